This is an optimization exercise on Yosys and OpenROAD, whose aim is small area, a short achievable clock period and few clock cycles per item, not a production implementation.
The RTL was checked by simulation tests, not by an equivalence proof against the original design.
Order is by start time. A run may have started before the one above it ended, and the first run may already hold edits.
Some runs may be left out. An edit can pass the tests and still lose a function that they never use.
Power is estimated from default activity; no workload was simulated.

## flow/config.mk

```make
export PLATFORM = sky130hd
export DESIGN_NAME = column_running_statistics_unit
export DESIGN_NICKNAME = column_running_statistics_unit
export VERILOG_FILES = /design/flow/design.v
export SDC_FILE = /design/flow/constraint.sdc
export NUM_CORES = 4
export LEC_CHECK = 0
export CAP_MARGIN = 20
export CORE_MARGIN = 2
export CORE_UTILIZATION = 40
export SLEW_MARGIN = 20
```

## flow/constraint.sdc

```tcl
create_clock -name core_clock -period 7.0 [get_ports {clk}]
set_input_delay 1.4000 -clock core_clock [delete_from_list [all_inputs] [get_ports {clk}]]
set_output_delay 1.4000 -clock core_clock [all_outputs]
set_load 0.01 [all_outputs]
```

## flow/design.v

```verilog
package csu_pkg;
	localparam int SUM_W = 64;
	typedef struct packed {
		logic start;
		logic ack;
	} div_cmd_t;
endpackage
module csu_accum #(
	parameter int DATA_WIDTH  = 32,
	parameter int COUNT_WIDTH = 32
) (
	input  logic                   clk,
	input  logic                   arst_n,
	input  logic                   cfg_we,
	input  logic                   cfg_wdata,
	input  logic                   upd,
	input  logic [DATA_WIDTH-1:0]  value,
	input  logic                   is_null,
	output logic [DATA_WIDTH-1:0]  minimum,
	output logic [DATA_WIDTH-1:0]  maximum,
	output logic [csu_pkg::SUM_W-1:0] total_sum,
	output logic [COUNT_WIDTH-1:0] non_null_count,
	output logic [COUNT_WIDTH-1:0] item_count
);
	localparam int SUM_W = csu_pkg::SUM_W;
	logic                   frozen_q;
	logic [COUNT_WIDTH-1:0] items_q;
	logic [COUNT_WIDTH-1:0] values_q;
	logic [DATA_WIDTH-1:0]  min_q;
	logic [DATA_WIDTH-1:0]  max_q;
	logic [SUM_W-1:0]       sum_q;
	logic                   take;
	logic                   take_val;
	assign take     = upd && !frozen_q;
	assign take_val = take && !is_null;
	always_ff @(posedge clk or negedge arst_n) begin
		if (!arst_n) begin
			frozen_q <= 1'b0;
		end else if (cfg_we) begin
			frozen_q <= cfg_wdata;
		end
	end
	always_ff @(posedge clk or negedge arst_n) begin
		if (!arst_n) begin
			items_q  <= '0;
			values_q <= '0;
			min_q    <= '0;
			max_q    <= '0;
			sum_q    <= '0;
		end else begin
			if (take && !(&items_q)) begin
				items_q <= items_q + 1'b1;
			end
			if (take_val) begin
				if (!(&values_q)) begin
					values_q <= values_q + 1'b1;
				end
				sum_q <= sum_q + SUM_W'($signed(value));
				if (values_q == '0) begin
					min_q <= value;
					max_q <= value;
				end else begin
					if ($signed(value) < $signed(min_q)) begin
						min_q <= value;
					end
					if ($signed(value) > $signed(max_q)) begin
						max_q <= value;
					end
				end
			end
		end
	end
	assign minimum        = min_q;
	assign maximum        = max_q;
	assign total_sum      = sum_q;
	assign non_null_count = values_q;
	assign item_count     = items_q;
endmodule
module csu_div #(
	parameter int COUNT_WIDTH = 32,
	parameter int FRAC_BITS   = 8,
	parameter int MEAN_W      = 40
) (
	input  logic                   clk,
	input  logic                   arst_n,
	input  csu_pkg::div_cmd_t      cmd,
	input  logic [csu_pkg::SUM_W-1:0] sum,
	input  logic [COUNT_WIDTH-1:0] cnt,
	output logic                   done,
	output logic [MEAN_W-1:0]      mean
);
	localparam int SUM_W = csu_pkg::SUM_W;
	localparam int DVW    = SUM_W + FRAC_BITS + 1;
	localparam int QW     = MEAN_W;
	localparam int HW     = DVW - QW;
	localparam int CMP_W  = (HW > COUNT_WIDTH) ? HW : COUNT_WIDTH;
	localparam int STEP_W = $clog2(QW);
	typedef enum logic [4:0] {
		D_IDLE  = 5'b00001,
		D_CHECK = 5'b00010,
		D_RUN   = 5'b00100,
		D_FIX   = 5'b01000,
		D_DONE  = 5'b10000
	} div_state_t;
	div_state_t             state_q;
	logic                   neg_q;
	logic [SUM_W-1:0]       mag_q;
	logic [COUNT_WIDTH-1:0] cnt_q;
	logic [COUNT_WIDTH-1:0] rem_q;
	logic [QW-1:0]          lo_q;
	logic [STEP_W-1:0]      step_q;
	logic [DVW-1:0]         dividend;
	logic [HW-1:0]          hi;
	logic                   ovf;
	logic [QW-1:0]          lim;
	logic [COUNT_WIDTH:0]   shifted;
	logic                   ge;
	assign dividend = DVW'(mag_q) << FRAC_BITS;
	assign hi       = dividend[DVW-1:QW];
	assign ovf      = CMP_W'(hi) >= CMP_W'(cnt_q);
	assign lim      = neg_q ? (QW'(1) << (QW - 1)) : ((QW'(1) << (QW - 1)) - 1'b1);
	assign shifted  = {rem_q, lo_q[QW-1]};
	assign ge       = shifted >= {1'b0, cnt_q};
	always_ff @(posedge clk or negedge arst_n) begin
		if (!arst_n) begin
			state_q <= D_IDLE;
			step_q  <= '0;
		end else begin
			unique case (state_q)
				D_IDLE: begin
					if (cmd.start) begin
						state_q <= (cnt == '0) ? D_DONE : D_CHECK;
					end
				end
				D_CHECK: begin
					state_q <= ovf ? D_FIX : D_RUN;
					step_q  <= STEP_W'(QW - 1);
				end
				D_RUN: begin
					step_q <= step_q - 1'b1;
					if (step_q == '0) begin
						state_q <= D_FIX;
					end
				end
				D_FIX: begin
					state_q <= D_DONE;
				end
				D_DONE: begin
					if (cmd.ack) begin
						state_q <= D_IDLE;
					end
				end
				default: begin
					state_q <= D_IDLE;
				end
			endcase
		end
	end
	always_ff @(posedge clk) begin
		unique case (state_q)
			D_IDLE: begin
				if (cmd.start) begin
					neg_q <= (cnt != '0) && sum[SUM_W-1];
					mag_q <= sum[SUM_W-1] ? (SUM_W'(0) - sum) : sum;
					cnt_q <= cnt;
					lo_q  <= '0;
				end
			end
			D_CHECK: begin
				rem_q <= COUNT_WIDTH'(hi);
				lo_q  <= ovf ? lim : dividend[QW-1:0];
			end
			D_RUN: begin
				rem_q <= ge ? COUNT_WIDTH'(shifted - {1'b0, cnt_q}) : shifted[COUNT_WIDTH-1:0];
				lo_q  <= {lo_q[QW-2:0], ge};
			end
			D_FIX: begin
				if (lo_q > lim) begin
					lo_q <= lim;
				end
			end
			D_DONE: begin
			end
			default: begin
			end
		endcase
	end
	assign done = (state_q == D_DONE);
	assign mean = neg_q ? (QW'(0) - lo_q) : lo_q;
endmodule
module column_running_statistics_unit #(
	parameter int DATA_WIDTH  = 32,
	parameter int COUNT_WIDTH = 32,
	parameter int FRAC_BITS   = 8
) (
	input  logic                clk,
	input  logic                arst_n,
	input  logic                cfg_we,
	input  logic                cfg_wdata,
	input  logic                s_tvalid,
	output logic                s_tready,
	input  logic [((DATA_WIDTH+7)/8)*8-1:0] s_tdata,
	input  logic                s_tuser,
	output logic                m_tvalid,
	input  logic                m_tready,
	output logic [((2*DATA_WIDTH + 64 + (((DATA_WIDTH+FRAC_BITS) > 64) ? 64 :
		(DATA_WIDTH+FRAC_BITS)) + 2*COUNT_WIDTH + 7)/8)*8-1:0] m_tdata,
	output logic                m_tuser
);
	localparam int SUM_W = csu_pkg::SUM_W;
	localparam int MEAN_W = ((DATA_WIDTH + FRAC_BITS) > 64) ? 64 : (DATA_WIDTH + FRAC_BITS);
	localparam int OUT_W  = 2*DATA_WIDTH + SUM_W + MEAN_W + 2*COUNT_WIDTH;
	localparam int OUT_TW = ((OUT_W + 7) / 8) * 8;
	logic                   accept;
	logic                   busy_q;
	logic                   start_q;
	logic                   m_valid_q;
	logic [OUT_TW-1:0]      m_data_q;
	logic                   m_user_q;
	csu_pkg::div_cmd_t      cmd;
	logic                   div_done;
	logic [MEAN_W-1:0]      mean;
	logic [DATA_WIDTH-1:0]  minimum;
	logic [DATA_WIDTH-1:0]  maximum;
	logic [SUM_W-1:0]       total_sum;
	logic [COUNT_WIDTH-1:0] non_null_count;
	logic [COUNT_WIDTH-1:0] item_count;
	assign s_tready  = !busy_q;
	assign accept    = s_tvalid && s_tready;
	assign cmd.start = start_q;
	assign cmd.ack   = div_done && (!m_valid_q || m_tready);
	csu_accum #(
		.DATA_WIDTH (DATA_WIDTH),
		.COUNT_WIDTH(COUNT_WIDTH)
	) u_accum (
		.clk           (clk),
		.arst_n        (arst_n),
		.cfg_we        (cfg_we),
		.cfg_wdata     (cfg_wdata),
		.upd           (accept),
		.value         (s_tdata[DATA_WIDTH-1:0]),
		.is_null       (s_tuser),
		.minimum       (minimum),
		.maximum       (maximum),
		.total_sum     (total_sum),
		.non_null_count(non_null_count),
		.item_count    (item_count)
	);
	csu_div #(
		.COUNT_WIDTH(COUNT_WIDTH),
		.FRAC_BITS  (FRAC_BITS),
		.MEAN_W     (MEAN_W)
	) u_div (
		.clk   (clk),
		.arst_n(arst_n),
		.cmd   (cmd),
		.sum   (total_sum),
		.cnt   (non_null_count),
		.done  (div_done),
		.mean  (mean)
	);
	always_ff @(posedge clk or negedge arst_n) begin
		if (!arst_n) begin
			busy_q    <= 1'b0;
			start_q   <= 1'b0;
			m_valid_q <= 1'b0;
		end else begin
			start_q <= accept;
			if (accept) begin
				busy_q <= 1'b1;
			end else if (cmd.ack) begin
				busy_q <= 1'b0;
			end
			if (cmd.ack) begin
				m_valid_q <= 1'b1;
			end else if (m_tready) begin
				m_valid_q <= 1'b0;
			end
		end
	end
	always_ff @(posedge clk) begin
		if (cmd.ack) begin
			m_data_q <= OUT_TW'({item_count, non_null_count, mean, total_sum, maximum, minimum});
			m_user_q <= (non_null_count == '0);
		end
	end
	assign m_tvalid = m_valid_q;
	assign m_tdata  = m_data_q;
	assign m_tuser  = m_user_q;
endmodule
```

## flow/run.sh

```bash
#!/bin/bash
# synth_recipe.tcl (not shown) runs the flow's synth.tcl, then flattens the netlist and writes it again
# the make line also repeats each setting of config.mk as NAME=value (left out here)
make -C /OpenROAD-flow-scripts/flow DESIGN_CONFIG=/design/flow/config.mk WORK_HOME=/design/flow/orfs CLKGATE_MAP_FILE= SYNTH_SCRIPT=/design/flow/synth_recipe.tcl finish
```

==> impl_metrics.toml, run 1 <==
[worst_setup_path]
arrival_ns = 5.77
crit_type = "in -> reg"
path_delay_family = "compound AO/OA/AOI/OAI gates"
startpoint_type = "input pin"
endpoint_kind = "register"
cpMostUsedCell = "o211ai_1"
cp_cell_sequence = "clkdlybuf4s50_1, ha_1, inv_1, fa_1, nor2b_1, o31a_1, a41oi_1, o31ai_1, nand3_1, o21ai_0, nand2_1, o211ai_1, o22ai_1, mux2i_1, o211ai_1"
cpPeakStageDelay_ns = 0.56
path_max_fanout = 5
cp_data_required_time_ns = 7.44
critPathBufInv = 2
cp_slowest_cell = "clkdlybuf4s50_1"

[power]
power_frac_comb = 0.314
seq_power_share = 0.414
p_switching_mw = 4.83
p_leak_nw = 15.5
p_int_mw = 8.81
p_per_area_nw_per_um2 = 358
p_sw_frac = 0.354
total_power_mw = 13.6
clockPowerShare = 0.273
max-vdd-ir-drop_mv = 0.188

[timing]
setup_violations = 0
setup_tns_ns = 0
period_minus_slack_ns = 5.33
max_slew_margin = 0.289
whs_ns = 0.449
fmax_mhz = 188
maxSlewViolCount = 0
fin_worst_skew_ns = 0.0339
setup_ws_ns = 1.67
worst_slew_pin_slew_ns = 1.07
min_period_over_period = 0.761
rsz0062_at_grt = "false"
hold_viol = 0

[routing]
dr.pass1.iters = 7
detail-route-antenna-nets = 0
drt-initial-drc-count = 1369
post_drt_via_cell_ratio = 5.41
wirelength_um = 82000
wl_met3_um = 4430
highest_layer = "met4"
post_drt_wl_per_cell_um = 19.7
num_vias = 22500
drc = 0
wl_met1_um = 37500
wl_met2_um = 38300

[clock_tree]
h-tree-depth = 3
cts.sink_count = 609
cts_tree = "done"
cts_setup_buffers = 0
cts_hold_buf = 0
cts_buffers = 70
cts_buffer_depth = 3
worst_skew_pair.late_latency_ns = 0.62
cts-resized-gates = 0
clockRootBuffer = "clkbuf_16"
path_clk_slew_ns = 0.06

[synth]
synth_top_area_cell = "edfxtp_1"
yosysWarningCount = 3
postSynthAreaPerCell_sq_um = 11.5
synth_ff_type = "edfxtp_1"
synth_nets = 3052
synthCells = 2774
synth.area.top_cells = "edfxtp_1, dfrtp_1, ha_1"
async_flop_share = 0.340
synth_cell_types = 73
synth_top_area_share = 0.379
synth_edf_count = 402
synthesis.area_sq_um = 31800
ys_ff_latch = 609
synth-seq-area-share = 0.542

[grt]
grt_max_degree = 155
overflow = 0
grt_usage = 0.198
antenna_found_initial = 3
grt_pass1_vias = 22400
grt_first_pass_wirelength_um = 128000

[final_layout]
final_nets = 3321
final_common_cell = "edfxtp_1"
drive_above_1_share = 0.0632
postLayoutCoreUtil = 0.484
synthToLayoutAreaGrowth_pct = 19.8
mostFrequentLayoutCells = "edfxtp_1, clkdlybuf4s50_1, nand2_1, ha_1, o21ai_0"

[status]
status = "timing/DRC/antenna clean"

[floorplan]
die_w_um = 286
rows = 103
start_util = 0.404
pin_count = 274
die_h_um = 286
coreArea_sq_um = 78900
die_area_sq_um = 81900

[place]
hpwl_um = 60300
io_buffers = 273
gp_congestion = 0.883
dp_slack_ns = 1.05

[run]
max_cap_viol_count = 0

[worst_hold_path]
hold_path_class = "reg -> reg"
cells in the mapped netlist, drive strengths merged, types with 6 or more instances:
cell type / number
nor4: 19
nand2b: 24
nor3: 29
nand3: 43
dfrtp: 206
nor2b: 26
clkbuf: 89
o31ai: 42
or4: 10
a31oi: 13
a221o: 33
nand4: 70
xor2: 54
o21a: 16
o21bai: 16
mux2i: 31
or2: 6
nand2: 255
and3: 25
xnor2: 193
o21ai: 233
nor3b: 6
a211oi: 11
inv: 132
buf: 6
a21oi: 151
a21o: 119
and2: 7
o211ai: 12
o41ai: 9
or3: 39
ha: 237
edfxtp: 402
o31a: 6
nor2: 103
mux2: 35
power by group through the flow:
stage | Sequential (mW) | Combinational, mW | Clock, mW
floorplan | 5.29 | 3.27 | 0
global route | 5.74 | 4.84 | 3.96
detailed placement | 5.70 | 4.26 | 0
finish | 5.64 | 4.28 | 3.72
CTS | 5.63 | 4.29 | 3.82
global placement | 5.68 | 4.17 | 0
routing by layer:
| layer | vias to the layer above | GRT usage |
|---|---|---|
| li1 | 10900 | - |
| met1 | 11000 | 0.270 |
| met2 | 492 | 0.322 |
| met3 | 107 | 0.0383 |
| met4 | 0 | 0.0564 |
| met5 | - | 0 |
sequential cells by signal (all words and copies together), names as in the netlist, 5 cells and up:
signal            flops
u_div.rem_q          32
u_div.cnt_q          32
u_div.step_q          6
m_data_q            232
u_accum.max_q        32
u_div.state_q         5
u_accum.sum_q        64
u_div.lo_q           40
u_div.mag_q          64
u_accum.items_q      32
u_accum.values_q     32
u_accum.min_q        32
path summary, 6_finish.rpt:
path / from / cells past startpoint / endpoint / slack [ns]
worst min register to register: u_accum.max_q[11] / 0 / m_data_q[43] / 0.45
min in group asynchronous: arst_n / 1 / u_accum.min_q[0] / 0.74
worst max register to register: u_accum.sum_q[7] / 11 / u_div.mag_q[59] / 2.30
max in group asynchronous: arst_n / 2 / u_accum.max_q[29] / 4.95
worst min-delay path: u_accum.max_q[11] / 0 / m_data_q[43] / 0.45
worst max-delay path: s_tdata[0] / 15 / u_accum.sum_q[60] / 1.67
cells by family (layout without fill, tap and decap cells):
| kind of cell | Yosys count | in the layout | share of synthesized area |
|---|---|---|---|
| AO/OA/AOI/OAI | 710 | 710 | 0.142 |
| XOR/XNOR | 247 | 247 | 0.0679 |
| flip-flops | 609 | 609 | 0.542 |
| other | 0 | 3 | 0 |
| adder cells (fa/ha/maj) | 239 | 239 | 0.0944 |
| multiplexers | 66 | 66 | 0.0221 |
| buffers and inverters | 228 | 555 | 0.0272 |
| AND/OR/NAND/NOR | 675 | 675 | 0.105 |
through the flow:
| step | instances | area [sq um] |
|---|---|---|
| after floorplan | 2774 | 31800 |
| after global placement | 4020 | 35800 |
| after global routing | 4153 | 38200 |
| after detailed placement | 4021 | 35800 |
| after CTS | 4151 | 38100 |
| final | 4154 | 38200 |
area by class of cell:
type	instances	area, sq um
fill	7099	40700
sequential	609	17300
multi-input combinational	1937	13800
timing repair buffer	292	2920
clock buffer	94	1960
tap	1050	1310
inverter	133	499
clock inverter	36	392
antenna	3	7.51
Testbench counts, summed over its fixed seeds: cycles 143,966, items 3,200.
==> run 2, diff against run 1 <==
==> flow/design.v (replaced) <==
package csu_pkg;
	localparam int SUM_W = 64;
	typedef struct packed {
		logic start;
		logic ack;
	} div_cmd_t;
endpackage
module csu_accum #(
	parameter int DATA_WIDTH  = 32,
	parameter int COUNT_WIDTH = 32
) (
	input  logic                   clk,
	input  logic                   arst_n,
	input  logic                   upd,
	input  logic [DATA_WIDTH-1:0]  value,
	input  logic                   take,
	input  logic                   take_val,
	output logic [DATA_WIDTH-1:0]  minimum,
	output logic [DATA_WIDTH-1:0]  maximum,
	output logic [csu_pkg::SUM_W-1:0] total_sum,
	output logic [COUNT_WIDTH-1:0] non_null_count,
	output logic [COUNT_WIDTH-1:0] item_count,
	output logic                   all_null
);
	localparam int SUM_W = csu_pkg::SUM_W;
	logic                   seen_q;
	logic [COUNT_WIDTH-1:0] items_q;
	logic [COUNT_WIDTH-1:0] values_q;
	logic [DATA_WIDTH-1:0]  min_q;
	logic [DATA_WIDTH-1:0]  max_q;
	logic [SUM_W-1:0]       sum_q;
	always_ff @(posedge clk or negedge arst_n) begin
		if (!arst_n) begin
			seen_q   <= 1'b0;
			items_q  <= '0;
			values_q <= '0;
			min_q    <= '0;
			max_q    <= '0;
			sum_q    <= '0;
		end else if (upd) begin
			items_q  <= items_q + COUNT_WIDTH'(take && !(&items_q));
			values_q <= values_q + COUNT_WIDTH'(take_val && !(&values_q));
			sum_q    <= sum_q + (take_val ? SUM_W'($signed(value)) : '0);
			seen_q   <= seen_q || take_val;
			if (take_val && (!seen_q || $signed(value) < $signed(min_q))) begin
				min_q <= value;
			end
			if (take_val && (!seen_q || $signed(value) > $signed(max_q))) begin
				max_q <= value;
			end
		end
	end
	assign minimum        = min_q;
	assign maximum        = max_q;
	assign total_sum      = sum_q;
	assign non_null_count = values_q;
	assign item_count     = items_q;
	assign all_null       = !seen_q;
endmodule
module csu_div #(
	parameter int COUNT_WIDTH = 32,
	parameter int FRAC_BITS   = 8,
	parameter int MEAN_W      = 40,
	parameter int BEAT_W      = 34,
	parameter int STEPS       = 1
) (
	input  logic                      clk,
	input  logic                      arst_n,
	input  logic                      new_vld,
	input  logic [csu_pkg::SUM_W-1:0] new_sum,
	input  logic [COUNT_WIDTH-1:0]    new_cnt,
	input  logic [BEAT_W-1:0]         new_beat,
	input  logic                      recirc,
	output logic                      out_vld,
	output logic [MEAN_W-1:0]         out_quo,
	output logic                      out_neg,
	output logic [BEAT_W-1:0]         out_beat
);
	localparam int SUM_W = csu_pkg::SUM_W;
	localparam int CW    = COUNT_WIDTH;
	localparam int QW    = MEAN_W;
	localparam int NDIV  = QW / STEPS;
	localparam int NST   = NDIV + 3;
	logic              s0_vld;
	logic [SUM_W-1:0]  s0_sum;
	logic [FRAC_BITS-1:0] s0_x;
	logic [CW-1:0]     s0_cnt;
	logic              s0_neg;
	logic [BEAT_W-1:0] s0_beat;
	logic [NST-1:1]                vld_q;
	logic [NST-1:1][CW-1:0]        rem_q;
	logic [NST-1:1][QW-1:0]        lo_q;
	logic [NST-1:1][CW-1:0]        cnt_q;
	logic [NST-1:1]                neg_q;
	logic [NST-1:1][BEAT_W-1:0]    beat_q;
	always_ff @(posedge clk or negedge arst_n) begin
		if (!arst_n) begin
			s0_vld <= 1'b0;
		end else begin
			s0_vld <= recirc || new_vld;
		end
	end
	always_ff @(posedge clk) begin
		if (recirc) begin
			s0_sum  <= SUM_W'(out_quo[QW-1:FRAC_BITS]);
			s0_x    <= out_quo[FRAC_BITS-1:0];
			s0_cnt  <= CW'(1);
			s0_neg  <= out_neg;
			s0_beat <= out_beat;
		end else begin
			s0_sum  <= new_sum;
			s0_x    <= '0;
			s0_cnt  <= new_cnt;
			s0_neg  <= 1'b0;
			s0_beat <= new_beat;
		end
	end
	logic             s0_zero;
	logic             s0_sneg;
	logic [SUM_W-1:0] s0_mag;
	assign s0_zero = (s0_cnt == '0);
	assign s0_sneg = s0_sum[SUM_W-1];
	assign s0_mag  = s0_sneg ? (SUM_W'(0) - s0_sum) : s0_sum;
	always_ff @(posedge clk or negedge arst_n) begin
		if (!arst_n) begin
			vld_q[1] <= 1'b0;
		end else begin
			vld_q[1] <= s0_vld;
		end
	end
	always_ff @(posedge clk) begin
		rem_q[1]  <= s0_zero ? '0 : s0_mag[SUM_W-1:SUM_W-CW];
		lo_q[1]   <= s0_zero ? '0 : {s0_mag[SUM_W-CW-1:0], s0_x};
		cnt_q[1]  <= s0_zero ? CW'(1) : s0_cnt;
		neg_q[1]  <= !s0_zero && (s0_sneg || s0_neg);
		beat_q[1] <= s0_beat;
	end
	logic          s1_ovf;
	logic [QW-1:0] s1_lim;
	assign s1_ovf = rem_q[1] >= cnt_q[1];
	assign s1_lim = neg_q[1] ? (QW'(1) << (QW - 1)) : ((QW'(1) << (QW - 1)) - 1'b1);
	always_ff @(posedge clk or negedge arst_n) begin
		if (!arst_n) begin
			vld_q[2] <= 1'b0;
		end else begin
			vld_q[2] <= vld_q[1];
		end
	end
	always_ff @(posedge clk) begin
		rem_q[2]  <= s1_ovf ? '0 : rem_q[1];
		lo_q[2]   <= s1_ovf ? s1_lim : lo_q[1];
		cnt_q[2]  <= s1_ovf ? CW'(1) : cnt_q[1];
		neg_q[2]  <= neg_q[1];
		beat_q[2] <= beat_q[1];
	end
	for (genvar i = 3; i < NST; i++) begin : g_div
		logic [CW-1:0] rem_n;
		logic [QW-1:0] lo_n;
		always_comb begin
			logic [CW:0] sh;
			logic [CW:0] df;
			rem_n = rem_q[i-1];
			lo_n  = lo_q[i-1];
			for (int k = 0; k < STEPS; k++) begin
				sh    = {rem_n, lo_n[QW-1]};
				df    = sh - {1'b0, cnt_q[i-1]};
				rem_n = df[CW] ? sh[CW-1:0] : df[CW-1:0];
				lo_n  = {lo_n[QW-2:0], !df[CW]};
			end
		end
		always_ff @(posedge clk or negedge arst_n) begin
			if (!arst_n) begin
				vld_q[i] <= 1'b0;
			end else begin
				vld_q[i] <= vld_q[i-1];
			end
		end
		always_ff @(posedge clk) begin
			rem_q[i]  <= rem_n;
			lo_q[i]   <= lo_n;
			cnt_q[i]  <= cnt_q[i-1];
			neg_q[i]  <= neg_q[i-1];
			beat_q[i] <= beat_q[i-1];
		end
	end
	assign out_vld  = vld_q[NST-1];
	assign out_quo  = lo_q[NST-1];
	assign out_neg  = neg_q[NST-1];
	assign out_beat = beat_q[NST-1];
endmodule
module column_running_statistics_unit #(
	parameter int DATA_WIDTH  = 32,
	parameter int COUNT_WIDTH = 32,
	parameter int FRAC_BITS   = 8
) (
	input  logic                clk,
	input  logic                arst_n,
	input  logic                cfg_we,
	input  logic                cfg_wdata,
	input  logic                s_tvalid,
	output logic                s_tready,
	input  logic [((DATA_WIDTH+7)/8)*8-1:0] s_tdata,
	input  logic                s_tuser,
	output logic                m_tvalid,
	input  logic                m_tready,
	output logic [((2*DATA_WIDTH + 64 + (((DATA_WIDTH+FRAC_BITS) > 64) ? 64 :
		(DATA_WIDTH+FRAC_BITS)) + 2*COUNT_WIDTH + 7)/8)*8-1:0] m_tdata,
	output logic                m_tuser
);
	localparam int SUM_W  = csu_pkg::SUM_W;
	localparam int MEAN_W = ((DATA_WIDTH + FRAC_BITS) > 64) ? 64 : (DATA_WIDTH + FRAC_BITS);
	localparam int OUT_W  = 2*DATA_WIDTH + SUM_W + MEAN_W + 2*COUNT_WIDTH;
	localparam int OUT_TW = ((OUT_W + 7) / 8) * 8;
	localparam int BEAT_W = DATA_WIDTH + 2;
	localparam int STEPS  = 1;
	localparam int NST    = MEAN_W / STEPS + 3;
	localparam int ROT_W  = $clog2(NST);
	logic                   frozen_q;
	logic [BEAT_W-1:0]      port_beat;
	logic                   accept;
	logic                   in_vld_q;
	logic [BEAT_W-1:0]      in_beat_q;
	logic                   sk_vld_q;
	logic [BEAT_W-1:0]      sk_beat_q;
	logic [SUM_W-1:0]       sum_q;
	logic [COUNT_WIDTH-1:0] cnt_q;
	logic [SUM_W-1:0]       sum_n;
	logic [COUNT_WIDTH-1:0] cnt_n;
	logic [ROT_W-1:0]       rot_q;
	logic                   m_valid_q;
	logic [MEAN_W-1:0]      mean_q;
	logic                   out_vld;
	logic [MEAN_W-1:0]      out_quo;
	logic                   out_neg;
	logic [BEAT_W-1:0]      out_beat;
	logic                   rotating;
	logic                   can_out;
	logic                   recirc;
	logic                   load;
	logic                   go;
	logic                   in_free;
	logic [DATA_WIDTH-1:0]  minimum;
	logic [DATA_WIDTH-1:0]  maximum;
	logic [SUM_W-1:0]       total_sum;
	logic [COUNT_WIDTH-1:0] non_null_count;
	logic [COUNT_WIDTH-1:0] item_count;
	logic                   all_null;
	assign port_beat = {!frozen_q && !s_tuser, !frozen_q, s_tdata[DATA_WIDTH-1:0]};
	assign accept    = s_tvalid && !sk_vld_q;
	assign s_tready  = !sk_vld_q;
	assign rotating = (rot_q != '0);
	assign can_out  = !m_valid_q || m_tready;
	assign recirc   = out_vld && (rotating || !can_out);
	assign load     = out_vld && !rotating && can_out;
	assign go       = in_vld_q && !rotating && !(out_vld && !can_out);
	assign in_free  = !in_vld_q || go;
	always_ff @(posedge clk or negedge arst_n) begin
		if (!arst_n) begin
			frozen_q <= 1'b0;
		end else if (cfg_we) begin
			frozen_q <= cfg_wdata;
		end
	end
	always_ff @(posedge clk or negedge arst_n) begin
		if (!arst_n) begin
			in_vld_q <= 1'b0;
			sk_vld_q <= 1'b0;
		end else begin
			if (in_free) begin
				in_vld_q <= sk_vld_q || accept;
				sk_vld_q <= 1'b0;
			end else if (accept) begin
				sk_vld_q <= 1'b1;
			end
		end
	end
	always_ff @(posedge clk) begin
		if (in_free) begin
			in_beat_q <= sk_vld_q ? sk_beat_q : port_beat;
		end
		if (!in_free && !sk_vld_q) begin
			sk_beat_q <= port_beat;
		end
	end
	assign sum_n = sum_q + (in_beat_q[BEAT_W-1] ? SUM_W'($signed(in_beat_q[DATA_WIDTH-1:0])) : '0);
	assign cnt_n = cnt_q + COUNT_WIDTH'(in_beat_q[BEAT_W-1] && !(&cnt_q));
	always_ff @(posedge clk or negedge arst_n) begin
		if (!arst_n) begin
			sum_q <= '0;
			cnt_q <= '0;
		end else if (go) begin
			sum_q <= sum_n;
			cnt_q <= cnt_n;
		end
	end
	csu_div #(
		.COUNT_WIDTH(COUNT_WIDTH),
		.FRAC_BITS  (FRAC_BITS),
		.MEAN_W     (MEAN_W),
		.BEAT_W     (BEAT_W),
		.STEPS      (STEPS)
	) u_div (
		.clk     (clk),
		.arst_n  (arst_n),
		.new_vld (go),
		.new_sum (sum_n),
		.new_cnt (cnt_n),
		.new_beat(in_beat_q),
		.recirc  (recirc),
		.out_vld (out_vld),
		.out_quo (out_quo),
		.out_neg (out_neg),
		.out_beat(out_beat)
	);
	always_ff @(posedge clk or negedge arst_n) begin
		if (!arst_n) begin
			rot_q <= '0;
		end else if (out_vld && !rotating && !can_out) begin
			rot_q <= ROT_W'(NST - 1);
		end else if (rotating) begin
			rot_q <= rot_q - 1'b1;
		end
	end
	logic [MEAN_W-1:0] lim;
	logic [MEAN_W-1:0] quo_sat;
	assign lim     = out_neg ? (MEAN_W'(1) << (MEAN_W - 1)) : ((MEAN_W'(1) << (MEAN_W - 1)) - 1'b1);
	assign quo_sat = (out_quo > lim) ? lim : out_quo;
	always_ff @(posedge clk or negedge arst_n) begin
		if (!arst_n) begin
			m_valid_q <= 1'b0;
		end else if (load) begin
			m_valid_q <= 1'b1;
		end else if (m_tready) begin
			m_valid_q <= 1'b0;
		end
	end
	always_ff @(posedge clk) begin
		if (load) begin
			mean_q <= out_neg ? (MEAN_W'(0) - quo_sat) : quo_sat;
		end
	end
	csu_accum #(
		.DATA_WIDTH (DATA_WIDTH),
		.COUNT_WIDTH(COUNT_WIDTH)
	) u_accum (
		.clk           (clk),
		.arst_n        (arst_n),
		.upd           (load),
		.value         (out_beat[DATA_WIDTH-1:0]),
		.take          (out_beat[DATA_WIDTH]),
		.take_val      (out_beat[DATA_WIDTH+1]),
		.minimum       (minimum),
		.maximum       (maximum),
		.total_sum     (total_sum),
		.non_null_count(non_null_count),
		.item_count    (item_count),
		.all_null      (all_null)
	);
	assign m_tvalid = m_valid_q;
	assign m_tdata  = OUT_TW'({item_count, non_null_count, mean_q, total_sum, maximum, minimum});
	assign m_tuser  = all_null;
endmodule
==> run 2 against run 1 <==
- still clean on timing, DRC and antenna
- critical path depth is 5 higher
- setup slack worse by 0.28 ns
- worst hold slack worse by 0.15 ns
- first-iteration DRC count grew to 4.9 times the previous value
- critical endpoint is now mean_q[38]
==> impl_metrics.toml, run 2 <==
[status]
status = "timing/DRC/antenna clean"

[synth]
synth.most_common_cell = "dfxtp_1"
synth_nets = 21900
synth_cell_types = 98
yosysWarningCount = 3
synth.area.top_cells = "dfxtp_1, ha_1, mux2_2"
synth_ff_type = "dfxtp_1"
synth-seq-area-share = 0.570
synthesis.area_sq_um = 228000
synth_top_area_share = 0.519
yosys-top-cells-count = "dfxtp_1, inv_1, ha_1"
synthCells = 20200
ys_ff_latch = 6363
synth_top_area_cell = "dfxtp_1"
postSynthAreaPerCell_sq_um = 11.3
synth_edf_count = 108
async_flop_share = 0.0537

[clock_tree]
cts_tree = "done"
cts_hold_buf = 0
worst_skew_pair.late_latency_ns = 1.08
cts-resized-gates = 0
clockRootBuffer = "clkbuf_16"
h-tree-depth = 6
cts_buffer_depth = 4
cts_buffers = 646
path_clk_slew_ns = 0.06
cts.sink_count = 6363
cts_setup_buffers = 0

[worst_setup_path]
r2r_start = "u_div.neg_q[42]"
endpoint_kind = "register"
cpPeakStageDelay_ns = 0.65
startpoint_type = "register"
cp_cell_sequence = "buf_4, ha_1, nand4_1, or3_1, nor2_1, o211ai_1, a21oi_4, buf_4, nor2_1, a21o_1, inv_1, ha_1, buf_4, nand2_1, nor2_1, nand2_1, nor2_1, nand3_1, a211oi_1, a21oi_1"
cp_slowest_cell = "a21oi_4"
cp-startpoint = "u_div.neg_q[42]"
reg2reg_to = "mean_q[38]"
path_max_fanout = 75
crit_type = "reg -> reg"
crit_end = "mean_q[38]"
cp_data_required_time_ns = 7.77
arrival_ns = 6.38
cpMostUsedCell = "nor2_1"
reg2reg_depth = 20
worst-r2r-setup-slack_ns = 1.39

[timing]
maxSlewViolCount = 0
period_minus_slack_ns = 5.61
fmax_mhz = 178
worst_slew_pin_slew_ns = 1.15
setup_violations = 0
min_period_over_period = 0.801
rsz0062_at_grt = "false"
fin_worst_skew_ns = 0.0562
max_slew_margin = 0.228
setup_ws_ns = 1.39
setup_tns_ns = 0
hold_viol = 0

[final_layout]
synthToLayoutAreaGrowth_pct = 15.2
mostFrequentLayoutCells = "dfxtp_1, inv_1, ha_1, nor2_1, a21oi_1"
biggestRegsByFlops = "u_div.lo_q x1680, u_div.beat_q x1428"
drive_above_1_share = 0.110
fin_cells = 29000
top_register = "u_div.lo_q"
postLayoutCoreUtil = 0.462
final_nets = 22600
largest_reg_flops = 1680
final_common_cell = "dfxtp_1"

[place]
io_buffers = 273
hpwl_um = 384000
gp_congestion = 0.880
dp_cells = 27800
dp_slack_ns = 1.45

[routing]
detail-route-antenna-nets = 0
drc = 0
wirelength_um = 507000
dr.pass1.iters = 6
num_vias = 140000
drt-initial-drc-count = 6640
post_drt_wl_per_cell_um = 17.5
post_drt_via_cell_ratio = 4.82

[worst_hold_path]
hold_path_class = "reg -> reg"

[floorplan]
pin_count = 274
die_area_sq_um = 577000
die_h_um = 759
start_util = 0.401
rows = 277
die_w_um = 759
coreArea_sq_um = 569000

[run]
max_cap_viol_count = 0

[grt]
grt_first_pass_wirelength_um = 789000
grt_usage = 0.171
antenna_found_initial = 30
grt_pass1_vias = 140000
overflow = 0
grt_max_degree = 149

[power]
max-vdd-ir-drop_mv = 0.289
p_leak_nw = 108
p_per_area_nw_per_um2 = 333
-- run 2: cell types whose count changed after synthesis, moves of 702 or more --
| cell | before | now |
|---|---|---|
| inv_1 | 132 | 1686 |
| a21oi_1 | 151 | 1057 |
| nand2_1 | 255 | 957 |
| mux2_2 | 35 | 965 |
| nor2_1 | 103 | 1066 |
| ha_1 | 237 | 1549 |
| dfxtp_1 | 0 | 5913 |
-- run 2: power by group --
group	internal [mW]	switching [mW]	total, mW	leakage (nW)
logic	5.65	6.19	11.8	42.1
clock network	21.3	14.6	35.9	11.1
registers	38.4	1.48	39.9	55.0
-- run 2: routing by layer --
layer,wire length [um],up-vias,share of wire,GRT usage
li1,-,71000,-,-
met1,233000,66000,0.46,0.221
met2,240000,2073,0.47,0.295
met3,18400,848,0.036,0.0235
met4,16100,0,0.032,0.0546
met5,0,-,0,0
-- run 2: critical path: cells and delay by family, from the launching register on --
kind | cells | cell delay (ns)
and+or+nand+nor | 9 | 1.81
buffers and inverters | 4 | 1.44
AOI/OAI and AO/OA | 5 | 1.30
adders and majority gates | 2 | 0.39
DFF | 1 | 0.32
-- run 2: cell type report --
class / count / area [sq um]
timing repair buffer: 369 / 3550
fill: 51800 / 306000
inverter: 1687 / 6330
clock buffer: 908 / 18700
clock inverter: 278 / 4010
tap: 7533 / 9430
sequential: 6363 / 130000
multi-input combinational: 11900 / 90500
antenna: 22 / 55.1
-- run 2: cells by family after synthesis --
logic type,after synthesis,share of synthesized area
flip-flops,6363,0.570
adder cells (fa/ha/maj),1590,0.0885
AND/OR/NAND/NOR,3700,0.0782
AO/OA/AOI/OAI,3960,0.114
XOR/XNOR,1271,0.0493
multiplexers,1334,0.0650
buffers and inverters,2027,0.0349
-- run 2: how the worst min path moves through the flow --
stage	end	cells after the start	startpoint	slack [ns]
finish	u_div.lo_q[1333]	0	u_div.lo_q[1292]	0.30
global route	sum_q[61]	1	arst_n	0.29
CTS	u_div.vld_q[28]	1	arst_n	0.24
detailed placement	u_div.beat_q[1053]	0	u_div.beat_q[1019]	0.31
global placement	u_div.beat_q[554]	0	u_div.beat_q[520]	0.31
floorplan	u_div.beat_q[0]	0	u_div.s0_beat[0]	0.31
-- run 2: through the flow --
stage | hold slack [ns] | power [mW] | area [sq um]
2_1_floorplan | 0.310 | 49.3 | 228000
3_3_place_gp | 0.310 | 52.4 | 240000
3_5_place_dp | 0.312 | 52.4 | 240000
4_1_cts | 0.238 | 88.7 | 263000
5_1_grt | 0.293 | 91.7 | 263000
6_report | 0.299 | 87.6 | 263000
Testbench counts for the RTL of run 2, summed over its fixed seeds: cycles 3,560, items 3,200.
==> run 3, diff against run 2 <==
--- a/flow/design.v
+++ b/flow/design.v
@@ -80,7 +80,7 @@
 	localparam int CW    = COUNT_WIDTH;
 	localparam int QW    = MEAN_W;
 	localparam int NDIV  = QW / STEPS;
-	localparam int NST   = NDIV + 3;
+	localparam int NST   = NDIV + 2;
 	logic              s0_vld;
 	logic [SUM_W-1:0]  s0_sum;
 	logic [FRAC_BITS-1:0] s0_x;
@@ -90,7 +90,7 @@
 	logic [NST-1:1]                vld_q;
 	logic [NST-1:1][CW-1:0]        rem_q;
 	logic [NST-1:1][QW-1:0]        lo_q;
-	logic [NST-1:1][CW-1:0]        cnt_q;
+	logic [NST-1:1][CW-1:0]        ncnt_q;   
 	logic [NST-1:1]                neg_q;
 	logic [NST-1:1][BEAT_W-1:0]    beat_q;
 	always_ff @(posedge clk or negedge arst_n) begin
@@ -118,9 +118,15 @@
 	logic             s0_zero;
 	logic             s0_sneg;
 	logic [SUM_W-1:0] s0_mag;
+	logic [CW-1:0]    s0_hi;
+	logic             s0_ovf;
+	logic [QW-1:0]    s0_lim;
 	assign s0_zero = (s0_cnt == '0);
 	assign s0_sneg = s0_sum[SUM_W-1];
 	assign s0_mag  = s0_sneg ? (SUM_W'(0) - s0_sum) : s0_sum;
+	assign s0_hi   = s0_mag[SUM_W-1:SUM_W-CW];
+	assign s0_ovf  = s0_hi >= s0_cnt;
+	assign s0_lim  = s0_sneg ? (QW'(1) << (QW - 1)) : ((QW'(1) << (QW - 1)) - 1'b1);
 	always_ff @(posedge clk or negedge arst_n) begin
 		if (!arst_n) begin
 			vld_q[1] <= 1'b0;
@@ -129,43 +135,25 @@
 		end
 	end
 	always_ff @(posedge clk) begin
-		rem_q[1]  <= s0_zero ? '0 : s0_mag[SUM_W-1:SUM_W-CW];
-		lo_q[1]   <= s0_zero ? '0 : {s0_mag[SUM_W-CW-1:0], s0_x};
-		cnt_q[1]  <= s0_zero ? CW'(1) : s0_cnt;
+		rem_q[1]  <= (s0_zero || s0_ovf) ? '0 : s0_hi;
+		lo_q[1]   <= s0_zero ? '0 : (s0_ovf ? s0_lim : {s0_mag[SUM_W-CW-1:0], s0_x});
+		ncnt_q[1] <= (s0_zero || s0_ovf) ? '1 : (CW'(0) - s0_cnt);
 		neg_q[1]  <= !s0_zero && (s0_sneg || s0_neg);
 		beat_q[1] <= s0_beat;
 	end
-	logic          s1_ovf;
-	logic [QW-1:0] s1_lim;
-	assign s1_ovf = rem_q[1] >= cnt_q[1];
-	assign s1_lim = neg_q[1] ? (QW'(1) << (QW - 1)) : ((QW'(1) << (QW - 1)) - 1'b1);
-	always_ff @(posedge clk or negedge arst_n) begin
-		if (!arst_n) begin
-			vld_q[2] <= 1'b0;
-		end else begin
-			vld_q[2] <= vld_q[1];
-		end
-	end
-	always_ff @(posedge clk) begin
-		rem_q[2]  <= s1_ovf ? '0 : rem_q[1];
-		lo_q[2]   <= s1_ovf ? s1_lim : lo_q[1];
-		cnt_q[2]  <= s1_ovf ? CW'(1) : cnt_q[1];
-		neg_q[2]  <= neg_q[1];
-		beat_q[2] <= beat_q[1];
-	end
-	for (genvar i = 3; i < NST; i++) begin : g_div
+	for (genvar i = 2; i < NST; i++) begin : g_div
 		logic [CW-1:0] rem_n;
 		logic [QW-1:0] lo_n;
 		always_comb begin
-			logic [CW:0] sh;
-			logic [CW:0] df;
+			logic [CW:0]   sh;
+			logic [CW+1:0] df;
 			rem_n = rem_q[i-1];
 			lo_n  = lo_q[i-1];
 			for (int k = 0; k < STEPS; k++) begin
 				sh    = {rem_n, lo_n[QW-1]};
-				df    = sh - {1'b0, cnt_q[i-1]};
-				rem_n = df[CW] ? sh[CW-1:0] : df[CW-1:0];
-				lo_n  = {lo_n[QW-2:0], !df[CW]};
+				df    = {1'b0, sh} + {2'b01, ncnt_q[i-1]};
+				rem_n = df[CW+1] ? df[CW-1:0] : sh[CW-1:0];
+				lo_n  = {lo_n[QW-2:0], df[CW+1]};
 			end
 		end
 		always_ff @(posedge clk or negedge arst_n) begin
@@ -178,7 +166,7 @@
 		always_ff @(posedge clk) begin
 			rem_q[i]  <= rem_n;
 			lo_q[i]   <= lo_n;
-			cnt_q[i]  <= cnt_q[i-1];
+			ncnt_q[i] <= ncnt_q[i-1];
 			neg_q[i]  <= neg_q[i-1];
 			beat_q[i] <= beat_q[i-1];
 		end
@@ -212,8 +200,8 @@
 	localparam int OUT_W  = 2*DATA_WIDTH + SUM_W + MEAN_W + 2*COUNT_WIDTH;
 	localparam int OUT_TW = ((OUT_W + 7) / 8) * 8;
 	localparam int BEAT_W = DATA_WIDTH + 2;
-	localparam int STEPS  = 1;
-	localparam int NST    = MEAN_W / STEPS + 3;
+	localparam int STEPS  = 2;
+	localparam int NST    = MEAN_W / STEPS + 2;
 	localparam int ROT_W  = $clog2(NST);
 	logic                   frozen_q;
 	logic [BEAT_W-1:0]      port_beat;
@@ -321,10 +309,9 @@
 			rot_q <= rot_q - 1'b1;
 		end
 	end
-	logic [MEAN_W-1:0] lim;
-	logic [MEAN_W-1:0] quo_sat;
-	assign lim     = out_neg ? (MEAN_W'(1) << (MEAN_W - 1)) : ((MEAN_W'(1) << (MEAN_W - 1)) - 1'b1);
-	assign quo_sat = (out_quo > lim) ? lim : out_quo;
+	logic [MEAN_W-1:0] mean_n;
+	assign mean_n = out_quo[MEAN_W-1] ? {out_neg, {(MEAN_W-1){!out_neg}}} :
+		((out_quo ^ {MEAN_W{out_neg}}) + MEAN_W'(out_neg));
 	always_ff @(posedge clk or negedge arst_n) begin
 		if (!arst_n) begin
 			m_valid_q <= 1'b0;
@@ -336,7 +323,7 @@
 	end
 	always_ff @(posedge clk) begin
 		if (load) begin
-			mean_q <= out_neg ? (MEAN_W'(0) - quo_sat) : quo_sat;
+			mean_q <= mean_n;
 		end
 	end
 	csu_accum #(
--- a/flow/config.mk
+++ b/flow/config.mk
@@ -8,4 +8,5 @@
 export CAP_MARGIN = 20
 export CORE_MARGIN = 2
 export CORE_UTILIZATION = 40
+export SETUP_SLACK_MARGIN = 3.8
 export SLEW_MARGIN = 20
==> run 3 against run 2 <==
- design area fell by 18%
- cell count fell by 17%
- still clean
- fmax fell by 15%
- critical endpoint is now u_div.rem_q[254]
- clock skew grew 0.054 ns
- register-to-register slack got worse by 1.0 ns
- utilization rose by 6.9 points
- count of clock-buffer cells in the layout is 408 lower
- via count fell by 9.0%
- die area decreased by 29%
- critical path type unchanged
==> impl_metrics.toml, run 3 <==
[synth]
async_flop_share = 0.0935
synthCells = 16500
synth.most_common_cell = "dfxtp_1"
synthesis.area_sq_um = 162000
synth_nets = 18100
synth.area.top_cells = "dfxtp_1, ha_1, mux2_2"
synth_ff_type = "dfxtp_1"
synth_top_area_share = 0.369
postSynthAreaPerCell_sq_um = 9.81
ys_ff_latch = 3422
yosys-top-cells-count = "dfxtp_1, ha_1, nand2_1"
yosysWarningCount = 3
synth_top_area_cell = "dfxtp_1"
synth_edf_count = 108
synth-seq-area-share = 0.439
synth_cell_types = 105

[timing]
maxSlewViolCount = 0
fin_worst_skew_ns = 0.110
setup_violations = 0
min_period_over_period = 0.945
period_minus_slack_ns = 6.61
setup_tns_ns = 0
worst_slew_pin_slew_ns = 1.20
max_slew_margin = 0.198
fmax_mhz = 151
hold_viol = 0
rsz0062_at_grt = "true"

[worst_setup_path]
reg2reg_to = "u_div.rem_q[254]"
endpoint_kind = "register"
startpoint_type = "register"
crit_type = "reg -> reg"
worst-r2r-setup-slack_ns = 0.39
critPathBufInv = 4
path_delay_family = "compound AO/OA/AOI/OAI gates"
cp_slowest_cell = "or4b_2"
arrival_ns = 7.51
cpPeakStageDelay_ns = 0.65
reg2reg_depth = 26
r2r_start = "u_div.rem_q[192]"
cp_data_required_time_ns = 7.90
path_max_fanout = 6

[clock_tree]
cts_buffer_depth = 4
path_clk_slew_ns = 0.06
cts_tree = "done"
worst_skew_pair.late_latency_ns = 1.00
cts_hold_buf = 0
h-tree-depth = 5
clockRootBuffer = "clkbuf_16"
cts.sink_count = 3422
cts_buffers = 363

[routing]
drc = 0
detail-route-antenna-nets = 0
post_drt_wl_per_cell_um = 19.0
dr.pass1.iters = 6
post_drt_via_cell_ratio = 5.31
num_vias = 127000
wirelength_um = 455000
drt-initial-drc-count = 8606

[final_layout]
synthToLayoutAreaGrowth_pct = 32.0
top_register = "u_div.lo_q"
mostFrequentLayoutCells = "dfxtp_1, nand2_1, ha_1, a21oi_1, nor2_1"
drive_above_1_share = 0.275
final_common_cell = "dfxtp_1"
largest_reg_flops = 840
biggestRegsByFlops = "u_div.lo_q x840, u_div.beat_q x714"
final_nets = 19800
postLayoutCoreUtil = 0.531

[floorplan]
rows = 233
die_h_um = 641
pin_count = 274
coreArea_sq_um = 403000
die_area_sq_um = 411000
die_w_um = 641
start_util = 0.402

[place]
gp_congestion = 0.909
hpwl_um = 306000
io_buffers = 273

[worst_hold_path]
hold_start = "u_div.vld_q[19]"
hold_depth = 0
whs_endpoint = "u_div.vld_q[20]"
hold_path_class = "reg -> reg"

[status]
status = "timing/DRC/antenna clean"

[grt]
overflow = 0
antenna_found_initial = 22
grt_usage = 0.208
grt_max_degree = 132
grt_pass1_vias = 121000
grt_first_pass_wirelength_um = 687000

[run]
max_cap_viol_count = 0
[run 3: cell count changes after synthesis, moves of 64 or more]
cell / previous run / this run
xnor2_1: 764 / 902
nor3_1: 162 / 226
o21ai_0: 783 / 1027
inv_1: 1686 / 534
a21o_1: 760 / 630
nand2_1: 957 / 1381
mux2_2: 965 / 752
xor2_1: 492 / 418
dfxtp_1: 5913 / 2994
a21oi_1: 1057 / 1321
mux2_1: 228 / 0
a211oi_1: 212 / 135
[run 3: cell families (layout without fill, tap and decap cells)]
kind of cell / Yosys count / count (layout) / synth area share
fa+ha+maj: 1551 / 1551 / 0.121
buf+inv: 922 / 2912 / 0.0221
xor+xnor: 1320 / 1320 / 0.0712
compound gates: 4408 / 4415 / 0.171
simple gates: 4074 / 4089 / 0.117
flops: 3422 / 3422 / 0.439
other cells: 0 / 12 / 0
mux: 849 / 849 / 0.0581
[run 3: layout make-up]
class | count | area [sq um]
timing repair inverter | 10 | 159
tap | 5405 | 6760
antenna | 12 | 30.0
multi-input combinational | 12200 | 103000
inverter | 542 | 2170
fill | 35200 | 189000
clock inverter | 176 | 2270
timing repair buffer | 1684 | 17800
clock buffer | 500 | 10500
sequential | 3422 | 71800
[run 3: stage by stage]
step | area [sq um] | setup slack, ns | std cells | hold WS (ns)
final | 214000 | 0.386 | 24000 | 0.270
after global routing | 214000 | 0.176 | 24000 | 0.270
after CTS | 206000 | 0.485 | 23600 | 0.274
after detailed placement | 176000 | 0.321 | 22000 | 0.312
after global placement | 176000 | 0.310 | 22000 | 0.309
after floorplan | 168000 | 1.02 | 16500 | 0.309
[run 3: what timing repair did]
item	in CTS	in global routing
gates cloned	117	21
setup buffers	776	362
pin swaps	679	638
resized for setup	2251	1121
setup endpoints to repair	1398	984
[run 3: metal layers]
metal	up-vias	track usage	wire, um
li1	62900	-	-
met1	61000	0.285	210000
met2	2675	0.340	208000
met3	773	0.0228	18700
met4	0	0.0746	17700
met5	-	0	0
[run 3: worst max-delay path by stage]
| stage | startpoint | endpoint | slack [ns] | cells past startpoint |
|---|---|---|---|---|
| finish | u_div.rem_q[192] | u_div.rem_q[254] | 0.39 | 26 |
| global route | u_div.rem_q[192] | u_div.rem_q[238] | 0.18 | 31 |
| global placement | u_div.ncnt_q[101] | u_div.rem_q[158] | 0.31 | 26 |
| floorplan | u_div.ncnt_q[97] | u_div.rem_q[151] | 1.02 | 26 |
| detailed placement | u_div.ncnt_q[258] | u_div.rem_q[288] | 0.32 | 24 |
| CTS | u_div.ncnt_q[193] | u_div.rem_q[224] | 0.49 | 31 |
[run 3: worst reg2reg max path, delay by kind of cell, from the launching register on]
kind	cells	cell delay (ns)
adders and majority gates	2	0.41
muxes	2	0.48
AOI/OAI and AO/OA	15	3.53
DFF	1	0.35
and+or+nand+nor	3	1.12
buffers and inverters	4	0.66
Testbench counts for the RTL of run 3, summed over its fixed seeds: cycles 3,392, items 3,200.
Power of run 3 is left out: the tool's default activity adds up to more than one toggle a clock period on the data nets, which glitch-free logic cannot reach.
==> run 4, diff against run 3 <==
--- a/flow/config.mk
+++ b/flow/config.mk
@@ -8,5 +8,5 @@
 export CAP_MARGIN = 20
 export CORE_MARGIN = 2
 export CORE_UTILIZATION = 40
-export SETUP_SLACK_MARGIN = 3.8
+export SETUP_SLACK_MARGIN = 3.0
 export SLEW_MARGIN = 20
==> run 4 against run 3 <==
- critical path type unchanged
- die area did not move
- sequential cell count did not move
- clock skew fell by 0.036 ns
- wire length rose by 11%
- highest routed layer is now met5
- setup slack got worse by 0.022 ns
- critical endpoint is now u_div.rem_q[238]
- cell count fell by 0.58%
- non-clock buffer count fell by 122
==> impl_metrics.toml, run 4 <==
[status]
status = "timing/DRC/antenna clean"

[synth]
postSynthAreaPerCell_sq_um = 9.81
ys_ff_latch = 3422
synthCells = 16500
yosys-top-cells-count = "dfxtp_1, ha_1, nand2_1"
synth_edf_count = 108
synth_cell_types = 105
synthesis.area_sq_um = 162000
synth_top_area_share = 0.369
yosysWarningCount = 3
synth-seq-area-share = 0.439
synth.most_common_cell = "dfxtp_1"
async_flop_share = 0.0935
synth_ff_type = "dfxtp_1"
synth_top_area_cell = "dfxtp_1"
synth.area.top_cells = "dfxtp_1, ha_1, mux2_2"
synth_nets = 18100

[clock_tree]
cts_tree = "done"
worst_skew_pair.late_latency_ns = 0.99
cts_buffers = 348
path_clk_slew_ns = 0.06
clockRootBuffer = "clkbuf_16"
cts_hold_buf = 0
cts.sink_count = 3422
cts_buffer_depth = 4
h-tree-depth = 5

[final_layout]
biggestRegsByFlops = "u_div.lo_q x840, u_div.beat_q x714"
num-fill-cells = 35900
synthToLayoutAreaGrowth_pct = 28.1
final_common_cell = "dfxtp_1"
multi_input_comb_area_sq_um = 98400
final_nets = 19700
mostFrequentLayoutCells = "dfxtp_1, nand2_1, ha_1, a21oi_1, nor2_1"
largest_reg_flops = 840
seq_area_sq_um = 71600
drive_above_1_share = 0.234
top_register = "u_div.lo_q"

[floorplan]
start_util = 0.402
die_h_um = 641
rows = 233
coreArea_sq_um = 403000
die_area_sq_um = 411000
pin_count = 274
die_w_um = 641

[place]
gp_congestion = 0.976
hpwl_um = 367000
io_buffers = 273

[routing]
post_drt_via_cell_ratio = 5.37
detail-route-antenna-nets = 0
num_vias = 128000
wirelength_um = 507000
drt-initial-drc-count = 7786
dr.pass1.iters = 6
post_drt_wl_per_cell_um = 21.3
drc = 0

[timing]
setup_violations = 0
period_minus_slack_ns = 6.64
min_period_over_period = 0.948
hold_viol = 0
fmax_mhz = 151
max_slew_margin = 0.232
setup_tns_ns = 0
maxSlewViolCount = 0
rsz0062_at_grt = "true"
worst_slew_pin_slew_ns = 1.15
fin_worst_skew_ns = 0.0738

[worst_setup_path]
endpoint_kind = "register"
cpMostUsedCell = "buf_4"
r2r_start = "u_div.rem_q[192]"
cp_data_required_time_ns = 7.86
startpoint_type = "register"
worst-r2r-setup-slack_ns = 0.36
reg2reg_to = "u_div.rem_q[238]"
cpPeakStageDelay_ns = 0.52
cp_slowest_cell = "a221o_4"
path_max_fanout = 8
reg2reg_depth = 31
arrival_ns = 7.49
crit_type = "reg -> reg"

[grt]
grt_first_pass_wirelength_um = 753000
grt_pass1_vias = 126000
antenna_found_initial = 32
grt_usage = 0.238
overflow = 0
grt_max_degree = 115

[worst_hold_path]
hold_start = "u_div.beat_q[287]"
whs_endpoint = "u_div.beat_q[321]"
hold_path_class = "reg -> reg"
hold_depth = 0

[run]
max_cap_viol_count = 0
[run 4: cell counts after synthesis]
No cell type changed its count.
[run 4: worst max-delay path by stage]
| stage | slack (ns) | start | to |
|---|---|---|---|
| floorplan | 1.02 | u_div.ncnt_q[97] | u_div.rem_q[151] |
| global placement | 0.17 | u_div.ncnt_q[101] | u_div.rem_q[130] |
| detailed placement | 0.19 | u_div.ncnt_q[448] | u_div.rem_q[486] |
| CTS | 0.38 | u_div.rem_q[96] | u_div.rem_q[145] |
| global route | 0.14 | u_div.rem_q[192] | u_div.rem_q[238] |
| finish | 0.36 | u_div.rem_q[192] | u_div.rem_q[238] |
[run 4: final cells by class]
| class | instances | area share |
|---|---|---|
| multi-input combinational | 12200 | 0.473 |
| sequential | 3422 | 0.345 |
| timing repair buffer | 1562 | 0.0806 |
| clock buffer | 492 | 0.0492 |
| tap | 5405 | 0.0325 |
| inverter | 542 | 0.0103 |
| clock inverter | 148 | 0.00852 |
| antenna | 43 | 0.000518 |
| timing repair inverter | 6 | 0.000415 |
[run 4: per-layer routing]
layer | wire (um) | part of all wire | global-route usage
met1 | 200000 | 0.39 | 0.268
met2 | 244000 | 0.48 | 0.410
met3 | 22200 | 0.044 | 0.0347
met4 | 40400 | 0.080 | 0.170
met5 | 295 | 0.00058 | 0.00319
[run 4: critical path, delay by kind of cell (launching register included)]
kind | cells | cell delay (ns)
compound gates | 19 | 3.88
flops | 1 | 0.35
mux | 2 | 0.59
fa+ha+maj | 2 | 0.46
buf+inv | 8 | 1.19
[run 4: logic make-up after synthesis]
logic type	share of synthesized area
AO/OA/AOI/OAI	0.171
flip-flops	0.439
XOR/XNOR	0.0712
multiplexers	0.0581
AND/OR/NAND/NOR	0.117
adder cells (fa/ha/maj)	0.121
buffers and inverters	0.0221
[run 4: timing repair]
action	4_1_cts	5_1_grt
resized for setup	1746	218
endpoints found under the setup margin	977	826
setup buffers	573	68
cloned	115	2
pin swaps	533	167
[run 4: stage by stage]
stage	std cells	setup slack, ns	util	hold slack [ns]	cell area, sq um
floorplan	16500	1.02	-	0.310	167000
global placement	22400	0.172	0.443	0.310	179000
detailed placement	22400	0.188	0.443	0.312	179000
CTS	23700	0.375	0.511	0.287	206000
global route	23800	0.139	0.515	0.297	208000
finish	23800	0.364	0.515	0.289	208000
Power of run 4 is left out for the same reason.
==> run 5, diff against run 4 <==
==> flow/design.v (replaced) <==
package csu_pkg;
	localparam int SUM_W = 64;
	typedef struct packed {
		logic start;
		logic ack;
	} div_cmd_t;
endpackage
module csu_accum #(
	parameter int DATA_WIDTH  = 32,
	parameter int COUNT_WIDTH = 32
) (
	input  logic                   clk,
	input  logic                   arst_n,
	input  logic                   upd,
	input  logic [DATA_WIDTH-1:0]  value,
	input  logic                   take,
	input  logic                   take_val,
	output logic [DATA_WIDTH-1:0]  minimum,
	output logic [DATA_WIDTH-1:0]  maximum,
	output logic [csu_pkg::SUM_W-1:0] total_sum,
	output logic [COUNT_WIDTH-1:0] non_null_count,
	output logic [COUNT_WIDTH-1:0] item_count,
	output logic                   all_null
);
	localparam int SUM_W = csu_pkg::SUM_W;
	logic                   seen_q;
	logic [COUNT_WIDTH-1:0] items_q;
	logic [COUNT_WIDTH-1:0] values_q;
	logic [DATA_WIDTH-1:0]  min_q;
	logic [DATA_WIDTH-1:0]  max_q;
	logic [SUM_W-1:0]       sum_q;
	logic [SUM_W-1:0]       sum_add;
	csu_sum_add #(
		.SUM_W(SUM_W),
		.VAL_W(DATA_WIDTH)
	) u_add (
		.sum  (sum_q),
		.value(value),
		.en   (take_val),
		.res  (sum_add)
	);
	always_ff @(posedge clk or negedge arst_n) begin
		if (!arst_n) begin
			seen_q   <= 1'b0;
			items_q  <= '0;
			values_q <= '0;
			min_q    <= '0;
			max_q    <= '0;
			sum_q    <= '0;
		end else if (upd) begin
			items_q  <= items_q + COUNT_WIDTH'(take && !(&items_q));
			values_q <= values_q + COUNT_WIDTH'(take_val && !(&values_q));
			sum_q    <= sum_add;
			seen_q   <= seen_q || take_val;
			if (take_val && (!seen_q || $signed(value) < $signed(min_q))) begin
				min_q <= value;
			end
			if (take_val && (!seen_q || $signed(value) > $signed(max_q))) begin
				max_q <= value;
			end
		end
	end
	assign minimum        = min_q;
	assign maximum        = max_q;
	assign total_sum      = sum_q;
	assign non_null_count = values_q;
	assign item_count     = items_q;
	assign all_null       = !seen_q;
endmodule
module csu_sum_add #(
	parameter int SUM_W = 64,
	parameter int VAL_W = 32
) (
	input  logic [SUM_W-1:0] sum,
	input  logic [VAL_W-1:0] value,
	input  logic             en,
	output logic [SUM_W-1:0] res
);
	localparam int HI_W = SUM_W - VAL_W;
	logic [VAL_W:0]   lo;
	logic             vneg;
	logic [HI_W-1:0]  hi;
	logic [HI_W-1:0]  hi_inc;
	logic [HI_W-1:0]  hi_dec;
	logic             keep;
	logic             inc;
	logic             dec;
	assign lo     = {1'b0, sum[VAL_W-1:0]} + {1'b0, en ? value : '0};
	assign vneg   = en && value[VAL_W-1];
	assign hi     = sum[SUM_W-1:VAL_W];
	assign hi_inc = hi + 1'b1;
	assign hi_dec = hi - 1'b1;
	assign keep   = (lo[VAL_W] == vneg);
	assign inc    = lo[VAL_W] && !vneg;
	assign dec    = !lo[VAL_W] && vneg;
	assign res    = {({HI_W{keep}} & hi) | ({HI_W{inc}} & hi_inc) | ({HI_W{dec}} & hi_dec),
		lo[VAL_W-1:0]};
endmodule
module csu_div #(
	parameter int COUNT_WIDTH = 32,
	parameter int FRAC_BITS   = 8,
	parameter int MEAN_W      = 40,
	parameter int BEAT_W      = 34
) (
	input  logic                      clk,
	input  logic                      arst_n,
	input  logic                      new_vld,
	input  logic [csu_pkg::SUM_W-1:0] new_sum,
	input  logic [COUNT_WIDTH-1:0]    new_cnt,
	input  logic [BEAT_W-1:0]         new_beat,
	input  logic                      recirc,
	output logic                      out_vld,
	output logic [MEAN_W-1:0]         out_mean,
	output logic [BEAT_W-1:0]         out_beat,
	output logic                      last_vld
);
	localparam int SUM_W = csu_pkg::SUM_W;
	localparam int CW    = COUNT_WIDTH;
	localparam int QW    = MEAN_W;
	localparam int NDIV  = QW / 2;
	localparam int LAST  = NDIV + 1;        
	logic              s0_vld;
	logic [SUM_W-1:0]  s0_sum;
	logic [CW-1:0]     s0_cnt;
	logic [BEAT_W-1:0] s0_beat;
	logic [LAST:1]             vld_q;
	logic [LAST:1][CW-1:0]     rem_q;
	logic [LAST:1][QW-1:0]     lo_q;
	logic [LAST:1][CW-1:0]     nc_q;
	logic [LAST:1][CW+1:0]     n3_q;
	logic [LAST:1]             neg_q;
	logic [LAST:1][BEAT_W-1:0] beat_q;
	logic              p_vld;
	logic [QW-1:0]     p_mean;
	logic [BEAT_W-1:0] p_beat;
	always_ff @(posedge clk or negedge arst_n) begin
		if (!arst_n) begin
			s0_vld <= 1'b0;
		end else begin
			s0_vld <= recirc || new_vld;
		end
	end
	always_ff @(posedge clk) begin
		if (recirc) begin
			s0_sum  <= SUM_W'($signed(p_mean));
			s0_cnt  <= CW'(1) << FRAC_BITS;
			s0_beat <= p_beat;
		end else begin
			s0_sum  <= new_sum;
			s0_cnt  <= new_cnt;
			s0_beat <= new_beat;
		end
	end
	logic             s0_zero;
	logic             s0_sneg;
	logic [SUM_W-1:0] s0_nz;
	logic [SUM_W-1:0] s0_mag;
	logic [CW-1:0]    s0_nc;
	logic [CW+1:0]    s0_n3;
	assign s0_zero = (s0_cnt == '0);
	assign s0_sneg = s0_sum[SUM_W-1];
	always_comb begin
		s0_nz[0] = 1'b0;
		for (int i = 1; i < SUM_W; i++) begin
			s0_nz[i] = s0_nz[i-1] || s0_sum[i-1];
		end
	end
	assign s0_mag = s0_sum ^ (s0_nz & {SUM_W{s0_sneg}});
	assign s0_nc  = ~s0_cnt + CW'(1);
	assign s0_n3  = {2'b11, ~s0_cnt} + {1'b1, ~s0_cnt, 1'b1} + (CW+2)'(2);
	always_ff @(posedge clk or negedge arst_n) begin
		if (!arst_n) begin
			vld_q[1] <= 1'b0;
		end else begin
			vld_q[1] <= s0_vld;
		end
	end
	always_ff @(posedge clk) begin
		rem_q[1]  <= s0_zero ? '0 : s0_mag[SUM_W-1:SUM_W-CW];
		lo_q[1]   <= s0_zero ? '0 : {s0_mag[SUM_W-CW-1:0], FRAC_BITS'(0)};
		nc_q[1]   <= s0_zero ? '1 : s0_nc;
		n3_q[1]   <= s0_zero ? ((CW+2)'(0) - (CW+2)'(3)) : s0_n3;
		neg_q[1]  <= !s0_zero && s0_sneg;
		beat_q[1] <= s0_beat;
	end
	for (genvar i = 2; i <= LAST; i++) begin : g_div
		logic [CW+2:0] x;
		logic [CW+3:0] t1;
		logic [CW+3:0] t2;
		logic [CW+3:0] t3;
		logic          g1;
		logic          g2;
		logic          g3;
		logic [CW-1:0] rem_n;
		logic [QW-1:0] lo_n;
		logic [CW-1:0] nc_n;
		logic [CW+1:0] n3_n;
		assign x  = {1'b0, rem_q[i-1], lo_q[i-1][QW-1:QW-2]};
		assign t1 = {1'b0, x} + {1'b0, 3'b111, nc_q[i-1]};
		assign t2 = {1'b0, x} + {1'b0, 2'b11, nc_q[i-1], 1'b0};
		assign t3 = {1'b0, x} + {1'b0, 1'b1, n3_q[i-1]};
		assign g1 = t1[CW+3];
		assign g2 = t2[CW+3];
		assign g3 = t3[CW+3];
		if (i == 2) begin : g_first
			logic [CW+3:0] t4;
			logic          ovf;
			logic [QW-1:0] lim;
			assign t4  = {1'b0, x} + {1'b0, 1'b1, nc_q[i-1], 2'b00};
			assign ovf = t4[CW+3];
			assign lim = neg_q[i-1] ? (QW'(1) << (QW - 1)) : ((QW'(1) << (QW - 1)) - 1'b1);
			assign rem_n = ovf ? CW'({FRAC_BITS{!neg_q[i-1]}}) :
				(g3 ? t3[CW-1:0] : (g2 ? t2[CW-1:0] : (g1 ? t1[CW-1:0] : x[CW-1:0])));
			assign lo_n  = ovf ? {lim[QW-FRAC_BITS-3:0], FRAC_BITS'(0), lim[QW-1:QW-2]} :
				{lo_q[i-1][QW-3:0], g2, g3 || (g1 && !g2)};
			assign nc_n  = ovf ? (CW'(0) - (CW'(1) << FRAC_BITS)) : nc_q[i-1];
			assign n3_n  = ovf ? ((CW+2)'(0) - (CW+2)'(3 << FRAC_BITS)) : n3_q[i-1];
		end else begin : g_next
			assign rem_n = g3 ? t3[CW-1:0] : (g2 ? t2[CW-1:0] : (g1 ? t1[CW-1:0] : x[CW-1:0]));
			assign lo_n  = {lo_q[i-1][QW-3:0], g2, g3 || (g1 && !g2)};
			assign nc_n  = nc_q[i-1];
			assign n3_n  = n3_q[i-1];
		end
		always_ff @(posedge clk or negedge arst_n) begin
			if (!arst_n) begin
				vld_q[i] <= 1'b0;
			end else begin
				vld_q[i] <= vld_q[i-1];
			end
		end
		always_ff @(posedge clk) begin
			rem_q[i]  <= rem_n;
			lo_q[i]   <= lo_n;
			nc_q[i]   <= nc_n;
			n3_q[i]   <= n3_n;
			neg_q[i]  <= neg_q[i-1];
			beat_q[i] <= beat_q[i-1];
		end
	end
	logic [QW-1:0] quo;
	logic          qneg;
	logic [QW-1:0] qnz;
	logic [QW-1:0] mean_n;
	assign quo  = lo_q[LAST];
	assign qneg = neg_q[LAST];
	always_comb begin
		qnz[0] = 1'b0;
		for (int i = 1; i < QW; i++) begin
			qnz[i] = qnz[i-1] || quo[i-1];
		end
	end
	assign mean_n = quo[QW-1] ? {qneg, {(QW-1){!qneg}}} : (quo ^ (qnz & {QW{qneg}}));
	always_ff @(posedge clk or negedge arst_n) begin
		if (!arst_n) begin
			p_vld <= 1'b0;
		end else begin
			p_vld <= vld_q[LAST];
		end
	end
	always_ff @(posedge clk) begin
		p_mean <= mean_n;
		p_beat <= beat_q[LAST];
	end
	assign out_vld  = p_vld;
	assign out_mean = p_mean;
	assign out_beat = p_beat;
	assign last_vld = vld_q[LAST];
endmodule
module column_running_statistics_unit #(
	parameter int DATA_WIDTH  = 32,
	parameter int COUNT_WIDTH = 32,
	parameter int FRAC_BITS   = 8
) (
	input  logic                clk,
	input  logic                arst_n,
	input  logic                cfg_we,
	input  logic                cfg_wdata,
	input  logic                s_tvalid,
	output logic                s_tready,
	input  logic [((DATA_WIDTH+7)/8)*8-1:0] s_tdata,
	input  logic                s_tuser,
	output logic                m_tvalid,
	input  logic                m_tready,
	output logic [((2*DATA_WIDTH + 64 + (((DATA_WIDTH+FRAC_BITS) > 64) ? 64 :
		(DATA_WIDTH+FRAC_BITS)) + 2*COUNT_WIDTH + 7)/8)*8-1:0] m_tdata,
	output logic                m_tuser
);
	localparam int SUM_W  = csu_pkg::SUM_W;
	localparam int MEAN_W = ((DATA_WIDTH + FRAC_BITS) > 64) ? 64 : (DATA_WIDTH + FRAC_BITS);
	localparam int OUT_W  = 2*DATA_WIDTH + SUM_W + MEAN_W + 2*COUNT_WIDTH;
	localparam int OUT_TW = ((OUT_W + 7) / 8) * 8;
	localparam int BEAT_W = DATA_WIDTH + 2;
	localparam int NST    = MEAN_W / 2 + 3;     
	localparam int ROT_W  = $clog2(NST);
	logic                   frozen_q;
	logic                   accept;
	logic                   ready_q;
	logic                   in_vld_q;
	logic [BEAT_W-1:0]      in_beat_q;
	logic [SUM_W-1:0]       sum_q;
	logic [COUNT_WIDTH-1:0] cnt_q;
	logic [SUM_W-1:0]       sum_n;
	logic [COUNT_WIDTH-1:0] cnt_n;
	logic [ROT_W-1:0]       rot_q;
	logic [ROT_W-1:0]       rot_n;
	logic                   sk_vld_q;
	logic                   sk_vld_n;
	logic [MEAN_W-1:0]      sk_mean_q;
	logic [BEAT_W-1:0]      sk_beat_q;
	logic                   m_valid_q;
	logic [MEAN_W-1:0]      mean_q;
	logic                   out_vld;
	logic [MEAN_W-1:0]      out_mean;
	logic [BEAT_W-1:0]      out_beat;
	logic                   last_vld;
	logic                   rotating;
	logic                   recirc;
	logic                   stall;
	logic                   go;
	logic                   in_vld_n;
	logic                   can_out;
	logic                   load;
	logic [MEAN_W-1:0]      src_mean;
	logic [BEAT_W-1:0]      src_beat;
	assign accept   = s_tvalid && ready_q;
	assign s_tready = ready_q;
	assign rotating = (rot_q != '0);
	assign recirc   = out_vld && (rotating || sk_vld_q);
	assign stall    = rotating || (out_vld && sk_vld_q);
	assign go       = in_vld_q && !stall;
	always_ff @(posedge clk or negedge arst_n) begin
		if (!arst_n) begin
			frozen_q <= 1'b0;
		end else if (cfg_we) begin
			frozen_q <= cfg_wdata;
		end
	end
	assign in_vld_n = accept || (in_vld_q && stall);
	always_ff @(posedge clk or negedge arst_n) begin
		if (!arst_n) begin
			in_vld_q <= 1'b0;
			ready_q  <= 1'b1;
		end else begin
			in_vld_q <= in_vld_n;
			ready_q  <= !(in_vld_n && ((rot_n != '0) || (last_vld && sk_vld_n)));
		end
	end
	always_ff @(posedge clk) begin
		if (!(in_vld_q && stall)) begin
			in_beat_q <= {!frozen_q && !s_tuser, !frozen_q, s_tdata[DATA_WIDTH-1:0]};
		end
	end
	csu_sum_add #(
		.SUM_W(SUM_W),
		.VAL_W(DATA_WIDTH)
	) u_add (
		.sum  (sum_q),
		.value(in_beat_q[DATA_WIDTH-1:0]),
		.en   (in_beat_q[BEAT_W-1]),
		.res  (sum_n)
	);
	assign cnt_n  = cnt_q + COUNT_WIDTH'(in_beat_q[BEAT_W-1] && !(&cnt_q));
	always_ff @(posedge clk or negedge arst_n) begin
		if (!arst_n) begin
			sum_q <= '0;
			cnt_q <= '0;
		end else if (go) begin
			sum_q <= sum_n;
			cnt_q <= cnt_n;
		end
	end
	csu_div #(
		.COUNT_WIDTH(COUNT_WIDTH),
		.FRAC_BITS  (FRAC_BITS),
		.MEAN_W     (MEAN_W),
		.BEAT_W     (BEAT_W)
	) u_div (
		.clk     (clk),
		.arst_n  (arst_n),
		.new_vld (go),
		.new_sum (sum_n),
		.new_cnt (cnt_n),
		.new_beat(in_beat_q),
		.recirc  (recirc),
		.out_vld (out_vld),
		.out_mean(out_mean),
		.out_beat(out_beat),
		.last_vld(last_vld)
	);
	assign rot_n = (out_vld && sk_vld_q && !rotating) ? ROT_W'(NST - 1) :
		(rotating ? rot_q - 1'b1 : rot_q);
	always_ff @(posedge clk or negedge arst_n) begin
		if (!arst_n) begin
			rot_q <= '0;
		end else begin
			rot_q <= rot_n;
		end
	end
	assign can_out  = !m_valid_q || m_tready;
	assign load     = can_out && (sk_vld_q || (out_vld && !recirc));
	assign src_mean = sk_vld_q ? sk_mean_q : out_mean;
	assign src_beat = sk_vld_q ? sk_beat_q : out_beat;
	assign sk_vld_n = sk_vld_q ? !can_out : (out_vld && !recirc && !can_out);
	always_ff @(posedge clk or negedge arst_n) begin
		if (!arst_n) begin
			sk_vld_q  <= 1'b0;
			m_valid_q <= 1'b0;
		end else begin
			sk_vld_q  <= sk_vld_n;
			m_valid_q <= load || !can_out;
		end
	end
	always_ff @(posedge clk) begin
		if (!sk_vld_q) begin
			sk_mean_q <= out_mean;
			sk_beat_q <= out_beat;
		end
		if (load) begin
			mean_q <= src_mean;
		end
	end
	logic [DATA_WIDTH-1:0]  minimum;
	logic [DATA_WIDTH-1:0]  maximum;
	logic [SUM_W-1:0]       total_sum;
	logic [COUNT_WIDTH-1:0] non_null_count;
	logic [COUNT_WIDTH-1:0] item_count;
	logic                   all_null;
	csu_accum #(
		.DATA_WIDTH (DATA_WIDTH),
		.COUNT_WIDTH(COUNT_WIDTH)
	) u_accum (
		.clk           (clk),
		.arst_n        (arst_n),
		.upd           (load),
		.value         (src_beat[DATA_WIDTH-1:0]),
		.take          (src_beat[DATA_WIDTH]),
		.take_val      (src_beat[DATA_WIDTH+1]),
		.minimum       (minimum),
		.maximum       (maximum),
		.total_sum     (total_sum),
		.non_null_count(non_null_count),
		.item_count    (item_count),
		.all_null      (all_null)
	);
	assign m_tvalid = m_valid_q;
	assign m_tdata  = OUT_TW'({item_count, non_null_count, mean_q, total_sum, maximum, minimum});
	assign m_tuser  = all_null;
endmodule
--- a/flow/config.mk
+++ b/flow/config.mk
@@ -8,5 +8,4 @@
 export CAP_MARGIN = 20
 export CORE_MARGIN = 2
 export CORE_UTILIZATION = 40
-export SETUP_SLACK_MARGIN = 3.0
 export SLEW_MARGIN = 20
==> run 5 against run 4 <==
- clock skew grew 0.0086 ns
- register-to-register slack gained 0.42 ns
- fmax grew 6.8%
- count of clock-buffer cells in the layout grew 54
- utilization shrank 6.3 points
- critical path type unchanged
- critical endpoint is now u_accum.sum_q[58]
==> impl_metrics.toml, run 5 <==
[timing]
whs_ns = 0.258
fmax_mhz = 161
period_minus_slack_ns = 6.21
setup_tns_ns = 0
worst_slew_pin_slew_ns = 1.14
fin_worst_skew_ns = 0.0824
hold_viol = 0
maxSlewViolCount = 0
max_slew_margin = 0.223
rsz0062_at_grt = "false"
setup_violations = 0
min_period_over_period = 0.888

[synth]
synth-seq-area-share = 0.412
synth.area.top_cells = "dfxtp_1, ha_1, a21oi_1"
ys_ff_latch = 4039
synth_edf_count = 74
synth.most_common_cell = "dfxtp_1"
synth_top_area_cell = "dfxtp_1"
synth_ff_type = "dfxtp_1"
synthCells = 21600
yosys-top-cells-count = "dfxtp_1, ha_1, nand2_1"
postSynthAreaPerCell_sq_um = 9.33
synth_nets = 23900
synthesis.area_sq_um = 202000
yosysWarningCount = 3
synth_top_area_share = 0.361
synth_cell_types = 103
async_flop_share = 0.0797

[final_layout]
multi_input_comb_area_sq_um = 115000
postLayoutCoreUtil = 0.453
num-fill-cells = 47800
largest_reg_flops = 714
drive_above_1_share = 0.0547
top_register = "u_div.beat_q"
final_nets = 24200
biggestRegsByFlops = "u_div.beat_q x714, u_div.lo_q x692, u_div.n3_q x661"
seq_area_sq_um = 83200
mostFrequentLayoutCells = "dfxtp_1, ha_1, nand2_1, a21oi_1, nor2_1"
synthToLayoutAreaGrowth_pct = 12.6
final_common_cell = "dfxtp_1"

[routing]
wirelength_um = 558000
num_vias = 156000
wl_met3_um = 20800
post_drt_wl_per_cell_um = 19.3
highest_layer = "met5"
wl_met1_um = 254000
wl_met2_um = 261000
drt-initial-drc-count = 10300
detail-route-antenna-nets = 0
dr.pass1.iters = 5
post_drt_via_cell_ratio = 5.38
drc = 0

[worst_setup_path]
startpoint_type = "register"
cp_data_required_time_ns = 7.90
path_max_fanout = 33
cp_cell_sequence = "buf_4, mux2_2, and2_1, ha_1, a21o_1, nand2_1, nand4b_1, a21oi_1, o22a_1, o311a_1, o31ai_1, o21a_1, o21ai_0, nand2b_1, a31oi_1, o21ai_0, inv_1, ha_1, inv_2, buf_4, nor4_1, a21oi_1, o31ai_1"
path_delay_family = "compound AO/OA/AOI/OAI gates"
endpoint_kind = "register"
cpPeakStageDelay_ns = 0.56
cp_slowest_cell = "dfrtp_4"
crit_type = "reg -> reg"
arrival_ns = 7.12
critPathBufInv = 4

[floorplan]
rows = 260
coreArea_sq_um = 502000
start_util = 0.402
die_area_sq_um = 510000
pin_count = 274
die_h_um = 714
die_w_um = 714

[clock_tree]
path_clk_slew_ns = 0.06
cts.sink_count = 4039
clockRootBuffer = "clkbuf_16"
cts_buffers = 409
worst_skew_pair.late_latency_ns = 1.02
cts_setup_buffers = 0
h-tree-depth = 5
cts_hold_buf = 0
cts_tree = "done"
cts-resized-gates = 0
cts_buffer_depth = 4

[grt]
grt_max_degree = 112
grt_first_pass_wirelength_um = 865000
grt_usage = 0.211
grt_pass1_vias = 150000
antenna_found_initial = 37
overflow = 0

[run]
max_cap_viol_count = 0

[place]
hpwl_um = 439000
gp_congestion = 0.923
io_buffers = 273

[status]
status = "timing/DRC/antenna clean"

[worst_hold_path]
hold_path_class = "reg -> reg"
run 5: cell type report:
| type | count | share of cell area |
|---|---|---|
| Inverter | 602 | 0.00995 |
| Tap cell | 6681 | 0.0368 |
| Sequential cell | 4039 | 0.366 |
| Clock buffer | 546 | 0.0516 |
| Clock inverter | 217 | 0.0131 |
| Multi-Input combinational cell | 16500 | 0.505 |
| Antenna cell | 27 | 0.000297 |
| Timing Repair Buffer | 402 | 0.0168 |
run 5: worst paths after layout:
kind                                       from                end  slack (ns)  cells past startpoint
worst max-delay path                   sk_vld_q  u_accum.sum_q[58]        0.79                     23
worst min-delay path            u_div.lo_q[123]    u_div.lo_q[165]        0.26                      0
worst max register to register         sk_vld_q  u_accum.sum_q[58]        0.79                     23
worst min register to register  u_div.lo_q[123]    u_div.lo_q[165]        0.26                      0
max in group asynchronous                arst_n          sum_q[10]        5.25                      2
min in group asynchronous                arst_n           cnt_q[7]        0.45                      1
run 5: through the flow:
stage	instance area [sq um]	instances	worst slack [ns]
detailed placement	212000	28200	0.853
global placement	212000	28200	0.769
floorplan	202000	21600	1.30
finish	227000	29000	0.785
CTS	227000	28900	0.784
global route	227000	29000	0.279
run 5: worst register-to-register path, delay by kind of cell, from the launching register on:
| kind | cells | cell delay (ns) |
|---|---|---|
| buffers and inverters | 4 | 1.16 |
| muxes | 1 | 0.47 |
| AOI/OAI and AO/OA | 11 | 2.18 |
| adders and majority gates | 2 | 0.88 |
| DFF | 1 | 0.56 |
| and+or+nand+nor | 5 | 0.85 |
run 5: cell families after synthesis:
| kind of cell | count (synthesis) | share of synthesized area |
|---|---|---|
| xor+xnor | 1727 | 0.0750 |
| fa+ha+maj | 2216 | 0.140 |
| flops | 4039 | 0.412 |
| mux | 309 | 0.0165 |
| simple gates | 5852 | 0.136 |
| compound gates | 6353 | 0.200 |
| buf+inv | 1116 | 0.0208 |
run 5: routing by layer:
layer	vias up	GRT usage
li1	78700	-
met1	73000	0.278
met2	3192	0.359
met3	942	0.0199
met4	2	0.0796
met5	-	0
Testbench counts for the RTL of run 5, summed over its fixed seeds: cycles 3,400, items 3,200.
Power of run 5 is left out for the same reason.
==> run 6, diff against run 5 <==
--- a/flow/config.mk
+++ b/flow/config.mk
@@ -8,4 +8,5 @@
 export CAP_MARGIN = 20
 export CORE_MARGIN = 2
 export CORE_UTILIZATION = 40
+export SETUP_SLACK_MARGIN = 3.5
 export SLEW_MARGIN = 20
==> run 6 against run 5 <==
- via count grew 9.3%
- setup slack gained 1.0 ns
- still clean
- register-to-register slack gained 1.0 ns
- highest routed layer unchanged
- clock skew grew 0.068 ns
- critical endpoint is now u_accum.sum_q[51]
==> impl_metrics.toml, run 6 <==
[status]
status = "timing/DRC/antenna clean"

[synth]
synth-seq-area-share = 0.412
yosys-top-cells-count = "dfxtp_1, ha_1, nand2_1"
synth.area.top_cells = "dfxtp_1, ha_1, a21oi_1"
synth_top_area_cell = "dfxtp_1"
ys_ff_latch = 4039
postSynthAreaPerCell_sq_um = 9.33
synth_top_area_share = 0.361
synth_ff_type = "dfxtp_1"
synth.most_common_cell = "dfxtp_1"
synthCells = 21600
yosysWarningCount = 3
synth_edf_count = 74
synth_cell_types = 103
async_flop_share = 0.0797
synth_nets = 23900
synthesis.area_sq_um = 202000

[routing]
dr.pass1.iters = 7
drc = 0
post_drt_wl_per_cell_um = 21.8
post_drt_via_cell_ratio = 5.60
wirelength_um = 663000
num_vias = 170000
detail-route-antenna-nets = 0
drt-initial-drc-count = 13800

[grt]
grt.busiest_layer = "met2"
antenna_found_initial = 49
grt_first_pass_wirelength_um = 968000
overflow = 0
grt_pass1_vias = 162000
grt_use_met2 = 0.389
grt_use_met3 = 0.0274
grt_usage = 0.240
grt_max_degree = 126
grtUsageMet1 = 0.325

[worst_setup_path]
endpoint_kind = "register"
crit_type = "reg -> reg"
path_max_fanout = 16
startpoint_type = "register"
cp_data_required_time_ns = 7.90
arrival_ns = 6.10

[clock_tree]
cts_buffer_depth = 4
cts.sink_count = 4039
clockRootBuffer = "clkbuf_16"
cts_tree = "done"
cts_hold_buf = 0
h-tree-depth = 5
cts_buffers = 411
path_clk_slew_ns = 0.07
worst_skew_pair.late_latency_ns = 1.09

[timing]
worst_slew_pin_slew_ns = 1.34
hold_viol = 0
max_slew_margin = 0.0994
setup_tns_ns = 0
rsz0062_at_grt = "true"
fmax_mhz = 192
setup_ws_ns = 1.80
min_period_over_period = 0.743
period_minus_slack_ns = 5.20
maxSlewViolCount = 0
fin_worst_skew_ns = 0.150
setup_violations = 0

[final_layout]
top_register = "u_div.beat_q"
num-fill-cells = 43900
drive_above_1_share = 0.225
largest_reg_flops = 714
postLayoutCoreUtil = 0.525
multi_input_comb_area_sq_um = 132000
biggestRegsByFlops = "u_div.beat_q x714, u_div.lo_q x692, u_div.n3_q x661"
synthToLayoutAreaGrowth_pct = 30.6
seq_area_sq_um = 83900
mostFrequentLayoutCells = "dfxtp_1, ha_1, nand2_1, nor2_1, a21oi_1"
design_area_sq_um = 263000
final_nets = 25600
final_common_cell = "dfxtp_1"

[place]
dpl_cell_area_sq_um = 214000
io_buffers = 273
hpwl_um = 439000
dp_slack_ns = 1.03
gp_congestion = 0.940

[floorplan]
start_util = 0.402
rows = 260
die_h_um = 714
die_w_um = 714
pin_count = 274
coreArea_sq_um = 502000
die_area_sq_um = 510000

[worst_hold_path]
hold_path_class = "reg -> reg"

[run]
max_cap_viol_count = 0
-- run 6: metal layers --
metal | wire length, um | share of wire
met2 | 298000 | 0.45
met5 | 75 | 0.00011
met4 | 32400 | 0.049
met3 | 39200 | 0.059
met1 | 293000 | 0.44
-- run 6: cells by family (layout without fill, tap and decap cells) --
group / after synthesis / after routing / synth area share
AOI/OAI and AO/OA: 6353 / 6379 / 0.200
and+or+nand+nor: 5852 / 5865 / 0.136
DFF: 4039 / 4039 / 0.412
adders and majority gates: 2216 / 2216 / 0.140
xor gates and xnor gates: 1727 / 1727 / 0.0750
buffers and inverters: 1116 / 3197 / 0.0208
muxes: 309 / 309 / 0.0165
other: 0 / 34 / 0
-- run 6: final timing paths --
path | cells past startpoint | startpoint | endpoint | slack (ns)
max | 24 | sk_vld_q | u_accum.sum_q[51] | 1.80
min | 0 | u_div.lo_q[560] | u_div.lo_q[602] | 0.25
max reg2reg | 24 | sk_vld_q | u_accum.sum_q[51] | 1.80
min reg2reg | 0 | u_div.lo_q[560] | u_div.lo_q[602] | 0.25
max in group asynchronous | 2 | arst_n | u_accum.sum_q[59] | 5.25
min in group asynchronous | 1 | arst_n | u_accum.items_q[26] | 0.28
-- run 6: critical path, cell delays in order, from the launching register on --
cell and delay [ns]:
dfrtp_4 0.54, buf_12 0.15, buf_16 0.16, mux2_4 0.35
and2_1 0.17, ha_1 0.34, o21ai_0 0.12, a21oi_1 0.24
nand4_1 0.14, o22a_1 0.24, o311a_1 0.33, o31ai_2 0.23
o21a_1 0.18, o21ai_1 0.06, nand2b_1 0.12, a31oi_2 0.11
o21ai_2 0.26, ha_4 0.25, or3_4 0.35, buf_12 0.14
a21oi_4 0.12, and3_4 0.20, nor3_1 0.05, o21ai_1 0.16
o21ai_1 0.07
-- run 6: metrics by stage --
| step | hold WS (ns) | instances |
|---|---|---|
| 2_1_floorplan | 0.309 | 21600 |
| 3_3_place_gp | 0.310 | 28200 |
| 3_5_place_dp | 0.312 | 28200 |
| 4_1_cts | 0.227 | 30000 |
| 5_1_grt | 0.247 | 30400 |
| 6_report | 0.253 | 30400 |
-- run 6: timing repair --
action                                  4_1_cts  5_1_grt
pin swaps                                   922     1073
setup buffers                               822      387
gates resized for setup                    3074     1806
cloned                                      203       57
endpoints found under the setup margin     1260     1100
hold endpoints to repair                      0        0
-- run 6: final cells by class --
class                      count  area share
antenna                       34    0.000323
clock buffer                 542      0.0440
clock inverter               228      0.0109
inverter                     602     0.00947
multi-input combinational  16500       0.500
sequential                  4039       0.319
tap                         6681      0.0317
timing repair buffer        1815      0.0840
timing repair inverter        10    0.000504
Power of run 6 is left out for the same reason.
==> run 7, diff against run 6 <==
--- a/flow/design.v
+++ b/flow/design.v
@@ -4,6 +4,16 @@
 		logic start;
 		logic ack;
 	} div_cmd_t;
+	function automatic logic [63:0] below_or64(input logic [63:0] x);
+		logic [63:0] t;
+		t = x;
+		for (int d = 1; d < 64; d = d * 2) begin
+			for (int i = 63; i >= d; i--) begin
+				t[i] = t[i] | t[i-d];
+			end
+		end
+		below_or64 = {t[62:0], 1'b0};
+	endfunction
 endpackage
 module csu_accum #(
 	parameter int DATA_WIDTH  = 32,
@@ -36,7 +46,6 @@
 	) u_add (
 		.sum  (sum_q),
 		.value(value),
-		.en   (take_val),
 		.res  (sum_add)
 	);
 	always_ff @(posedge clk or negedge arst_n) begin
@@ -73,28 +82,24 @@
 ) (
 	input  logic [SUM_W-1:0] sum,
 	input  logic [VAL_W-1:0] value,
-	input  logic             en,
 	output logic [SUM_W-1:0] res
 );
 	localparam int HI_W = SUM_W - VAL_W;
 	logic [VAL_W:0]   lo;
 	logic             vneg;
 	logic [HI_W-1:0]  hi;
+	logic [HI_W-1:0]  hi_c0;
+	logic [HI_W-1:0]  hi_c1;
+	assign lo    = {1'b0, sum[VAL_W-1:0]} + {1'b0, value};
+	assign vneg  = value[VAL_W-1];
+	assign hi    = sum[SUM_W-1:VAL_W];
 	logic [HI_W-1:0]  hi_inc;
 	logic [HI_W-1:0]  hi_dec;
-	logic             keep;
-	logic             inc;
-	logic             dec;
-	assign lo     = {1'b0, sum[VAL_W-1:0]} + {1'b0, en ? value : '0};
-	assign vneg   = en && value[VAL_W-1];
-	assign hi     = sum[SUM_W-1:VAL_W];
 	assign hi_inc = hi + 1'b1;
 	assign hi_dec = hi - 1'b1;
-	assign keep   = (lo[VAL_W] == vneg);
-	assign inc    = lo[VAL_W] && !vneg;
-	assign dec    = !lo[VAL_W] && vneg;
-	assign res    = {({HI_W{keep}} & hi) | ({HI_W{inc}} & hi_inc) | ({HI_W{dec}} & hi_dec),
-		lo[VAL_W-1:0]};
+	assign hi_c0  = ({HI_W{vneg}} & hi_dec) | ({HI_W{!vneg}} & hi);
+	assign hi_c1  = ({HI_W{vneg}} & hi) | ({HI_W{!vneg}} & hi_inc);
+	assign res    = {({HI_W{lo[VAL_W]}} & hi_c1) | ({HI_W{!lo[VAL_W]}} & hi_c0), lo[VAL_W-1:0]};
 endmodule
 module csu_div #(
 	parameter int COUNT_WIDTH = 32,
@@ -159,12 +164,7 @@
 	logic [CW+1:0]    s0_n3;
 	assign s0_zero = (s0_cnt == '0);
 	assign s0_sneg = s0_sum[SUM_W-1];
-	always_comb begin
-		s0_nz[0] = 1'b0;
-		for (int i = 1; i < SUM_W; i++) begin
-			s0_nz[i] = s0_nz[i-1] || s0_sum[i-1];
-		end
-	end
+	assign s0_nz = csu_pkg::below_or64(s0_sum);
 	assign s0_mag = s0_sum ^ (s0_nz & {SUM_W{s0_sneg}});
 	assign s0_nc  = ~s0_cnt + CW'(1);
 	assign s0_n3  = {2'b11, ~s0_cnt} + {1'b1, ~s0_cnt, 1'b1} + (CW+2)'(2);
@@ -243,12 +243,7 @@
 	logic [QW-1:0] mean_n;
 	assign quo  = lo_q[LAST];
 	assign qneg = neg_q[LAST];
-	always_comb begin
-		qnz[0] = 1'b0;
-		for (int i = 1; i < QW; i++) begin
-			qnz[i] = qnz[i-1] || quo[i-1];
-		end
-	end
+	assign qnz = QW'(csu_pkg::below_or64(64'(quo)));
 	assign mean_n = quo[QW-1] ? {qneg, {(QW-1){!qneg}}} : (quo ^ (qnz & {QW{qneg}}));
 	always_ff @(posedge clk or negedge arst_n) begin
 		if (!arst_n) begin
@@ -303,10 +298,16 @@
 	logic [COUNT_WIDTH-1:0] cnt_n;
 	logic [ROT_W-1:0]       rot_q;
 	logic [ROT_W-1:0]       rot_n;
-	logic                   sk_vld_q;
+	logic                   q0_vld_q;
+	logic                   q0_vld_n;
+	logic [MEAN_W-1:0]      q0_mean_q;
+	logic [BEAT_W-1:0]      q0_beat_q;
+	logic                   q1_vld_q;
+	logic                   q1_vld_n;
+	logic [MEAN_W-1:0]      q1_mean_q;
+	logic [BEAT_W-1:0]      q1_beat_q;
+	logic                   q_push;
 	logic                   sk_vld_n;
-	logic [MEAN_W-1:0]      sk_mean_q;
-	logic [BEAT_W-1:0]      sk_beat_q;
 	logic                   m_valid_q;
 	logic [MEAN_W-1:0]      mean_q;
 	logic                   out_vld;
@@ -320,13 +321,11 @@
 	logic                   in_vld_n;
 	logic                   can_out;
 	logic                   load;
-	logic [MEAN_W-1:0]      src_mean;
-	logic [BEAT_W-1:0]      src_beat;
 	assign accept   = s_tvalid && ready_q;
 	assign s_tready = ready_q;
 	assign rotating = (rot_q != '0);
-	assign recirc   = out_vld && (rotating || sk_vld_q);
-	assign stall    = rotating || (out_vld && sk_vld_q);
+	assign recirc   = out_vld && (rotating || q1_vld_q);
+	assign stall    = rotating || (out_vld && q1_vld_q);
 	assign go       = in_vld_q && !stall;
 	always_ff @(posedge clk or negedge arst_n) begin
 		if (!arst_n) begin
@@ -347,7 +346,8 @@
 	end
 	always_ff @(posedge clk) begin
 		if (!(in_vld_q && stall)) begin
-			in_beat_q <= {!frozen_q && !s_tuser, !frozen_q, s_tdata[DATA_WIDTH-1:0]};
+			in_beat_q <= {!frozen_q && !s_tuser, !frozen_q,
+				(!frozen_q && !s_tuser) ? s_tdata[DATA_WIDTH-1:0] : '0};
 		end
 	end
 	csu_sum_add #(
@@ -356,7 +356,6 @@
 	) u_add (
 		.sum  (sum_q),
 		.value(in_beat_q[DATA_WIDTH-1:0]),
-		.en   (in_beat_q[BEAT_W-1]),
 		.res  (sum_n)
 	);
 	assign cnt_n  = cnt_q + COUNT_WIDTH'(in_beat_q[BEAT_W-1] && !(&cnt_q));
@@ -387,7 +386,7 @@
 		.out_beat(out_beat),
 		.last_vld(last_vld)
 	);
-	assign rot_n = (out_vld && sk_vld_q && !rotating) ? ROT_W'(NST - 1) :
+	assign rot_n = (out_vld && q1_vld_q && !rotating) ? ROT_W'(NST - 1) :
 		(rotating ? rot_q - 1'b1 : rot_q);
 	always_ff @(posedge clk or negedge arst_n) begin
 		if (!arst_n) begin
@@ -397,26 +396,33 @@
 		end
 	end
 	assign can_out  = !m_valid_q || m_tready;
-	assign load     = can_out && (sk_vld_q || (out_vld && !recirc));
-	assign src_mean = sk_vld_q ? sk_mean_q : out_mean;
-	assign src_beat = sk_vld_q ? sk_beat_q : out_beat;
-	assign sk_vld_n = sk_vld_q ? !can_out : (out_vld && !recirc && !can_out);
+	assign load     = can_out && q0_vld_q;
+	assign q_push   = out_vld && !recirc;
+	assign q0_vld_n = (q0_vld_q && !can_out) || q1_vld_q || q_push;
+	assign q1_vld_n = q0_vld_n && (q1_vld_q ? !can_out : (q_push && q0_vld_q && !can_out));
+	assign sk_vld_n = q1_vld_n;
 	always_ff @(posedge clk or negedge arst_n) begin
 		if (!arst_n) begin
-			sk_vld_q  <= 1'b0;
+			q0_vld_q  <= 1'b0;
+			q1_vld_q  <= 1'b0;
 			m_valid_q <= 1'b0;
 		end else begin
-			sk_vld_q  <= sk_vld_n;
+			q0_vld_q  <= q0_vld_n;
+			q1_vld_q  <= q1_vld_n;
 			m_valid_q <= load || !can_out;
 		end
 	end
 	always_ff @(posedge clk) begin
-		if (!sk_vld_q) begin
-			sk_mean_q <= out_mean;
-			sk_beat_q <= out_beat;
+		if (!q0_vld_q || can_out) begin
+			q0_mean_q <= q1_vld_q ? q1_mean_q : out_mean;
+			q0_beat_q <= q1_vld_q ? q1_beat_q : out_beat;
+		end
+		if (!q1_vld_q) begin
+			q1_mean_q <= out_mean;
+			q1_beat_q <= out_beat;
 		end
 		if (load) begin
-			mean_q <= src_mean;
+			mean_q <= q0_mean_q;
 		end
 	end
 	logic [DATA_WIDTH-1:0]  minimum;
@@ -432,9 +438,9 @@
 		.clk           (clk),
 		.arst_n        (arst_n),
 		.upd           (load),
-		.value         (src_beat[DATA_WIDTH-1:0]),
-		.take          (src_beat[DATA_WIDTH]),
-		.take_val      (src_beat[DATA_WIDTH+1]),
+		.value         (q0_beat_q[DATA_WIDTH-1:0]),
+		.take          (q0_beat_q[DATA_WIDTH]),
+		.take_val      (q0_beat_q[DATA_WIDTH+1]),
 		.minimum       (minimum),
 		.maximum       (maximum),
 		.total_sum     (total_sum),
--- a/flow/config.mk
+++ b/flow/config.mk
@@ -8,5 +8,5 @@
 export CAP_MARGIN = 20
 export CORE_MARGIN = 2
 export CORE_UTILIZATION = 40
-export SETUP_SLACK_MARGIN = 3.5
+export SETUP_SLACK_MARGIN = 3.0
 export SLEW_MARGIN = 20
==> run 7 against run 6 <==
- still clean
- first-iteration DRC count is 5.3% lower
- critical path depth is 13 lower
- cell count is 1.1% lower
- global-route usage is 0.080 points lower
- die area is 3.8% higher
- sequential cell count is 75 higher
- critical path type unchanged
- critical endpoint is now u_div.rem_q[30]
- highest routed layer unchanged
==> impl_metrics.toml, run 7 <==
[grt]
grt_usage = 0.240
overflow = 0
grt_max_degree = 147
antenna_found_initial = 51
grt_pass1_vias = 160000
grt_first_pass_wirelength_um = 987000

[worst_setup_path]
reg2reg_to = "u_div.rem_q[30]"
cp_data_required_time_ns = 7.87
startpoint_type = "register"
reg2reg_depth = 11
cp-startpoint = "u_div.s0_sum[3]"
crit_type = "reg -> reg"
crit_end = "u_div.rem_q[30]"
r2r_start = "u_div.s0_sum[3]"
arrival_ns = 5.05
endpoint_kind = "register"
path_max_fanout = 4
worst-r2r-setup-slack_ns = 2.82

[timing]
period_minus_slack_ns = 4.18
maxSlewViolCount = 0
whs_ns = 0.275
max_slew_margin = 0.272
worst_slew_pin_slew_ns = 1.08
min_period_over_period = 0.597
setup_violations = 0
hold_viol = 0
setup_tns_ns = 0
fmax_mhz = 239
fin_worst_skew_ns = 0.0974
rsz0062_at_grt = "true"

[clock_tree]
cts.sink_count = 4114
cts_tree = "done"
path_clk_slew_ns = 0.07
clockRootBuffer = "clkbuf_16"
worst_skew_pair.late_latency_ns = 1.05
cts_buffers = 410
cts_buffer_depth = 4
h-tree-depth = 5

[synth]
synth_top_area_share = 0.348
async_flop_share = 0.0785
synthCells = 22300
synth_edf_count = 148
ys_ff_latch = 4114
yosysWarningCount = 3
postSynthAreaPerCell_sq_um = 9.39
synth_ff_type = "dfxtp_1"
synth.area.top_cells = "dfxtp_1, ha_1, a21oi_1"
synth_top_area_cell = "dfxtp_1"
synthesis.area_sq_um = 209000
synth.most_common_cell = "dfxtp_1"
synth_nets = 24600
yosys-top-cells-count = "dfxtp_1, ha_1, a21oi_1"
synth_cell_types = 97
synth-seq-area-share = 0.408

[final_layout]
final_common_cell = "dfxtp_1"
mostFrequentLayoutCells = "dfxtp_1, ha_1, a21oi_1, nand2_1, nor2_1"
multi_input_comb_area_sq_um = 123000
num-fill-cells = 49200
biggestRegsByFlops = "u_div.beat_q x714, u_div.lo_q x692, u_div.n3_q x669"
synthToLayoutAreaGrowth_pct = 14.9
final_nets = 25000
postLayoutCoreUtil = 0.462
top_register = "u_div.beat_q"
seq_area_sq_um = 85500
drive_above_1_share = 0.0879
largest_reg_flops = 714

[routing]
num_vias = 170000
drt-initial-drc-count = 13000
detail-route-antenna-nets = 0
dr.pass1.iters = 19
post_drt_via_cell_ratio = 5.63
drc = 0
post_drt_wl_per_cell_um = 22.3
wirelength_um = 672000

[floorplan]
die_h_um = 728
die_area_sq_um = 530000
rows = 265
start_util = 0.402
die_w_um = 728
pin_count = 274
coreArea_sq_um = 521000

[status]
status = "timing/DRC/antenna clean"

[run]
max_cap_viol_count = 0

[worst_hold_path]
hold_path_class = "in -> async"

[place]
hpwl_um = 523000
gp_congestion = 0.949
io_buffers = 273
## run 7: logic make-up after synthesis
family / synth area share
buffers and inverters: 0.0214
AND/OR/NAND/NOR: 0.128
adder cells (fa/ha/maj): 0.134
multiplexers: 0.0243
AO/OA/AOI/OAI: 0.209
flip-flops: 0.408
XOR/XNOR: 0.0749
## run 7: cell type report
| type | count | share of cell area |
|---|---|---|
| Antenna cell | 77 | 0.000800 |
| Clock buffer | 553 | 0.0488 |
| Clock inverter | 215 | 0.0122 |
| Inverter | 600 | 0.00952 |
| Multi-Input combinational cell | 17000 | 0.512 |
| Sequential cell | 4114 | 0.355 |
| Tap cell | 6942 | 0.0361 |
| Timing Repair Buffer | 591 | 0.0254 |
| Timing Repair inverter | 1 | 0.0000312 |
## run 7: per-layer routing
layer  routed length [um]  track usage
met5                  131            0
met4                39100        0.121
met3                35100       0.0296
met2               309000        0.397
met1               289000        0.307
## run 7: metrics by stage
stage | setup WS, ns | instance area [sq um] | std cells
floorplan | 3.01 | 210000 | 22300
global placement | 1.43 | 220000 | 29100
detailed placement | 1.47 | 220000 | 29100
CTS | 2.55 | 238000 | 30000
global route | 2.70 | 241000 | 30100
finish | 2.82 | 241000 | 30100
## run 7: repair_timing
item,4_1_cts,5_1_grt
pin swaps,89,131
cloned,20,16
setup buffers,101,73
resized for setup,470,394
setup endpoints to repair,837,699
hold buffers,0,0
## run 7: worst min path at each step
stage	start	to	cells past startpoint
global route	arst_n	u_div.s0_vld	1
detailed placement	u_div.s0_beat[3]	u_div.beat_q[3]	0
global placement	u_div.beat_q[237]	u_div.beat_q[271]	0
CTS	arst_n	u_div.s0_vld	1
floorplan	u_div.s0_beat[0]	u_div.beat_q[0]	0
finish	arst_n	u_div.vld_q[1]	1
## run 7: critical path: stages (launching register included)
cell and delay [ns]:
dfxtp_2 0.33, or4_4 0.55, nor4_4 0.25, nand4b_4 0.16, or4_4 0.53, or4_4 0.54
or4_4 0.49, nand2b_4 0.17, or4_4 0.47, o41ai_4 0.24, xor2_1 0.24, nor2_1 0.07
Testbench counts for the RTL of run 7, summed over its fixed seeds: cycles 3,408, items 3,200.
Power of run 7 is left out for the same reason.
==> run 8, diff against run 7 <==
--- a/flow/design.v
+++ b/flow/design.v
@@ -122,17 +122,16 @@
 	localparam int SUM_W = csu_pkg::SUM_W;
 	localparam int CW    = COUNT_WIDTH;
 	localparam int QW    = MEAN_W;
-	localparam int NDIV  = QW / 2;
+	localparam int NDIV  = QW;
 	localparam int LAST  = NDIV + 1;        
 	logic              s0_vld;
 	logic [SUM_W-1:0]  s0_sum;
 	logic [CW-1:0]     s0_cnt;
 	logic [BEAT_W-1:0] s0_beat;
 	logic [LAST:1]             vld_q;
-	logic [LAST:1][CW-1:0]     rem_q;
+	logic [LAST:1][CW:0]       rem_q;
 	logic [LAST:1][QW-1:0]     lo_q;
-	logic [LAST:1][CW-1:0]     nc_q;
-	logic [LAST:1][CW+1:0]     n3_q;
+	logic [LAST:1][CW-1:0]     c_q;
 	logic [LAST:1]             neg_q;
 	logic [LAST:1][BEAT_W-1:0] beat_q;
 	logic              p_vld;
@@ -160,14 +159,10 @@
 	logic             s0_sneg;
 	logic [SUM_W-1:0] s0_nz;
 	logic [SUM_W-1:0] s0_mag;
-	logic [CW-1:0]    s0_nc;
-	logic [CW+1:0]    s0_n3;
 	assign s0_zero = (s0_cnt == '0);
 	assign s0_sneg = s0_sum[SUM_W-1];
 	assign s0_nz = csu_pkg::below_or64(s0_sum);
 	assign s0_mag = s0_sum ^ (s0_nz & {SUM_W{s0_sneg}});
-	assign s0_nc  = ~s0_cnt + CW'(1);
-	assign s0_n3  = {2'b11, ~s0_cnt} + {1'b1, ~s0_cnt, 1'b1} + (CW+2)'(2);
 	always_ff @(posedge clk or negedge arst_n) begin
 		if (!arst_n) begin
 			vld_q[1] <= 1'b0;
@@ -176,51 +171,27 @@
 		end
 	end
 	always_ff @(posedge clk) begin
-		rem_q[1]  <= s0_zero ? '0 : s0_mag[SUM_W-1:SUM_W-CW];
+		rem_q[1]  <= s0_zero ? '0 : {1'b0, s0_mag[SUM_W-1:SUM_W-CW]};
 		lo_q[1]   <= s0_zero ? '0 : {s0_mag[SUM_W-CW-1:0], FRAC_BITS'(0)};
-		nc_q[1]   <= s0_zero ? '1 : s0_nc;
-		n3_q[1]   <= s0_zero ? ((CW+2)'(0) - (CW+2)'(3)) : s0_n3;
+		c_q[1]    <= s0_zero ? CW'(1) : s0_cnt;
 		neg_q[1]  <= !s0_zero && s0_sneg;
 		beat_q[1] <= s0_beat;
 	end
 	for (genvar i = 2; i <= LAST; i++) begin : g_div
-		logic [CW+2:0] x;
-		logic [CW+3:0] t1;
-		logic [CW+3:0] t2;
-		logic [CW+3:0] t3;
-		logic          g1;
-		logic          g2;
-		logic          g3;
-		logic [CW-1:0] rem_n;
+		logic          rneg;
+		logic [CW+1:0] x;
+		logic [CW+1:0] t1;
+		logic          q1;
+		logic [CW:0]   rem_n;
 		logic [QW-1:0] lo_n;
-		logic [CW-1:0] nc_n;
-		logic [CW+1:0] n3_n;
-		assign x  = {1'b0, rem_q[i-1], lo_q[i-1][QW-1:QW-2]};
-		assign t1 = {1'b0, x} + {1'b0, 3'b111, nc_q[i-1]};
-		assign t2 = {1'b0, x} + {1'b0, 2'b11, nc_q[i-1], 1'b0};
-		assign t3 = {1'b0, x} + {1'b0, 1'b1, n3_q[i-1]};
-		assign g1 = t1[CW+3];
-		assign g2 = t2[CW+3];
-		assign g3 = t3[CW+3];
-		if (i == 2) begin : g_first
-			logic [CW+3:0] t4;
-			logic          ovf;
-			logic [QW-1:0] lim;
-			assign t4  = {1'b0, x} + {1'b0, 1'b1, nc_q[i-1], 2'b00};
-			assign ovf = t4[CW+3];
-			assign lim = neg_q[i-1] ? (QW'(1) << (QW - 1)) : ((QW'(1) << (QW - 1)) - 1'b1);
-			assign rem_n = ovf ? CW'({FRAC_BITS{!neg_q[i-1]}}) :
-				(g3 ? t3[CW-1:0] : (g2 ? t2[CW-1:0] : (g1 ? t1[CW-1:0] : x[CW-1:0])));
-			assign lo_n  = ovf ? {lim[QW-FRAC_BITS-3:0], FRAC_BITS'(0), lim[QW-1:QW-2]} :
-				{lo_q[i-1][QW-3:0], g2, g3 || (g1 && !g2)};
-			assign nc_n  = ovf ? (CW'(0) - (CW'(1) << FRAC_BITS)) : nc_q[i-1];
-			assign n3_n  = ovf ? ((CW+2)'(0) - (CW+2)'(3 << FRAC_BITS)) : n3_q[i-1];
-		end else begin : g_next
-			assign rem_n = g3 ? t3[CW-1:0] : (g2 ? t2[CW-1:0] : (g1 ? t1[CW-1:0] : x[CW-1:0]));
-			assign lo_n  = {lo_q[i-1][QW-3:0], g2, g3 || (g1 && !g2)};
-			assign nc_n  = nc_q[i-1];
-			assign n3_n  = n3_q[i-1];
-		end
+		logic [CW-1:0] c_n;
+		assign rneg = rem_q[i-1][CW];
+		assign x    = {rem_q[i-1], lo_q[i-1][QW-1]};
+		assign t1   = x + ({2'b00, c_q[i-1]} ^ {(CW+2){!rneg}}) + (CW+2)'(!rneg);
+		assign q1   = !t1[CW+1];
+		assign rem_n = t1[CW:0];
+		assign lo_n  = {lo_q[i-1][QW-2:0], q1};
+		assign c_n   = c_q[i-1];
 		always_ff @(posedge clk or negedge arst_n) begin
 			if (!arst_n) begin
 				vld_q[i] <= 1'b0;
@@ -231,8 +202,7 @@
 		always_ff @(posedge clk) begin
 			rem_q[i]  <= rem_n;
 			lo_q[i]   <= lo_n;
-			nc_q[i]   <= nc_n;
-			n3_q[i]   <= n3_n;
+			c_q[i]    <= c_n;
 			neg_q[i]  <= neg_q[i-1];
 			beat_q[i] <= beat_q[i-1];
 		end
@@ -285,7 +255,7 @@
 	localparam int OUT_W  = 2*DATA_WIDTH + SUM_W + MEAN_W + 2*COUNT_WIDTH;
 	localparam int OUT_TW = ((OUT_W + 7) / 8) * 8;
 	localparam int BEAT_W = DATA_WIDTH + 2;
-	localparam int NST    = MEAN_W / 2 + 3;     
+	localparam int NST    = MEAN_W + 3;     
 	localparam int ROT_W  = $clog2(NST);
 	logic                   frozen_q;
 	logic                   accept;
==> run 8 against run 7 <==
- critical path depth unchanged
- critical path type unchanged
- setup slack improved by 0.28 ns
- now fails the layout checks on antenna rules
- non-clock buffer count fell by 118
- largest cell class is now sequential cells
- clock skew decreased by 0.034 ns
- global-route usage is 8.9 points lower
- synthesized cell count shrank 17%
- worst hold slack improved by 0.015 ns
- highest routed layer is now met4
==> impl_metrics.toml, run 8 <==
[status]
status = "failed layout checks"
check.faults = "antenna rules"

[synth]
yosys-top-cells-count = "dfxtp_1, xnor2_1, ha_1"
muxShareOfSynthArea = 0.00833
synth_compound_area_frac = 0.112
synthesis.area_sq_um = 214000
async_flop_share = 0.0559
synth_edf_count = 148
ys_ff_latch = 6152
yosys.area_share.simple = 0.0788
synth_comb_area_leader = "compound AO/OA/AOI/OAI gates"
synth_top_area_cell = "dfxtp_1"
synth_top_area_share = 0.529
synth_nets = 20100
synth_fa_ha_area_frac = 0.0872
synth-seq-area-share = 0.590
synth.area.top_cells = "dfxtp_1, xnor2_1, ha_1"
synth.most_common_cell = "dfxtp_1"
postSynthAreaPerCell_sq_um = 11.5
synthCells = 18600
yosysWarningCount = 3
synth_ff_type = "dfxtp_1"
synth_xor_area_frac = 0.107
synth_cell_types = 89

[timing]
period_minus_slack_ns = 3.90
hold_viol = 0
fin_worst_skew_ns = 0.0637
maxSlewViolCount = 0
setup_ws_ns = 3.10
min_period_over_period = 0.558
worst_slew_pin_slew_ns = 1.09
max_slew_margin = 0.276
setup_tns_ns = 0
fmax_mhz = 256
setup_violations = 0
rsz0062_at_grt = "true"

[routing]
dr.pass1.iters = 6
post_drt_via_cell_ratio = 4.76
num_vias = 128000
post_drt_wl_per_cell_um = 15.8
drc = 0
wirelength_um = 423000
drt-initial-drc-count = 6486
detail-route-antenna-nets = 1

[grt]
grt_first_pass_wirelength_um = 669000
grt_pass1_vias = 125000
grt_max_degree = 158
antenna_found_initial = 32
overflow = 0
grt_usage = 0.151

[place]
gp_congestion = 0.858
hpwl_um = 308000
io_buffers = 273
dp_slack_ns = 1.52

[worst_setup_path]
endpoint_kind = "register"
cp_data_required_time_ns = 7.94
r2r_start = "u_div.lo_q[1604]"
startpoint_type = "register"
arrival_ns = 4.85
cp-startpoint = "u_div.lo_q[1604]"
crit_type = "reg -> reg"
path_max_fanout = 5

[floorplan]
pin_count = 274
die_area_sq_um = 542000
rows = 268
die_h_um = 736
die_w_um = 736
coreArea_sq_um = 533000
start_util = 0.402

[clock_tree]
cts_buffer_depth = 4
path_clk_slew_ns = 0.06
cts_tree = "done"
cts.sink_count = 6152
worst_skew_pair.late_latency_ns = 1.05
cts_buffers = 604
h-tree-depth = 6
clockRootBuffer = "clkbuf_16"

[final_layout]
drive_above_1_share = 0.0815
final_nets = 20800
synthToLayoutAreaGrowth_pct = 15.8
largest_reg_flops = 1394
biggestRegsByFlops = "u_div.beat_q x1394, u_div.lo_q x1348, u_div.rem_q x1319"
final_common_cell = "dfxtp_1"
mostFrequentLayoutCells = "dfxtp_1, xnor2_1, ha_1, a21oi_1, nor2_1"
top_register = "u_div.beat_q"

[worst_hold_path]
hold_path_class = "reg -> reg"
hold_start = "u_div.lo_q[643]"

[run]
max_cap_viol_count = 0
==> run 8: what timing repair did <==
item	4_1_cts	5_1_grt
gates resized for setup	99	180
hold buffers	0	0
pin swaps	21	43
endpoints found under the setup margin	145	266
setup buffers	22	108
==> run 8: critical path, cell delays in order (launching register included) <==
cell	delay [ns]
dfxtp_1	0.33
or4_1	0.59
nor4b_4	0.35
nand4bb_1	0.22
or4_4	0.51
or3_4	0.39
nor4b_4	0.31
nand2b_1	0.13
or4_4	0.47
nor3_1	0.21
a21oi_1	0.11
o21a_1	0.21
==> run 8: area by class of cell <==
cell class | count | area [sq um]
Fill cell | 48600 | 285000
Sequential cell | 6152 | 126000
Multi-Input combinational cell | 11500 | 85400
Clock buffer | 862 | 17600
Tap cell | 7020 | 8780
Timing Repair Buffer | 473 | 4500
Clock inverter | 236 | 3280
Inverter | 567 | 2140
Antenna cell | 24 | 60.1
==> run 8: worst paths after layout <==
path / to / slack, ns / cells past startpoint
worst max-delay path: u_div.p_mean[38] / 3.10 / 11
worst min-delay path: u_div.lo_q[684] / 0.29 / 0
worst max register to register: u_div.p_mean[38] / 3.10 / 11
max in group asynchronous: asynchronous set/reset pin / 5.04 / 2
min in group asynchronous: u_div.vld_q[3] / 0.37 / 1
worst min register to register: u_div.lo_q[684] / 0.29 / 0
==> run 8: cells by family (layout without fill, tap and decap cells) <==
| family | count (synthesis) | count (layout) |
|---|---|---|
| AOI/OAI and AO/OA | 3755 | 3755 |
| xor gates and xnor gates | 2629 | 2629 |
| adders and majority gates | 1469 | 1469 |
| buffers and inverters | 926 | 2138 |
| DFF | 6152 | 6152 |
| muxes | 160 | 160 |
| other | 0 | 24 |
| and+or+nand+nor | 3474 | 3474 |
==> run 8: through the flow <==
step                utilization  instances  hold WS (ns)  cell area [sq um]
floorplan                     -      18600         0.310             214000
global placement          0.422      25600         0.310             225000
detailed placement        0.422      25600         0.312             225000
CTS                       0.463      26700         0.289             247000
global route              0.466      26800         0.293             248000
finish                    0.466      26800         0.290             248000
==> run 8: routing by layer <==
layer	GRT usage	vias up	routed length (um)
li1	-	65300	-
met1	0.197	59900	197000
met2	0.258	1740	199000
met3	0.0203	761	14300
met4	0.0483	0	12800
met5	0	-	0
Testbench counts for the RTL of run 8, summed over its fixed seeds: cycles 3,568, items 3,200.
Power of run 8 is not shown: the default activity estimate is doubtful for this run.
==> run 9, diff against run 8 <==
--- a/flow/design.v
+++ b/flow/design.v
@@ -111,6 +111,7 @@
 	input  logic                      arst_n,
 	input  logic                      new_vld,
 	input  logic [csu_pkg::SUM_W-1:0] new_sum,
+	input  logic [csu_pkg::SUM_W-1:0] new_nsum,
 	input  logic [COUNT_WIDTH-1:0]    new_cnt,
 	input  logic [BEAT_W-1:0]         new_beat,
 	input  logic                      recirc,
@@ -122,20 +123,23 @@
 	localparam int SUM_W = csu_pkg::SUM_W;
 	localparam int CW    = COUNT_WIDTH;
 	localparam int QW    = MEAN_W;
-	localparam int NDIV  = QW;
+	localparam int NDIV  = QW / 2;
 	localparam int LAST  = NDIV + 1;        
 	logic              s0_vld;
 	logic [SUM_W-1:0]  s0_sum;
+	logic [SUM_W-1:0]  s0_nsum;
 	logic [CW-1:0]     s0_cnt;
 	logic [BEAT_W-1:0] s0_beat;
 	logic [LAST:1]             vld_q;
-	logic [LAST:1][CW:0]       rem_q;
+	logic [LAST:1][CW-1:0]     rem_q;
 	logic [LAST:1][QW-1:0]     lo_q;
-	logic [LAST:1][CW-1:0]     c_q;
+	logic [LAST:1][CW-1:0]     nc_q;
+	logic [LAST:1][CW+1:0]     n3_q;
 	logic [LAST:1]             neg_q;
 	logic [LAST:1][BEAT_W-1:0] beat_q;
 	logic              p_vld;
 	logic [QW-1:0]     p_mean;
+	logic [QW-1:0]     p_quo;
 	logic [BEAT_W-1:0] p_beat;
 	always_ff @(posedge clk or negedge arst_n) begin
 		if (!arst_n) begin
@@ -147,22 +151,26 @@
 	always_ff @(posedge clk) begin
 		if (recirc) begin
 			s0_sum  <= SUM_W'($signed(p_mean));
+			s0_nsum <= SUM_W'(p_quo);
 			s0_cnt  <= CW'(1) << FRAC_BITS;
 			s0_beat <= p_beat;
 		end else begin
 			s0_sum  <= new_sum;
+			s0_nsum <= new_nsum;
 			s0_cnt  <= new_cnt;
 			s0_beat <= new_beat;
 		end
 	end
 	logic             s0_zero;
 	logic             s0_sneg;
-	logic [SUM_W-1:0] s0_nz;
 	logic [SUM_W-1:0] s0_mag;
+	logic [CW-1:0]    s0_nc;
+	logic [CW+1:0]    s0_n3;
 	assign s0_zero = (s0_cnt == '0);
 	assign s0_sneg = s0_sum[SUM_W-1];
-	assign s0_nz = csu_pkg::below_or64(s0_sum);
-	assign s0_mag = s0_sum ^ (s0_nz & {SUM_W{s0_sneg}});
+	assign s0_mag  = s0_sneg ? s0_nsum : s0_sum;
+	assign s0_nc  = ~s0_cnt + CW'(1);
+	assign s0_n3  = {2'b11, ~s0_cnt} + {1'b1, ~s0_cnt, 1'b1} + (CW+2)'(2);
 	always_ff @(posedge clk or negedge arst_n) begin
 		if (!arst_n) begin
 			vld_q[1] <= 1'b0;
@@ -171,27 +179,36 @@
 		end
 	end
 	always_ff @(posedge clk) begin
-		rem_q[1]  <= s0_zero ? '0 : {1'b0, s0_mag[SUM_W-1:SUM_W-CW]};
+		rem_q[1]  <= s0_zero ? '0 : s0_mag[SUM_W-1:SUM_W-CW];
 		lo_q[1]   <= s0_zero ? '0 : {s0_mag[SUM_W-CW-1:0], FRAC_BITS'(0)};
-		c_q[1]    <= s0_zero ? CW'(1) : s0_cnt;
+		nc_q[1]   <= s0_zero ? '1 : s0_nc;
+		n3_q[1]   <= s0_zero ? ((CW+2)'(0) - (CW+2)'(3)) : s0_n3;
 		neg_q[1]  <= !s0_zero && s0_sneg;
 		beat_q[1] <= s0_beat;
 	end
 	for (genvar i = 2; i <= LAST; i++) begin : g_div
-		logic          rneg;
-		logic [CW+1:0] x;
-		logic [CW+1:0] t1;
-		logic          q1;
-		logic [CW:0]   rem_n;
+		logic [CW+2:0] x;
+		logic [CW+3:0] t1;
+		logic [CW+3:0] t2;
+		logic [CW+3:0] t3;
+		logic          g1;
+		logic          g2;
+		logic          g3;
+		logic [CW-1:0] rem_n;
 		logic [QW-1:0] lo_n;
-		logic [CW-1:0] c_n;
-		assign rneg = rem_q[i-1][CW];
-		assign x    = {rem_q[i-1], lo_q[i-1][QW-1]};
-		assign t1   = x + ({2'b00, c_q[i-1]} ^ {(CW+2){!rneg}}) + (CW+2)'(!rneg);
-		assign q1   = !t1[CW+1];
-		assign rem_n = t1[CW:0];
-		assign lo_n  = {lo_q[i-1][QW-2:0], q1};
-		assign c_n   = c_q[i-1];
+		logic [CW-1:0] nc_n;
+		logic [CW+1:0] n3_n;
+		assign x  = {1'b0, rem_q[i-1], lo_q[i-1][QW-1:QW-2]};
+		assign t1 = {1'b0, x} + {1'b0, 3'b111, nc_q[i-1]};
+		assign t2 = {1'b0, x} + {1'b0, 2'b11, nc_q[i-1], 1'b0};
+		assign t3 = {1'b0, x} + {1'b0, 1'b1, n3_q[i-1]};
+		assign g1 = t1[CW+3];
+		assign g2 = t2[CW+3];
+		assign g3 = t3[CW+3];
+		assign rem_n = g3 ? t3[CW-1:0] : (g2 ? t2[CW-1:0] : (g1 ? t1[CW-1:0] : x[CW-1:0]));
+		assign lo_n  = {lo_q[i-1][QW-3:0], g2, g3 || (g1 && !g2)};
+		assign nc_n  = nc_q[i-1];
+		assign n3_n  = n3_q[i-1];
 		always_ff @(posedge clk or negedge arst_n) begin
 			if (!arst_n) begin
 				vld_q[i] <= 1'b0;
@@ -202,7 +219,8 @@
 		always_ff @(posedge clk) begin
 			rem_q[i]  <= rem_n;
 			lo_q[i]   <= lo_n;
-			c_q[i]    <= c_n;
+			nc_q[i]   <= nc_n;
+			n3_q[i]   <= n3_n;
 			neg_q[i]  <= neg_q[i-1];
 			beat_q[i] <= beat_q[i-1];
 		end
@@ -224,6 +242,7 @@
 	end
 	always_ff @(posedge clk) begin
 		p_mean <= mean_n;
+		p_quo  <= quo;
 		p_beat <= beat_q[LAST];
 	end
 	assign out_vld  = p_vld;
@@ -255,7 +274,7 @@
 	localparam int OUT_W  = 2*DATA_WIDTH + SUM_W + MEAN_W + 2*COUNT_WIDTH;
 	localparam int OUT_TW = ((OUT_W + 7) / 8) * 8;
 	localparam int BEAT_W = DATA_WIDTH + 2;
-	localparam int NST    = MEAN_W + 3;     
+	localparam int NST    = MEAN_W / 2 + 3;     
 	localparam int ROT_W  = $clog2(NST);
 	logic                   frozen_q;
 	logic                   accept;
@@ -265,6 +284,8 @@
 	logic [SUM_W-1:0]       sum_q;
 	logic [COUNT_WIDTH-1:0] cnt_q;
 	logic [SUM_W-1:0]       sum_n;
+	logic [SUM_W-1:0]       nsum_q;
+	logic [SUM_W-1:0]       nsum_n;
 	logic [COUNT_WIDTH-1:0] cnt_n;
 	logic [ROT_W-1:0]       rot_q;
 	logic [ROT_W-1:0]       rot_n;
@@ -314,10 +335,13 @@
 			ready_q  <= !(in_vld_n && ((rot_n != '0) || (last_vld && sk_vld_n)));
 		end
 	end
+	logic [DATA_WIDTH:0]    in_nval_q;
 	always_ff @(posedge clk) begin
 		if (!(in_vld_q && stall)) begin
 			in_beat_q <= {!frozen_q && !s_tuser, !frozen_q,
 				(!frozen_q && !s_tuser) ? s_tdata[DATA_WIDTH-1:0] : '0};
+			in_nval_q <= (!frozen_q && !s_tuser) ?
+				((DATA_WIDTH+1)'(0) - {s_tdata[DATA_WIDTH-1], s_tdata[DATA_WIDTH-1:0]}) : '0;
 		end
 	end
 	csu_sum_add #(
@@ -328,14 +352,24 @@
 		.value(in_beat_q[DATA_WIDTH-1:0]),
 		.res  (sum_n)
 	);
+	csu_sum_add #(
+		.SUM_W(SUM_W),
+		.VAL_W(DATA_WIDTH + 1)
+	) u_nadd (
+		.sum  (nsum_q),
+		.value(in_nval_q),
+		.res  (nsum_n)
+	);
 	assign cnt_n  = cnt_q + COUNT_WIDTH'(in_beat_q[BEAT_W-1] && !(&cnt_q));
 	always_ff @(posedge clk or negedge arst_n) begin
 		if (!arst_n) begin
-			sum_q <= '0;
-			cnt_q <= '0;
+			sum_q  <= '0;
+			nsum_q <= '0;
+			cnt_q  <= '0;
 		end else if (go) begin
-			sum_q <= sum_n;
-			cnt_q <= cnt_n;
+			sum_q  <= sum_n;
+			nsum_q <= nsum_n;
+			cnt_q  <= cnt_n;
 		end
 	end
 	csu_div #(
@@ -348,6 +382,7 @@
 		.arst_n  (arst_n),
 		.new_vld (go),
 		.new_sum (sum_n),
+		.new_nsum(nsum_n),
 		.new_cnt (cnt_n),
 		.new_beat(in_beat_q),
 		.recirc  (recirc),
--- a/flow/config.mk
+++ b/flow/config.mk
@@ -8,5 +8,5 @@
 export CAP_MARGIN = 20
 export CORE_MARGIN = 2
 export CORE_UTILIZATION = 40
-export SETUP_SLACK_MARGIN = 3.0
+export SETUP_SLACK_MARGIN = 3.3
 export SLEW_MARGIN = 20
==> run 9 against run 8 <==
- now clean on timing, DRC and antenna
- first-iteration DRC count increased by 76%
- non-clock buffer count rose by 586
- fmax decreased by 6.0%
- cell count is 17% higher
- sequential cell count fell by 1838
- utilization grew 1.9 points
- global-route usage up 8.7 points
- setup slack worse by 0.25 ns
- count of clock-buffer cells in the layout shrank 251
==> impl_metrics.toml, run 9 <==
[status]
status = "timing/DRC/antenna clean"

[worst_hold_path]
hold_start = "u_div.lo_q[765]"
hold_path_class = "reg -> reg"
hold_depth = 0
whs_endpoint = "u_div.lo_q[807]"

[worst_setup_path]
endpoint_kind = "register"
arrival_ns = 5.05
crit_type = "reg -> reg"
cp_data_required_time_ns = 7.90
cp_slowest_cell = "o41a_4"
path_max_fanout = 6
worst-r2r-setup-slack_ns = 2.85
reg2reg_depth = 17
r2r_start = "q0_beat_q[17]"
cp_cell_sequence = "ha_4, a21oi_2, o21ai_1, a21o_1, a21o_1, a221o_1, a221oi_2, nor2_2, o41a_4, buf_12, nor2_4, buf_12, ha_4, nand2_8, or4_4, a21oi_2, a221o_1"
startpoint_type = "register"
cpPeakStageDelay_ns = 0.49

[routing]
drc = 0
detail-route-antenna-nets = 0
dr.pass1.iters = 6
drt-initial-drc-count = 11400
post_drt_wl_per_cell_um = 22.1
wirelength_um = 693000
post_drt_via_cell_ratio = 5.53
num_vias = 174000

[synth]
synth-seq-area-share = 0.418
synth_ff_type = "dfxtp_1"
postSynthAreaPerCell_sq_um = 9.44
synth.area.top_cells = "dfxtp_1, ha_1, a21oi_1"
ys_ff_latch = 4314
synthesis.area_sq_um = 215000
synth_edf_count = 180
synth_top_area_cell = "dfxtp_1"
synth_top_area_share = 0.348
async_flop_share = 0.0897
yosys-top-cells-count = "dfxtp_1, ha_1, a21oi_1"
synth.most_common_cell = "dfxtp_1"
synth_nets = 25100
yosysWarningCount = 3
synthCells = 22800
synth_cell_types = 106

[place]
gp_congestion = 0.940
hpwl_um = 501000
dp_slack_ns = 1.58
io_buffers = 273
dpl_cell_area_sq_um = 227000

[timing]
worst_slew_pin_slew_ns = 1.22
fmax_mhz = 241
maxSlewViolCount = 0
max_slew_margin = 0.183
period_minus_slack_ns = 4.15
fin_worst_skew_ns = 0.125
setup_ws_ns = 2.85
hold_viol = 0
rsz0062_at_grt = "true"
setup_violations = 0
setup_tns_ns = 0
whs_ns = 0.243
min_period_over_period = 0.593

[grt]
grt_first_pass_wirelength_um = 1020000
grt_usage = 0.238
grt_pass1_vias = 166000
overflow = 0
grt_max_degree = 155
antenna_found_initial = 24

[final_layout]
synthToLayoutAreaGrowth_pct = 20.6
seq_area_sq_um = 90400
biggestRegsByFlops = "u_div.beat_q x714, u_div.lo_q x692, u_div.n3_q x669"
design_area_sq_um = 260000
drive_above_1_share = 0.140
largest_reg_flops = 714
final_common_cell = "dfxtp_1"
multi_input_comb_area_sq_um = 130000
final_nets = 26000
top_register = "u_div.beat_q"
mostFrequentLayoutCells = "dfxtp_1, ha_1, nand2_1, a21oi_1, nor2_1"
num-fill-cells = 49800

[clock_tree]
cts_buffer_depth = 4
h-tree-depth = 5
cts_hold_buf = 0
clockRootBuffer = "clkbuf_16"
cts_buffers = 451
cts_tree = "done"
path_clk_slew_ns = 0.07
worst_skew_pair.late_latency_ns = 1.07
cts.sink_count = 4314

[floorplan]
coreArea_sq_um = 536000
start_util = 0.402
die_area_sq_um = 544000
pin_count = 274
die_h_um = 738
rows = 269
die_w_um = 738

[run]
max_cap_viol_count = 0
run 9: cell count changes after synthesis, sizes merged, moves of 297 or more:
cell    previous run  this run
dfxtp           5660      3747
nand2            915      1933
xnor2           2084      1077
o21ai            719      1523
a21oi           1142      1938
ha              1427      2160
nor2             948      1597
a21o             633      1002
a211oi           105       419
clkbuf           239       536
run 9: worst max path at each step:
stage                       from               to  slack (ns)  depth (start not counted)
2_1_floorplan       q0_beat_q[0]         register        3.27                         19
6_report           q0_beat_q[17]         register        2.85                         17
4_1_cts             q0_beat_q[0]         register        2.61                         19
3_5_place_dp      u_div.lo_q[79]  u_div.rem_q[64]        1.58                         14
3_3_place_gp      u_div.lo_q[79]  u_div.rem_q[64]        1.56                         14
5_1_grt        u_accum.sum_q[32]         register        2.72                         13
run 9: layout make-up:
type / count / area share
clock buffer: 611 / 0.0505
antenna: 14 / 0.000135
tap: 7181 / 0.0346
inverter: 606 / 0.00923
multi-input combinational: 17300 / 0.500
timing repair buffer: 1059 / 0.0456
sequential: 4314 / 0.348
timing repair inverter: 7 / 0.000275
clock inverter: 236 / 0.0115
run 9: worst max-delay path, delay by kind of cell (launching register included):
family          cells  cell delay (ns)
compound gates      9             1.94
simple gates        4             0.77
flops               1             0.48
fa+ha+maj           2             0.48
buf+inv             2             0.30
run 9: timing repair:
action / CTS / global route
endpoints found under the setup margin: 1014 / 860
resized for setup: 1222 / 1157
setup buffers: 278 / 278
pin swaps: 343 / 544
gates cloned: 72 / 53
run 9: routing by layer:
metal	up-vias	GRT usage	wire (um)
met3	1309	0.0272	30300
met1	83300	0.302	299000
li1	84800	-	-
met2	4156	0.406	324000
met5	-	0	73
met4	12	0.110	39400
run 9: per-stage QoR:
| step | utilization | instances |
|---|---|---|
| floorplan | - | 22800 |
| global placement | 0.423 | 29800 |
| detailed placement | 0.423 | 29800 |
| CTS | 0.469 | 31000 |
| global route | 0.484 | 31400 |
| finish | 0.484 | 31400 |
run 9: logic make-up (layout without fill, tap and decap cells):
logic type | count (synthesis) | count (layout) | share of synthesized area
xor gates and xnor gates | 1858 | 1858 | 0.0755
adders and majority gates | 2220 | 2220 | 0.131
muxes | 446 | 446 | 0.0219
other | 0 | 14 | 0
and+or+nand+nor | 5876 | 5889 | 0.128
AOI/OAI and AO/OA | 6912 | 6929 | 0.205
buffers and inverters | 1204 | 2519 | 0.0212
DFF | 4314 | 4314 | 0.418
Testbench counts for the RTL of run 9, summed over its fixed seeds: cycles 3,408, items 3,200.
Power of run 9 is not shown: default switching activity piles up to over one toggle a cycle in this logic, so the estimate is an artifact.
==> run 10, diff against run 9 <==
==> flow/flow/run.sh (new file) <==
#!/bin/bash
# The standard layout (standard.sh, with its standard synthesis), with two
# changes to how the layout is made: the input and output ports get a plain
# buffer (buf_4) instead of the clock delay buffer that buffer_ports picks by
# itself, and timing repair may change a cell's footprint when it resizes it.
set -euo pipefail
bash standard.sh \
	BUFFER_PORTS_ARGS="-buffer_cell sky130_fd_sc_hd__buf_4" \
	MATCH_CELL_FOOTPRINT=0 \
	finish > standard_flow.log 2>&1
==> flow/standard.sh (new file) <==
#!/bin/bash
# synth_recipe.tcl (not shown) runs the flow's synth.tcl, then flattens the netlist and writes it again
# the make line also repeats each setting of config.mk as NAME=value (left out here)
make -C /OpenROAD-flow-scripts/flow DESIGN_CONFIG=/design/flow/config.mk WORK_HOME=/design/flow/orfs CLKGATE_MAP_FILE= SYNTH_SCRIPT=/design/flow/synth_recipe.tcl "${@:-finish}"
--- a/flow/config.mk
+++ b/flow/config.mk
@@ -8,5 +8,5 @@
 export CAP_MARGIN = 20
 export CORE_MARGIN = 2
 export CORE_UTILIZATION = 40
-export SETUP_SLACK_MARGIN = 3.3
+export SETUP_SLACK_MARGIN = 3.5
 export SLEW_MARGIN = 20
removed: flow/run.sh
==> run 10 against run 9 <==
- die area stayed put
- setup slack worse by 0.064 ns
- global-route usage is 0.44 points higher
- count of clock-buffer cells in the layout is 7 lower
- non-clock buffer count is 441 higher
- fmax is 1.5% lower
- critical path type unchanged
- utilization is 1.8 points higher
- wire length is 3.0% higher
- still clean on timing, DRC and antenna
- via count is 2.5% higher
- largest cell class unchanged
- critical path depth is 1 lower
- design area is 3.8% higher
==> impl_metrics.toml, run 10 <==
[floorplan]
pin_count = 274
die_area_sq_um = 544000
die_w_um = 738
coreArea_sq_um = 536000
start_util = 0.402
die_h_um = 738
rows = 269

[timing]
fin_worst_skew_ns = 0.105
period_minus_slack_ns = 4.22
setup_tns_ns = 0
hold_viol = 0
min_period_over_period = 0.602
rsz0062_at_grt = "true"
worst_slew_pin_slew_ns = 1.39
max_slew_margin = 0.0615
fmax_mhz = 237
setup_violations = 0
maxSlewViolCount = 0

[grt]
grt_max_degree = 130
grt_pass1_vias = 170000
overflow = 0
antenna_found_initial = 50
grt_first_pass_wirelength_um = 1040000
grt_usage = 0.243

[worst_hold_path]
hold_path_class = "reg -> reg"
hold_start = "u_div.lo_q[416]"

[clock_tree]
h-tree-depth = 5
clockRootBuffer = "clkbuf_16"
path_clk_slew_ns = 0.07
cts_tree = "done"
worst_skew_pair.late_latency_ns = 1.07
cts.sink_count = 4314
cts_buffers = 443
cts_buffer_depth = 4

[final_layout]
drive_above_1_share = 0.197
multi_input_comb_area_sq_um = 135000
biggestRegsByFlops = "u_div.beat_q x714, u_div.lo_q x692, u_div.n3_q x669"
largest_reg_flops = 714
mostFrequentLayoutCells = "dfxtp_1, ha_1, nand2_1, a21oi_1, nor2_1"
top_register = "u_div.beat_q"
synthToLayoutAreaGrowth_pct = 25.1
final_nets = 26500
num-fill-cells = 48600
final_common_cell = "dfxtp_1"
seq_area_sq_um = 90600

[status]
status = "timing/DRC/antenna clean"

[synth]
synth_ff_type = "dfxtp_1"
synth_top_area_share = 0.348
synth_edf_count = 180
synthCells = 22800
yosysWarningCount = 3
synth.most_common_cell = "dfxtp_1"
yosys-top-cells-count = "dfxtp_1, ha_1, a21oi_1"
synth.area.top_cells = "dfxtp_1, ha_1, a21oi_1"
yosys.area_share.simple = 0.128
postSynthAreaPerCell_sq_um = 9.44
synth_nets = 25100
synthesis.area_sq_um = 215000
ys_ff_latch = 4314
synth_comb_area_leader = "compound AO/OA/AOI/OAI gates"
synth_xor_area_frac = 0.0755
synth_compound_area_frac = 0.205
synth_fa_ha_area_frac = 0.131
synth_cell_types = 106
synth-seq-area-share = 0.418
async_flop_share = 0.0897
muxShareOfSynthArea = 0.0219
synth_top_area_cell = "dfxtp_1"

[worst_setup_path]
endpoint_kind = "register"
path_max_fanout = 4
path_delay_family = "compound AO/OA/AOI/OAI gates"
critPathBufInv = 1
reg2reg_depth = 16
cp_data_required_time_ns = 7.94
r2r_start = "u_accum.sum_q[17]"
startpoint_type = "register"
cp_num_cells = 16
cpPeakStageDelay_ns = 0.62
worst-r2r-setup-slack_ns = 2.78
cp-startpoint = "u_accum.sum_q[17]"
cp_slowest_cell = "o41a_4"
cp_cell_sequence = "ha_4, a21oi_1, o21ai_0, a21o_1, a21o_1, a221o_1, a221oi_2, nor2_2, o41a_4, nor2_4, buf_12, ha_4, nand2_8, or4_1, a21oi_2, a221o_1"
arrival_ns = 5.15
crit_type = "reg -> reg"

[place]
io_buffers = 273
gp_congestion = 0.948
hpwl_um = 500000

[routing]
num_vias = 178000
drt-initial-drc-count = 13100
post_drt_wl_per_cell_um = 22.4
drc = 0
dr.pass1.iters = 6
wirelength_um = 714000
detail-route-antenna-nets = 0
post_drt_via_cell_ratio = 5.59

[run]
max_cap_viol_count = 0
==> run 10: cell counts after synthesis <==
No cell type changed its count.
==> run 10: through the flow <==
stage / util / worst slack, ns / instances / cell area, sq um / hold WS (ns)
after floorplan: - / 3.33 / 22800 / 216000 / 0.310
after global placement: 0.421 / 1.97 / 29800 / 226000 / 0.310
after detailed placement: 0.421 / 1.94 / 29800 / 226000 / 0.312
after CTS: 0.480 / 2.68 / 31300 / 258000 / 0.290
after global routing: 0.502 / 2.69 / 31800 / 270000 / 0.293
final: 0.502 / 2.78 / 31800 / 270000 / 0.289
==> run 10: metal layers <==
| layer | part of all wire | GRT usage | up-vias |
|---|---|---|---|
| li1 | - | - | 85700 |
| met1 | 0.42 | 0.308 | 85400 |
| met2 | 0.46 | 0.406 | 5272 |
| met3 | 0.057 | 0.0329 | 1573 |
| met4 | 0.062 | 0.119 | 18 |
| met5 | 0.00016 | 0 | - |
==> run 10: cell type report <==
| cell class | count | area share |
|---|---|---|
| clock buffer | 604 | 0.0477 |
| inverter | 606 | 0.00879 |
| timing repair buffer | 1500 | 0.0613 |
| sequential | 4314 | 0.336 |
| antenna | 49 | 0.000455 |
| tap | 7181 | 0.0333 |
| multi-input combinational | 17300 | 0.501 |
| timing repair inverter | 4 | 0.000135 |
| clock inverter | 226 | 0.0108 |
==> run 10: logic make-up after synthesis <==
logic type | count (synthesis)
AO/OA/AOI/OAI | 6912
AND/OR/NAND/NOR | 5876
flip-flops | 4314
adder cells (fa/ha/maj) | 2220
XOR/XNOR | 1858
buffers and inverters | 1204
multiplexers | 446
==> run 10: worst min-delay path by stage <==
stage / end / slack, ns / cells past startpoint
2_1_floorplan: u_div.beat_q[0] / 0.31 / 0
3_3_place_gp: u_div.beat_q[65] / 0.31 / 0
3_5_place_dp: u_div.beat_q[194] / 0.31 / 0
4_1_cts: u_div.lo_q[796] / 0.29 / 0
5_1_grt: u_div.lo_q[458] / 0.29 / 0
6_report: u_div.lo_q[458] / 0.29 / 0
==> run 10: timing repair <==
item | 4_1_cts | 5_1_grt
endpoints found under the setup margin | 985 | 958
pin swaps | 722 | 802
hold buffers | 0 | 0
gates resized for setup | 2236 | 1631
gates cloned | 126 | 76
setup buffers | 541 | 388
Power of run 10 is left out for the same reason.
==> run 11, diff against run 10 <==
==> flow/run.sh (new file) <==
#!/bin/bash
# synth_recipe.tcl (not shown) runs the flow's synth.tcl, then flattens the netlist and writes it again
# the make line also repeats each setting of config.mk as NAME=value (left out here)
make -C /OpenROAD-flow-scripts/flow DESIGN_CONFIG=/design/flow/config.mk WORK_HOME=/design/flow/orfs CLKGATE_MAP_FILE= SYNTH_SCRIPT=/design/flow/synth_recipe.tcl finish
--- a/flow/config.mk
+++ b/flow/config.mk
@@ -7,6 +7,7 @@
 export LEC_CHECK = 0
 export CAP_MARGIN = 20
 export CORE_MARGIN = 2
-export CORE_UTILIZATION = 40
-export SETUP_SLACK_MARGIN = 3.5
+export CORE_UTILIZATION = 60
+export PLACE_DENSITY = 0.7
+export SETUP_SLACK_MARGIN = 3.0
 export SLEW_MARGIN = 20
removed: flow/flow/run.sh
removed: flow/standard.sh
==> run 11 against run 10 <==
- sequential cell count did not move
- critical path depth unchanged
- cell count fell by 10%
- via count shrank 1.3%
- synthesized cell count is the same
- wire length fell by 4.1%
- fmax rose by 1.1%
- critical path type unchanged
==> impl_metrics.toml, run 11 <==
[worst_setup_path]
reg2reg_depth = 16
crit_type = "reg -> reg"
cp_cell_sequence = "ha_4, fa_2, a211oi_4, o211ai_1, nand4_1, a21oi_4, nor4_2, nor2_2, a221o_1, a21o_1, o41ai_4, buf_4, buf_12, clkinvlp_4, o21ai_4, mux2_4"
path_max_fanout = 4
cp_slowest_cell = "fa_2"
arrival_ns = 5.05
cpPeakStageDelay_ns = 0.40
startpoint_type = "register"
r2r_start = "u_div.lo_q[559]"
cp-startpoint = "u_div.lo_q[559]"
endpoint_kind = "register"
cp_data_required_time_ns = 7.88

[clock_tree]
clockRootBuffer = "clkbuf_16"
cts.sink_count = 4314
cts_buffer_depth = 4
cts_tree = "done"
worst_skew_pair.late_latency_ns = 1.01
h-tree-depth = 5
path_clk_slew_ns = 0.06
cts_buffers = 428

[synth]
synth-seq-area-share = 0.418
synth_cell_types = 106
postSynthAreaPerCell_sq_um = 9.44
synth.most_common_cell = "dfxtp_1"
async_flop_share = 0.0897
ys_ff_latch = 4314
synthesis.area_sq_um = 215000
synth_top_area_share = 0.348
synth_ff_type = "dfxtp_1"
synth_nets = 25100
synth_edf_count = 180
synth.area.top_cells = "dfxtp_1, ha_1, a21oi_1"
yosysWarningCount = 3
synthCells = 22800
synth_top_area_cell = "dfxtp_1"
yosys-top-cells-count = "dfxtp_1, ha_1, a21oi_1"

[floorplan]
die_h_um = 603
die_area_sq_um = 364000
start_util = 0.601
die_w_um = 603
pin_count = 274
rows = 220
coreArea_sq_um = 358000

[place]
hpwl_um = 508000
dpl_cell_area_sq_um = 224000
gp_congestion = 0.992
io_buffers = 273

[grt]
grt_max_degree = 164
antenna_found_initial = 49
grt_usage = 0.359
overflow = 0
grt_first_pass_wirelength_um = 1010000
grt_pass1_vias = 174000

[timing]
fmax_mhz = 240
maxSlewViolCount = 0
fin_worst_skew_ns = 0.0791
period_minus_slack_ns = 4.17
min_period_over_period = 0.596
rsz0062_at_grt = "true"
worst_slew_pin_slew_ns = 1.23
max_slew_margin = 0.173
hold_viol = 0
setup_violations = 0
setup_tns_ns = 0

[routing]
num_vias = 176000
post_drt_wl_per_cell_um = 23.9
post_drt_via_cell_ratio = 6.14
drc = 0
drt-initial-drc-count = 12000
detail-route-antenna-nets = 0
dr.pass1.iters = 6
wirelength_um = 685000

[run]
max_cap_viol_count = 0

[final_layout]
design_area_sq_um = 248000
biggestRegsByFlops = "u_div.beat_q x714, u_div.lo_q x692, u_div.n3_q x669"
drive_above_1_share = 0.102
final_nets = 25700
largest_reg_flops = 714
mostFrequentLayoutCells = "dfxtp_1, ha_1, nand2_1, a21oi_1, nor2_1"
top_register = "u_div.beat_q"
final_common_cell = "dfxtp_1"
synthToLayoutAreaGrowth_pct = 15.3

[status]
status = "timing/DRC/antenna clean"

[worst_hold_path]
hold_path_class = "in -> async"
## run 11: cell counts after synthesis
No cell type changed its count.
## run 11: area by class of cell
cell class              count  area [sq um]
flip-flops and latches   4314         90200
repair inverters            2          16.3
repair buffers            778          8300
inverters                 606          2320
fillers                 27800        110000
clock buffers             588         12400
well taps                4773          5970
multi-input cells       17300        126000
clock inverters           206          2940
diodes                     34          85.1
## run 11: logic make-up after synthesis
| kind of cell | Yosys count | share of synthesized area |
|---|---|---|
| AO/OA/AOI/OAI | 6912 | 0.205 |
| XOR/XNOR | 1858 | 0.0755 |
| flip-flops | 4314 | 0.418 |
| buffers and inverters | 1204 | 0.0212 |
| adder cells (fa/ha/maj) | 2220 | 0.131 |
| multiplexers | 446 | 0.0219 |
| AND/OR/NAND/NOR | 5876 | 0.128 |
## run 11: final timing paths
path	slack, ns	endpoint
min in group core_clock	0.29	u_div.beat_q[484]
worst min-delay path	0.27	nsum_q[35]
max in group asynchronous	5.20	asynchronous set/reset pin
worst min register to register	0.29	u_div.beat_q[484]
worst max-delay path	2.83	u_div.rem_q[448]
worst max register to register	2.83	u_div.rem_q[448]
## run 11: critical path: cells and delay by family (launching register included)
family	cells	cell delay, ns
DFF	1	0.37
AOI/OAI and AO/OA	7	1.63
adders and majority gates	2	0.58
and+or+nand+nor	3	0.64
buffers and inverters	3	0.53
muxes	1	0.31
## run 11: metal layers
metal	vias to the layer above	global-route usage	routed length, um
met3	2584	0.0584	35500
met4	20	0.294	67300
met2	5581	0.636	334000
met1	83400	0.375	248000
li1	84100	-	-
met5	-	0	130
## run 11: repair_timing
item / in CTS / in global routing
gates resized for setup: 682 / 593
endpoints found under the setup margin: 830 / 742
hold buffers: 0 / 0
cloned: 32 / 27
pin swaps: 159 / 223
setup buffers: 177 / 132
## run 11: per-stage QoR
stage | instances | worst slack (ns) | utilization | hold WS, ns
finish | 28600 | 2.83 | 0.693 | 0.268
global route | 28600 | 2.78 | 0.693 | 0.290
CTS | 28400 | 2.96 | 0.681 | 0.259
detailed placement | 27400 | 1.79 | 0.624 | 0.312
global placement | 27400 | 1.89 | 0.624 | 0.310
floorplan | 22800 | 3.03 | - | 0.310
Power of run 11 is left out for the same reason.
==> run 12, diff against run 11 <==
--- a/flow/config.mk
+++ b/flow/config.mk
@@ -9,5 +9,5 @@
 export CORE_MARGIN = 2
 export CORE_UTILIZATION = 60
 export PLACE_DENSITY = 0.7
-export SETUP_SLACK_MARGIN = 3.0
+export SETUP_SLACK_MARGIN = 2.7
 export SLEW_MARGIN = 20
==> run 12 against run 11 <==
- the layout now fails its checks (capacitance limit, slew limit)
- worst hold slack better by 0.0029 ns
- sequential cell count unchanged
- utilization fell by 1.2 points
- synthesized cell count unchanged
==> impl_metrics.toml, run 12 <==
[routing]
wirelength_um = 658000
detail-route-antenna-nets = 0
post_drt_via_cell_ratio = 6.06
drc = 0
dr.pass1.iters = 9
post_drt_wl_per_cell_um = 23.1
drt-initial-drc-count = 11000
num_vias = 173000

[clock_tree]
h-tree-depth = 5
cts.sink_count = 4314
cts_hold_buf = 0
cts_buffer_depth = 4
cts_tree = "done"
worst_skew_pair.late_latency_ns = 1.03
path_clk_slew_ns = 0.06
cts_buffers = 430
clockRootBuffer = "clkbuf_16"

[grt]
overflow = 0
grt_usage = 0.345
grt_max_degree = 149
grt_first_pass_wirelength_um = 979000
grt_pass1_vias = 173000
antenna_found_initial = 51

[final_layout]
mostFrequentLayoutCells = "dfxtp_1, ha_1, nand2_1, a21oi_1, nor2_1"
fin_cells = 28500
synthToLayoutAreaGrowth_pct = 13.2
drive_above_1_share = 0.0799
final_nets = 25500
final_common_cell = "dfxtp_1"
biggestRegsByFlops = "u_div.beat_q x714, u_div.lo_q x692, u_div.n3_q x669"
largest_reg_flops = 714
top_register = "u_div.beat_q"

[floorplan]
pin_count = 274
die_w_um = 603
rows = 220
coreArea_sq_um = 358000
start_util = 0.601
die_area_sq_um = 364000
die_h_um = 603

[synth]
postSynthAreaPerCell_sq_um = 9.44
synthesis.area_sq_um = 215000
synth_cell_types = 106
synth_top_area_share = 0.348
synth-seq-area-share = 0.418
async_flop_share = 0.0897
synth.area.top_cells = "dfxtp_1, ha_1, a21oi_1"
yosysWarningCount = 3
synth_ff_type = "dfxtp_1"
synth_nets = 25100
synthCells = 22800
synth.most_common_cell = "dfxtp_1"
yosys-top-cells-count = "dfxtp_1, ha_1, a21oi_1"
synth_edf_count = 180
ys_ff_latch = 4314
synth_top_area_cell = "dfxtp_1"

[worst_setup_path]
path_max_fanout = 5
r2r_start = "u_div.nc_q[384]"
reg2reg_to = "u_div.rem_q[416]"
arrival_ns = 5.18
startpoint_type = "register"
cp_data_required_time_ns = 7.87
crit_type = "reg -> reg"
endpoint_kind = "register"
reg2reg_depth = 15
worst-r2r-setup-slack_ns = 2.69

[worst_hold_path]
hold_start = "u_div.lo_q[25]"
hold_path_class = "reg -> reg"
hold_depth = 0
whs_endpoint = "u_div.lo_q[67]"

[timing]
fin_worst_skew_ns = 0.105
period_minus_slack_ns = 4.31
setup_violations = 0
maxSlewViolCount = 3
min_period_over_period = 0.616
fmax_mhz = 232
worst_slew_pin_slew_ns = 1.88
whs_ns = 0.271
setup_tns_ns = 0
hold_viol = 0
max_slew_margin = -0.268
rsz0062_at_grt = "true"

[place]
hpwl_um = 499000
dp_cells = 27500
gp_congestion = 1.00
io_buffers = 273

[status]
status = "failed layout checks"
check.faults = "capacitance limit, slew limit"

[run]
max_cap_viol_count = 1
[run 12: kinds of logic (layout without fill, tap and decap cells)]
kind of cell	Yosys count	in the layout	synth area share
multiplexers	446	446	0.0219
buffers and inverters	1204	2017	0.0212
other	0	59	0
AO/OA/AOI/OAI	6912	6918	0.205
flip-flops	4314	4314	0.418
AND/OR/NAND/NOR	5876	5877	0.128
adder cells (fa/ha/maj)	2220	2220	0.131
XOR/XNOR	1858	1858	0.0755
[run 12: worst max-delay path by stage]
stage                     start                to  slack (ns)  cells past startpoint
6_report        u_div.nc_q[384]  u_div.rem_q[416]        2.69                     15
5_1_grt         u_div.nc_q[448]  u_div.rem_q[510]        2.42                     15
4_1_cts         u_div.nc_q[384]  u_div.rem_q[440]        2.65                     15
3_5_place_dp       q0_beat_q[0]          register        1.41                     17
3_3_place_gp       q0_beat_q[0]          register        1.40                     17
2_1_floorplan  u_accum.sum_q[0]          register        2.72                     19
[run 12: layout make-up]
cell class	count	area [sq um]
multi-input combinational	17300	124000
fill	28400	114000
sequential	4314	90100
clock buffer	596	12500
timing repair buffer	601	6140
tap	4773	5970
clock inverter	213	3020
inverter	606	2330
antenna	59	148
timing repair inverter	1	5.00
[run 12: timing repair]
item | CTS | global route
resized for setup | 298 | 319
endpoints found under the setup margin | 734 | 653
gates cloned | 4 | 19
pin swaps | 56 | 84
setup buffers | 42 | 93
[run 12: worst max-delay path, stage by stage, from the launching register on]
cell and delay [ns]:
dfxtp_1 0.36, ha_1 0.25, fa_2 0.40, a211oi_2 0.20
nor2_1 0.08, or2_2 0.32, a21o_4 0.29, a221o_1 0.44
a311oi_4 0.32, buf_6 0.17, o21ai_2 0.10, o211ai_1 0.31
a22oi_2 0.20, clkbuf_16 0.23, o21ai_4 0.18, mux2_2 0.34
[run 12: metal layers]
layer,vias up,global-route usage,wire (um)
li1,83600,-,-
met1,81900,0.355,236000
met2,4800,0.616,322000
met3,2212,0.0557,32600
met4,26,0.286,66700
met5,-,0,185
[run 12: metrics by stage]
stage	setup slack (ns)	area (sq um)	utilization
global placement	1.40	224000	0.625
finish	2.69	244000	0.681
global route	2.42	244000	0.681
floorplan	2.72	215000	-
CTS	2.65	241000	0.673
detailed placement	1.41	224000	0.625
Power of run 12 is left out for the same reason.
==> run 13, diff against run 12 <==
--- a/flow/design.v
+++ b/flow/design.v
@@ -111,7 +111,6 @@
 	input  logic                      arst_n,
 	input  logic                      new_vld,
 	input  logic [csu_pkg::SUM_W-1:0] new_sum,
-	input  logic [csu_pkg::SUM_W-1:0] new_nsum,
 	input  logic [COUNT_WIDTH-1:0]    new_cnt,
 	input  logic [BEAT_W-1:0]         new_beat,
 	input  logic                      recirc,
@@ -127,7 +126,6 @@
 	localparam int LAST  = NDIV + 1;        
 	logic              s0_vld;
 	logic [SUM_W-1:0]  s0_sum;
-	logic [SUM_W-1:0]  s0_nsum;
 	logic [CW-1:0]     s0_cnt;
 	logic [BEAT_W-1:0] s0_beat;
 	logic [LAST:1]             vld_q;
@@ -139,7 +137,6 @@
 	logic [LAST:1][BEAT_W-1:0] beat_q;
 	logic              p_vld;
 	logic [QW-1:0]     p_mean;
-	logic [QW-1:0]     p_quo;
 	logic [BEAT_W-1:0] p_beat;
 	always_ff @(posedge clk or negedge arst_n) begin
 		if (!arst_n) begin
@@ -151,24 +148,24 @@
 	always_ff @(posedge clk) begin
 		if (recirc) begin
 			s0_sum  <= SUM_W'($signed(p_mean));
-			s0_nsum <= SUM_W'(p_quo);
 			s0_cnt  <= CW'(1) << FRAC_BITS;
 			s0_beat <= p_beat;
 		end else begin
 			s0_sum  <= new_sum;
-			s0_nsum <= new_nsum;
 			s0_cnt  <= new_cnt;
 			s0_beat <= new_beat;
 		end
 	end
 	logic             s0_zero;
 	logic             s0_sneg;
+	logic [SUM_W-1:0] s0_nz;
 	logic [SUM_W-1:0] s0_mag;
 	logic [CW-1:0]    s0_nc;
 	logic [CW+1:0]    s0_n3;
 	assign s0_zero = (s0_cnt == '0);
 	assign s0_sneg = s0_sum[SUM_W-1];
-	assign s0_mag  = s0_sneg ? s0_nsum : s0_sum;
+	assign s0_nz = csu_pkg::below_or64(s0_sum);
+	assign s0_mag = s0_sum ^ (s0_nz & {SUM_W{s0_sneg}});
 	assign s0_nc  = ~s0_cnt + CW'(1);
 	assign s0_n3  = {2'b11, ~s0_cnt} + {1'b1, ~s0_cnt, 1'b1} + (CW+2)'(2);
 	always_ff @(posedge clk or negedge arst_n) begin
@@ -242,7 +239,6 @@
 	end
 	always_ff @(posedge clk) begin
 		p_mean <= mean_n;
-		p_quo  <= quo;
 		p_beat <= beat_q[LAST];
 	end
 	assign out_vld  = p_vld;
@@ -284,8 +280,6 @@
 	logic [SUM_W-1:0]       sum_q;
 	logic [COUNT_WIDTH-1:0] cnt_q;
 	logic [SUM_W-1:0]       sum_n;
-	logic [SUM_W-1:0]       nsum_q;
-	logic [SUM_W-1:0]       nsum_n;
 	logic [COUNT_WIDTH-1:0] cnt_n;
 	logic [ROT_W-1:0]       rot_q;
 	logic [ROT_W-1:0]       rot_n;
@@ -335,13 +329,10 @@
 			ready_q  <= !(in_vld_n && ((rot_n != '0) || (last_vld && sk_vld_n)));
 		end
 	end
-	logic [DATA_WIDTH:0]    in_nval_q;
 	always_ff @(posedge clk) begin
 		if (!(in_vld_q && stall)) begin
 			in_beat_q <= {!frozen_q && !s_tuser, !frozen_q,
 				(!frozen_q && !s_tuser) ? s_tdata[DATA_WIDTH-1:0] : '0};
-			in_nval_q <= (!frozen_q && !s_tuser) ?
-				((DATA_WIDTH+1)'(0) - {s_tdata[DATA_WIDTH-1], s_tdata[DATA_WIDTH-1:0]}) : '0;
 		end
 	end
 	csu_sum_add #(
@@ -352,24 +343,14 @@
 		.value(in_beat_q[DATA_WIDTH-1:0]),
 		.res  (sum_n)
 	);
-	csu_sum_add #(
-		.SUM_W(SUM_W),
-		.VAL_W(DATA_WIDTH + 1)
-	) u_nadd (
-		.sum  (nsum_q),
-		.value(in_nval_q),
-		.res  (nsum_n)
-	);
 	assign cnt_n  = cnt_q + COUNT_WIDTH'(in_beat_q[BEAT_W-1] && !(&cnt_q));
 	always_ff @(posedge clk or negedge arst_n) begin
 		if (!arst_n) begin
-			sum_q  <= '0;
-			nsum_q <= '0;
-			cnt_q  <= '0;
+			sum_q <= '0;
+			cnt_q <= '0;
 		end else if (go) begin
-			sum_q  <= sum_n;
-			nsum_q <= nsum_n;
-			cnt_q  <= cnt_n;
+			sum_q <= sum_n;
+			cnt_q <= cnt_n;
 		end
 	end
 	csu_div #(
@@ -382,7 +363,6 @@
 		.arst_n  (arst_n),
 		.new_vld (go),
 		.new_sum (sum_n),
-		.new_nsum(nsum_n),
 		.new_cnt (cnt_n),
 		.new_beat(in_beat_q),
 		.recirc  (recirc),
--- a/flow/config.mk
+++ b/flow/config.mk
@@ -7,7 +7,6 @@
 export LEC_CHECK = 0
 export CAP_MARGIN = 20
 export CORE_MARGIN = 2
-export CORE_UTILIZATION = 60
-export PLACE_DENSITY = 0.7
-export SETUP_SLACK_MARGIN = 2.7
+export CORE_UTILIZATION = 40
+export SETUP_SLACK_MARGIN = 3.0
 export SLEW_MARGIN = 20
==> run 13 against run 12 <==
- synthesized area decreased by 4.3%
- via count is 6.1% lower
- die area rose by 43%
- the run now finishes clean
- first-iteration DRC count down 3.7%
- fmax is 3.3% higher
- design area fell by 2.8%
- global-route usage decreased by 13 points
- sequential cell count down 200
- register-to-register slack better by 0.14 ns
- sequential share of layout area down 0.86 points
- synthesized cell count decreased by 4.0%
==> impl_metrics.toml, run 13 <==
[final_layout]
seq_area_sq_um = 85500
mostFrequentLayoutCells = "dfxtp_1, ha_1, a21oi_1, nand2_1, o21ai_0"
top_register = "u_div.beat_q"
final_common_cell = "dfxtp_1"
num-fill-cells = 48600
biggestRegsByFlops = "u_div.beat_q x714, u_div.lo_q x692, u_div.n3_q x670"
multi_input_comb_area_sq_um = 120000
final_nets = 24600
largest_reg_flops = 714
synthToLayoutAreaGrowth_pct = 14.9
drive_above_1_share = 0.0870

[synth]
synth_top_area_share = 0.354
synth_nets = 24100
synth_edf_count = 148
async_flop_share = 0.0785
synth_top_area_cell = "dfxtp_1"
synth.most_common_cell = "dfxtp_1"
synthesis.area_sq_um = 206000
synth-seq-area-share = 0.414
synthCells = 21900
yosys-top-cells-count = "dfxtp_1, ha_1, a21oi_1"
synth_cell_types = 97
postSynthAreaPerCell_sq_um = 9.41
yosysWarningCount = 3
synth_ff_type = "dfxtp_1"
synth.area.top_cells = "dfxtp_1, ha_1, a21oi_1"
ys_ff_latch = 4114

[worst_setup_path]
crit_type = "reg -> reg"
cpMostUsedCell = "or4_4"
endpoint_kind = "register"
arrival_ns = 5.01
cp_cell_sequence = "or4_4, or3_1, or4_4, or3_4, nand4b_4, or4_4, or3_4, or4_4, o21ai_2, xor2_1, nor2_1"
reg2reg_depth = 11
startpoint_type = "register"
cp_slowest_cell = "or4_4"
reg2reg_to = "u_div.rem_q[30]"
cpPeakStageDelay_ns = 0.55
r2r_start = "u_div.s0_sum[14]"
worst-r2r-setup-slack_ns = 2.83
path_max_fanout = 4
cp_data_required_time_ns = 7.84

[place]
gp_congestion = 0.931
hpwl_um = 448000
io_buffers = 273

[routing]
post_drt_wl_per_cell_um = 20.0
num_vias = 162000
detail-route-antenna-nets = 0
dr.pass1.iters = 10
drt-initial-drc-count = 10600
post_drt_via_cell_ratio = 5.49
drc = 0
wirelength_um = 592000

[floorplan]
start_util = 0.402
coreArea_sq_um = 513000
die_h_um = 722
die_area_sq_um = 521000
rows = 263
die_w_um = 722
pin_count = 274

[grt]
grt_max_degree = 94
grt_first_pass_wirelength_um = 897000
overflow = 0
grt_usage = 0.215
antenna_found_initial = 16
grt_pass1_vias = 154000

[timing]
setup_tns_ns = 0
period_minus_slack_ns = 4.17
fin_worst_skew_ns = 0.0799
setup_violations = 0
worst_slew_pin_slew_ns = 1.08
min_period_over_period = 0.596
rsz0062_at_grt = "true"
fmax_mhz = 240
hold_viol = 0
max_slew_margin = 0.271
whs_ns = 0.277
maxSlewViolCount = 0

[run]
max_cap_viol_count = 0

[clock_tree]
clockRootBuffer = "clkbuf_16"
worst_skew_pair.late_latency_ns = 1.03
h-tree-depth = 5
cts_buffer_depth = 4
cts.sink_count = 4114
cts_tree = "done"
cts_buffers = 408
path_clk_slew_ns = 0.06

[worst_hold_path]
hold_depth = 0
whs_endpoint = "u_div.beat_q[484]"
hold_start = "u_div.beat_q[450]"
hold_path_class = "reg -> reg"

[status]
status = "timing/DRC/antenna clean"
[run 13: changes by cell type after synthesis, moves of 44 or more]
cell     change
inv_1       -50
a21oi_1     +65
nor2_1     -174
nand2_1    -120
mux2i_1     -45
dfxtp_1    -104
nor4_1      -52
dfrtp_1     -64
o21a_1      +44
a21o_1      -75
[run 13: kinds of logic after synthesis]
family | after synthesis | synth area share
adders and majority gates | 2183 | 0.135
xor gates and xnor gates | 1806 | 0.0767
muxes | 396 | 0.0205
AOI/OAI and AO/OA | 6871 | 0.210
and+or+nand+nor | 5435 | 0.124
DFF | 4114 | 0.414
buffers and inverters | 1112 | 0.0203
[run 13: worst max-delay path by stage]
stage	from	to	slack (ns)
6_report	u_div.s0_sum[14]	u_div.rem_q[30]	2.83
5_1_grt	u_div.s0_sum[3]	u_div.rem_q[30]	2.70
4_1_cts	u_div.s0_sum[3]	u_div.rem_q[30]	2.81
3_5_place_dp	u_div.lo_q[39]	u_div.rem_q[51]	1.79
3_3_place_gp	q0_beat_q[0]	register	1.84
2_1_floorplan	u_div.s0_sum[3]	u_div.rem_q[30]	2.98
[run 13: layout make-up]
class,count,share of cell area
sequential,4114,0.361
antenna,10,0.000106
multi-input combinational,16700,0.508
clock buffer,534,0.0486
tap,6757,0.0357
timing repair inverter,1,0.0000317
timing repair buffer,608,0.0259
clock inverter,220,0.0120
inverter,551,0.00888
[run 13: per-stage QoR]
stage | worst slack (ns) | instances | instance area, sq um | utilization
global placement | 1.84 | 28500 | 217000 | 0.422
floorplan | 2.98 | 21900 | 206000 | -
detailed placement | 1.79 | 28500 | 217000 | 0.422
finish | 2.83 | 29500 | 237000 | 0.462
global route | 2.70 | 29500 | 237000 | 0.462
CTS | 2.81 | 29400 | 234000 | 0.456
[run 13: what timing repair did]
item / 4_1_cts / 5_1_grt
resized for setup: 391 / 454
setup buffers: 93 / 111
hold buffers: 0 / 0
gates cloned: 27 / 18
endpoints found under the setup margin: 781 / 715
pin swaps: 80 / 152
[run 13: critical path, delay by kind of cell, from the launching register on]
| family | cells | cell delay [ns] |
|---|---|---|
| compound gates | 1 | 0.16 |
| flops | 1 | 0.35 |
| simple gates | 9 | 3.33 |
| xor+xnor | 1 | 0.15 |
[run 13: metal layers]
layer  global-route usage  part of all wire  vias up
met5                    0          0.000044        -
met4               0.0739             0.038        4
met3               0.0201             0.040     1029
met2                0.360              0.46     3572
met1                0.290              0.46    76900
li1                     -                 -    80600
Testbench counts for the RTL of run 13, summed over its fixed seeds: cycles 3,408, items 3,200.
Power of run 13 is left out for the same reason.
==> run 14, diff against run 13 <==
--- a/flow/config.mk
+++ b/flow/config.mk
@@ -8,5 +8,5 @@
 export CAP_MARGIN = 20
 export CORE_MARGIN = 2
 export CORE_UTILIZATION = 40
-export SETUP_SLACK_MARGIN = 3.0
+export SETUP_SLACK_MARGIN = 2.8
 export SLEW_MARGIN = 20
==> run 14 against run 13 <==
- still clean on timing, DRC and antenna
- worst hold slack gained 0.0018 ns
- fmax shrank 0.40%
- critical endpoint unchanged
- cell count shrank 0.28%
- design area shrank 0.95%
- utilization shrank 0.44 points
==> impl_metrics.toml, run 14 <==
[grt]
grt_pass1_vias = 154000
overflow = 0
antenna_found_initial = 32
grt_usage = 0.214
grt_max_degree = 148
grt_first_pass_wirelength_um = 893000

[timing]
hold_viol = 0
period_minus_slack_ns = 4.19
fmax_mhz = 239
rsz0062_at_grt = "true"
setup_ws_ns = 2.81
max_slew_margin = 0.187
fin_worst_skew_ns = 0.0724
min_period_over_period = 0.598
setup_violations = 0
setup_tns_ns = 0
maxSlewViolCount = 0
worst_slew_pin_slew_ns = 1.21

[worst_setup_path]
cpMostUsedCell = "or4_4"
endpoint_kind = "register"
cp_slowest_cell = "or4_4"
startpoint_type = "register"
cpPeakStageDelay_ns = 0.54
crit_type = "reg -> reg"
arrival_ns = 5.05
path_max_fanout = 4
cp_cell_sequence = "or4_4, nor4_4, nand4bb_2, or4_4, or3_4, nand4b_4, or4_4, or3_4, or4_4, o21ai_2, xor2_1, nor2_1"
cp_data_required_time_ns = 7.86

[floorplan]
pin_count = 274
die_w_um = 722
rows = 263
coreArea_sq_um = 513000
die_h_um = 722
start_util = 0.402
die_area_sq_um = 521000

[final_layout]
synthToLayoutAreaGrowth_pct = 13.8
largest_reg_flops = 714
mostFrequentLayoutCells = "dfxtp_1, ha_1, a21oi_1, nand2_1, o21ai_0"
final_nets = 24500
design_area_sq_um = 235000
drive_above_1_share = 0.0747
top_register = "u_div.beat_q"
final_common_cell = "dfxtp_1"
biggestRegsByFlops = "u_div.beat_q x714, u_div.lo_q x692, u_div.n3_q x670"

[status]
status = "timing/DRC/antenna clean"

[routing]
wirelength_um = 588000
dr.pass1.iters = 8
num_vias = 161000
post_drt_wl_per_cell_um = 20.0
drc = 0
drt-initial-drc-count = 11400
detail-route-antenna-nets = 0
post_drt_via_cell_ratio = 5.47

[synth]
synth_edf_count = 148
synth_nets = 24100
synth_ff_type = "dfxtp_1"
synth.most_common_cell = "dfxtp_1"
async_flop_share = 0.0785
yosys-top-cells-count = "dfxtp_1, ha_1, a21oi_1"
synth_cell_types = 97
synth_top_area_share = 0.354
synth.area.top_cells = "dfxtp_1, ha_1, a21oi_1"
yosysWarningCount = 3
ys_ff_latch = 4114
synth-seq-area-share = 0.414
postSynthAreaPerCell_sq_um = 9.41
synth_top_area_cell = "dfxtp_1"
synthesis.area_sq_um = 206000
synthCells = 21900

[clock_tree]
cts.sink_count = 4114
cts_buffer_depth = 4
cts_tree = "done"
clockRootBuffer = "clkbuf_16"
worst_skew_pair.late_latency_ns = 1.02
cts_buffers = 409
path_clk_slew_ns = 0.07
h-tree-depth = 5

[worst_hold_path]
hold_path_class = "reg -> reg"

[run]
max_cap_viol_count = 0

[place]
dp_slack_ns = 1.50
dpl_cell_area_sq_um = 217000
io_buffers = 273
gp_congestion = 0.933
hpwl_um = 448000
==> run 14: cell counts after synthesis <==
Identical to the previous run, type by type.
==> run 14: metal layers <==
layer,share of wire,track usage,up-vias
met3,0.041,0.0207,929
met1,0.46,0.288,76100
li1,-,-,80400
met2,0.46,0.360,3445
met4,0.037,0.0701,6
met5,0.000070,0,-
==> run 14: final cells by class <==
type                            instances  area (sq um)
Fill cell                           48900        279000
Multi-Input combinational cell      16700        119000
Clock inverter                        211          2730
Antenna cell                           17          42.5
Tap cell                             6757          8450
Timing Repair Buffer                  510          5140
Inverter                              551          2100
Sequential cell                      4114         85500
Clock buffer                          551         11700
Timing Repair inverter                  1          7.51
==> run 14: cell families after synthesis <==
group	Yosys count	share of synthesized area
AOI/OAI and AO/OA	6871	0.210
adders and majority gates	2183	0.135
buffers and inverters	1112	0.0203
DFF	4114	0.414
and+or+nand+nor	5435	0.124
xor gates and xnor gates	1806	0.0767
muxes	396	0.0205
==> run 14: metrics by stage <==
stage	util	hold WS (ns)	instances
floorplan	-	0.310	21900
global placement	0.422	0.310	28500
detailed placement	0.422	0.312	28500
CTS	0.453	0.272	29300
global route	0.457	0.293	29400
finish	0.457	0.279	29400
==> run 14: critical path, delay by kind of cell, from the launching register on <==
family	cells	cell delay, ns
XOR/XNOR	1	0.16
AO/OA/AOI/OAI	1	0.14
flip-flops	1	0.35
AND/OR/NAND/NOR	10	3.38
==> run 14: what timing repair did <==
action	CTS	global route
gates resized for setup	224	316
hold buffers	0	0
setup buffers	51	64
pin swaps	34	77
endpoints found under the setup margin	680	681
gates cloned	18	18
==> run 14: path summary, 6_finish.rpt <==
| check | from | to | slack, ns | cells after the start |
|---|---|---|---|---|
| max | u_div.s0_sum[2] | u_div.rem_q[30] | 2.81 | 12 |
| min | u_div.lo_q[726] | u_div.lo_q[768] | 0.28 | 0 |
| max reg2reg | u_div.s0_sum[2] | u_div.rem_q[30] | 2.81 | 12 |
| min reg2reg | u_div.lo_q[726] | u_div.lo_q[768] | 0.28 | 0 |
| max in group asynchronous | arst_n | asynchronous set/reset pin | 5.03 | 2 |
| min in group asynchronous | arst_n | cnt_q[9] | 0.43 | 1 |
Power of run 14 is left out for the same reason.
==> run 15, diff against run 14 <==
--- a/flow/config.mk
+++ b/flow/config.mk
@@ -8,5 +8,6 @@
 export CAP_MARGIN = 20
 export CORE_MARGIN = 2
 export CORE_UTILIZATION = 40
-export SETUP_SLACK_MARGIN = 2.8
+export CTS_BUF_LIST = sky130_fd_sc_hd__clkbuf_8
+export SETUP_SLACK_MARGIN = 3.0
 export SLEW_MARGIN = 20
==> run 15 against run 14 <==
- wire length is 1.2% higher
- cell count is 1.8% higher
- setup slack got worse by 0.0090 ns
- design area is 0.89% higher
- count of clock-buffer cells in the layout increased by 263
- worst hold slack improved by 0.0043 ns
- critical path type unchanged
- register-to-register slack hardly changed
- still clean on timing, DRC and antenna
- sequential cell count unchanged
==> impl_metrics.toml, run 15 <==
[synth]
synth_cell_types = 97
ys_ff_latch = 4114
async_flop_share = 0.0785
synth-seq-area-share = 0.414
synth_top_area_cell = "dfxtp_1"
synth.area.top_cells = "dfxtp_1, ha_1, a21oi_1"
synth.most_common_cell = "dfxtp_1"
synth_ff_type = "dfxtp_1"
synth_nets = 24100
synthesis.area_sq_um = 206000
synth_edf_count = 148
postSynthAreaPerCell_sq_um = 9.41
yosys-top-cells-count = "dfxtp_1, ha_1, a21oi_1"
yosysWarningCount = 3
synth_top_area_share = 0.354
synthCells = 21900

[timing]
fmax_mhz = 238
min_period_over_period = 0.600
setup_violations = 0
whs_ns = 0.283
maxSlewViolCount = 0
worst_slew_pin_slew_ns = 1.05
max_slew_margin = 0.303
period_minus_slack_ns = 4.20
fin_worst_skew_ns = 0.0808
hold_viol = 0
setup_tns_ns = 0
rsz0062_at_grt = "true"

[grt]
antenna_found_initial = 18
overflow = 0
grt_pass1_vias = 157000
grt_first_pass_wirelength_um = 904000
grt_max_degree = 94
grt_usage = 0.216

[place]
hpwl_um = 448000
dp_cells = 28500
io_buffers = 273
gp_congestion = 0.931

[worst_setup_path]
crit_type = "reg -> reg"
cp_cell_sequence = "or4_4, nor4_4, nand4bb_2, or4_4, or3_4, nand4b_4, or4_4, or3_4, or4_4, o21ai_2, xor2_1, nor2_1"
cp-startpoint = "u_div.s0_sum[3]"
path_max_fanout = 4
startpoint_type = "register"
arrival_ns = 5.27
endpoint_kind = "register"
path_delay_family = "simple AND/OR/NAND/NOR gates"
cpMostUsedCell = "or4_4"
r2r_start = "u_div.s0_sum[3]"
critPathBufInv = 0
cp_data_required_time_ns = 8.07
cpPeakStageDelay_ns = 0.55
cp_slowest_cell = "or4_4"

[run]
max_cap_viol_count = 0

[final_layout]
mostFrequentLayoutCells = "dfxtp_1, ha_1, a21oi_1, nand2_1, o21ai_0"
synthToLayoutAreaGrowth_pct = 14.8
num-fill-cells = 48900
drive_above_1_share = 0.0988
biggestRegsByFlops = "u_div.beat_q x714, u_div.lo_q x692, u_div.n3_q x670"
fin_cells = 30000
final_nets = 24900
largest_reg_flops = 714
top_register = "u_div.beat_q"
final_common_cell = "dfxtp_1"

[clock_tree]
cts_buffer_depth = 4
worst_skew_pair.late_latency_ns = 1.27
cts_buffers = 657
clockRootBuffer = "clkbuf_8"
cts_tree = "done"
cts.sink_count = 4114
h-tree-depth = 6
path_clk_slew_ns = 0.06

[floorplan]
start_util = 0.402
rows = 263
die_w_um = 722
die_area_sq_um = 521000
coreArea_sq_um = 513000
pin_count = 274
die_h_um = 722

[worst_hold_path]
hold_start = "u_div.beat_q[529]"
hold_path_class = "reg -> reg"

[routing]
post_drt_via_cell_ratio = 5.45
dr.pass1.iters = 6
num_vias = 163000
detail-route-antenna-nets = 0
wirelength_um = 595000
drt-initial-drc-count = 10600
post_drt_wl_per_cell_um = 19.9
drc = 0

[status]
status = "timing/DRC/antenna clean"
-- run 15: cell types whose count changed in the layout (fill, tap and decap cells not counted), moves of 25 or more --
cell / delta
clkbuf_8: +735
o21ai_0: -25
clkinv_2: +34
buf_4: +67
clkbuf_16: -411
inv_1: +161
clkbuf_1: -59
-- run 15: final timing paths --
| kind | to | slack [ns] | depth (start not counted) |
|---|---|---|---|
| setup / recovery | u_div.rem_q[30] | 2.80 | 12 |
| hold / removal | u_div.beat_q[563] | 0.28 | 0 |
| setup reg to reg | u_div.rem_q[30] | 2.80 | 12 |
| hold reg to reg | u_div.beat_q[563] | 0.28 | 0 |
| max in group asynchronous | sum_q[24] | 4.92 | 3 |
| min in group asynchronous | cnt_q[15] | 0.68 | 2 |
-- run 15: kinds of logic (layout without fill, tap and decap cells) --
| group | after synthesis | in the layout | share of synthesized area |
|---|---|---|---|
| compound gates | 6871 | 6890 | 0.210 |
| simple gates | 5435 | 5442 | 0.124 |
| flops | 4114 | 4114 | 0.414 |
| fa+ha+maj | 2183 | 2183 | 0.135 |
| xor+xnor | 1806 | 1806 | 0.0767 |
| buf+inv | 1112 | 2347 | 0.0203 |
| mux | 396 | 396 | 0.0205 |
| other cells | 0 | 16 | 0 |
-- run 15: final cells by class --
class,instances,area (sq um),share of cell area
timing repair buffer,599,6010,0.0254
sequential,4114,85500,0.361
multi-input combinational,16700,120000,0.508
inverter,551,2100,0.00889
clock inverter,382,3180,0.0134
antenna,16,40.0,0.000169
timing repair inverter,1,7.51,0.0000317
clock buffer,814,11200,0.0473
tap,6757,8450,0.0357
-- run 15: worst reg2reg max path, cell delays in order, from the launching register on --
cell and delay, ns:
dfxtp_2 0.33, or4_4 0.55, nor4_4 0.22, nand4bb_2 0.19, or4_4 0.50, or3_4 0.41
nand4b_4 0.19, or4_4 0.43, or3_4 0.39, or4_4 0.47, o21ai_2 0.16, xor2_1 0.15
nor2_1 0.05
-- run 15: timing repair --
action	in CTS	in global routing
pin swaps	83	138
endpoints found under the setup margin	808	719
gates resized for setup	405	447
hold buffers	1	0
gates cloned	28	15
setup buffers	91	103
endpoints found under the hold margin	37	0
-- run 15: metrics by stage --
step / cell area (sq um) / util / setup WS (ns)
floorplan: 206000 / - / 2.98
global placement: 217000 / 0.422 / 1.84
detailed placement: 217000 / 0.422 / 1.79
CTS: 234000 / 0.455 / 2.78
global route: 237000 / 0.461 / 2.64
finish: 237000 / 0.461 / 2.80
-- run 15: metal layers --
metal	up-vias	share of wire	wire (um)	global-route usage
met2	3801	0.46	274000	0.360
met1	77200	0.46	271000	0.290
met5	-	0.000050	30	0
met4	4	0.040	23600	0.0789
li1	81200	-	-	-
met3	1082	0.043	25800	0.0241
Power of run 15 is left out for the same reason.

==> afterwards: timing with drivers on the ports <==
Ports are ideal in the flow. The routed layouts listed here were re-timed in OpenROAD. Step 1 sets driving cells, clkbuf_16 on the clock port and buf_2 on the other inputs (assumed; they add their load-dependent delay and slew). Step 2 times the ports against the registers' clock, not the clock port: input delays grow and output delays shrink by t, the midpoint of the rising clock arrivals with the driver on. Slacks: ideal / step 1 / step 2; pairs: ideal / step 1.
| run | t, ns | setup WS [ns] | hold WS [ns] | latest minus earliest clock arrival (ns) | worst slew at a driven data input, ns |
|---|---|---|---|---|---|
| run 1 | 0.665 | 1.671 / 1.708 / 1.043 | 0.449 / 0.449 / 0.449 | 0.034 / 0.034 | 0.09 |
| run 2 | 1.181 | 1.392 / 1.392 / 1.392 | 0.299 / 0.227 / 0.299 | 0.063 / 0.063 | 0.11 |
| run 3 | 1.042 | 0.386 / 0.386 / 0.386 | 0.270 / 0.270 / 0.270 | 0.129 / 0.129 | 0.15 |
| run 4 | 1.079 | 0.364 / 0.364 / 0.364 | 0.289 / 0.288 / 0.289 | 0.075 / 0.075 | 0.15 |
| run 5 | 1.107 | 0.785 / 0.785 / 0.785 | 0.258 / 0.258 / 0.258 | 0.087 / 0.087 | 0.18 |
| run 6 | 1.140 | 1.799 / 1.799 / 1.799 | 0.253 / 0.204 / 0.253 | 0.160 / 0.159 | 0.18 |
| run 7 | 1.131 | 2.819 / 2.819 / 2.190 | 0.275 / 0.198 / 0.287 | 0.101 / 0.101 | 0.07 |
| run 8 | 1.147 | 3.097 / 3.097 / 2.259 | 0.290 / 0.290 / 0.290 | 0.086 / 0.087 | 0.15 |
| run 9 | 1.135 | 2.849 / 2.849 / 2.252 | 0.243 / 0.232 / 0.243 | 0.130 / 0.131 | 0.21 |
| run 10 | 1.147 | 2.785 / 2.785 / 2.469 | 0.289 / 0.289 / 0.289 | 0.130 / 0.130 | 0.16 |
| run 11 | 1.105 | 2.830 / 2.830 / 1.994 | 0.268 / 0.205 / 0.292 | 0.116 / 0.116 | 0.07 |
| run 12 | 1.118 | 2.691 / 2.691 / 1.983 | 0.271 / 0.271 / 0.271 | 0.147 / 0.147 | 0.15 |
| run 13 | 1.113 | 2.828 / 2.828 / 2.094 | 0.277 / 0.243 / 0.277 | 0.082 / 0.082 | 0.13 |
| run 14 | 1.099 | 2.811 / 2.811 / 2.088 | 0.279 / 0.279 / 0.279 | 0.085 / 0.085 | 0.15 |
| run 15 | 1.353 | 2.802 / 2.802 / 2.151 | 0.283 / 0.283 / 0.283 | 0.094 / 0.094 | 0.12 |
The setup slack of run 8, which loses most, moves by 0.000 ns with the drivers and by -0.838 ns with both steps.
